From an optimization exercise on the open Yosys and OpenROAD flow, aimed at small area and a short achievable clock period; shortcuts taken in it are not production practice.
At most, simulation tests tie the RTL to the original design; equivalence was not proved.
Runs are listed by start time; runs that overlapped did not see each other's results, and the first one shown may already differ from the original design.
The series may have gaps, and a smaller design here may also do less where the tests do not look.
For runs 3 to 11, only the layout was checked, not whether the RTL still works.

**design/flow/config.mk**
```make
export PLATFORM = sky130hd
export DESIGN_NAME = dmem_responder
export DESIGN_NICKNAME = dmem_responder
export VERILOG_FILES = /design/flow/design.v
export SDC_FILE = /design/flow/constraint.sdc
export NUM_CORES = 4
export LEC_CHECK = 0
export CAP_MARGIN = 20
export CORE_MARGIN = 2
export CORE_UTILIZATION = 35
export SLEW_MARGIN = 20
```
**design/flow/constraint.sdc**
```tcl
create_clock -name core_clock -period 4.4 [get_ports {clk}]
set_input_delay 0.8800 -clock core_clock [delete_from_list [all_inputs] [get_ports {clk}]]
set_output_delay 0.8800 -clock core_clock [all_outputs]
set_load 0.01 [all_outputs]
```
**design/flow/design.v**
```verilog
package dmem_pkg;
  typedef enum logic [1:0] {
    IDLE = 2'd0,
    WAIT = 2'd1,
    DONE = 2'd2
  } state_e;
  localparam logic [15:0] RAM_REGION = 16'h1001;
  localparam logic [15:0] IO_REGION  = 16'h1003;
  localparam logic [3:0]  LED_OFS    = 4'h0;
  localparam logic [3:0]  CNT_OFS    = 4'h4;
  localparam int CW = 4;
endpackage
module dmem_ram #(
  parameter int Nloc  = 64,
  parameter int Dbits = 32
) (
  input  logic                    clk,
  input  logic                    we,
  input  logic [$clog2(Nloc)-1:0] addr,
  input  logic [Dbits-1:0]        wdata,
  output logic [Dbits-1:0]        rdata
);
  logic [Dbits-1:0] mem [Nloc];
  always_ff @(posedge clk) begin
    if (we) begin
      mem[addr] <= wdata;
    end
  end
  assign rdata = mem[addr];
endmodule
module dmem_responder #(
  parameter int          Nloc        = 64,
  parameter int          Dbits       = 32,
  parameter int          WAIT_CYCLES = 2,
  parameter logic [31:0] RAM_BASE    = {dmem_pkg::RAM_REGION, 16'h0000},
  parameter logic [31:0] IO_BASE     = {dmem_pkg::IO_REGION, 16'h0000}
) (
  input  logic             clk,
  input  logic             reset,
  input  logic             mem_req,
  input  logic             mem_wr,
  input  logic [Dbits-1:0] mem_addr,
  input  logic [Dbits-1:0] mem_writedata,
  output logic [Dbits-1:0] mem_readdata,
  output logic             stall,
  output logic [15:0]      led,
  output logic [Dbits-1:0] cycle_count
);
  localparam int AW = $clog2(Nloc);
  dmem_pkg::state_e state_q;
  logic [dmem_pkg::CW-1:0] cnt_q;
  logic [Dbits-1:0] addr_q;
  logic [Dbits-1:0] wdata_q;
  logic             wr_q;
  logic [Dbits-1:0] rdata_q;
  logic [15:0]      led_q;
  logic [Dbits-1:0] cyc_q;
  logic [Dbits-1:0] cyc_d;
  logic [Dbits-1:0] acc_addr;
  logic [15:0]      io_ofs;
  logic             is_ram;
  logic             is_io;
  logic             is_led;
  logic             is_cnt;
  logic [Dbits-1:0] ram_rdata;
  logic [Dbits-1:0] rd_val;
  logic             ram_we;
  logic             led_we;
  logic             commit;
  logic             unused_addr_bits;
  assign acc_addr = (state_q == dmem_pkg::IDLE) ? mem_addr : addr_q;
  assign io_ofs   = {acc_addr[15:2], 2'b00};
  assign is_ram   = (acc_addr[31:16] == RAM_BASE[31:16]);
  assign is_io    = (acc_addr[31:16] == IO_BASE[31:16]);
  assign is_led   = is_io && (io_ofs == 16'(dmem_pkg::LED_OFS));
  assign is_cnt   = is_io && (io_ofs == 16'(dmem_pkg::CNT_OFS));
  assign unused_addr_bits = ^acc_addr[1:0];
  always_comb begin
    rd_val = '0;
    if (is_ram) begin
      rd_val = ram_rdata;
    end else if (is_led) begin
      rd_val = {{(Dbits-16){1'b0}}, led_q};
    end else if (is_cnt) begin
      rd_val = cyc_q;
    end
  end
  assign commit = (state_q == dmem_pkg::DONE) && mem_req && wr_q;
  assign ram_we = commit && is_ram;
  assign led_we = commit && is_led;
  dmem_ram #(
    .Nloc  (Nloc),
    .Dbits (Dbits)
  ) u_ram (
    .clk   (clk),
    .we    (ram_we),
    .addr  (acc_addr[AW+1:2]),
    .wdata (wdata_q),
    .rdata (ram_rdata)
  );
  always_ff @(posedge clk or posedge reset) begin
    if (reset) begin
      state_q <= dmem_pkg::IDLE;
      cnt_q   <= '0;
      addr_q  <= '0;
      wdata_q <= '0;
      wr_q    <= 1'b0;
      rdata_q <= '0;
      led_q   <= '0;
    end else begin
      unique case (state_q)
        dmem_pkg::IDLE: begin
          if (mem_req) begin
            addr_q  <= mem_addr;
            wr_q    <= mem_wr;
            wdata_q <= mem_writedata;
            if (WAIT_CYCLES == 0) begin
              state_q <= dmem_pkg::DONE;
              rdata_q <= rd_val;
            end else begin
              state_q <= dmem_pkg::WAIT;
              cnt_q   <= dmem_pkg::CW'(WAIT_CYCLES - 1);
            end
          end
        end
        dmem_pkg::WAIT: begin
          if (!mem_req) begin
            state_q <= dmem_pkg::IDLE;
          end else if (cnt_q == '0) begin
            state_q <= dmem_pkg::DONE;
            rdata_q <= rd_val;
          end else begin
            cnt_q <= cnt_q - 1'b1;
          end
        end
        dmem_pkg::DONE: begin
          state_q <= dmem_pkg::IDLE;
          if (led_we) begin
            led_q <= wdata_q[15:0];
          end
        end
        default: state_q <= dmem_pkg::IDLE;
      endcase
    end
  end
  assign cyc_d = cyc_q + 1'b1;
  always_ff @(posedge clk or posedge reset) begin
    if (reset) begin
      cyc_q <= '0;
    end else begin
      cyc_q <= cyc_d;
    end
  end
  assign stall        = mem_req && (state_q != dmem_pkg::DONE) && !reset;
  assign mem_readdata = (state_q == dmem_pkg::DONE) ? rdata_q : '0;
  assign led              = led_q;
  assign cycle_count      = cyc_q;
endmodule
```
**design/flow/run.sh**
```bash
#!/bin/bash
# synth_recipe.tcl (not shown) runs the flow's synth.tcl, then flattens the netlist and writes it again
# the make line also repeats each setting of config.mk as NAME=value (left out here)
make -C /OpenROAD-flow-scripts/flow DESIGN_CONFIG=/design/flow/config.mk WORK_HOME=/design/flow/orfs CLKGATE_MAP_FILE= SYNTH_SCRIPT=/design/flow/synth_recipe.tcl finish
```
==> results of run 1 <==
[cell families (layout without fill, tap and decap cells)]
kind of cell,count (synthesis),after routing,synth area share [%]
xor+xnor,32,32,0.337
buf+inv,331,1169,1.81
compound gates,1395,1395,11.8
flops,2197,2197,78.5
mux,260,260,3.38
fa+ha+maj,3,3,0.0452
simple gates,698,698,4.04
other cells,0,4,0
[metal layers]
metal / up-vias / share of wire [%] / GRT usage, %
met1: 26600 / 39 / 30.6
met4: 8 / 4.3 / 8.85
met3: 489 / 12 / 5.35
li1: 21500 / - / -
met5: - / 0.022 / 0
met2: 3298 / 45 / 33.5
[final cells by class]
cell class | instances | area [sq um]
Multi-Input combinational cell | 2388 | 17100
Antenna cell | 4 | 10.0
Clock inverter | 125 | 1110
Clock buffer | 272 | 5630
Timing Repair Buffer | 763 | 8660
Fill cell | 20700 | 134000
Sequential cell | 2197 | 65300
Inverter | 9 | 37.5
Tap cell | 3150 | 3940
[placed cells by master (no fill, tap or decap), drive strengths merged, types with 5 or more instances in the layout]
| cell | instances |
|---|---|
| edfxtp | 2048 |
| a22oi | 640 |
| buf | 617 |
| clkbuf | 272 |
| nand2 | 266 |
| o21ai | 213 |
| mux2i | 163 |
| dfrtp | 149 |
| clkdlybuf4s50 | 146 |
| a21oi | 124 |
| nor2 | 119 |
| o22ai | 107 |
| mux2 | 93 |
| clkinv | 93 |
| nand4 | 80 |
| a221oi | 68 |
| nand3 | 56 |
| a31oi | 53 |
| a41oi | 42 |
| nor3 | 41 |
| and2 | 39 |
| a22o | 30 |
| and3 | 29 |
| nor4 | 29 |
| o221ai | 29 |
| a222oi | 24 |
| xnor2 | 18 |
| inv | 16 |
| xor2 | 14 |
| bufinv | 14 |
| o32ai | 13 |
| clkinvlp | 11 |
| o211ai | 11 |
| o21a | 6 |
| and4 | 6 |
| a221o | 6 |
| nand2b | 5 |
| nor3b | 5 |
[stage by stage]
step | hold slack [ns] | cell area [sq um] | setup slack (ns)
floorplan | 0.451 | 83100 | 0.0956
global route | 0.414 | 102000 | 0.292
global placement | 0.457 | 95000 | -0.312
CTS | 0.375 | 102000 | 0.340
finish | 0.416 | 102000 | 0.317
detailed placement | 0.460 | 95000 | -0.324
[final timing paths]
| kind | start | to | slack [ns] | cells after the start |
|---|---|---|---|---|
| max | state_q[1]$_DFFE_PP0P_ | rdata_q[17]$_DFFE_PP0P_ | 0.32 | 12 |
| min | reset | cyc_q[18]$_DFF_PP0_ | 0.42 | 2 |
| max reg2reg | state_q[1]$_DFFE_PP0P_ | rdata_q[17]$_DFFE_PP0P_ | 0.32 | 12 |
| min reg2reg | wdata_q[20]$_DFFE_PP0P_ | u_ram.mem[46][20]$_DFFE_PP_ | 0.47 | 0 |
| max in group asynchronous | reset | wdata_q[24]$_DFFE_PP0P_ | 3.13 | 3 |
| min in group core_clock | wdata_q[20]$_DFFE_PP0P_ | u_ram.mem[46][20]$_DFFE_PP_ | 0.47 | 0 |
[sequential cells by signal, indices dropped and copies added (netlist names)]
| name | cells |
|---|---|
| addr_q | 30 |
| cnt_q | 4 |
| cyc_q | 32 |
| led_q | 16 |
| rdata_q | 32 |
| state_q | 2 |
| u_ram.mem | 2048 |
| wdata_q | 32 |
| wr_q | 1 |
[cell usage after synthesis (all sizes together), types with 4 or more instances]
library cell and number:
a222oi 24, a221oi 68, dfrtp 149, o211ai 11, nand2 266, buf 179
a22o 30, a31oi 53, o221ai 29, a22oi 640, mux2 93, inv 9
mux4 4, a41o 4, a21oi 124, a41oi 42, nor2 119, o21ai 213
and2 39, and4 6, o22ai 107, edfxtp 2048, nand2b 5, a221o 6
xnor2 18, o31ai 4, mux2i 163, nor4 29, clkbuf 143, nand3 56
nor3 41, and3 29, o21a 6, xor2 14, a2111oi 4, o32ai 13
nor3b 5, nand4 80
[worst max-delay path: stages (launching register included)]
cell     delay [ns]
dfrtp_1        0.42
or2_2          0.56
buf_4          0.27
mux2i_4        0.19
buf_12         0.18
buf_4          0.17
a22oi_1        0.28
buf_4          0.19
o32ai_1        0.07
nor4_1         0.49
nand3_1        0.31
nor2_1         0.61
o21ai_0        0.15
==> flow_summary.json, run 1 <==
{
  "criticalPathCategory": "reg2reg",
  "syn_to_final_growth_pct": 22.5,
  "hold_class": "in2async",
  "place_congestion": 0.881,
  "insertion_delay_ns": 0.87,
  "cp-end-kind": "flop",
  "die_h_um": 491,
  "cts_tree": "built",
  "drtPass1Iterations": 6,
  "cp_data_required_time_ns": 5.11,
  "instances_no_fill": 8908,
  "totalWireLength_um": 273000,
  "avgSynthCellArea_sq_um": 16.9,
  "synth_seq_area_share_pct": 78.5,
  "rsz0062_at_grt": "false",
  "grt_max_degree": 67,
  "cts-root-buf": "clkbuf_16",
  "htreeDepth": 4,
  "via_count": 51900,
  "avgRoutedWirePerCell_um": 30.7,
  "coreArea_sq_mm": 0.236,
  "hold_violations": 0,
  "finalCritPeriodShare_pct": 92.8,
  "synthArstFlopShare_pct": 6.78,
  "ant_nets": 0,
  "maxCapViolCount": 0,
  "slew-limit-headroom_pct": 20.5,
  "clock-skew-final_ns": 0.0380,
  "synth.distinct_cells": 72,
  "synth-seq-cells": 2197,
  "netlist_area_sq_mm": 0.0830,
  "grt_overflow": 0,
  "worst_slew_pin_slew_ns": 1.19,
  "die_w_um": 491,
  "antenna_found_initial": 20,
  "final-max-slew-violation-count": 0,
  "cts_setup_buffers": 0,
  "synth_ff_type": "edfxtp_1",
  "drive_gt1_share_pct": 20.2,
  "syn_inst": 4916,
  "synth_edf_count": 2048,
  "cts-buffers-inserted": 212,
  "portBuffers": 146,
  "ctsLongestPathBuffers": 3,
  "grt_usage_pct": 22.1,
  "grt_pass1_vias": 50200,
  "cp_max_fo": 15,
  "utilization_pct": 43.2,
  "synth_top_area_share_pct": 74.1,
  "syn_nets": 4987,
  "final.setup.tns_ns": 0,
  "holdBufCountCts": 0,
  "ys_warn_count": 2,
  "setup_viol": 0,
  "pin_count": 149,
  "synthTopCellsByArea": "edfxtp_1 74%, a22oi_1 5.8%, dfrtp_1 4.5%",
  "die_area_sq_mm": 0.241,
  "path_clk_slew_ns": 0.06,
  "cts_sinks": 2197,
  "crit_arrival_ns": 4.79,
  "cts_resized": 0,
  "outcome": "timing/DRC/antenna clean",
  "dp_cells": 8507,
  "final.min_clock_period_ns": 4.08,
  "max_freq_mhz": 245,
  "fp-row-count": 178,
  "avgViaCountPerCell": 5.83,
  "cp-start-kind": "flop",
  "nets": 5642,
  "grt_pass1_wl_um": 384000,
  "dpl.hpwl_um": 173000,
  "synth_top_area_cell": "edfxtp_1",
  "drtIter0Drc": 8223,
  "start_util_pct": 35.2,
  "drc": 0
}
Power of run 1 is not shown: the default activity estimate is doubtful for this run.
==> run 2, diff against run 1 <==
==> design/flow/design.v (replaced) <==
package dmem_pkg;
  localparam logic [15:0] RAM_REGION = 16'h1001;
  localparam logic [15:0] IO_REGION  = 16'h1003;
endpackage
module dmem_ram #(
  parameter int Nloc  = 64,
  parameter int Dbits = 32
) (
  input  logic                      clk,
  input  logic                      ins_en,
  input  logic [$clog2(Nloc)-3:0]   ins_idx,
  input  logic [Dbits-1:0]          wdata,
  input  logic [$clog2(Nloc)-2:0]   rd_idx,
  output logic [Dbits-1:0]          rdata
);
  logic [Nloc-1:0][Dbits-1:0] ring;
  logic [Nloc/2-1:0][Dbits-1:0] taps;
  always_ff @(posedge clk) begin
    for (int i = 0; i < Nloc; i++) begin
      if (i % 4 == 0 && ins_en && ins_idx == ($clog2(Nloc)-2)'(i / 4)) begin
        ring[i] <= wdata;
      end else begin
        ring[i] <= ring[(i + Nloc - 1) % Nloc];
      end
    end
  end
  always_comb begin
    for (int j = 0; j < Nloc / 2; j++) begin
      taps[j] = ring[2 * j];
    end
  end
  assign rdata = taps[rd_idx];
endmodule
module dmem_responder #(
  parameter int          Nloc        = 64,
  parameter int          Dbits       = 32,
  parameter logic [31:0] RAM_BASE    = {dmem_pkg::RAM_REGION, 16'h0000},
  parameter logic [31:0] IO_BASE     = {dmem_pkg::IO_REGION, 16'h0000}
) (
  input  logic             clk,
  input  logic             reset,
  input  logic             mem_req,
  input  logic             mem_wr,
  input  logic [Dbits-1:0] mem_addr,
  input  logic [Dbits-1:0] mem_writedata,
  output logic [Dbits-1:0] mem_readdata,
  output logic             stall,
  output logic [15:0]      led,
  output logic [Dbits-1:0] cycle_count
);
  localparam int AW = $clog2(Nloc);
  logic c1_q, c2_q, c3_q;
  logic idle;
  logic             wr_q;
  logic             ram_q, led_sel_q, cnt_sel_q;
  logic [AW-1:0]    sqn_q;
  logic [Dbits-1:0] wdata_q;
  logic [Dbits-1:0] rdata_q;
  logic [AW-1:0]    ph_q;
  logic             pv_q;
  logic [AW-1:0]    pnext_q;
  logic [Dbits-1:0] pdata_q;
  logic [15:0]      led_q;
  logic [Dbits-1:0] cyc_q;
  logic             is_ram, is_led, is_cnt;
  logic             commit;
  logic             ins_now;
  logic [Dbits-1:0] tap_data;
  logic [Dbits-1:0] ram_val;
  logic [Dbits-1:0] rd_val;
  logic             rd_en;
  assign idle   = !(c1_q || c2_q || c3_q);
  assign is_ram = (mem_addr[31:16] == RAM_BASE[31:16]);
  assign is_led = (mem_addr[31:16] == IO_BASE[31:16]) && (mem_addr[15:2] == 14'd0);
  assign is_cnt = (mem_addr[31:16] == IO_BASE[31:16]) && (mem_addr[15:2] == 14'd1);
  assign commit  = c3_q && mem_req && wr_q;
  assign ins_now = pv_q && (pnext_q[1:0] == 2'd0);
  dmem_ram #(
    .Nloc  (Nloc),
    .Dbits (Dbits)
  ) u_ram (
    .clk     (clk),
    .ins_en  (ins_now),
    .ins_idx (pnext_q[AW-1:2]),
    .wdata   (pdata_q),
    .rd_idx  (sqn_q[AW-1:1]),
    .rdata   (tap_data)
  );
  assign ram_val = (pv_q && (pnext_q == sqn_q)) ? pdata_q : tap_data;
  always_comb begin
    rd_val = '0;
    if (ram_q) begin
      rd_val = ram_val;
    end else if (led_sel_q) begin
      rd_val = {{(Dbits-16){1'b0}}, led_q};
    end else if (cnt_sel_q) begin
      rd_val = cyc_q;
    end
  end
  assign rd_en = ram_q ? ((c1_q || c2_q) && sqn_q[0]) : c2_q;
  always_ff @(posedge clk or posedge reset) begin
    if (reset) begin
      c1_q <= 1'b0;
      c2_q <= 1'b0;
      c3_q <= 1'b0;
    end else begin
      c1_q <= idle && mem_req;
      c2_q <= c1_q && mem_req;
      c3_q <= c2_q && mem_req;
    end
  end
  always_ff @(posedge clk) begin
    ph_q <= ph_q + 1'b1;
    if (idle) begin
      wr_q      <= mem_wr;
      ram_q     <= is_ram;
      led_sel_q <= is_led;
      cnt_sel_q <= is_cnt;
      sqn_q     <= mem_addr[AW+1:2] + ph_q;
      wdata_q   <= mem_writedata;
    end else begin
      sqn_q     <= sqn_q + 1'b1;
    end
    if (rd_en) begin
      rdata_q <= rd_val;
    end
    pv_q    <= (commit && ram_q) || (pv_q && !ins_now);
    pnext_q <= ((commit && ram_q) ? sqn_q : pnext_q) + 1'b1;
    if (commit && ram_q) begin
      pdata_q <= wdata_q;
    end
  end
  always_ff @(posedge clk or posedge reset) begin
    if (reset) begin
      led_q <= '0;
    end else if (commit && led_sel_q) begin
      led_q <= wdata_q[15:0];
    end
  end
  always_ff @(posedge clk or posedge reset) begin
    if (reset) begin
      cyc_q <= '0;
    end else begin
      cyc_q <= cyc_q + 1'b1;
    end
  end
  assign stall        = mem_req && !c3_q && !reset;
  assign mem_readdata = rdata_q;
  assign led          = led_q;
  assign cycle_count  = cyc_q;
endmodule
==> flow_summary.json, run 2 <==
{
  "synth_edf_count": 100,
  "syn_to_final_growth_pct": 17.9,
  "hold_violations": 0,
  "synthTopCellsByCount": "2067 x dfxtp_1, 527 x mux2_2, 192 x mux4_2",
  "grt_usage_pct": 15.3,
  "drtPass1Iterations": 5,
  "insertion_delay_ns": 0.81,
  "r2r_slack_ns": 1.31,
  "max_freq_mhz": 307,
  "fp-row-count": 154,
  "cp-start-kind": "flop",
  "grt_overflow": 0,
  "syn_nets": 3928,
  "instances_no_fill": 6557,
  "netlist_area_sq_mm": 0.0620,
  "crit_chain": "buf_4 -> clkdlybuf4s50_1",
  "grt_pass1_wl_um": 209000,
  "outcome": "timing/DRC/antenna clean",
  "criticalPathCategory": "reg2out",
  "hold_class": "reg2reg",
  "final.min_clock_period_ns": 3.26,
  "coreArea_sq_mm": 0.176,
  "min_from": "u_ram.ring[809]$_DFF_P_",
  "synthArstFlopShare_pct": 2.30,
  "grt_max_degree": 100,
  "layout_common_cells": "2064 x dfxtp_1, 527 x mux2_2, 202 x clkbuf_16, 192 x mux4_2, 146 x clkdlybuf4s50_1",
  "cts_tree": "built",
  "setup_viol": 0,
  "path_buf_inv": 2,
  "fillers": 15900,
  "cts_setup_buffers": 0,
  "cts-buffers-inserted": 195,
  "layout_commonest_cell": "dfxtp_1",
  "postLayoutCellArea_sq_mm": 0.0732,
  "drc": 0,
  "holdBufCountCts": 0,
  "synthTopCellsByArea": "dfxtp_1 67%, mux2_2 9.6%, mux4_2 7.0%",
  "dpl_worst_slack_ns": 1.28,
  "avgViaCountPerCell": 4.62,
  "synth-seq-cells": 2218,
  "wl_met3_um": 4070,
  "avgSynthCellArea_sq_um": 16.1,
  "cpLargestDelayFamily": "buffers and inverters",
  "nets": 4136,
  "synth.distinct_cells": 45,
  "drive_gt1_share_pct": 26.9,
  "final.setup.tns_ns": 0,
  "portBuffers": 146,
  "ys_warn_count": 2,
  "crit_arrival_ns": 2.38,
  "cp_data_required_time_ns": 3.52,
  "via_count": 30300,
  "cpMaxStageDelayCell": "dfrtp_1",
  "cp-end-kind": "output pin",
  "die_h_um": 425,
  "top_register": "u_ram.ring",
  "clock-skew-final_ns": 0.0281,
  "maxCapViolCount": 0,
  "wl_met2_um": 68400,
  "synth_top_area_share_pct": 66.7,
  "synth_top_area_cell": "dfxtp_1",
  "grt_pass1_vias": 31800,
  "die_area_sq_mm": 0.181,
  "start_util_pct": 35.2,
  "slew-limit-headroom_pct": 24.7,
  "finalWorstSetupSlack_ns": 1.14,
  "cts-root-buf": "clkbuf_16",
  "top_layer": "met4",
  "startpoint": "cyc_q[15]$_DFF_PP0_",
  "synth_seq_area_share_pct": 73.6,
  "cp_max_fo": 4,
  "dp_cells": 6201,
  "path_clk_slew_ns": 0.07,
  "rsz0062_at_grt": "false",
  "largest_reg_flops": 2048,
  "avgRoutedWirePerCell_um": 21.3,
  "final-max-slew-violation-count": 0,
  "cts_resized": 0,
  "antenna_found_initial": 1,
  "pin_count": 149,
  "dpl.hpwl_um": 75600,
  "htreeDepth": 4,
  "cts_sinks": 2218,
  "diodes": 0,
  "ctsLongestPathBuffers": 3,
  "placed_area_sq_mm": 0.0665,
  "ant_nets": 0,
  "die_w_um": 425,
  "slowest_delay_ns": 0.64,
  "finalCritPeriodShare_pct": 74.1,
  "place_congestion": 0.747,
  "worst_slew_pin_slew_ns": 1.13,
  "synth_ff_type": "dfxtp_1",
  "wl_met1_um": 62500,
  "syn_inst": 3850,
  "reg2reg_from": "sqn_q[1]$_DFF_P_",
  "yosysMostFrequentCell": "dfxtp_1",
  "drtIter0Drc": 1617,
  "totalWireLength_um": 139000
}
run 2: per-stage QoR:
stage	hold slack (ns)	util [%]
final	0.311	41.5
after floorplan	0.310	-
after CTS	0.309	41.5
after detailed placement	0.312	37.8
after global routing	0.310	41.5
after global placement	0.310	37.8
run 2: worst paths after layout:
kind	cells past startpoint	endpoint
max	2	cycle_count[15]
min	0	u_ram.ring[841]$_DFF_P_
max reg2reg	7	rdata_q[24]$_DFFE_PP_
min reg2reg	0	u_ram.ring[841]$_DFF_P_
max in group asynchronous	3	led_q[2]$_DFFE_PP0P_
min in group asynchronous	2	c1_q$_DFF_PP0_
run 2: cell families (layout without fill, tap and decap cells):
logic type      Yosys count  in the layout  synth area share [%]
compound gates          290            290                  3.41
mux                     852            852                  18.7
buf+inv                 217            584                  1.57
simple gates            209            209                  1.75
xor+xnor                 54             54                 0.762
fa+ha+maj                10             10                 0.214
flops                  2218           2218                  73.6
run 2: routing by layer:
layer / track usage [%] / vias up
li1: - / 14100
met2: 26.1 / 465
met1: 19.7 / 15500
met5: 0 / -
met3: 2.36 / 244
met4: 5.68 / 0
run 2: area by class of cell:
type / instances / area [sq um] / share of cell area (%)
multi-input combinational: 1415 / 15600 / 21.3
tap: 2340 / 2930 / 4.00
sequential: 2218 / 45700 / 62.4
clock buffer: 284 / 5770 / 7.89
inverter: 12 / 45.0 / 0.0616
timing repair buffer: 216 / 2240 / 3.06
clock inverter: 72 / 896 / 1.22
run 2: worst reg2reg max path, cell delays in order, from the launching register on:
cell      delay [ns]
dfxtp_4         0.60
buf_12          0.31
buf_12          0.32
buf_4           0.38
mux4_2          0.54
a211oi_1        0.32
a21oi_1         0.08
a221o_1         0.30
Power of run 2 is not shown: the default activity estimate is doubtful for this run.
==> run 3, diff against run 2 <==
--- a/design/flow/design.v
+++ b/design/flow/design.v
@@ -57,3 +57,2 @@
   logic [Dbits-1:0] wdata_q;
-  logic [Dbits-1:0] rdata_q;
   logic [AW-1:0]    ph_q;
@@ -99,3 +98,3 @@
   end
-  assign rd_en = ram_q ? ((c1_q || c2_q) && sqn_q[0]) : c2_q;
+  assign rd_en = !wr_q && (ram_q ? ((c1_q || c2_q) && sqn_q[0]) : c2_q);
   always_ff @(posedge clk or posedge reset) begin
@@ -122,5 +121,5 @@
       sqn_q     <= sqn_q + 1'b1;
-    end
-    if (rd_en) begin
-      rdata_q <= rd_val;
+      if (rd_en) begin
+        wdata_q <= rd_val;
+      end
     end
@@ -147,3 +146,3 @@
   assign stall        = mem_req && !c3_q && !reset;
-  assign mem_readdata = rdata_q;
+  assign mem_readdata = wdata_q;
   assign led          = led_q;
--- a/design/flow/config.mk
+++ b/design/flow/config.mk
@@ -7,2 +7,3 @@
 export LEC_CHECK = 0
+export ABC_CLOCK_PERIOD_IN_PS = 2500
 export CAP_MARGIN = 20
@@ -10,2 +11,3 @@
 export CORE_UTILIZATION = 35
+export SETUP_SLACK_MARGIN = 1.5
 export SLEW_MARGIN = 20
==> flow_summary.json, run 3 <==
{
  "syn_nets": 3912,
  "die_h_um": 423,
  "portBuffers": 146,
  "layout_common_cells": "2062 x dfxtp_1, 526 x mux2_2, 201 x clkbuf_16, 194 x mux4_2",
  "nets": 4131,
  "diodes": 0,
  "cts-root-buf": "clkbuf_16",
  "cp-end-kind": "output pin",
  "setup_viol": 0,
  "rsz0062_at_grt": "false",
  "grt_pass1_vias": 31800,
  "outcome": "timing/DRC/antenna clean",
  "synth_top_area_share_pct": 67.5,
  "yosysMostFrequentCell": "dfxtp_1",
  "htreeDepth": 4,
  "cpMaxStageDelayCell": "clkdlybuf4s50_1",
  "ctsLongestPathBuffers": 3,
  "r2r-end": "wdata_q[24]$_DFFE_PP_",
  "grt_max_degree": 60,
  "hold_class": "reg2reg",
  "cts_sinks": 2186,
  "cp-start-kind": "flop",
  "start_util_pct": 35.3,
  "clock-skew-final_ns": 0.0205,
  "place_congestion": 0.733,
  "die_area_sq_mm": 0.179,
  "insertion_delay_ns": 0.80,
  "r2r_cells": 7,
  "grt_pass1_wl_um": 209000,
  "layout_commonest_cell": "dfxtp_1",
  "synth-seq-cells": 2186,
  "fp-row-count": 153,
  "max_freq_mhz": 359,
  "grt_usage_pct": 15.6,
  "syn_to_final_growth_pct": 18.0,
  "avgSynthCellArea_sq_um": 16.0,
  "synth.distinct_cells": 56,
  "worst_slew_pin_slew_ns": 1.11,
  "path_buf_inv": 2,
  "path_clk_slew_ns": 0.07,
  "dpl_worst_slack_ns": 1.13,
  "die_w_um": 423,
  "drive_gt1_share_pct": 27.5,
  "netlist_area_sq_mm": 0.0613,
  "synthTopCellsByArea": "dfxtp_1 67%, mux2_2 9.7%, mux4_2 7.1%",
  "via_count": 30200,
  "drtIter0Drc": 1756,
  "top_register": "u_ram.ring",
  "finalCritPeriodShare_pct": 63.3,
  "synth_top_area_cell": "dfxtp_1",
  "r2r_slack_ns": 1.64,
  "hold_depth": 0,
  "coreArea_sq_mm": 0.174,
  "synthArstFlopShare_pct": 2.33,
  "dpl.hpwl_um": 78100,
  "slowest_delay_ns": 0.56,
  "finalWorstSetupSlack_ns": 1.61,
  "antenna_found_initial": 0,
  "final.setup.tns_ns": 0,
  "synth_edf_count": 68,
  "cp_data_required_time_ns": 3.52,
  "maxCapViolCount": 0,
  "ys_warn_count": 2,
  "drc": 0,
  "reg2reg_from": "sqn_q[1]$_DFF_P_",
  "grt_overflow": 0,
  "criticalPathCategory": "reg2out",
  "final.min_clock_period_ns": 2.79,
  "final-max-slew-violation-count": 0,
  "pin_count": 149,
  "crit_chain": "buf_6 -> clkdlybuf4s50_1",
  "holdBufCountCts": 0,
  "cpLargestDelayFamily": "buffers and inverters",
  "min_to": "u_ram.ring[1874]$_DFF_P_",
  "min_from": "u_ram.ring[1842]$_DFF_P_",
  "totalWireLength_um": 140000,
  "synth_ff_type": "dfxtp_1",
  "cp_max_fo": 3,
  "avgRoutedWirePerCell_um": 21.4,
  "avgViaCountPerCell": 4.62,
  "synthTopCellsByCount": "2067 x dfxtp_1, 526 x mux2_2, 194 x mux4_2",
  "slew-limit-headroom_pct": 25.8,
  "drtPass1Iterations": 5,
  "ant_nets": 0,
  "hold_violations": 0,
  "syn_inst": 3834,
  "crit_arrival_ns": 1.91,
  "cts-buffers-inserted": 193,
  "largest_reg_flops": 2048,
  "cts_tree": "built",
  "synth_seq_area_share_pct": 72.9
}
## run 3: final cells by class
cell class	instances	area [sq um]
timing repair buffer	230	2380
sequential	2186	44700
inverter	15	56.3
fill	15700	102000
clock inverter	46	458
tap	2325	2910
multi-input combinational	1427	15900
clock buffer	306	5970
## run 3: cells by family after synthesis
group	share of synthesized area (%)
AOI/OAI and AO/OA	3.68
xor gates and xnor gates	0.742
adders and majority gates	0.216
buffers and inverters	1.64
DFF	72.9
muxes	19.3
and+or+nand+nor	1.58
## run 3: worst max-delay path by stage
stage	cells after the start	end	from
3_5_place_dp	3	stall	mem_req
5_1_grt	6	wdata_q[14]$_DFFE_PP_	pnext_q[3]$_DFF_P_
2_1_floorplan	3	wdata_q[0]$_DFFE_PP_	ram_q$_DFFE_PP_
3_3_place_gp	3	stall	mem_req
6_report	2	cycle_count[31]	cyc_q[31]$_DFF_PP0_
4_1_cts	7	wdata_q[28]$_DFFE_PP_	sqn_q[1]$_DFF_P_
## run 3: through the flow
stage	std cells	util [%]	area (sq um)	hold WS, ns
3_5_place_dp	6172	37.8	65800	0.312
4_1_cts	6528	41.6	72300	0.316
2_1_floorplan	3834	-	61400	0.310
5_1_grt	6535	41.6	72400	0.324
6_report	6535	41.6	72400	0.316
3_3_place_gp	6172	37.8	65800	0.310
## run 3: timing repair
action                                 4_1_cts  5_1_grt
endpoints found under the hold margin        0        0
setup buffers                                3        7
resized for setup                           11        2
gates cloned                                 1        0
setup endpoints to repair                    9        5
## run 3: per-layer routing
| layer | share of wire [%] | up-vias | track usage, % | wire (um) |
|---|---|---|---|---|
| met5 | 0 | - | 0 | 0 |
| met4 | 2.3 | 0 | 4.79 | 3240 |
| met3 | 2.9 | 186 | 2.20 | 3990 |
| met2 | 49 | 469 | 26.7 | 69200 |
| met1 | 45 | 15500 | 20.3 | 63600 |
| li1 | - | 14100 | - | - |
Power of run 3 is not shown: the default activity estimate is doubtful for this run.
==> run 4, diff against run 3 <==
--- a/design/flow/config.mk
+++ b/design/flow/config.mk
@@ -7,3 +7,3 @@
 export LEC_CHECK = 0
-export ABC_CLOCK_PERIOD_IN_PS = 2500
+export ABC_CLOCK_PERIOD_IN_PS = 2000
 export CAP_MARGIN = 20
@@ -11,3 +11,3 @@
 export CORE_UTILIZATION = 35
-export SETUP_SLACK_MARGIN = 1.5
+export SETUP_SLACK_MARGIN = 2.2
 export SLEW_MARGIN = 20
==> flow_summary.json, run 4 <==
{
  "ys_warn_count": 2,
  "drtIter0Drc": 1905,
  "multi_input_area_sq_mm": 0.0160,
  "grt_max_degree": 43,
  "grt_overflow": 0,
  "criticalPathCategory": "reg2reg",
  "htreeDepth": 4,
  "ctsLongestPathBuffers": 3,
  "max_freq_mhz": 397,
  "avgViaCountPerCell": 4.70,
  "die_w_um": 423,
  "synth-seq-cells": 2186,
  "via_count": 31800,
  "synth-simple-area-share_pct": 1.58,
  "fp-row-count": 153,
  "synth_seq_area_share_pct": 72.9,
  "fillers": 15300,
  "nets": 4353,
  "cpMaxStageDelayCell": "mux4_2",
  "final-max-slew-violation-count": 0,
  "final.setup.tns_ns": 0,
  "synth_top_area_cell": "dfxtp_1",
  "grt_pass1_vias": 32900,
  "gr-usage-met1_pct": 22.1,
  "largest_reg_flops": 2048,
  "synth_comb_area_leader": "multiplexers",
  "synthTopCellsByCount": "2067 x dfxtp_1, 526 x mux2_2, 194 x mux4_2",
  "cpLargestDelayFamily": "compound AO/OA/AOI/OAI gates",
  "totalWireLength_um": 154000,
  "cp-end-kind": "flop",
  "netlist_area_sq_mm": 0.0613,
  "avgRoutedWirePerCell_um": 22.8,
  "clock-skew-final_ns": 0.0308,
  "synthXorXnorAreaFrac_pct": 0.742,
  "hold_violations": 0,
  "cts_tree": "built",
  "slew-limit-headroom_pct": 28.1,
  "synthArstFlopShare_pct": 2.33,
  "die_area_sq_mm": 0.179,
  "setup_viol": 0,
  "synth_top_area_share_pct": 67.5,
  "slowest_delay_ns": 0.51,
  "insertion_delay_ns": 0.81,
  "outcome": "timing/DRC/antenna clean",
  "crit_chain": "buf_12 -> buf_6 -> buf_16 -> buf_12 -> mux4_2 -> a22o_1 -> a211o_1 -> o211ai_1 -> a21oi_1",
  "grt_usage_pct": 17.0,
  "top_register": "u_ram.ring",
  "grt_pass1_wl_um": 224000,
  "yosysMostFrequentCell": "dfxtp_1",
  "ant_nets": 0,
  "layout_common_cells": "2060 x dfxtp_1, 525 x mux2_2, 212 x clkbuf_16, 194 x mux4_2, 166 x buf_4",
  "cts-root-buf": "clkbuf_16",
  "antenna_found_initial": 2,
  "place_congestion": 0.734,
  "synthTopCellsByArea": "dfxtp_1 67%, mux2_2 9.7%, mux4_2 7.1%",
  "path_buf_inv": 4,
  "drtPass1Iterations": 5,
  "pin_count": 149,
  "met2_usage_pct": 28.9,
  "hold_class": "reg2reg",
  "cp-start-kind": "flop",
  "rsz0062_at_grt": "true",
  "die_h_um": 423,
  "crit_arrival_ns": 3.06,
  "start_util_pct": 35.3,
  "coreArea_sq_mm": 0.174,
  "cts-buffers-inserted": 195,
  "cts_sinks": 2186,
  "syn_nets": 3912,
  "synth.area.mux_share_pct": 19.3,
  "synth_compound_area_share_pct": 3.68,
  "gr-usage-met3_pct": 2.31,
  "maxCapViolCount": 0,
  "cp_common_cell": "buf_12",
  "drive_gt1_share_pct": 33.7,
  "syn_to_final_growth_pct": 23.3,
  "layout_commonest_cell": "dfxtp_1",
  "grt_most_used_layer": "met2",
  "synth.distinct_cells": 56,
  "dpl.hpwl_um": 77900,
  "regArea_sq_mm": 0.0447,
  "synth_ff_type": "dfxtp_1",
  "syn_inst": 3834,
  "avgSynthCellArea_sq_um": 16.0,
  "synth_edf_count": 68,
  "cp_max_fo": 8,
  "synth_adder_area_share_pct": 0.216,
  "worst_slew_pin_slew_ns": 1.08,
  "final.min_clock_period_ns": 2.52,
  "cp_data_required_time_ns": 4.94,
  "finalCritPeriodShare_pct": 57.3,
  "path_clk_slew_ns": 0.07,
  "portBuffers": 146,
  "drc": 0
}
-- run 4: kinds of logic after synthesis --
kind of cell,Yosys count
adder cells (fa/ha/maj),10
AO/OA/AOI/OAI,298
XOR/XNOR,52
buffers and inverters,221
multiplexers,872
flip-flops,2186
AND/OR/NAND/NOR,195
-- run 4: path summary, 6_finish.rpt --
path                                               start                        to  slack [ns]  cells past startpoint
worst max-delay path                    sqn_q[1]$_DFF_P_      wdata_q[4]$_DFFE_PP_        1.88                      9
worst min-delay path            u_ram.ring[1981]$_DFF_P_  u_ram.ring[2013]$_DFF_P_        0.30                      0
worst max register to register          sqn_q[1]$_DFF_P_      wdata_q[4]$_DFFE_PP_        1.88                      9
worst min register to register  u_ram.ring[1981]$_DFF_P_  u_ram.ring[2013]$_DFF_P_        0.30                      0
max in group asynchronous                          reset        cyc_q[2]$_DFF_PP0_        2.85                      3
min in group asynchronous                          reset            c2_q$_DFF_PP0_        0.71                      2
-- run 4: per-layer routing --
metal / part of all wire (%) / wire (um)
met4: 3.7 / 5730
met1: 45 / 68900
met3: 3.3 / 5070
met5: 0 / 0
met2: 48 / 74700
-- run 4: area by class of cell --
class | count | share of cell area [%]
flip-flops and latches | 2186 | 59.2
multi-input cells | 1429 | 21.2
clock buffers | 293 | 7.80
repair buffers | 448 | 6.90
well taps | 2325 | 3.85
clock inverters | 59 | 0.996
inverters | 15 | 0.0860
diodes | 1 | 0.00331
-- run 4: repair_timing --
item                                    in CTS  in global routing
cloned                                      31                  3
hold endpoints to repair                     0                  0
endpoints found under the setup margin     632                184
setup buffers                              171                 36
hold buffers                                 0                  0
resized for setup                          492                 31
pin swaps                                   95                 56
-- run 4: through the flow --
stage / hold slack, ns / setup slack [ns] / instance area (sq um) / cells / util [%]
final: 0.298 / 1.88 / 75600 / 6756 / 43.5
after global routing: 0.318 / 1.84 / 75600 / 6755 / 43.5
after CTS: 0.296 / 1.70 / 75100 / 6716 / 43.2
after detailed placement: 0.312 / 1.05 / 65700 / 6162 / 37.8
after global placement: 0.310 / 1.03 / 65700 / 6161 / 37.7
after floorplan: 0.310 / 2.20 / 61400 / 3834 / -
Power of run 4 is not shown: the default activity estimate is doubtful for this run.
==> run 5, diff against run 4 <==
==> design/flow/flow/run.sh (new file) <==
#!/bin/bash
# Standard layout with port buffers made of plain buffers and free resizing.
set -euo pipefail
bash standard.sh 'BUFFER_PORTS_ARGS=-buffer_cell sky130_fd_sc_hd__buf_2' MATCH_CELL_FOOTPRINT=0 finish > run_make.log 2>&1
==> design/flow/standard.sh (new file) <==
#!/bin/bash
# synth_recipe.tcl (not shown) runs the flow's synth.tcl, then flattens the netlist and writes it again
# the make line also repeats each setting of config.mk as NAME=value (left out here)
make -C /OpenROAD-flow-scripts/flow DESIGN_CONFIG=/design/flow/config.mk WORK_HOME=/design/flow/orfs CLKGATE_MAP_FILE= SYNTH_SCRIPT=/design/flow/synth_recipe.tcl "${@:-finish}"
removed: design/flow/run.sh
==> flow_summary.json, run 5 <==
{
  "outcome": "timing/DRC/antenna clean",
  "synth-seq-cells": 2186,
  "finalCritPeriodShare_pct": 57.9,
  "cts-buffers-inserted": 194,
  "grt_overflow": 0,
  "maxCapViolCount": 0,
  "rsz0062_at_grt": "true",
  "netlist_area_sq_mm": 0.0613,
  "synth_top_area_cell": "dfxtp_1",
  "top_register": "u_ram.ring",
  "criticalPathCategory": "reg2reg",
  "synth.distinct_cells": 56,
  "grt_pass1_wl_um": 224000,
  "avgViaCountPerCell": 4.70,
  "coreArea_sq_mm": 0.174,
  "cts_sinks": 2186,
  "insertion_delay_ns": 0.82,
  "avgSynthCellArea_sq_um": 16.0,
  "fp-row-count": 153,
  "layout_commonest_cell": "dfxtp_1",
  "largest_reg_flops": 2048,
  "drtIter0Drc": 2003,
  "cp_max_fo": 6,
  "crit_arrival_ns": 3.09,
  "syn_to_final_growth_pct": 23.2,
  "syn_nets": 3912,
  "drc": 0,
  "die_h_um": 423,
  "max_freq_mhz": 393,
  "htreeDepth": 4,
  "clock-skew-final_ns": 0.0267,
  "ctsLongestPathBuffers": 3,
  "via_count": 32000,
  "final.setup.tns_ns": 0,
  "synthTopCellsByArea": "dfxtp_1 67%, mux2_2 9.7%, mux4_2 7.1%",
  "drive_gt1_share_pct": 35.9,
  "die_w_um": 423,
  "path_clk_slew_ns": 0.06,
  "layout_common_cells": "2060 x dfxtp_1, 525 x mux2_2, 216 x clkbuf_16, 198 x buf_4, 194 x mux4_2",
  "totalWireLength_um": 156000,
  "slew-limit-headroom_pct": 37.5,
  "synth_seq_area_share_pct": 72.9,
  "cts-root-buf": "clkbuf_16",
  "grt_max_degree": 42,
  "grt_pass1_vias": 33000,
  "antenna_found_initial": 4,
  "cp-end-kind": "flop",
  "syn_inst": 3834,
  "drtPass1Iterations": 5,
  "synthTopCellsByCount": "2067 x dfxtp_1, 526 x mux2_2, 194 x mux4_2",
  "grt_usage_pct": 16.9,
  "hold_violations": 0,
  "cp-start-kind": "flop",
  "ys_warn_count": 2,
  "portBuffers": 146,
  "hold_class": "in2async",
  "synthArstFlopShare_pct": 2.33,
  "final-max-slew-violation-count": 0,
  "cp_data_required_time_ns": 4.94,
  "synth_edf_count": 68,
  "ant_nets": 0,
  "cts_tree": "built",
  "synth_ff_type": "dfxtp_1",
  "dpl.hpwl_um": 78200,
  "die_area_sq_mm": 0.179,
  "nets": 4389,
  "synth_top_area_share_pct": 67.5,
  "setup_viol": 0,
  "avgRoutedWirePerCell_um": 22.9,
  "place_congestion": 0.739,
  "yosysMostFrequentCell": "dfxtp_1",
  "start_util_pct": 35.3,
  "worst_slew_pin_slew_ns": 0.936,
  "final.min_clock_period_ns": 2.55,
  "pin_count": 149
}
[run 5: worst paths after layout]
path                            depth (start not counted)                     start                  endpoint  slack, ns
worst max-delay path                                    9          sqn_q[1]$_DFF_P_     wdata_q[11]$_DFFE_PP_       1.85
worst min-delay path                                    2                     reset      led_q[0]$_DFFE_PP0P_       0.10
worst max register to register                          9          sqn_q[1]$_DFF_P_     wdata_q[11]$_DFFE_PP_       1.85
worst min register to register                          0  u_ram.ring[1959]$_DFF_P_  u_ram.ring[1991]$_DFF_P_       0.31
max in group asynchronous                               3                     reset       cyc_q[30]$_DFF_PP0_       3.19
min in group core_clock                                 0  u_ram.ring[1959]$_DFF_P_  u_ram.ring[1991]$_DFF_P_       0.31
[run 5: area by class of cell]
cell class                 count  area, sq um
clock buffer                 287         5800
tap                         2325         2910
clock inverter                69          995
timing repair buffer         480         4890
antenna                        1         2.50
inverter                      15         65.1
timing repair inverter         1         7.51
fill                       15200        98500
multi-input combinational   1433        16100
sequential                  2186        44700
[run 5: routing by layer]
metal	GRT usage [%]	vias up	share of wire [%]
met4	5.35	0	3.3
met2	27.8	662	48
met5	0	-	0
met1	22.5	16400	45
li1	-	14600	-
met3	2.81	237	3.9
[run 5: per-stage QoR]
stage                     utilization [%]  cells  setup slack, ns  hold slack, ns  cell area (sq um)
after floorplan                         -   3834             2.20           0.310              61400
after global placement               37.4   6163             1.26           0.310              65000
after detailed placement             37.4   6163             1.29           0.312              65000
after CTS                            42.8   6717             1.81          0.0549              74600
after global routing                 43.4   6796             1.82           0.109              75600
final                                43.4   6797             1.85           0.102              75600
[run 5: cells by family after synthesis]
kind of cell / count (synthesis) / share of synthesized area (%)
buf+inv: 221 / 1.64
simple gates: 195 / 1.58
flops: 2186 / 72.9
mux: 872 / 19.3
compound gates: 298 / 3.68
xor+xnor: 52 / 0.742
fa+ha+maj: 10 / 0.216
[run 5: worst max-delay path: stages, from the launching register on]
cell	delay (ns)
dfxtp_4	0.38
buf_12	0.12
buf_16	0.14
buf_12	0.12
clkbuf_16	0.14
buf_4	0.11
mux4_2	0.49
a211o_1	0.33
o211ai_1	0.30
a21oi_1	0.13
[run 5: what timing repair did]
item                                    4_1_cts  5_1_grt
hold buffers                                  0        0
setup buffers                               171       70
endpoints found under the setup margin      676      420
gates cloned                                 27        9
resized for setup                           130       46
pin swaps                                    79       63
Power of run 5 is not shown: the default activity estimate is doubtful for this run.
==> run 6, diff against run 5 <==
--- a/design/flow/design.v
+++ b/design/flow/design.v
@@ -67,4 +67,6 @@
   logic [Dbits-1:0] tap_data;
-  logic [Dbits-1:0] ram_val;
-  logic [Dbits-1:0] rd_val;
+  logic             byp;
+  logic [Dbits-1:0] io_val;
+  logic [Dbits-1:0] other_val;
+  logic             use_tap;
   logic             rd_en;
@@ -87,13 +89,13 @@
   );
-  assign ram_val = (pv_q && (pnext_q == sqn_q)) ? pdata_q : tap_data;
+  assign byp = pv_q && (pnext_q == sqn_q);
   always_comb begin
-    rd_val = '0;
-    if (ram_q) begin
-      rd_val = ram_val;
-    end else if (led_sel_q) begin
-      rd_val = {{(Dbits-16){1'b0}}, led_q};
+    io_val = '0;
+    if (led_sel_q) begin
+      io_val = {{(Dbits-16){1'b0}}, led_q};
     end else if (cnt_sel_q) begin
-      rd_val = cyc_q;
+      io_val = cyc_q;
     end
   end
+  assign use_tap   = !idle && ram_q && !byp;
+  assign other_val = idle ? mem_writedata : ((ram_q && byp) ? pdata_q : io_val);
   assign rd_en = !wr_q && (ram_q ? ((c1_q || c2_q) && sqn_q[0]) : c2_q);
@@ -118,8 +120,7 @@
       sqn_q     <= mem_addr[AW+1:2] + ph_q;
-      wdata_q   <= mem_writedata;
     end else begin
       sqn_q     <= sqn_q + 1'b1;
-      if (rd_en) begin
-        wdata_q <= rd_val;
-      end
+    end
+    if (idle || rd_en) begin
+      wdata_q <= use_tap ? tap_data : other_val;
     end
==> flow_summary.json, run 6 <==
{
  "outcome": "timing/DRC/antenna clean",
  "slowest_delay_ns": 0.52,
  "avgSynthCellArea_sq_um": 15.9,
  "ys_warn_count": 2,
  "synth.distinct_cells": 54,
  "clock-skew-final_ns": 0.0298,
  "antenna_found_initial": 4,
  "netlist_area_sq_mm": 0.0615,
  "start_util_pct": 35.3,
  "nets": 4399,
  "cts_sinks": 2186,
  "die_h_um": 423,
  "drtPass1Iterations": 7,
  "cts_tree": "built",
  "die_area_sq_mm": 0.179,
  "htreeDepth": 4,
  "regArea_sq_mm": 0.0448,
  "portBuffers": 146,
  "final-max-slew-violation-count": 0,
  "cp-start-kind": "flop",
  "rsz0062_at_grt": "true",
  "path_buf_inv": 1,
  "hold_class": "in2async",
  "place_congestion": 0.757,
  "yosysMostFrequentCell": "dfxtp_1",
  "synth_top_area_share_pct": 67.3,
  "crit_arrival_ns": 1.54,
  "synth_seq_area_share_pct": 72.7,
  "layout_commonest_cell": "dfxtp_1",
  "layout_common_cells": "2057 x dfxtp_1, 492 x mux2_2, 224 x mux4_2, 221 x clkbuf_16, 198 x buf_4",
  "cp-end-kind": "output pin",
  "finalCritPeriodShare_pct": 54.9,
  "fp-row-count": 153,
  "worst_slew_pin_slew_ns": 0.886,
  "synthTopCellsByArea": "dfxtp_1 67%, mux2_2 9.0%, mux4_2 8.2%",
  "final.min_clock_period_ns": 2.42,
  "synth-seq-cells": 2186,
  "hold_violations": 0,
  "cpLargestDelayFamily": "flip-flops",
  "syn_to_final_growth_pct": 22.5,
  "max_freq_mhz": 414,
  "synthTopCellsByCount": "2067 x dfxtp_1, 492 x mux2_2, 224 x mux4_2",
  "holdBufCountCts": 0,
  "largest_reg_flops": 2048,
  "maxCapViolCount": 0,
  "slew-limit-headroom_pct": 41.0,
  "diodes": 0,
  "syn_nets": 3956,
  "cp_max_fo": 2,
  "avgRoutedWirePerCell_um": 24.1,
  "drc": 0,
  "crit_chain": "buf_2",
  "criticalPathCategory": "reg2out",
  "synth_ff_type": "dfxtp_1",
  "grt_overflow": 0,
  "ctsLongestPathBuffers": 3,
  "die_w_um": 423,
  "synthArstFlopShare_pct": 2.33,
  "cts-root-buf": "clkbuf_16",
  "insertion_delay_ns": 0.82,
  "grt_pass1_wl_um": 227000,
  "grt_pass1_vias": 33000,
  "coreArea_sq_mm": 0.174,
  "grt_max_degree": 62,
  "ant_nets": 0,
  "setup_viol": 0,
  "cpMaxStageDelayCell": "edfxtp_1",
  "fillers": 15400,
  "drive_gt1_share_pct": 36.3,
  "dpl.hpwl_um": 83400,
  "top_register": "u_ram.ring",
  "cp_data_required_time_ns": 3.52,
  "totalWireLength_um": 164000,
  "via_count": 32600,
  "multi_input_area_sq_mm": 0.0166,
  "grt_usage_pct": 17.2,
  "synth_top_area_cell": "dfxtp_1",
  "final.setup.tns_ns": 0,
  "pin_count": 149,
  "path_clk_slew_ns": 0.06,
  "cts-buffers-inserted": 194,
  "drtIter0Drc": 2488,
  "synth_edf_count": 68,
  "syn_inst": 3878,
  "avgViaCountPerCell": 4.79
}
[run 6: cell count changes after synthesis, moves of 30 or more]
cell,change
nand2_1,+36
o211ai_1,-36
mux2i_1,-75
a211o_1,-46
mux2_2,-34
mux4_2,+30
a22o_1,-36
mux2_1,+41
o22ai_1,+49
[run 6: final cells by class]
| type | count | area share [%] |
|---|---|---|
| clock buffers | 306 | 7.72 |
| clock inverters | 48 | 0.930 |
| inverters | 15 | 0.128 |
| multi-input cells | 1473 | 22.0 |
| flip-flops and latches | 2186 | 59.4 |
| well taps | 2325 | 3.86 |
| repair buffers | 450 | 6.00 |
| repair inverters | 1 | 0.0116 |
[run 6: path summary, 6_finish.rpt]
path / from / endpoint / slack, ns / cells past startpoint
hold / removal: reset / cyc_q[1]$_DFF_PP0_ / 0.23 / 2
setup / recovery: wdata_q[0]$_DFFE_PP_ / mem_readdata[0] / 1.98 / 1
min in group core_clock: mem_wr / wr_q$_DFFE_PP_ / 0.24 / 1
setup reg to reg: sqn_q[1]$_DFF_P_ / wdata_q[31]$_DFFE_PP_ / 2.06 / 8
hold reg to reg: u_ram.ring[418]$_DFF_P_ / u_ram.ring[450]$_DFF_P_ / 0.31 / 0
max in group asynchronous: reset / cyc_q[2]$_DFF_PP0_ / 3.33 / 3
[run 6: cells by family (layout without fill, tap and decap cells)]
logic type / count (synthesis) / in the layout / share of synthesized area (%)
adder cells (fa/ha/maj): 10 / 10 / 0.216
AND/OR/NAND/NOR: 279 / 284 / 2.28
multiplexers: 834 / 834 / 19.2
AO/OA/AOI/OAI: 287 / 290 / 2.99
flip-flops: 2186 / 2186 / 72.7
XOR/XNOR: 55 / 55 / 0.783
buffers and inverters: 227 / 820 / 1.83
[run 6: routing by layer]
layer	track usage, %	wire, um
met1	23.1	73500
met3	2.56	7430
met2	28.2	77200
met5	0	0
met4	6.16	6070
[run 6: metrics by stage]
step / hold WS, ns / utilization (%) / instance area, sq um / worst slack, ns / instances
final: 0.226 / 43.3 / 75400 / 1.98 / 6804
after global routing: 0.211 / 43.3 / 75400 / 1.92 / 6804
after CTS: 0.184 / 42.1 / 73400 / 1.87 / 6701
after detailed placement: 0.312 / 37.3 / 64900 / 1.25 / 6199
after global placement: 0.310 / 37.3 / 64900 / 1.21 / 6199
after floorplan: 0.310 / - / 61600 / 1.94 / 3878
[run 6: worst register-to-register path: stages (launching register included)]
cell      delay (ns)
dfxtp_4         0.38
buf_6           0.10
buf_12          0.12
buf_16          0.14
mux4_2          0.52
a22o_1          0.28
a211oi_2        0.26
a211oi_2        0.10
a31o_1          0.20
[run 6: what timing repair did]
| action | 4_1_cts | 5_1_grt |
|---|---|---|
| endpoints found under the setup margin | 585 | 221 |
| gates resized for setup | 149 | 158 |
| setup buffers | 133 | 75 |
| gates cloned | 15 | 28 |
| pin swaps | 14 | 45 |
Power of run 6 is not shown: the default activity estimate is doubtful for this run.
==> run 7, diff against run 6 <==
--- a/design/flow/config.mk
+++ b/design/flow/config.mk
@@ -10,4 +10,8 @@
 export CORE_MARGIN = 2
-export CORE_UTILIZATION = 35
-export SETUP_SLACK_MARGIN = 2.2
+export CORE_UTILIZATION = 70
+export CTS_BUF_LIST = sky130_fd_sc_hd__clkbuf_8 sky130_fd_sc_hd__clkbuf_16
+export CTS_CLUSTER_DIAMETER = 40
+export CTS_CLUSTER_SIZE = 20
+export PLACE_DENSITY = 0.8
+export SETUP_SLACK_MARGIN = 2.1
 export SLEW_MARGIN = 20
==> flow_summary.json, run 7 <==
{
  "cts_sinks": 2186,
  "grt_usage_pct": 33.0,
  "start_util_pct": 70.8,
  "ctsLongestPathBuffers": 3,
  "dpl.hpwl_um": 77500,
  "grt_pass1_wl_um": 218000,
  "place_congestion": 0.806,
  "pin_count": 149,
  "multi_input_area_sq_mm": 0.0161,
  "final.setup.tns_ns": 0,
  "worst_slew_pin_slew_ns": 0.929,
  "crit_arrival_ns": 1.57,
  "syn_to_final_growth_pct": 15.8,
  "drtPass1Iterations": 5,
  "grt_max_degree": 51,
  "path_clk_slew_ns": 0.07,
  "hold_violations": 0,
  "top_register": "u_ram.ring",
  "syn_inst": 3878,
  "cp-start-kind": "flop",
  "slowest_delay_ns": 0.45,
  "die_h_um": 300,
  "clock-skew-final_ns": 0.0266,
  "criticalPathCategory": "reg2out",
  "fillers": 4222,
  "rsz0062_at_grt": "true",
  "cp_max_fo": 2,
  "largest_reg_flops": 2048,
  "synth_top_area_share_pct": 67.3,
  "ys_warn_count": 2,
  "avgSynthCellArea_sq_um": 15.9,
  "cpLargestDelayFamily": "flip-flops",
  "synth_ff_type": "dfxtp_1",
  "slew-limit-headroom_pct": 38.1,
  "regArea_sq_mm": 0.0448,
  "hold_class": "in2async",
  "netlist_area_sq_mm": 0.0615,
  "die_w_um": 300,
  "crit_chain": "nor3b_2 -> buf_2",
  "yosysMostFrequentCell": "dfxtp_1",
  "final.min_clock_period_ns": 2.45,
  "layout_commonest_cell": "dfxtp_1",
  "grt_overflow": 0,
  "cts-root-buf": "clkbuf_16",
  "synth.distinct_cells": 54,
  "synthArstFlopShare_pct": 2.33,
  "drc": 0,
  "fp-row-count": 108,
  "cp_data_required_time_ns": 3.52,
  "final-max-slew-violation-count": 0,
  "totalWireLength_um": 153000,
  "avgViaCountPerCell": 6.09,
  "layout_common_cells": "2057 x dfxtp_1, 492 x mux2_2, 224 x mux4_2, 183 x clkbuf_16, 134 x buf_2",
  "nets": 4249,
  "avgRoutedWirePerCell_um": 28.0,
  "cpMaxStageDelayCell": "dfrtp_2",
  "insertion_delay_ns": 0.80,
  "ant_nets": 0,
  "die_area_sq_mm": 0.0903,
  "grt_pass1_vias": 34000,
  "synth-seq-cells": 2186,
  "path_buf_inv": 1,
  "antenna_found_initial": 4,
  "outcome": "timing/DRC/antenna clean",
  "htreeDepth": 4,
  "coreArea_sq_mm": 0.0869,
  "synth_seq_area_share_pct": 72.7,
  "setup_viol": 0,
  "synthTopCellsByArea": "dfxtp_1 67%, mux2_2 9.0%, mux4_2 8.2%",
  "maxCapViolCount": 0,
  "cp-end-kind": "output pin",
  "synth_top_area_cell": "dfxtp_1",
  "drive_gt1_share_pct": 33.4,
  "cts_tree": "built",
  "finalCritPeriodShare_pct": 55.8,
  "via_count": 33300,
  "syn_nets": 3956,
  "synthTopCellsByCount": "2067 x dfxtp_1, 492 x mux2_2, 224 x mux4_2",
  "cts-buffers-inserted": 166,
  "portBuffers": 146,
  "max_freq_mhz": 407,
  "synth_edf_count": 68,
  "drtIter0Drc": 2994
}
[run 7: worst paths after layout]
path                                        start                       end  slack (ns)  cells after the start
min in group core_clock                    mem_wr            wr_q$_DFFE_PP_        0.30                      1
setup / recovery                   c3_q$_DFF_PP0_                     stall        1.95                      2
hold reg to reg            u_ram.ring[50]$_DFF_P_    u_ram.ring[82]$_DFF_P_        0.31                      0
setup reg to reg               pnext_q[0]$_DFF_P_  u_ram.ring[1563]$_DFF_P_        2.04                      7
max in group asynchronous                   reset       cyc_q[22]$_DFF_PP0_        3.21                      3
hold / removal                              reset      led_q[2]$_DFFE_PP0P_        0.30                      2
[run 7: repair_timing]
action / in CTS / in global routing
pin swaps: 18 / 8
gates resized for setup: 92 / 33
setup endpoints to repair: 508 / 185
gates cloned: 7 / 13
hold buffers: 0 / 0
endpoints found under the hold margin: 0 / 0
setup buffers: 79 / 34
[run 7: metrics by stage]
step | instances | utilization, % | instance area [sq um] | hold WS, ns | worst slack, ns
floorplan | 3878 | - | 61600 | 0.310 | 1.94
global placement | 5025 | 73.0 | 63400 | 0.310 | 1.35
detailed placement | 5025 | 73.0 | 63400 | 0.312 | 1.29
CTS | 5417 | 81.2 | 70500 | 0.265 | 1.80
global route | 5464 | 81.9 | 71200 | 0.275 | 1.93
finish | 5465 | 82.0 | 71200 | 0.297 | 1.95
[run 7: kinds of logic (layout without fill, tap and decap cells)]
group                      after synthesis  count (layout)  synth area share (%)
DFF                                   2186            2186                  72.7
muxes                                  834             834                  19.2
AOI/OAI and AO/OA                      287             287                  2.99
and+or+nand+nor                        279             284                  2.28
buffers and inverters                  227             653                  1.83
xor gates and xnor gates                55              55                 0.783
adders and majority gates               10              10                 0.216
other                                    0               1                     0
[run 7: layout make-up]
type	count	share of cell area [%]
repair buffers	331	4.06
multi-input cells	1470	22.6
diodes	1	0.00351
flip-flops and latches	2186	62.9
repair inverters	1	0.0123
well taps	1155	2.03
clock inverters	126	2.12
inverters	15	0.114
clock buffers	180	6.18
[run 7: per-layer routing]
layer | global-route usage (%) | vias up | part of all wire [%]
met2 | 53.0 | 1529 | 47
met3 | 7.14 | 344 | 8.1
li1 | - | 14300 | -
met4 | 12.2 | 8 | 3.2
met1 | 44.8 | 17100 | 42
met5 | 0 | - | 0.036
Power of run 7 is not shown: the default activity estimate is doubtful for this run.
==> run 8, diff against run 7 <==
--- a/design/flow/config.mk
+++ b/design/flow/config.mk
@@ -10,7 +10,7 @@
 export CORE_MARGIN = 2
-export CORE_UTILIZATION = 70
-export CTS_BUF_LIST = sky130_fd_sc_hd__clkbuf_8 sky130_fd_sc_hd__clkbuf_16
-export CTS_CLUSTER_DIAMETER = 40
-export CTS_CLUSTER_SIZE = 20
-export PLACE_DENSITY = 0.8
+export CORE_UTILIZATION = 65
+export CTS_BUF_LIST = sky130_fd_sc_hd__clkbuf_8
+export CTS_CLUSTER_DIAMETER = 50
+export CTS_CLUSTER_SIZE = 16
+export PLACE_DENSITY = 0.75
 export SETUP_SLACK_MARGIN = 2.1
==> flow_summary.json, run 8 <==
{
  "outcome": "timing/DRC/antenna clean",
  "r2r_cells": 3,
  "reg2reg_from": "pnext_q[5]$_DFF_P_",
  "synth_edf_count": 68,
  "drive_gt1_share_pct": 32.6,
  "place_congestion": 0.789,
  "rsz0062_at_grt": "true",
  "antenna_found_initial": 5,
  "coreArea_sq_mm": 0.0936,
  "crit_arrival_ns": 3.27,
  "startpoint": "pnext_q[5]$_DFF_P_",
  "cts_sinks": 2186,
  "die_w_um": 312,
  "final-max-slew-violation-count": 0,
  "layout_common_cells": "2057 x dfxtp_1, 492 x mux2_2, 224 x mux4_2, 176 x clkbuf_8, 164 x buf_4",
  "worst_slew_pin_slew_ns": 1.04,
  "synthArstFlopShare_pct": 2.33,
  "nets": 4287,
  "cts_tree": "built",
  "fp-row-count": 112,
  "synth_seq_area_share_pct": 72.7,
  "via_count": 32000,
  "avgRoutedWirePerCell_um": 26.1,
  "die_area_sq_mm": 0.0971,
  "utilization_pct": 73.5,
  "clock-skew-final_ns": 0.0523,
  "cp-start-kind": "flop",
  "drtPass1Iterations": 5,
  "slew-limit-headroom_pct": 30.1,
  "hold_class": "in2async",
  "finalCritPeriodShare_pct": 57.9,
  "r2r-end": "u_ram.ring[281]$_DFF_P_",
  "maxCapViolCount": 0,
  "cts-root-buf": "clkbuf_8",
  "avgViaCountPerCell": 5.77,
  "die_h_um": 312,
  "final.setup.tns_ns": 0,
  "cp_data_required_time_ns": 5.12,
  "synth_top_area_cell": "dfxtp_1",
  "synthTopCellsByCount": "2067 x dfxtp_1, 492 x mux2_2, 224 x mux4_2",
  "htreeDepth": 4,
  "max_freq_mhz": 393,
  "drtIter0Drc": 2696,
  "portBuffers": 146,
  "totalWireLength_um": 145000,
  "layout_commonest_cell": "dfxtp_1",
  "synth-seq-cells": 2186,
  "dpl.hpwl_um": 75800,
  "ys_warn_count": 2,
  "syn_nets": 3956,
  "cpMaxStageDelayCell": "nor2_1",
  "grt_max_degree": 57,
  "final.min_clock_period_ns": 2.55,
  "ant_nets": 0,
  "grt_usage_pct": 29.0,
  "largest_reg_flops": 2048,
  "cp-end-kind": "flop",
  "grt_pass1_wl_um": 207000,
  "syn_inst": 3878,
  "top_register": "u_ram.ring",
  "drc": 0,
  "postLayoutCellArea_sq_mm": 0.0688,
  "start_util_pct": 65.7,
  "insertion_delay_ns": 0.87,
  "holdWs_ns": 0.171,
  "holdBufCountCts": 0,
  "pin_count": 149,
  "hold_violations": 0,
  "slowest_delay_ns": 0.83,
  "ctsLongestPathBuffers": 3,
  "synth_top_area_share_pct": 67.3,
  "grt_overflow": 0,
  "r2r_slack_ns": 1.85,
  "cp_max_fo": 32,
  "setup_viol": 0,
  "placed_area_sq_mm": 0.0635,
  "criticalPathCategory": "reg2reg",
  "grt_pass1_vias": 32200,
  "synth_ff_type": "dfxtp_1",
  "syn_to_final_growth_pct": 11.9,
  "netlist_area_sq_mm": 0.0615,
  "yosysMostFrequentCell": "dfxtp_1",
  "synth.distinct_cells": 54,
  "crit_chain": "nor2_1 -> nand2_8 -> mux2_2",
  "cts-buffers-inserted": 160,
  "path_clk_slew_ns": 0.10,
  "synthTopCellsByArea": "dfxtp_1 67%, mux2_2 9.0%, mux4_2 8.2%",
  "avgSynthCellArea_sq_um": 15.9
}
run 8: cell counts after synthesis:
Identical to the previous run, type by type.
run 8: critical path, delay by kind of cell (launching register included):
family | cells | cell delay, ns
AND/OR/NAND/NOR | 2 | 1.46
flip-flops | 1 | 0.44
multiplexers | 1 | 0.47
run 8: routing by layer:
layer | up-vias | part of all wire [%] | GRT usage [%]
li1 | 14300 | - | -
met1 | 16300 | 45 | 41.2
met2 | 1101 | 46 | 45.6
met3 | 248 | 6.7 | 5.81
met4 | 4 | 2.5 | 8.29
met5 | - | 0.019 | 0
run 8: kinds of logic after synthesis:
group,count (synthesis),share of synthesized area [%]
AO/OA/AOI/OAI,287,2.99
XOR/XNOR,55,0.783
adder cells (fa/ha/maj),10,0.216
buffers and inverters,227,1.83
flip-flops,2186,72.7
multiplexers,834,19.2
AND/OR/NAND/NOR,279,2.28
run 8: worst max path at each step:
| stage | to | slack, ns | cells after the start |
|---|---|---|---|
| 3_5_place_dp | pnext_q[4]$_DFF_P_ | 1.25 | 10 |
| 6_report | u_ram.ring[281]$_DFF_P_ | 1.85 | 3 |
| 4_1_cts | stall | 1.83 | 2 |
| 3_3_place_gp | pnext_q[4]$_DFF_P_ | 1.28 | 10 |
| 2_1_floorplan | pnext_q[4]$_DFF_P_ | 1.94 | 9 |
| 5_1_grt | stall | 1.81 | 2 |
run 8: what timing repair did:
item                                    4_1_cts  5_1_grt
setup buffers                               105       49
pin swaps                                    13       10
gates cloned                                 12       12
gates resized for setup                     114       55
endpoints found under the setup margin      510      368
run 8: final cells by class:
type / instances / area, sq um
diodes: 8 / 20.0
clock buffers: 175 / 2410
clock inverters: 57 / 407
fillers: 5881 / 24800
inverters: 15 / 83.8
multi-input cells: 1473 / 16300
flip-flops and latches: 2186 / 44700
well taps: 1254 / 1570
repair buffers: 372 / 3310
repair inverters: 1 / 8.76
run 8: per-stage QoR:
step | setup WS (ns) | cells
final | 1.85 | 5541
after global placement | 1.28 | 5123
after floorplan | 1.94 | 3878
after global routing | 1.81 | 5539
after CTS | 1.83 | 5472
after detailed placement | 1.25 | 5123
Power of run 8 is not shown: the default activity estimate is doubtful for this run.
==> run 9, diff against run 8 <==
--- a/design/flow/design.v
+++ b/design/flow/design.v
@@ -9,6 +9,5 @@
   input  logic                      clk,
-  input  logic                      ins_en,
-  input  logic [$clog2(Nloc)-3:0]   ins_idx,
+  input  logic [Nloc/4-1:0]         ins_sel,
   input  logic [Dbits-1:0]          wdata,
-  input  logic [$clog2(Nloc)-2:0]   rd_idx,
+  input  logic [Nloc/2-1:0]         rd_sel,
   output logic [Dbits-1:0]          rdata
@@ -16,6 +15,5 @@
   logic [Nloc-1:0][Dbits-1:0] ring;
-  logic [Nloc/2-1:0][Dbits-1:0] taps;
   always_ff @(posedge clk) begin
     for (int i = 0; i < Nloc; i++) begin
-      if (i % 4 == 0 && ins_en && ins_idx == ($clog2(Nloc)-2)'(i / 4)) begin
+      if (i % 4 == 0 && ins_sel[i / 4]) begin
         ring[i] <= wdata;
@@ -27,7 +25,7 @@
   always_comb begin
+    rdata = '0;
     for (int j = 0; j < Nloc / 2; j++) begin
-      taps[j] = ring[2 * j];
+      rdata = rdata | (ring[2 * j] & {Dbits{rd_sel[j]}});
     end
   end
-  assign rdata = taps[rd_idx];
 endmodule
@@ -56,2 +54,4 @@
   logic [AW-1:0]    sqn_q;
+  logic [Nloc/2-1:0] tsel_q;
+  logic [AW-1:0]    s1;
   logic [Dbits-1:0] wdata_q;
@@ -61,2 +61,5 @@
   logic [Dbits-1:0] pdata_q;
+  logic [Nloc/4-1:0] ins_q;
+  logic             pv_d;
+  logic [AW-1:0]    pnext_d;
   logic [15:0]      led_q;
@@ -73,2 +76,3 @@
   assign idle   = !(c1_q || c2_q || c3_q);
+  assign s1     = mem_addr[AW+1:2] + ph_q;
   assign is_ram = (mem_addr[31:16] == RAM_BASE[31:16]);
@@ -78,2 +82,4 @@
   assign ins_now = pv_q && (pnext_q[1:0] == 2'd0);
+  assign pv_d    = (commit && ram_q) || (pv_q && !ins_now);
+  assign pnext_d = ((commit && ram_q) ? sqn_q : pnext_q) + 1'b1;
   dmem_ram #(
@@ -83,6 +89,5 @@
     .clk     (clk),
-    .ins_en  (ins_now),
-    .ins_idx (pnext_q[AW-1:2]),
+    .ins_sel (ins_q),
     .wdata   (pdata_q),
-    .rd_idx  (sqn_q[AW-1:1]),
+    .rd_sel  (tsel_q),
     .rdata   (tap_data)
@@ -119,3 +124,4 @@
       cnt_sel_q <= is_cnt;
-      sqn_q     <= mem_addr[AW+1:2] + ph_q;
+      sqn_q     <= s1;
+      tsel_q    <= (Nloc/2)'(1) << s1[AW-1:1];
     end else begin
@@ -126,4 +132,5 @@
     end
-    pv_q    <= (commit && ram_q) || (pv_q && !ins_now);
-    pnext_q <= ((commit && ram_q) ? sqn_q : pnext_q) + 1'b1;
+    pv_q    <= pv_d;
+    pnext_q <= pnext_d;
+    ins_q   <= pv_d && (pnext_d[1:0] == 2'd0) ? (Nloc/4)'(1) << pnext_d[AW-1:2] : '0;
     if (commit && ram_q) begin
--- a/design/flow/config.mk
+++ b/design/flow/config.mk
@@ -10,7 +10,7 @@
 export CORE_MARGIN = 2
-export CORE_UTILIZATION = 65
-export CTS_BUF_LIST = sky130_fd_sc_hd__clkbuf_8
-export CTS_CLUSTER_DIAMETER = 50
-export CTS_CLUSTER_SIZE = 16
-export PLACE_DENSITY = 0.75
+export CORE_UTILIZATION = 70
+export CTS_BUF_LIST = sky130_fd_sc_hd__clkbuf_8 sky130_fd_sc_hd__clkbuf_16
+export CTS_CLUSTER_DIAMETER = 40
+export CTS_CLUSTER_SIZE = 20
+export PLACE_DENSITY = 0.8
 export SETUP_SLACK_MARGIN = 2.1
==> flow_summary.json, run 9 <==
{
  "synthTopCellsByCount": "2083 x dfxtp_1, 530 x mux2_2, 512 x a22oi_1",
  "rsz0062_at_grt": "true",
  "die_area_sq_mm": 0.0886,
  "cp_common_cell": "buf_12",
  "instances_no_fill": 5640,
  "maxCapViolCount": 0,
  "crit_arrival_ns": 3.00,
  "cpLargestDelayFamily": "buffers and inverters",
  "totalWireLength_um": 190000,
  "syn_inst": 4069,
  "clock-skew-final_ns": 0.0395,
  "ant_nets": 0,
  "yosysMostFrequentCell": "dfxtp_1",
  "synth_seq_area_share_pct": 76.1,
  "drtIter0Drc": 5293,
  "outcome": "timing/DRC/antenna clean",
  "drive_gt1_share_pct": 30.2,
  "htreeDepth": 4,
  "synth_top_area_cell": "dfxtp_1",
  "start_util_pct": 70.8,
  "grt_overflow": 0,
  "cpMaxStageDelayCell": "edfxtp_1",
  "criticalPathCategory": "reg2reg",
  "synth.distinct_cells": 46,
  "dpl.hpwl_um": 93800,
  "reg2reg_from": "tsel_q[30]$_SDFFCE_PN0P_",
  "syn_nets": 4148,
  "drtPass1Iterations": 8,
  "grt_max_degree": 53,
  "r2r_cells": 8,
  "synthTopCellsByArea": "dfxtp_1 69%, mux2_2 9.9%, a22oi_1 6.4%",
  "slew-limit-headroom_pct": 22.8,
  "r2r_slack_ns": 1.92,
  "cp-start-kind": "flop",
  "path_clk_slew_ns": 0.08,
  "coreArea_sq_mm": 0.0853,
  "setup_viol": 0,
  "syn_to_final_growth_pct": 17.1,
  "die_w_um": 298,
  "synth_ff_type": "dfxtp_1",
  "path_buf_inv": 3,
  "hold_class": "in2async",
  "avgSynthCellArea_sq_um": 14.8,
  "largest_reg_flops": 2048,
  "drc": 0,
  "pin_count": 149,
  "insertion_delay_ns": 0.81,
  "synth_top_area_share_pct": 69.1,
  "slowest_delay_ns": 0.54,
  "ys_warn_count": 2,
  "place_congestion": 0.855,
  "worst_slew_pin_slew_ns": 1.16,
  "layout_commonest_cell": "dfxtp_1",
  "cp_max_fo": 6,
  "grt_usage_pct": 40.4,
  "cts_sinks": 2234,
  "hold_violations": 0,
  "netlist_area_sq_mm": 0.0604,
  "crit_chain": "buf_12 -> buf_12 -> a22oi_1 -> nand4_1 -> nor4_2 -> buf_4 -> a2bb2oi_1 -> o21ai_0",
  "dp_cells": 5194,
  "top_register": "u_ram.ring",
  "avgViaCountPerCell": 6.69,
  "synth-seq-cells": 2234,
  "cts_tree": "built",
  "fp-row-count": 107,
  "max_freq_mhz": 404,
  "antenna_found_initial": 10,
  "final-max-slew-violation-count": 0,
  "holdBufCountCts": 0,
  "cts-root-buf": "clkbuf_16",
  "nets": 4431,
  "portBuffers": 146,
  "finalCritPeriodShare_pct": 56.3,
  "synth_edf_count": 100,
  "via_count": 37700,
  "final.setup.tns_ns": 0,
  "layout_common_cells": "2064 x dfxtp_1, 530 x mux2_2, 466 x a22oi_1, 181 x clkbuf_16, 145 x buf_2",
  "final.min_clock_period_ns": 2.48,
  "ctsLongestPathBuffers": 3,
  "r2r-end": "wdata_q[14]$_DFFE_PP_",
  "grt_pass1_vias": 36700,
  "cts-buffers-inserted": 168,
  "cp-end-kind": "flop",
  "avgRoutedWirePerCell_um": 33.7,
  "die_h_um": 298,
  "cp_data_required_time_ns": 4.92,
  "grt_pass1_wl_um": 256000,
  "synthArstFlopShare_pct": 2.28
}
==> run 9: per-stage QoR <==
stage          worst slack [ns]  hold slack [ns]  cell area (sq um)  util (%)
2_1_floorplan              1.62            0.310              60600         -
3_3_place_gp               1.30            0.310              62400      73.2
3_5_place_dp               1.29            0.312              62400      73.2
4_1_cts                    1.99            0.243              69600      81.6
5_1_grt                    1.95            0.258              70700      82.9
6_report                   1.92            0.251              70700      82.9
==> run 9: cell families after synthesis <==
group	share of synthesized area, %
flip-flops	76.1
AO/OA/AOI/OAI	7.50
multiplexers	10.3
AND/OR/NAND/NOR	3.45
buffers and inverters	1.52
XOR/XNOR	0.825
adder cells (fa/ha/maj)	0.240
==> run 9: worst max path at each step <==
stage | from | to | slack, ns | cells past startpoint
6_report | tsel_q[30]$_SDFFCE_PN0P_ | wdata_q[14]$_DFFE_PP_ | 1.92 | 8
4_1_cts | c3_q$_DFF_PP0_ | stall | 1.99 | 2
2_1_floorplan | mem_req | ins_q[12]$_SDFF_PN0_ | 1.62 | 11
3_3_place_gp | tsel_q[2]$_SDFFCE_PP0P_ | wdata_q[2]$_DFFE_PP_ | 1.30 | 6
3_5_place_dp | tsel_q[2]$_SDFFCE_PP0P_ | wdata_q[2]$_DFFE_PP_ | 1.29 | 6
5_1_grt | tsel_q[4]$_SDFFCE_PP0P_ | wdata_q[14]$_DFFE_PP_ | 1.95 | 8
==> run 9: layer usage <==
| layer | part of all wire (%) | GRT usage, % |
|---|---|---|
| met1 | 37 | 53.0 |
| met2 | 44 | 62.1 |
| met3 | 11 | 8.65 |
| met4 | 7.6 | 24.0 |
| met5 | 0.041 | 0 |
==> run 9: what timing repair did <==
action,4_1_cts,5_1_grt
gates cloned,3,9
endpoints found under the setup margin,171,119
gates resized for setup,117,130
endpoints found under the hold margin,0,0
setup buffers,86,34
pin swaps,7,33
==> run 9: final cells by class <==
| cell class | instances | area [sq um] |
|---|---|---|
| Inverter | 10 | 47.5 |
| Fill cell | 3966 | 14500 |
| Sequential cell | 2234 | 46100 |
| Timing Repair Buffer | 337 | 2910 |
| Tap cell | 1144 | 1430 |
| Multi-Input combinational cell | 1601 | 14300 |
| Clock buffer | 185 | 4460 |
| Antenna cell | 3 | 7.51 |
| Clock inverter | 126 | 1540 |
Power of run 9 is not shown: the default activity estimate is doubtful for this run.
==> run 10, diff against run 9 <==
==> design/flow/flow/run.sh (replaced) <==
#!/bin/bash
# Standard layout with port buffers made of plain buffers, free resizing, and a
# clock tree of clkbuf_16 trunks and clkbuf_8 leaves without dummy loads.
set -euo pipefail
CTS="-sink_clustering_enable -repair_clock_nets -sink_clustering_size 20 -sink_clustering_max_diameter 50"
CTS="$CTS -buf_list {sky130_fd_sc_hd__clkbuf_8 sky130_fd_sc_hd__clkbuf_16} -root_buf sky130_fd_sc_hd__clkbuf_16"
CTS="$CTS -sink_clustering_buffer sky130_fd_sc_hd__clkbuf_8 -dont_use_dummy_load"
bash standard.sh 'BUFFER_PORTS_ARGS=-buffer_cell sky130_fd_sc_hd__buf_2' MATCH_CELL_FOOTPRINT=0 "CTS_ARGS=$CTS" finish > run_make.log 2>&1
==> flow_summary.json, run 10 <==
{
  "antenna_found_initial": 1,
  "synth_compound_area_share_pct": 7.50,
  "drc": 0,
  "portBuffers": 146,
  "cts_sinks": 2234,
  "slew-limit-headroom_pct": 26.8,
  "synth-seq-cells": 2234,
  "nets": 4330,
  "crit_arrival_ns": 2.85,
  "criticalPathCategory": "reg2reg",
  "synthArstFlopShare_pct": 2.28,
  "drtIter0Drc": 4245,
  "rsz0062_at_grt": "true",
  "met2_usage_pct": 58.5,
  "cp-start-kind": "flop",
  "syn_inst": 4069,
  "synth_adder_area_share_pct": 0.240,
  "grt_most_used_layer": "met2",
  "outcome": "timing/DRC/antenna clean",
  "die_area_sq_mm": 0.0886,
  "clock-skew-final_ns": 0.0559,
  "grt_pass1_wl_um": 239000,
  "fillers": 4946,
  "layout_common_cells": "2063 x dfxtp_1, 530 x mux2_2, 475 x a22oi_1, 145 x buf_2, 140 x nand4_1",
  "synthXorXnorAreaFrac_pct": 0.825,
  "layout_commonest_cell": "dfxtp_1",
  "min_from": "u_ram.ring[687]$_DFF_P_",
  "avgRoutedWirePerCell_um": 31.9,
  "cts-buffers-inserted": 139,
  "ctsLongestPathBuffers": 3,
  "synth_comb_area_leader": "multiplexers",
  "synthTopCellsByCount": "2083 x dfxtp_1, 530 x mux2_2, 512 x a22oi_1",
  "place_congestion": 0.855,
  "die_h_um": 298,
  "via_count": 35100,
  "pin_count": 149,
  "holdBufCountCts": 0,
  "cp-end-kind": "flop",
  "synth_top_area_share_pct": 69.1,
  "die_w_um": 298,
  "yosysMostFrequentCell": "dfxtp_1",
  "multi_input_area_sq_mm": 0.0142,
  "final.min_clock_period_ns": 2.40,
  "synth.distinct_cells": 46,
  "netlist_area_sq_mm": 0.0604,
  "htreeDepth": 4,
  "hold_class": "reg2reg",
  "top_register": "u_ram.ring",
  "avgSynthCellArea_sq_um": 14.8,
  "grt_max_degree": 53,
  "synth_edf_count": 100,
  "gr-usage-met1_pct": 50.5,
  "ys_warn_count": 2,
  "synthTopCellsByArea": "dfxtp_1 69%, mux2_2 9.9%, a22oi_1 6.4%",
  "ant_nets": 0,
  "largest_reg_flops": 2048,
  "synth_ff_type": "dfxtp_1",
  "drive_gt1_share_pct": 25.9,
  "maxCapViolCount": 0,
  "placed_area_sq_mm": 0.0624,
  "startpoint": "tsel_q[30]$_SDFFCE_PN0P_",
  "coreArea_sq_mm": 0.0853,
  "grt_overflow": 0,
  "synth.area.mux_share_pct": 10.3,
  "utilization_pct": 77.4,
  "cp_max_fo": 8,
  "max_freq_mhz": 417,
  "cp_data_required_time_ns": 4.86,
  "drtPass1Iterations": 6,
  "worst_slew_pin_slew_ns": 1.10,
  "cts-root-buf": "clkbuf_16",
  "finalCritPeriodShare_pct": 54.5,
  "gr-usage-met3_pct": 8.22,
  "avgViaCountPerCell": 6.52,
  "hold_violations": 0,
  "syn_nets": 4148,
  "grt_usage_pct": 37.7,
  "syn_to_final_growth_pct": 9.30,
  "final-max-slew-violation-count": 0,
  "totalWireLength_um": 172000,
  "path_clk_slew_ns": 0.11,
  "synth-simple-area-share_pct": 3.45,
  "final.setup.tns_ns": 0,
  "start_util_pct": 70.8,
  "dpl.hpwl_um": 93800,
  "insertion_delay_ns": 0.75,
  "synth_seq_area_share_pct": 76.1,
  "reg2reg_from": "tsel_q[30]$_SDFFCE_PN0P_",
  "setup_viol": 0,
  "cts_tree": "built",
  "fp-row-count": 107,
  "grt_pass1_vias": 34700,
  "postLayoutCellArea_sq_mm": 0.0660,
  "regArea_sq_mm": 0.0461,
  "synth_top_area_cell": "dfxtp_1"
}
==> run 10: area by class of cell <==
type	instances	area share [%]
tap	1144	2.17
inverter	10	0.0720
clock buffer	139	3.19
sequential	2234	69.8
timing repair buffer	265	3.23
antenna	1	0.00379
multi-input combinational	1601	21.6
==> run 10: final timing paths <==
check / cells past startpoint / to / slack [ns]
setup / recovery: 8 / wdata_q[14]$_DFFE_PP_ / 2.00
hold / removal: 0 / u_ram.ring[719]$_DFF_P_ / 0.30
setup reg to reg: 8 / wdata_q[14]$_DFFE_PP_ / 2.00
hold reg to reg: 0 / u_ram.ring[719]$_DFF_P_ / 0.30
max in group asynchronous: 2 / cyc_q[20]$_DFF_PP0_ / 3.45
min in group asynchronous: 2 / cyc_q[5]$_DFF_PP0_ / 0.33
==> run 10: cells by family after synthesis <==
family / Yosys count
buffers and inverters: 235
multiplexers: 557
flip-flops: 2234
AND/OR/NAND/NOR: 353
adder cells (fa/ha/maj): 11
XOR/XNOR: 56
AO/OA/AOI/OAI: 623
==> run 10: worst max-delay path: stages (launching register included) <==
cell and delay, ns:
edfxtp_1 0.55, buf_12 0.20, buf_6 0.16, a22oi_2 0.16
nand4_1 0.19, nor4_4 0.42, buf_6 0.20, a2bb2oi_2 0.13
o21ai_0 0.08
==> run 10: repair_timing <==
item / CTS / global route
gates resized for setup: 89 / 111
setup endpoints to repair: 135 / 99
pin swaps: 8 / 26
setup buffers: 46 / 7
gates cloned: 1 / 6
==> run 10: routing by layer <==
layer	wire length (um)	up-vias
met1	67200	17600
met4	9770	0
met5	0	-
li1	-	14700
met3	17700	531
met2	77100	2241
==> run 10: stage by stage <==
step | setup slack [ns] | cells | hold WS (ns)
2_1_floorplan | 1.62 | 4069 | 0.310
3_3_place_gp | 1.30 | 5193 | 0.310
3_5_place_dp | 1.29 | 5194 | 0.312
4_1_cts | 2.00 | 5380 | 0.302
5_1_grt | 1.98 | 5394 | 0.306
6_report | 2.00 | 5394 | 0.295
Power of run 10 is not shown: the default activity estimate is doubtful for this run.
==> run 11, diff against run 10 <==
--- a/design/flow/design.v
+++ b/design/flow/design.v
@@ -10,2 +10,3 @@
   input  logic [Nloc/4-1:0]         ins_sel,
+  input  logic [Nloc/4-1:0]         ins_keep,
   input  logic [Dbits-1:0]          wdata,
@@ -17,4 +18,5 @@
     for (int i = 0; i < Nloc; i++) begin
-      if (i % 4 == 0 && ins_sel[i / 4]) begin
-        ring[i] <= wdata;
+      if (i % 4 == 0) begin
+        ring[i] <= (ring[(i + Nloc - 1) % Nloc] & {Dbits{ins_keep[i / 4]}})
+                 | (wdata & {Dbits{ins_sel[i / 4]}});
       end else begin
@@ -62,2 +64,4 @@
   logic [Nloc/4-1:0] ins_q;
+  logic [Nloc/4-1:0] keep_q;
+  logic [Nloc/4-1:0] ins_d;
   logic             pv_d;
@@ -72,5 +76,5 @@
   logic [Dbits-1:0] io_val;
-  logic [Dbits-1:0] other_val;
-  logic             use_tap;
-  logic             rd_en;
+  logic [Dbits-1:0] ram_val;
+  logic             hold1;
+  logic [Dbits-1:0] rdata_q;
   assign idle   = !(c1_q || c2_q || c3_q);
@@ -84,2 +88,3 @@
   assign pnext_d = ((commit && ram_q) ? sqn_q : pnext_q) + 1'b1;
+  assign ins_d   = (pv_d && (pnext_d[1:0] == 2'd0)) ? (Nloc/4)'(1) << pnext_d[AW-1:2] : '0;
   dmem_ram #(
@@ -90,2 +95,3 @@
     .ins_sel (ins_q),
+    .ins_keep(keep_q),
     .wdata   (pdata_q),
@@ -103,5 +109,4 @@
   end
-  assign use_tap   = !idle && ram_q && !byp;
-  assign other_val = idle ? mem_writedata : ((ram_q && byp) ? pdata_q : io_val);
-  assign rd_en = !wr_q && (ram_q ? ((c1_q || c2_q) && sqn_q[0]) : c2_q);
+  assign ram_val = byp ? pdata_q : tap_data;
+  assign hold1 = c1_q && !wr_q && sqn_q[0];
   always_ff @(posedge clk or posedge reset) begin
@@ -125,3 +130,2 @@
       sqn_q     <= s1;
-      tsel_q    <= (Nloc/2)'(1) << s1[AW-1:1];
     end else begin
@@ -129,8 +133,13 @@
     end
-    if (idle || rd_en) begin
-      wdata_q <= use_tap ? tap_data : other_val;
+    tsel_q <= (Nloc/2)'(1) << (idle ? s1[AW-1:1] : sqn_q[AW-1:1]);
+    if (idle) begin
+      wdata_q <= mem_writedata;
+    end else if (hold1) begin
+      wdata_q <= ram_val;
     end
+    rdata_q <= !ram_q ? io_val : (sqn_q[0] ? ram_val : wdata_q);
     pv_q    <= pv_d;
     pnext_q <= pnext_d;
-    ins_q   <= pv_d && (pnext_d[1:0] == 2'd0) ? (Nloc/4)'(1) << pnext_d[AW-1:2] : '0;
+    ins_q   <= ins_d;
+    keep_q  <= ~ins_d;
     if (commit && ram_q) begin
@@ -154,3 +163,3 @@
   assign stall        = mem_req && !c3_q && !reset;
-  assign mem_readdata = wdata_q;
+  assign mem_readdata = rdata_q;
   assign led          = led_q;
--- a/design/flow/config.mk
+++ b/design/flow/config.mk
@@ -11,7 +11,4 @@
 export CORE_UTILIZATION = 70
-export CTS_BUF_LIST = sky130_fd_sc_hd__clkbuf_8 sky130_fd_sc_hd__clkbuf_16
-export CTS_CLUSTER_DIAMETER = 40
-export CTS_CLUSTER_SIZE = 20
 export PLACE_DENSITY = 0.8
-export SETUP_SLACK_MARGIN = 2.1
+export SETUP_SLACK_MARGIN = 2.3
 export SLEW_MARGIN = 20
==> flow_summary.json, run 11 <==
{
  "largest_reg_flops": 2048,
  "criticalPathCategory": "reg2reg",
  "fp-row-count": 107,
  "avgSynthCellArea_sq_um": 14.0,
  "dpl.hpwl_um": 109000,
  "hold_class": "in2async",
  "ctsLongestPathBuffers": 3,
  "synthTopCellsByArea": "dfxtp_1 72%, a22o_1 7.4%, a22oi_1 6.4%",
  "fillers": 4624,
  "coreArea_sq_mm": 0.0854,
  "drtIter0Drc": 6949,
  "reg2reg_from": "c3_q$_DFF_PP0_",
  "synth_edf_count": 68,
  "totalWireLength_um": 202000,
  "finalCritPeriodShare_pct": 56.8,
  "place_congestion": 0.878,
  "nets": 4678,
  "synth_top_area_cell": "dfxtp_1",
  "r2r_cells": 14,
  "final.min_clock_period_ns": 2.50,
  "synth_ff_type": "dfxtp_1",
  "setup_viol": 0,
  "rsz0062_at_grt": "true",
  "cp-start-kind": "flop",
  "die_h_um": 298,
  "outcome": "timing/DRC/antenna clean",
  "final.setup.tns_ns": 0,
  "syn_inst": 4310,
  "cts-root-buf": "clkbuf_16",
  "hold_violations": 0,
  "avgViaCountPerCell": 7.15,
  "ys_warn_count": 2,
  "cp_max_fo": 4,
  "htreeDepth": 4,
  "maxCapViolCount": 0,
  "synth.distinct_cells": 54,
  "start_util_pct": 70.8,
  "insertion_delay_ns": 0.75,
  "ant_nets": 0,
  "cp_data_required_time_ns": 5.03,
  "wl_met2_um": 86300,
  "avgRoutedWirePerCell_um": 35.2,
  "wl_met1_um": 71000,
  "crit_arrival_ns": 3.13,
  "die_area_sq_mm": 0.0888,
  "final-max-slew-violation-count": 0,
  "layout_commonest_cell": "dfxtp_1",
  "via_count": 41100,
  "regArea_sq_mm": 0.0468,
  "grt_pass1_vias": 38600,
  "slew-limit-headroom_pct": 16.0,
  "grt_usage_pct": 43.1,
  "worst_slew_pin_slew_ns": 1.26,
  "top_layer": "met5",
  "cp-end-kind": "flop",
  "antenna_found_initial": 6,
  "layout_common_cells": "2075 x dfxtp_1, 512 x a22o_1, 483 x a22oi_1, 223 x buf_4, 143 x nand4_1",
  "drc": 0,
  "path_clk_slew_ns": 0.12,
  "yosysMostFrequentCell": "dfxtp_1",
  "cts-buffers-inserted": 143,
  "cts_tree": "built",
  "grt_pass1_wl_um": 272000,
  "pin_count": 149,
  "netlist_area_sq_mm": 0.0605,
  "die_w_um": 298,
  "synthTopCellsByCount": "2163 x dfxtp_1, 512 x a22o_1, 512 x a22oi_1",
  "portBuffers": 146,
  "cts_sinks": 2282,
  "drive_gt1_share_pct": 18.8,
  "synthArstFlopShare_pct": 2.23,
  "r2r-end": "ins_q[1]$_DFF_P_",
  "max_freq_mhz": 400,
  "multi_input_area_sq_mm": 0.0138,
  "grt_overflow": 0,
  "syn_nets": 4389,
  "syn_to_final_growth_pct": 12.6,
  "clock-skew-final_ns": 0.0628,
  "grt_max_degree": 65,
  "r2r_slack_ns": 1.90,
  "synth_seq_area_share_pct": 77.1,
  "synth_top_area_share_pct": 71.6,
  "drtPass1Iterations": 8,
  "synth-seq-cells": 2282,
  "top_register": "u_ram.ring",
  "wl_met3_um": 30800
}
## run 11: timing repair
item / in CTS / in global routing
cloned: 4 / 2
hold buffers: 0 / 0
setup endpoints to repair: 202 / 209
setup buffers: 124 / 69
pin swaps: 39 / 50
gates resized for setup: 208 / 132
## run 11: cell families after synthesis
group,Yosys count,synth area share [%]
compound gates,1181,15.5
simple gates,445,3.99
xor+xnor,51,0.739
buf+inv,315,1.98
fa+ha+maj,11,0.240
mux,25,0.451
flops,2282,77.1
## run 11: worst max-delay path by stage
stage / start / endpoint / slack [ns] / cells past startpoint
floorplan: mem_req / ins_q[14]$_DFF_P_ / 1.83 / 11
global placement: mem_req / ins_q[6]$_DFF_P_ / 1.32 / 13
detailed placement: mem_req / keep_q[8]$_DFF_P_ / 1.28 / 13
CTS: c3_q$_DFF_PP0_ / stall / 2.09 / 2
global route: c3_q$_DFF_PP0_ / ins_q[11]$_DFF_P_ / 1.81 / 14
finish: c3_q$_DFF_PP0_ / ins_q[1]$_DFF_P_ / 1.90 / 14
## run 11: area by class of cell
cell class / count / area share (%)
Sequential cell: 2282 / 68.8
Multi-Input combinational cell: 1716 / 20.2
Timing Repair Buffer: 439 / 5.57
Clock buffer: 143 / 3.17
Tap cell: 1144 / 2.10
Inverter: 15 / 0.140
Timing Repair inverter: 2 / 0.0331
Antenna cell: 5 / 0.0184
## run 11: metrics by stage
step | util [%] | hold WS (ns) | worst slack [ns] | area, sq um | instances
2_1_floorplan | - | 0.310 | 1.83 | 60700 | 4310
3_3_place_gp | 73.3 | 0.310 | 1.32 | 62600 | 5396
3_5_place_dp | 73.4 | 0.312 | 1.28 | 62700 | 5398
4_1_cts | 78.3 | 0.301 | 2.09 | 66800 | 5669
5_1_grt | 79.7 | 0.252 | 1.81 | 68100 | 5741
6_report | 79.8 | 0.232 | 1.90 | 68100 | 5746
## run 11: layer usage
metal,GRT usage (%),vias up
met2,62.5,3869
met1,56.9,20100
met4,25.2,4
met5,0,-
li1,-,16200
met3,14.2,894
## run 11: critical path: stages (launching register included)
cell	delay, ns
dfrtp_2	0.43
buf_6	0.13
buf_6	0.11
nand4_1	0.07
buf_6	0.18
clkinv_16	0.06
nand2_4	0.05
and2_4	0.16
inv_4	0.04
ha_4	0.17
a311oi_2	0.22
a211o_1	0.32
buf_4	0.18
nand2_1	0.13
nor2_1	0.18
Power of run 11 is not shown: the default activity estimate is doubtful for this run.
==> run 12, diff against run 11 <==
--- a/design/flow/design.v
+++ b/design/flow/design.v
@@ -66,2 +66,7 @@
   logic [Nloc/4-1:0] ins_d;
+  logic [Nloc/4-1:0] ins_new;
+  logic [Nloc/4-1:0] ins_old;
+  logic [AW-1:0]    sq1;
+  logic [AW-1:0]    pn1;
+  logic             commit_ram;
   logic             pv_d;
@@ -85,6 +90,11 @@
   assign commit  = c3_q && mem_req && wr_q;
+  assign commit_ram = commit && ram_q;
   assign ins_now = pv_q && (pnext_q[1:0] == 2'd0);
-  assign pv_d    = (commit && ram_q) || (pv_q && !ins_now);
-  assign pnext_d = ((commit && ram_q) ? sqn_q : pnext_q) + 1'b1;
-  assign ins_d   = (pv_d && (pnext_d[1:0] == 2'd0)) ? (Nloc/4)'(1) << pnext_d[AW-1:2] : '0;
+  assign pv_d    = commit_ram || (pv_q && !ins_now);
+  assign sq1     = sqn_q + 1'b1;
+  assign pn1     = pnext_q + 1'b1;
+  assign pnext_d = commit_ram ? sq1 : pn1;
+  assign ins_new = (sq1[1:0] == 2'd0) ? (Nloc/4)'(1) << sq1[AW-1:2] : '0;
+  assign ins_old = (pv_q && !ins_now && (pn1[1:0] == 2'd0)) ? (Nloc/4)'(1) << pn1[AW-1:2] : '0;
+  assign ins_d   = commit_ram ? ins_new : ins_old;
   dmem_ram #(
@@ -144,3 +154,3 @@
     keep_q  <= ~ins_d;
-    if (commit && ram_q) begin
+    if (commit_ram) begin
       pdata_q <= wdata_q;
--- a/design/flow/flow/run.sh
+++ b/design/flow/flow/run.sh
@@ -4,3 +4,3 @@
 set -euo pipefail
-CTS="-sink_clustering_enable -repair_clock_nets -sink_clustering_size 20 -sink_clustering_max_diameter 50"
+CTS="-sink_clustering_enable -repair_clock_nets -sink_clustering_size 16 -sink_clustering_max_diameter 50"
 CTS="$CTS -buf_list {sky130_fd_sc_hd__clkbuf_8 sky130_fd_sc_hd__clkbuf_16} -root_buf sky130_fd_sc_hd__clkbuf_16"
--- a/design/flow/config.mk
+++ b/design/flow/config.mk
@@ -10,5 +10,5 @@
 export CORE_MARGIN = 2
-export CORE_UTILIZATION = 70
-export PLACE_DENSITY = 0.8
-export SETUP_SLACK_MARGIN = 2.3
+export CORE_UTILIZATION = 65
+export PLACE_DENSITY = 0.75
+export SETUP_SLACK_MARGIN = 2.2
 export SLEW_MARGIN = 20
==> flow_summary.json, run 12 <==
{
  "syn_nets": 4438,
  "worst_slew_pin_slew_ns": 1.19,
  "clock-skew-final_ns": 0.0650,
  "synthTopCellsByCount": "2163 x dfxtp_1, 512 x a22o_1, 512 x a22oi_1",
  "grt_pass1_wl_um": 271000,
  "grt_overflow": 0,
  "multi_input_area_sq_mm": 0.0138,
  "drtIter0Drc": 6266,
  "finalCritPeriodShare_pct": 53.3,
  "die_h_um": 310,
  "placed_area_sq_mm": 0.0630,
  "cts_tree": "built",
  "ys_warn_count": 2,
  "cp-start-kind": "flop",
  "hold_class": "reg2reg",
  "met2_usage_pct": 58.4,
  "rsz0062_at_grt": "true",
  "fillers": 5995,
  "holdWs_ns": 0.298,
  "synth_top_area_cell": "dfxtp_1",
  "grt_pass1_vias": 38200,
  "die_area_sq_mm": 0.0962,
  "drtPass1Iterations": 9,
  "drc": 0,
  "criticalPathCategory": "reg2out",
  "nets": 4687,
  "synth_top_area_share_pct": 71.1,
  "path_clk_slew_ns": 0.09,
  "syn_to_final_growth_pct": 11.3,
  "netlist_area_sq_mm": 0.0609,
  "final.min_clock_period_ns": 2.35,
  "pin_count": 149,
  "ctsLongestPathBuffers": 3,
  "crit_arrival_ns": 1.47,
  "totalWireLength_um": 197000,
  "synthArstFlopShare_pct": 2.23,
  "gr-usage-met3_pct": 12.4,
  "slew-limit-headroom_pct": 20.9,
  "holdBufCountCts": 0,
  "cp-end-kind": "output pin",
  "avgSynthCellArea_sq_um": 14.0,
  "start_util_pct": 65.5,
  "cp_max_fo": 2,
  "synth-seq-cells": 2282,
  "place_congestion": 0.888,
  "max_freq_mhz": 426,
  "postLayoutCellArea_sq_mm": 0.0678,
  "dp_cells": 5545,
  "final-max-slew-violation-count": 0,
  "synth_ff_type": "dfxtp_1",
  "dpl.hpwl_um": 109000,
  "grt_usage_pct": 40.0,
  "gr-usage-met1_pct": 54.5,
  "layout_commonest_cell": "dfxtp_1",
  "crit_chain": "nor3b_2 -> buf_2",
  "synth_seq_area_share_pct": 76.5,
  "syn_inst": 4357,
  "portBuffers": 146,
  "synth.distinct_cells": 55,
  "die_w_um": 310,
  "fp-row-count": 112,
  "synth_edf_count": 68,
  "via_count": 40100,
  "ant_nets": 0,
  "insertion_delay_ns": 0.76,
  "synthTopCellsByArea": "dfxtp_1 71%, a22o_1 7.4%, a22oi_1 6.3%",
  "htreeDepth": 4,
  "top_register": "u_ram.ring",
  "cts-buffers-inserted": 168,
  "avgViaCountPerCell": 6.84,
  "maxCapViolCount": 0,
  "slowest_delay_ns": 0.42,
  "avgRoutedWirePerCell_um": 33.6,
  "largest_reg_flops": 2048,
  "cts-root-buf": "clkbuf_16",
  "layout_common_cells": "2096 x dfxtp_1, 512 x a22o_1, 504 x a22oi_1, 186 x buf_4, 154 x nand4_1",
  "final.setup.tns_ns": 0,
  "hold_violations": 0,
  "outcome": "timing/DRC/antenna clean",
  "regArea_sq_mm": 0.0468,
  "grt_most_used_layer": "met2",
  "drive_gt1_share_pct": 16.7,
  "instances_no_fill": 5862,
  "coreArea_sq_mm": 0.0930,
  "cts_sinks": 2282,
  "grt_max_degree": 66,
  "cpMaxStageDelayCell": "dfrtp_1",
  "yosysMostFrequentCell": "dfxtp_1",
  "antenna_found_initial": 9,
  "setup_viol": 0,
  "cp_data_required_time_ns": 3.52
}
==> run 12: cell types whose count changed in the layout (fill, tap and decap cells not counted), moves of 29 or more <==
cell	change
nor2_1	+42
buf_6	-39
buf_4	-37
nand2_1	-37
o21ai_0	-34
a21oi_1	+29
nand3_1	+29
==> run 12: final timing paths <==
| path | cells after the start | end | from | slack [ns] |
|---|---|---|---|---|
| worst max-delay path | 2 | stall | c3_q$_DFF_PP0_ | 2.05 |
| worst min-delay path | 0 | u_ram.ring[986]$_DFF_P_ | u_ram.ring[954]$_DFF_P_ | 0.30 |
| worst max register to register | 6 | wdata_q[9]$_DFFE_PP_ | tsel_q[30]$_SDFF_PN0_ | 2.14 |
| worst min register to register | 0 | u_ram.ring[986]$_DFF_P_ | u_ram.ring[954]$_DFF_P_ | 0.30 |
| max in group asynchronous | 2 | cyc_q[23]$_DFF_PP0_ | reset | 3.49 |
| min in group asynchronous | 2 | c2_q$_DFF_PP0_ | reset | 0.31 |
==> run 12: cell type report <==
type                    count  share of cell area [%]
flip-flops and latches   2282                    69.0
well taps                1254                    2.31
repair buffers            386                    4.59
inverters                  15                  0.0959
clock buffers             168                    3.69
multi-input cells        1753                    20.3
diodes                      4                  0.0148
==> run 12: repair_timing <==
action                     in CTS  in global routing
gates resized for setup       164                 62
setup buffers                  89                 50
hold endpoints to repair        0                  0
cloned                          2                  3
setup endpoints to repair     181                168
pin swaps                      20                 16
==> run 12: per-layer routing <==
layer / routed length [um] / vias to the layer above
li1: - / 16300
met1: 75000 / 19800
met2: 83900 / 3225
met3: 27300 / 690
met4: 10700 / 9
met5: 135 / -
==> run 12: critical path, delay by kind of cell, from the launching register on <==
kind,cells,cell delay (ns)
buffers and inverters,1,0.15
flip-flops,1,0.42
AND/OR/NAND/NOR,1,0.16
==> run 12: logic make-up (layout without fill, tap and decap cells) <==
kind of cell	Yosys count	after routing	synth area share [%]
xor gates and xnor gates	54	54	0.788
muxes	16	16	0.296
other	0	4	0
AOI/OAI and AO/OA	1184	1184	15.6
buffers and inverters	324	569	2.06
and+or+nand+nor	484	486	4.46
adders and majority gates	13	13	0.279
DFF	2282	2282	76.5
==> run 12: through the flow <==
| step | util, % | worst slack (ns) |
|---|---|---|
| after floorplan | - | 1.93 |
| after global placement | 67.7 | 1.37 |
| after detailed placement | 67.7 | 1.40 |
| after CTS | 72.0 | 2.02 |
| after global routing | 72.9 | 2.01 |
| final | 72.9 | 2.05 |
Power of run 12 is not shown: the default activity estimate is doubtful for this run.
==> run 13, diff against run 12 <==
--- a/design/flow/design.v
+++ b/design/flow/design.v
@@ -52,2 +52,3 @@
   logic c1_q, c2_q, c3_q;
+  logic nd_q;
   logic idle;
@@ -123,2 +124,9 @@
     if (reset) begin
+      nd_q <= 1'b1;
+    end else begin
+      nd_q <= !(c2_q && mem_req);
+    end
+  end
+  always_ff @(posedge clk or posedge reset) begin
+    if (reset) begin
       c1_q <= 1'b0;
@@ -172,3 +180,3 @@
   end
-  assign stall        = mem_req && !c3_q && !reset;
+  assign stall        = mem_req && nd_q && !reset;
   assign mem_readdata = rdata_q;
==> flow_summary.json, run 13 <==
{
  "criticalPathCategory": "reg2out",
  "cts_sinks": 2283,
  "cp_max_fo": 1,
  "met2_usage_pct": 59.6,
  "grt_max_degree": 84,
  "drtPass1Iterations": 6,
  "hold_violations": 0,
  "antenna_found_initial": 7,
  "synth_ff_type": "dfxtp_1",
  "layout_commonest_cell": "dfxtp_1",
  "synth_seq_area_share_pct": 76.6,
  "drtIter0Drc": 5932,
  "drive_gt1_share_pct": 17.2,
  "cts_tree": "built",
  "multi_input_area_sq_mm": 0.0137,
  "finalWorstSetupSlack_ns": 2.01,
  "largest_reg_flops": 2048,
  "grt_overflow": 0,
  "synth_edf_count": 68,
  "place_congestion": 0.891,
  "gr-usage-met1_pct": 55.1,
  "cts-root-buf": "clkbuf_16",
  "totalWireLength_um": 200000,
  "syn_inst": 4358,
  "rsz0062_at_grt": "true",
  "avgSynthCellArea_sq_um": 14.0,
  "dpl.hpwl_um": 111000,
  "synthTopCellsByCount": "2163 x dfxtp_1, 512 x a22o_1, 512 x a22oi_1",
  "syn_to_final_growth_pct": 11.7,
  "grt_pass1_wl_um": 275000,
  "grt_most_used_layer": "met2",
  "grt_usage_pct": 40.7,
  "synth-seq-cells": 2283,
  "htreeDepth": 4,
  "syn_nets": 4439,
  "fp-row-count": 112,
  "cp_data_required_time_ns": 3.52,
  "synthArstFlopShare_pct": 2.28,
  "avgRoutedWirePerCell_um": 34.0,
  "gr-usage-met3_pct": 11.4,
  "portBuffers": 146,
  "ys_warn_count": 2,
  "die_area_sq_mm": 0.0962,
  "maxCapViolCount": 0,
  "die_h_um": 310,
  "clock-skew-final_ns": 0.0854,
  "setup_viol": 0,
  "grt_pass1_vias": 38500,
  "holdBufCountCts": 0,
  "max_freq_mhz": 418,
  "finalCritPeriodShare_pct": 54.4,
  "final.min_clock_period_ns": 2.39,
  "regArea_sq_mm": 0.0468,
  "synth.distinct_cells": 56,
  "nets": 4703,
  "insertion_delay_ns": 0.75,
  "synthTopCellsByArea": "dfxtp_1 71%, a22o_1 7.4%, a22oi_1 6.3%",
  "cts-buffers-inserted": 166,
  "holdWs_ns": 0.300,
  "cp-end-kind": "output pin",
  "hold_class": "reg2reg",
  "ant_nets": 0,
  "die_w_um": 310,
  "top_register": "u_ram.ring",
  "dpl_worst_slack_ns": 1.40,
  "layout_common_cells": "2094 x dfxtp_1, 512 x a22o_1, 500 x a22oi_1, 197 x buf_4, 156 x nand4_1",
  "netlist_area_sq_mm": 0.0609,
  "final.setup.tns_ns": 0,
  "via_count": 40200,
  "final-max-slew-violation-count": 0,
  "yosysMostFrequentCell": "dfxtp_1",
  "path_clk_slew_ns": 0.10,
  "synth_top_area_cell": "dfxtp_1",
  "worst_slew_pin_slew_ns": 1.15,
  "avgViaCountPerCell": 6.83,
  "ctsLongestPathBuffers": 3,
  "crit_arrival_ns": 1.51,
  "drc": 0,
  "start_util_pct": 65.5,
  "pin_count": 149,
  "fillers": 6029,
  "slew-limit-headroom_pct": 23.5,
  "coreArea_sq_mm": 0.0930,
  "cp-start-kind": "flop",
  "synth_top_area_share_pct": 71.1,
  "outcome": "timing/DRC/antenna clean"
}
==> run 13: cell types whose count changed after synthesis, moves of 3 or more <==
cell     change
nand2_1      +8
xnor2_1      +3
nor3b_1      +7
buf_1        -3
buf_6        +3
nor3b_2      -8
a21oi_1      -8
o21ai_0      -8
o22ai_1      +8
==> run 13: logic make-up (layout without fill, tap and decap cells) <==
| logic type | after synthesis | after routing | share of synthesized area, % |
|---|---|---|---|
| flops | 2283 | 2283 | 76.6 |
| compound gates | 1176 | 1177 | 15.6 |
| simple gates | 490 | 492 | 4.42 |
| buf+inv | 326 | 585 | 2.11 |
| xor+xnor | 54 | 54 | 0.776 |
| mux | 16 | 16 | 0.296 |
| fa+ha+maj | 13 | 13 | 0.279 |
| other cells | 0 | 6 | 0 |
==> run 13: metal layers <==
metal | up-vias | share of wire [%] | wire length [um]
met4 | 4 | 6.0 | 11900
met2 | 3209 | 43 | 85900
met1 | 19800 | 38 | 75300
met5 | - | 0.015 | 29
li1 | 16400 | - | -
met3 | 746 | 13 | 26700
==> run 13: worst paths after layout <==
check                      depth (start not counted)                        to                startpoint  slack, ns
max                                                2                     stall            nd_q$_DFF_PP1_       2.01
min                                                0  u_ram.ring[1118]$_DFF_P_  u_ram.ring[1086]$_DFF_P_       0.30
max reg2reg                                        8     wdata_q[12]$_DFFE_PP_      tsel_q[3]$_SDFF_PP0_       2.18
min reg2reg                                        0  u_ram.ring[1118]$_DFF_P_  u_ram.ring[1086]$_DFF_P_       0.30
max in group asynchronous                          3        cyc_q[2]$_DFF_PP0_                     reset       3.51
min in group asynchronous                          3     led_q[11]$_DFFE_PP0P_                     reset       0.37
==> run 13: final cells by class <==
class	count	share of cell area, %
antenna	6	0.0221
clock buffer	166	3.64
inverter	16	0.0993
multi-input combinational	1752	20.2
sequential	2283	68.8
tap	1254	2.31
timing repair buffer	403	4.93
==> run 13: worst max-delay path, stage by stage, from the launching register on <==
cell     delay [ns]
dfstp_2        0.52
and3_4         0.17
buf_6          0.10
==> run 13: timing repair <==
item	4_1_cts	5_1_grt
resized for setup	133	71
setup endpoints to repair	173	181
gates cloned	2	5
setup buffers	107	43
hold endpoints to repair	0	0
pin swaps	17	29
==> run 13: per-stage QoR <==
| step | cells | area, sq um | util, % |
|---|---|---|---|
| final | 5880 | 68100 | 73.1 |
| after global routing | 5874 | 68000 | 73.1 |
| after CTS | 5826 | 67200 | 72.2 |
| after detailed placement | 5551 | 63100 | 67.8 |
| after global placement | 5551 | 63100 | 67.8 |
| after floorplan | 4358 | 61100 | - |
Power of run 13 is not shown: the default activity estimate is doubtful for this run.
==> run 14, diff against run 13 <==
--- a/design/flow/flow/run.sh
+++ b/design/flow/flow/run.sh
@@ -4,3 +4,3 @@
 set -euo pipefail
-CTS="-sink_clustering_enable -repair_clock_nets -sink_clustering_size 16 -sink_clustering_max_diameter 50"
+CTS="-sink_clustering_enable -repair_clock_nets -sink_clustering_size 14 -sink_clustering_max_diameter 50"
 CTS="$CTS -buf_list {sky130_fd_sc_hd__clkbuf_8 sky130_fd_sc_hd__clkbuf_16} -root_buf sky130_fd_sc_hd__clkbuf_16"
--- a/design/flow/config.mk
+++ b/design/flow/config.mk
@@ -10,5 +10,5 @@
 export CORE_MARGIN = 2
-export CORE_UTILIZATION = 65
-export PLACE_DENSITY = 0.75
-export SETUP_SLACK_MARGIN = 2.2
+export CORE_UTILIZATION = 70
+export PLACE_DENSITY = 0.8
+export SETUP_SLACK_MARGIN = 2.25
 export SLEW_MARGIN = 20
==> flow_summary.json, run 14 <==
{
  "synth_seq_area_share_pct": 76.6,
  "setup_viol": 0,
  "r2r_slack_ns": 2.16,
  "syn_to_final_growth_pct": 13.4,
  "syn_inst": 4358,
  "cp_max_fo": 1,
  "drtPass1Iterations": 6,
  "via_count": 41900,
  "insertion_delay_ns": 0.79,
  "htreeDepth": 4,
  "finalCritPeriodShare_pct": 54.6,
  "slew-limit-headroom_pct": 23.0,
  "layout_common_cells": "2088 x dfxtp_1, 512 x a22o_1, 472 x a22oi_1, 201 x buf_4, 166 x clkbuf_8",
  "ys_warn_count": 2,
  "netlist_area_sq_mm": 0.0609,
  "worst_slew_pin_slew_ns": 1.15,
  "drc": 0,
  "avgSynthCellArea_sq_um": 14.0,
  "largest_reg_flops": 2048,
  "rsz0062_at_grt": "true",
  "grt_pass1_wl_um": 278000,
  "final-max-slew-violation-count": 0,
  "grt_usage_pct": 43.8,
  "avgViaCountPerCell": 7.18,
  "synth_edf_count": 68,
  "synthArstFlopShare_pct": 2.28,
  "hold_class": "reg2reg",
  "grt_overflow": 0,
  "die_w_um": 299,
  "synth_top_area_share_pct": 71.1,
  "layout_commonest_cell": "dfxtp_1",
  "cts_tree": "built",
  "cts_sinks": 2283,
  "cp-end-kind": "output pin",
  "utilization_pct": 79.9,
  "fp-row-count": 108,
  "startpoint": "nd_q$_DFF_PP1_",
  "clock-skew-final_ns": 0.0814,
  "final.min_clock_period_ns": 2.40,
  "grt_pass1_vias": 39900,
  "ctsLongestPathBuffers": 3,
  "cp-start-kind": "flop",
  "totalWireLength_um": 210000,
  "die_area_sq_mm": 0.0894,
  "start_util_pct": 70.5,
  "synth-seq-cells": 2283,
  "cts-root-buf": "clkbuf_16",
  "coreArea_sq_mm": 0.0865,
  "outcome": "timing/DRC/antenna clean",
  "die_h_um": 299,
  "drive_gt1_share_pct": 19.3,
  "cts-buffers-inserted": 183,
  "synth.distinct_cells": 56,
  "criticalPathCategory": "reg2out",
  "maxCapViolCount": 0,
  "yosysMostFrequentCell": "dfxtp_1",
  "nets": 4751,
  "synthTopCellsByCount": "2163 x dfxtp_1, 512 x a22o_1, 512 x a22oi_1",
  "max_freq_mhz": 416,
  "avgRoutedWirePerCell_um": 36.0,
  "synthTopCellsByArea": "dfxtp_1 71%, a22o_1 7.4%, a22oi_1 6.3%",
  "place_congestion": 0.890,
  "pin_count": 149,
  "cp_data_required_time_ns": 3.52,
  "drtIter0Drc": 7545,
  "dpl.hpwl_um": 108000,
  "grt_max_degree": 73,
  "final.setup.tns_ns": 0,
  "crit_arrival_ns": 1.52,
  "syn_nets": 4439,
  "portBuffers": 146,
  "reg2reg_from": "tsel_q[1]$_SDFF_PP0_",
  "path_clk_slew_ns": 0.09,
  "min_from": "u_ram.ring[806]$_DFF_P_",
  "top_register": "u_ram.ring",
  "antenna_found_initial": 16,
  "synth_top_area_cell": "dfxtp_1",
  "hold_violations": 0,
  "holdBufCountCts": 0,
  "ant_nets": 0,
  "synth_ff_type": "dfxtp_1"
}
run 14: cell counts after synthesis:
Identical to the previous run, type by type.
run 14: worst paths after layout:
kind	depth (start not counted)	endpoint
max reg2reg	8	wdata_q[14]$_DFFE_PP_
min in group asynchronous	3	led_q[9]$_DFFE_PP0P_
min reg2reg	0	u_ram.ring[838]$_DFF_P_
max in group asynchronous	3	cyc_q[7]$_DFF_PP0_
min	0	u_ram.ring[838]$_DFF_P_
max	2	stall
run 14: stage by stage:
step	cells	hold WS, ns	cell area, sq um	setup WS, ns
2_1_floorplan	4358	0.310	61100	1.52
3_3_place_gp	5446	0.310	62900	1.47
3_5_place_dp	5448	0.312	63000	1.38
4_1_cts	5749	0.303	67600	1.99
5_1_grt	5825	0.313	69100	1.98
6_report	5832	0.299	69100	2.00
run 14: area by class of cell:
type                    count  area [sq um]
multi-input cells        1751         14000
clock buffers             183          2710
fillers                  4640         17400
diodes                      9          22.5
inverters                  16          67.6
flip-flops and latches   2283         46800
well taps                1155          1450
repair buffers            435          3990
run 14: per-layer routing:
metal	global-route usage (%)	vias to the layer above	wire length [um]	part of all wire (%)
met3	16.9	1047	34100	16
met2	64.1	3992	87300	42
met1	56.3	20300	72700	35
met5	0	-	117	0.056
li1	-	16500	-	-
met4	24.4	12	15600	7.4
run 14: kinds of logic after synthesis:
logic type               after synthesis  share of synthesized area (%)
adder cells (fa/ha/maj)               13                          0.279
buffers and inverters                326                           2.11
multiplexers                          16                          0.296
flip-flops                          2283                           76.6
AO/OA/AOI/OAI                       1176                           15.6
AND/OR/NAND/NOR                      490                           4.42
XOR/XNOR                              54                          0.776
run 14: worst max-delay path, stage by stage (launching register included):
cell	delay (ns)
dfstp_2	0.52
and3_4	0.17
buf_6	0.10
run 14: timing repair:
action / in CTS / in global routing
resized for setup: 201 / 129
setup buffers: 114 / 59
cloned: 4 / 15
endpoints found under the setup margin: 232 / 175
pin swaps: 22 / 53
Power of run 14 is not shown: the default activity estimate is doubtful for this run.
==> run 15, diff against run 14 <==
--- a/design/flow/design.v
+++ b/design/flow/design.v
@@ -52,3 +52,2 @@
   logic c1_q, c2_q, c3_q;
-  logic nd_q;
   logic idle;
@@ -82,4 +81,5 @@
   logic [Dbits-1:0] io_val;
-  logic [Dbits-1:0] ram_val;
   logic             hold1;
+  logic             w_tap, r_tap;
+  logic [Dbits-1:0] w_alt, r_alt;
   logic [Dbits-1:0] rdata_q;
@@ -120,11 +120,7 @@
   end
-  assign ram_val = byp ? pdata_q : tap_data;
+  assign w_tap   = !idle && !byp;
+  assign w_alt   = idle ? mem_writedata : pdata_q;
+  assign r_tap   = ram_q && sqn_q[0] && !byp;
+  assign r_alt   = !ram_q ? io_val : (sqn_q[0] ? pdata_q : wdata_q);
   assign hold1 = c1_q && !wr_q && sqn_q[0];
-  always_ff @(posedge clk or posedge reset) begin
-    if (reset) begin
-      nd_q <= 1'b1;
-    end else begin
-      nd_q <= !(c2_q && mem_req);
-    end
-  end
   always_ff @(posedge clk or posedge reset) begin
@@ -152,8 +148,6 @@
     tsel_q <= (Nloc/2)'(1) << (idle ? s1[AW-1:1] : sqn_q[AW-1:1]);
-    if (idle) begin
-      wdata_q <= mem_writedata;
-    end else if (hold1) begin
-      wdata_q <= ram_val;
+    if (idle || hold1) begin
+      wdata_q <= w_tap ? tap_data : w_alt;
     end
-    rdata_q <= !ram_q ? io_val : (sqn_q[0] ? ram_val : wdata_q);
+    rdata_q <= r_tap ? tap_data : r_alt;
     pv_q    <= pv_d;
@@ -180,3 +174,3 @@
   end
-  assign stall        = mem_req && nd_q && !reset;
+  assign stall        = mem_req && !c3_q && !reset;
   assign mem_readdata = rdata_q;
--- a/design/flow/flow/run.sh
+++ b/design/flow/flow/run.sh
@@ -4,3 +4,3 @@
 set -euo pipefail
-CTS="-sink_clustering_enable -repair_clock_nets -sink_clustering_size 14 -sink_clustering_max_diameter 50"
+CTS="-sink_clustering_enable -repair_clock_nets -sink_clustering_size 16 -sink_clustering_max_diameter 50"
 CTS="$CTS -buf_list {sky130_fd_sc_hd__clkbuf_8 sky130_fd_sc_hd__clkbuf_16} -root_buf sky130_fd_sc_hd__clkbuf_16"
--- a/design/flow/config.mk
+++ b/design/flow/config.mk
@@ -10,5 +10,5 @@
 export CORE_MARGIN = 2
-export CORE_UTILIZATION = 70
-export PLACE_DENSITY = 0.8
-export SETUP_SLACK_MARGIN = 2.25
+export CORE_UTILIZATION = 65
+export PLACE_DENSITY = 0.75
+export SETUP_SLACK_MARGIN = 2.2
 export SLEW_MARGIN = 20
==> flow_summary.json, run 15 <==
{
  "outcome": "timing/DRC/antenna clean",
  "hold_violations": 0,
  "worst_slew_pin_slew_ns": 1.27,
  "grt_overflow": 0,
  "final-max-slew-violation-count": 0,
  "finalCritPeriodShare_pct": 53.4,
  "synth.distinct_cells": 50,
  "setup_viol": 0,
  "cp_data_required_time_ns": 3.52,
  "grt_pass1_vias": 37600,
  "avgRoutedWirePerCell_um": 33.4,
  "criticalPathCategory": "reg2out",
  "coreArea_sq_mm": 0.0932,
  "synthTopCellsByArea": "dfxtp_1 71%, a22o_1 7.6%, a22oi_1 6.5%",
  "path_clk_slew_ns": 0.10,
  "ant_nets": 0,
  "layout_commonest_cell": "dfxtp_1",
  "synth_top_area_share_pct": 71.0,
  "insertion_delay_ns": 0.76,
  "synth_seq_area_share_pct": 76.4,
  "largest_reg_flops": 2048,
  "synthTopCellsByCount": "2163 x dfxtp_1, 528 x a22o_1, 528 x a22oi_1",
  "syn_nets": 4420,
  "finalWorstSetupSlack_ns": 2.05,
  "synthArstFlopShare_pct": 2.23,
  "place_congestion": 0.869,
  "cts-buffers-inserted": 165,
  "syn_inst": 4339,
  "final.setup.tns_ns": 0,
  "avgViaCountPerCell": 6.76,
  "drtPass1Iterations": 7,
  "cp-start-kind": "flop",
  "syn_to_final_growth_pct": 10.7,
  "holdBufCountCts": 0,
  "crit_arrival_ns": 1.47,
  "antenna_found_initial": 3,
  "postLayoutCellArea_sq_mm": 0.0675,
  "synth_ff_type": "dfxtp_1",
  "die_w_um": 310,
  "cp-end-kind": "output pin",
  "grt_usage_pct": 39.4,
  "max_freq_mhz": 426,
  "grt_max_degree": 65,
  "drtIter0Drc": 5739,
  "nets": 4675,
  "clock-skew-final_ns": 0.0641,
  "dpl.hpwl_um": 107000,
  "synth-seq-cells": 2282,
  "drc": 0,
  "layout_common_cells": "2096 x dfxtp_1, 528 x a22o_1, 524 x a22oi_1, 205 x buf_4, 148 x clkbuf_8",
  "final.min_clock_period_ns": 2.35,
  "dpl_worst_slack_ns": 1.41,
  "yosysMostFrequentCell": "dfxtp_1",
  "fillers": 6109,
  "rsz0062_at_grt": "true",
  "ys_warn_count": 2,
  "hold_class": "in2async",
  "fp-row-count": 112,
  "die_h_um": 310,
  "multi_input_area_sq_mm": 0.0138,
  "totalWireLength_um": 195000,
  "die_area_sq_mm": 0.0963,
  "regArea_sq_mm": 0.0468,
  "cts_sinks": 2282,
  "slew-limit-headroom_pct": 15.0,
  "via_count": 39500,
  "drive_gt1_share_pct": 16.3,
  "ctsLongestPathBuffers": 3,
  "grt_pass1_wl_um": 265000,
  "pin_count": 149,
  "avgSynthCellArea_sq_um": 14.1,
  "top_register": "u_ram.ring",
  "placed_area_sq_mm": 0.0633,
  "htreeDepth": 4,
  "netlist_area_sq_mm": 0.0610,
  "start_util_pct": 65.5,
  "cts-root-buf": "clkbuf_16",
  "synth_top_area_cell": "dfxtp_1",
  "cp_max_fo": 2,
  "synth_edf_count": 68,
  "portBuffers": 146,
  "maxCapViolCount": 0,
  "cts_tree": "built"
}
run 15: changes by cell type in the layout (fill, tap and decap cells not counted), moves of 18 or more:
| cell | change |
|---|---|
| mux2i_1 | +32 |
| and2_1 | +21 |
| nor2_1 | -47 |
| clkbuf_8 | -18 |
| a22oi_1 | +52 |
| nand3_1 | -26 |
| buf_6 | -28 |
| o21ai_1 | +28 |
| nand4_1 | -19 |
| mux2_2 | +32 |
| a22oi_2 | -36 |
run 15: logic make-up (layout without fill, tap and decap cells):
kind of cell | after synthesis | in the layout | synth area share, %
AO/OA/AOI/OAI | 1193 | 1193 | 15.4
XOR/XNOR | 55 | 55 | 0.790
adder cells (fa/ha/maj) | 13 | 13 | 0.279
buffers and inverters | 317 | 566 | 1.99
flip-flops | 2282 | 2282 | 76.4
multiplexers | 80 | 80 | 1.41
other | 0 | 3 | 0
AND/OR/NAND/NOR | 399 | 403 | 3.68
run 15: area by class of cell:
| type | instances | area share, % |
|---|---|---|
| sequential | 2282 | 69.3 |
| multi-input combinational | 1744 | 20.4 |
| timing repair buffer | 385 | 4.25 |
| clock buffer | 165 | 3.65 |
| tap | 1254 | 2.32 |
| inverter | 16 | 0.0945 |
| antenna | 3 | 0.0111 |
run 15: what timing repair did:
item,CTS,global route
endpoints found under the setup margin,223,100
gates resized for setup,98,37
setup buffers,76,53
pin swaps,13,17
gates cloned,1,3
run 15: final timing paths:
| path | cells after the start | endpoint | startpoint | slack, ns |
|---|---|---|---|---|
| max reg2reg | 8 | tsel_q[15]$_SDFF_PP0_ | c3_q$_DFF_PP0_ | 2.17 |
| min in group core_clock | 0 | u_ram.ring[1237]$_DFF_P_ | u_ram.ring[1205]$_DFF_P_ | 0.29 |
| max | 2 | stall | c3_q$_DFF_PP0_ | 2.05 |
| max in group asynchronous | 3 | cyc_q[8]$_DFF_PP0_ | reset | 3.30 |
| min | 2 | c1_q$_DFF_PP0_ | reset | 0.20 |
| min reg2reg | 0 | u_ram.ring[1237]$_DFF_P_ | u_ram.ring[1205]$_DFF_P_ | 0.29 |
run 15: layer usage:
| metal | up-vias | GRT usage [%] | share of wire (%) |
|---|---|---|---|
| li1 | 16200 | - | - |
| met1 | 19700 | 52.8 | 38 |
| met2 | 2934 | 57.6 | 43 |
| met3 | 687 | 9.64 | 12 |
| met4 | 0 | 24.8 | 6.9 |
| met5 | - | 0 | 0 |
run 15: stage by stage:
step,util (%),instances,hold WS [ns]
after floorplan,-,4339,0.310
after global placement,67.9,5547,0.310
after detailed placement,67.9,5547,0.312
after CTS,71.7,5789,0.186
after global routing,72.5,5846,0.237
final,72.5,5849,0.204
run 15: worst max-delay path, stage by stage (launching register included):
cell and delay, ns:
dfrtp_1 0.43, nor3b_2 0.16, buf_2 0.15
Power of run 15 is not shown: the default activity estimate is doubtful for this run.
==> run 16, diff against run 15 <==
--- a/design/flow/config.mk
+++ b/design/flow/config.mk
@@ -10,5 +10,5 @@
 export CORE_MARGIN = 2
-export CORE_UTILIZATION = 65
-export PLACE_DENSITY = 0.75
-export SETUP_SLACK_MARGIN = 2.2
+export CORE_UTILIZATION = 60
+export PLACE_DENSITY = 0.7
+export SETUP_SLACK_MARGIN = 2.15
 export SLEW_MARGIN = 20
==> flow_summary.json, run 16 <==
{
  "synthTopCellsByArea": "dfxtp_1 71%, a22o_1 7.6%, a22oi_1 6.5%",
  "insertion_delay_ns": 0.76,
  "synth_seq_area_share_pct": 76.4,
  "criticalPathCategory": "reg2out",
  "drive_gt1_share_pct": 15.4,
  "yosysMostFrequentCell": "dfxtp_1",
  "synth_top_area_cell": "dfxtp_1",
  "layout_commonest_cell": "dfxtp_1",
  "netlist_area_sq_mm": 0.0610,
  "clock-skew-final_ns": 0.0696,
  "cts-buffers-inserted": 168,
  "final-max-slew-violation-count": 0,
  "setup_viol": 0,
  "nets": 4620,
  "start_util_pct": 60.7,
  "pin_count": 149,
  "final.setup.tns_ns": 0,
  "grt_overflow": 0,
  "synth.distinct_cells": 50,
  "cts_sinks": 2282,
  "dpl.hpwl_um": 111000,
  "grt_pass1_wl_um": 270000,
  "holdBufCountCts": 0,
  "syn_nets": 4420,
  "drc": 0,
  "synthTopCellsByCount": "2163 x dfxtp_1, 528 x a22o_1, 528 x a22oi_1",
  "synth_ff_type": "dfxtp_1",
  "rsz0062_at_grt": "true",
  "synth-seq-cells": 2282,
  "via_count": 38800,
  "syn_inst": 4339,
  "die_w_um": 323,
  "crit_chain": "nor3b_2 -> buf_2",
  "synthArstFlopShare_pct": 2.23,
  "cp_max_fo": 2,
  "cpMaxStageDelayCell": "dfrtp_2",
  "layout_common_cells": "2096 x dfxtp_1, 528 x a22o_1, 526 x a22oi_1, 151 x clkbuf_8, 150 x buf_4",
  "ys_warn_count": 2,
  "slowest_delay_ns": 0.42,
  "hold_class": "in2async",
  "syn_to_final_growth_pct": 10.2,
  "drtPass1Iterations": 7,
  "grt_usage_pct": 36.9,
  "slew-limit-headroom_pct": 16.5,
  "outcome": "timing/DRC/antenna clean",
  "totalWireLength_um": 196000,
  "drtIter0Drc": 5110,
  "cp-start-kind": "flop",
  "synth_edf_count": 68,
  "top_register": "u_ram.ring",
  "cts-root-buf": "clkbuf_16",
  "fp-row-count": 116,
  "avgSynthCellArea_sq_um": 14.1,
  "hold_violations": 0,
  "finalCritPeriodShare_pct": 52.1,
  "worst_slew_pin_slew_ns": 1.25,
  "cp-end-kind": "output pin",
  "largest_reg_flops": 2048,
  "crit_arrival_ns": 1.41,
  "portBuffers": 146,
  "coreArea_sq_mm": 0.100,
  "ctsLongestPathBuffers": 3,
  "die_area_sq_mm": 0.104,
  "fillers": 7225,
  "htreeDepth": 4,
  "dpl_worst_slack_ns": 1.36,
  "die_h_um": 323,
  "path_clk_slew_ns": 0.08,
  "avgViaCountPerCell": 6.59,
  "final.min_clock_period_ns": 2.29,
  "ant_nets": 0,
  "cp_data_required_time_ns": 3.52,
  "finalWorstSetupSlack_ns": 2.11,
  "cts_tree": "built",
  "synth_top_area_share_pct": 71.0,
  "place_congestion": 0.862,
  "max_freq_mhz": 436,
  "antenna_found_initial": 2,
  "maxCapViolCount": 0,
  "grt_pass1_vias": 37300,
  "grt_max_degree": 65,
  "avgRoutedWirePerCell_um": 33.3
}
-- run 16: cell count changes in the layout (fill, tap and decap cells not counted), sizes merged --
| cell | before | now |
|---|---|---|
| or3 | 5 | 4 |
| diode | 3 | 2 |
| buf | 384 | 328 |
| clkbuf | 166 | 169 |
| inv | 15 | 16 |
| clkinv | 1 | 0 |
| nand3 | 26 | 25 |
-- run 16: critical path: cells and delay by family (launching register included) --
family,cells,cell delay (ns)
buffers and inverters,1,0.14
and+or+nand+nor,1,0.15
DFF,1,0.42
-- run 16: per-layer routing --
metal | vias to the layer above | part of all wire, % | track usage (%)
met5 | - | 0.0061 | 0
met4 | 2 | 5.1 | 19.2
met3 | 491 | 11 | 8.26
li1 | 16100 | - | -
met1 | 19600 | 40 | 51.1
met2 | 2607 | 44 | 54.7
-- run 16: path summary, 6_finish.rpt --
check / depth (start not counted) / start / end / slack [ns]
max: 2 / c3_q$_DFF_PP0_ / stall / 2.11
min: 2 / reset / cyc_q[31]$_DFF_PP0_ / 0.17
max reg2reg: 7 / tsel_q[1]$_SDFF_PP0_ / wdata_q[16]$_DFFE_PP_ / 2.15
min reg2reg: 0 / u_ram.ring[953]$_DFF_P_ / u_ram.ring[985]$_DFF_P_ / 0.30
max in group asynchronous: 3 / reset / cyc_q[8]$_DFF_PP0_ / 3.34
min in group core_clock: 0 / u_ram.ring[953]$_DFF_P_ / u_ram.ring[985]$_DFF_P_ / 0.30
-- run 16: logic make-up (layout without fill, tap and decap cells) --
group / after synthesis / in the layout / share of synthesized area [%]
AOI/OAI and AO/OA: 1193 / 1193 / 15.4
xor gates and xnor gates: 55 / 55 / 0.790
adders and majority gates: 13 / 13 / 0.279
buffers and inverters: 317 / 513 / 1.99
DFF: 2282 / 2282 / 76.4
muxes: 80 / 80 / 1.41
other: 0 / 2 / 0
and+or+nand+nor: 399 / 401 / 3.68
-- run 16: area by class of cell --
cell class | instances | area, sq um | area share [%]
diodes | 2 | 5.00 | 0.00745
clock buffers | 168 | 2500 | 3.73
inverters | 16 | 62.6 | 0.0931
multi-input cells | 1742 | 13800 | 20.5
flip-flops and latches | 2282 | 46800 | 69.6
well taps | 1357 | 1700 | 2.53
repair buffers | 329 | 2380 | 3.55
-- run 16: repair_timing --
item	in CTS	in global routing
gates cloned	2	0
pin swaps	15	8
setup buffers	40	36
setup endpoints to repair	203	80
gates resized for setup	101	42
-- run 16: through the flow --
step | util, % | hold slack (ns) | std cells | area (sq um)
after global routing | 66.9 | 0.194 | 5894 | 67200
after floorplan | - | 0.310 | 4339 | 61100
after global placement | 63.1 | 0.310 | 5647 | 63400
after CTS | 66.4 | 0.148 | 5858 | 66700
final | 66.9 | 0.172 | 5896 | 67200
after detailed placement | 63.1 | 0.312 | 5648 | 63400
Power of run 16 is not shown: the default activity estimate is doubtful for this run.
==> run 17, diff against run 16 <==
--- a/design/flow/config.mk
+++ b/design/flow/config.mk
@@ -10,4 +10,4 @@
 export CORE_MARGIN = 2
-export CORE_UTILIZATION = 60
-export PLACE_DENSITY = 0.7
+export CORE_UTILIZATION = 55
+export PLACE_DENSITY = 0.65
 export SETUP_SLACK_MARGIN = 2.15
==> flow_summary.json, run 17 <==
{
  "outcome": "timing/DRC/antenna clean",
  "max_freq_mhz": 433,
  "dpl.hpwl_um": 114000,
  "synth_edf_count": 68,
  "avgViaCountPerCell": 6.41,
  "r2r-end": "wdata_q[2]$_DFFE_PP_",
  "r2r_slack_ns": 2.14,
  "multi_input_area_sq_mm": 0.0137,
  "layout_commonest_cell": "dfxtp_1",
  "synth_seq_area_share_pct": 76.4,
  "syn_to_final_growth_pct": 11.2,
  "finalWorstSetupSlack_ns": 2.09,
  "start_util_pct": 55.3,
  "criticalPathCategory": "reg2out",
  "drtIter0Drc": 4974,
  "grt_pass1_vias": 37000,
  "yosysMostFrequentCell": "dfxtp_1",
  "rsz0062_at_grt": "true",
  "synth-seq-cells": 2282,
  "top_register": "u_ram.ring",
  "finalCritPeriodShare_pct": 52.5,
  "final-max-slew-violation-count": 0,
  "place_congestion": 0.851,
  "avgRoutedWirePerCell_um": 33.7,
  "drc": 0,
  "r2r_cells": 7,
  "syn_inst": 4339,
  "synth_top_area_cell": "dfxtp_1",
  "hold_violations": 0,
  "die_w_um": 337,
  "synth_ff_type": "dfxtp_1",
  "synthArstFlopShare_pct": 2.23,
  "cp-end-kind": "output pin",
  "final.setup.tns_ns": 0,
  "cpMaxStageDelayCell": "dfrtp_1",
  "cts-root-buf": "clkbuf_16",
  "via_count": 38900,
  "ctsLongestPathBuffers": 3,
  "die_h_um": 337,
  "slew-limit-headroom_pct": 21.2,
  "drtPass1Iterations": 6,
  "hold_class": "in2async",
  "fillers": 8548,
  "portBuffers": 146,
  "ant_nets": 0,
  "syn_nets": 4420,
  "nets": 4666,
  "regArea_sq_mm": 0.0468,
  "crit_arrival_ns": 1.43,
  "cts-buffers-inserted": 170,
  "dpl_worst_slack_ns": 1.34,
  "synth_top_area_share_pct": 71.0,
  "worst_slew_pin_slew_ns": 1.18,
  "grt_overflow": 0,
  "ys_warn_count": 2,
  "pin_count": 149,
  "totalWireLength_um": 204000,
  "grt_max_degree": 65,
  "htreeDepth": 4,
  "antenna_found_initial": 8,
  "reg2reg_from": "tsel_q[28]$_SDFF_PN0_",
  "fp-row-count": 122,
  "synth.distinct_cells": 50,
  "slowest_delay_ns": 0.41,
  "cp_data_required_time_ns": 3.52,
  "final.min_clock_period_ns": 2.31,
  "netlist_area_sq_mm": 0.0610,
  "cp_max_fo": 3,
  "crit_chain": "nor3b_2 -> buf_2",
  "synthTopCellsByArea": "dfxtp_1 71%, a22o_1 7.6%, a22oi_1 6.5%",
  "clock-skew-final_ns": 0.0669,
  "holdBufCountCts": 0,
  "cts_sinks": 2282,
  "holdWs_ns": 0.280,
  "grt_pass1_wl_um": 277000,
  "cp-start-kind": "flop",
  "grt_usage_pct": 35.1,
  "die_area_sq_mm": 0.114,
  "maxCapViolCount": 0,
  "avgSynthCellArea_sq_um": 14.1,
  "insertion_delay_ns": 0.76,
  "layout_common_cells": "2097 x dfxtp_1, 528 x a22o_1, 525 x a22oi_1, 182 x buf_4, 153 x clkbuf_8",
  "synthTopCellsByCount": "2163 x dfxtp_1, 528 x a22o_1, 528 x a22oi_1",
  "setup_viol": 0,
  "coreArea_sq_mm": 0.110,
  "path_clk_slew_ns": 0.09,
  "drive_gt1_share_pct": 16.3,
  "cts_tree": "built",
  "largest_reg_flops": 2048
}
==> run 17: critical path: cells and delay by family, from the launching register on <==
| kind | cells | cell delay [ns] |
|---|---|---|
| AND/OR/NAND/NOR | 1 | 0.15 |
| flip-flops | 1 | 0.41 |
| buffers and inverters | 1 | 0.14 |
==> run 17: cell type report <==
class	count	area share, %
inverters	16	0.0922
diodes	2	0.00738
flip-flops and latches	2282	69.0
multi-input cells	1741	20.2
repair buffers	374	4.19
well taps	1488	2.74
clock buffers	170	3.73
==> run 17: cell families after synthesis <==
| kind of cell | count (synthesis) | synth area share [%] |
|---|---|---|
| AOI/OAI and AO/OA | 1193 | 15.4 |
| xor gates and xnor gates | 55 | 0.790 |
| adders and majority gates | 13 | 0.279 |
| buffers and inverters | 317 | 1.99 |
| DFF | 2282 | 76.4 |
| muxes | 80 | 1.41 |
| and+or+nand+nor | 399 | 3.68 |
==> run 17: what timing repair did <==
item,in CTS,in global routing
endpoints found under the setup margin,139,109
gates cloned,0,2
pin swaps,15,13
setup buffers,74,43
resized for setup,109,29
==> run 17: per-layer routing <==
layer	GRT usage [%]	share of wire, %	vias to the layer above
li1	-	-	16200
met1	48.3	41	19900
met2	52.5	44	2306
met3	7.99	10	506
met4	16.7	5.0	4
met5	0	0.015	-
==> run 17: how the worst max path moves through the flow <==
stage | from | endpoint | slack [ns] | cells after the start
CTS | c3_q$_DFF_PP0_ | stall | 2.05 | 2
floorplan | mem_addr[6] | tsel_q[31]$_SDFF_PN0_ | 1.94 | 8
global placement | mem_addr[6] | tsel_q[4]$_SDFF_PP0_ | 1.35 | 7
finish | c3_q$_DFF_PP0_ | stall | 2.09 | 2
detailed placement | mem_addr[6] | tsel_q[10]$_SDFF_PP0_ | 1.34 | 7
global route | sqn_q[3]$_DFF_P_ | rdata_q[17]$_DFF_P_ | 2.02 | 6
==> run 17: through the flow <==
step	instance area (sq um)	instances	util [%]
finish	67800	6073	61.5
global route	67800	6071	61.5
CTS	67300	6026	61.0
detailed placement	63600	5782	57.6
global placement	63600	5781	57.6
floorplan	61100	4339	-
Power of run 17 is not shown: the default activity estimate is doubtful for this run.
==> run 18, diff against run 17 <==
--- a/design/flow/config.mk
+++ b/design/flow/config.mk
@@ -10,4 +10,5 @@
 export CORE_MARGIN = 2
-export CORE_UTILIZATION = 55
-export PLACE_DENSITY = 0.65
+export CORE_UTILIZATION = 60
+export GPL_TIMING_DRIVEN = 1
+export PLACE_DENSITY = 0.7
 export SETUP_SLACK_MARGIN = 2.15
==> flow_summary.json, run 18 <==
{
  "outcome": "timing/DRC/antenna clean",
  "synth_ff_type": "dfxtp_1",
  "portBuffers": 146,
  "grt_overflow": 0,
  "final-max-slew-violation-count": 0,
  "syn_to_final_growth_pct": 10.2,
  "die_h_um": 323,
  "cts_sinks": 2282,
  "insertion_delay_ns": 0.76,
  "cp_data_required_time_ns": 3.52,
  "avgViaCountPerCell": 6.59,
  "via_count": 38800,
  "max_freq_mhz": 436,
  "start_util_pct": 60.7,
  "coreArea_sq_mm": 0.100,
  "r2r_cells": 7,
  "synthTopCellsByCount": "2163 x dfxtp_1, 528 x a22o_1, 528 x a22oi_1",
  "setup_viol": 0,
  "maxCapViolCount": 0,
  "ant_nets": 0,
  "finalCritPeriodShare_pct": 52.1,
  "avgRoutedWirePerCell_um": 33.3,
  "path_clk_slew_ns": 0.08,
  "drc": 0,
  "cp-end-kind": "output pin",
  "cts-buffers-inserted": 168,
  "place_congestion": 0.862,
  "slew-limit-headroom_pct": 16.5,
  "worst_slew_pin_slew_ns": 1.25,
  "synth_edf_count": 68,
  "cts-root-buf": "clkbuf_16",
  "pin_count": 149,
  "synth.distinct_cells": 50,
  "clock-skew-final_ns": 0.0696,
  "synth_top_area_cell": "dfxtp_1",
  "nets": 4620,
  "drtIter0Drc": 5110,
  "largest_reg_flops": 2048,
  "synth_top_area_share_pct": 71.0,
  "top_register": "u_ram.ring",
  "cp-start-kind": "flop",
  "grt_max_degree": 65,
  "die_area_sq_mm": 0.104,
  "ys_warn_count": 2,
  "final.min_clock_period_ns": 2.29,
  "rsz0062_at_grt": "true",
  "synth-seq-cells": 2282,
  "drive_gt1_share_pct": 15.4,
  "layout_common_cells": "2096 x dfxtp_1, 528 x a22o_1, 526 x a22oi_1, 151 x clkbuf_8, 150 x buf_4",
  "grt_pass1_vias": 37300,
  "layout_commonest_cell": "dfxtp_1",
  "die_w_um": 323,
  "antenna_found_initial": 2,
  "dpl.hpwl_um": 111000,
  "totalWireLength_um": 196000,
  "ctsLongestPathBuffers": 3,
  "grt_pass1_wl_um": 270000,
  "drtPass1Iterations": 7,
  "syn_inst": 4339,
  "final.setup.tns_ns": 0,
  "holdBufCountCts": 0,
  "syn_nets": 4420,
  "synthArstFlopShare_pct": 2.23,
  "netlist_area_sq_mm": 0.0610,
  "startpoint": "c3_q$_DFF_PP0_",
  "grt_usage_pct": 36.9,
  "synthTopCellsByArea": "dfxtp_1 71%, a22o_1 7.6%, a22oi_1 6.5%",
  "hold_class": "in2async",
  "htreeDepth": 4,
  "fp-row-count": 116,
  "reg2reg_from": "tsel_q[1]$_SDFF_PP0_",
  "crit_arrival_ns": 1.41,
  "criticalPathCategory": "reg2out",
  "cts_tree": "built",
  "avgSynthCellArea_sq_um": 14.1,
  "cp_max_fo": 2,
  "yosysMostFrequentCell": "dfxtp_1",
  "synth_seq_area_share_pct": 76.4,
  "hold_violations": 0
}
[run 18: cell types whose count changed in the layout (fill, tap and decap cells not counted), moves of 2 or more]
cell	delta
clkbuf_8	-2
dfxtp_4	-10
nand2_2	-4
buf_4	-32
nor3_2	-2
nor4_1	-3
buf_6	-3
dfxtp_2	+11
nor4_4	+2
buf_12	-9
nand2_1	+4
[run 18: worst paths after layout]
check	to	slack, ns
max	stall	2.11
min	cyc_q[31]$_DFF_PP0_	0.17
max reg2reg	wdata_q[16]$_DFFE_PP_	2.15
min reg2reg	u_ram.ring[985]$_DFF_P_	0.30
max in group asynchronous	cyc_q[8]$_DFF_PP0_	3.34
min in group core_clock	u_ram.ring[985]$_DFF_P_	0.30
[run 18: logic make-up after synthesis]
logic type	after synthesis	synth area share [%]
flops	2282	76.4
fa+ha+maj	13	0.279
buf+inv	317	1.99
simple gates	399	3.68
mux	80	1.41
compound gates	1193	15.4
xor+xnor	55	0.790
[run 18: final cells by class]
type,instances,area (sq um)
inverter,16,62.6
tap,1357,1700
timing repair buffer,329,2380
multi-input combinational,1742,13800
fill,7225,33200
clock buffer,168,2500
antenna,2,5.00
sequential,2282,46800
[run 18: per-stage QoR]
step	utilization [%]	hold WS [ns]	cell area [sq um]	worst slack [ns]	instances
after floorplan	-	0.310	61100	1.94	4339
after global placement	63.1	0.310	63400	1.40	5647
after detailed placement	63.1	0.312	63400	1.36	5648
after CTS	66.4	0.148	66700	2.06	5858
after global routing	66.9	0.194	67200	2.04	5894
final	66.9	0.172	67200	2.11	5896
[run 18: what timing repair did]
action                     CTS  global route
pin swaps                   15             8
gates cloned                 2             0
gates resized for setup    101            42
setup endpoints to repair  203            80
setup buffers               40            36
[run 18: layer usage]
| layer | track usage (%) | vias to the layer above | wire (um) |
|---|---|---|---|
| li1 | - | 16100 | - |
| met1 | 51.1 | 19600 | 78600 |
| met2 | 54.7 | 2607 | 85900 |
| met3 | 8.26 | 491 | 21700 |
| met4 | 19.2 | 2 | 10100 |
| met5 | 0 | - | 12 |
[run 18: critical path, stage by stage (launching register included)]
cell,delay [ns]
dfrtp_2,0.42
nor3b_2,0.15
buf_2,0.14
Power of run 18 is not shown: the default activity estimate is doubtful for this run.
==> run 19, diff against run 18 <==
--- a/design/flow/config.mk
+++ b/design/flow/config.mk
@@ -11,5 +11,4 @@
 export CORE_UTILIZATION = 60
-export GPL_TIMING_DRIVEN = 1
 export PLACE_DENSITY = 0.7
-export SETUP_SLACK_MARGIN = 2.15
+export SETUP_SLACK_MARGIN = 2.05
 export SLEW_MARGIN = 20
==> flow_summary.json, run 19 <==
{
  "outcome": "timing/DRC/antenna clean",
  "syn_to_final_growth_pct": 8.89,
  "drtPass1Iterations": 6,
  "layout_commonest_cell": "dfxtp_1",
  "cp_data_required_time_ns": 4.89,
  "synthTopCellsByArea": "dfxtp_1 71%, a22o_1 7.6%, a22oi_1 6.5%",
  "nets": 4560,
  "antenna_found_initial": 2,
  "final.setup.tns_ns": 0,
  "syn_nets": 4420,
  "synthTopCellsByCount": "2163 x dfxtp_1, 528 x a22o_1, 528 x a22oi_1",
  "yosysMostFrequentCell": "dfxtp_1",
  "drc": 0,
  "maxCapViolCount": 0,
  "slew-limit-headroom_pct": 14.1,
  "syn_inst": 4339,
  "die_h_um": 323,
  "grt_pass1_wl_um": 266000,
  "drive_gt1_share_pct": 13.8,
  "synthArstFlopShare_pct": 2.23,
  "fp-row-count": 116,
  "finalCritPeriodShare_pct": 53.5,
  "largest_reg_flops": 2048,
  "grt_max_degree": 65,
  "synth_ff_type": "dfxtp_1",
  "top_register": "u_ram.ring",
  "start_util_pct": 60.7,
  "max_freq_mhz": 425,
  "layout_common_cells": "2098 x dfxtp_1, 528 x a22o_1, 527 x a22oi_1, 151 x clkbuf_8, 146 x buf_2",
  "insertion_delay_ns": 0.76,
  "drtIter0Drc": 4920,
  "path_clk_slew_ns": 0.09,
  "netlist_area_sq_mm": 0.0610,
  "grt_overflow": 0,
  "synth_top_area_share_pct": 71.0,
  "cp-end-kind": "flop",
  "die_w_um": 323,
  "cp-start-kind": "flop",
  "place_congestion": 0.870,
  "avgRoutedWirePerCell_um": 33.0,
  "ctsLongestPathBuffers": 3,
  "worst_slew_pin_slew_ns": 1.29,
  "pin_count": 149,
  "hold_class": "reg2reg",
  "final-max-slew-violation-count": 0,
  "grt_usage_pct": 36.4,
  "cts-buffers-inserted": 168,
  "portBuffers": 146,
  "via_count": 38300,
  "synth-seq-cells": 2282,
  "htreeDepth": 4,
  "cts-root-buf": "clkbuf_16",
  "criticalPathCategory": "reg2reg",
  "grt_pass1_vias": 36600,
  "synth_seq_area_share_pct": 76.4,
  "ys_warn_count": 2,
  "synth_top_area_cell": "dfxtp_1",
  "totalWireLength_um": 192000,
  "coreArea_sq_mm": 0.100,
  "final.min_clock_period_ns": 2.35,
  "clock-skew-final_ns": 0.0896,
  "avgViaCountPerCell": 6.56,
  "setup_viol": 0,
  "dpl.hpwl_um": 112000,
  "avgSynthCellArea_sq_um": 14.1,
  "synth_edf_count": 68,
  "ant_nets": 0,
  "die_area_sq_mm": 0.104,
  "cts_tree": "built",
  "hold_violations": 0,
  "crit_arrival_ns": 2.84,
  "cp_max_fo": 14,
  "synth.distinct_cells": 50,
  "cts_sinks": 2282,
  "rsz0062_at_grt": "true"
}
[run 19: changes by cell type in the layout (fill, tap and decap cells not counted), sizes merged]
| cell | delta |
|---|---|
| clkbuf | -1 |
| buf | -57 |
| or3 | -2 |
[run 19: what timing repair did]
item / in CTS / in global routing
hold buffers: 0 / 0
resized for setup: 61 / 19
setup endpoints to repair: 110 / 67
setup buffers: 10 / 3
pin swaps: 10 / 3
[run 19: logic make-up (layout without fill, tap and decap cells)]
family / Yosys count / in the layout / synth area share [%]
other cells: 0 / 2 / 0
simple gates: 399 / 399 / 3.68
fa+ha+maj: 13 / 13 / 0.279
flops: 2282 / 2282 / 76.4
buf+inv: 317 / 455 / 1.99
compound gates: 1193 / 1193 / 15.4
mux: 80 / 80 / 1.41
xor+xnor: 55 / 55 / 0.790
[run 19: path summary, 6_finish.rpt]
kind                                                from                        to  slack, ns  cells after the start
worst max-delay path               tsel_q[24]$_SDFF_PN0_     wdata_q[15]$_DFFE_PP_       2.05                      7
worst min-delay path            u_ram.ring[1081]$_DFF_P_  u_ram.ring[1113]$_DFF_P_       0.27                      0
worst max register to register     tsel_q[24]$_SDFF_PN0_     wdata_q[15]$_DFFE_PP_       2.05                      7
worst min register to register  u_ram.ring[1081]$_DFF_P_  u_ram.ring[1113]$_DFF_P_       0.27                      0
max in group asynchronous                          reset       cyc_q[15]$_DFF_PP0_       3.19                      3
min in group asynchronous                          reset      led_q[8]$_DFFE_PP0P_       0.34                      2
[run 19: layout make-up]
cell class | count | area [sq um]
timing repair buffer | 271 | 1770
sequential | 2282 | 46800
fill | 7343 | 34000
multi-input combinational | 1740 | 13600
antenna | 2 | 5.00
inverter | 16 | 67.6
clock buffer | 168 | 2500
tap | 1357 | 1700
[run 19: critical path, cell delays in order (launching register included)]
cell     delay (ns)
dfxtp_2        0.51
buf_4          0.37
a22oi_1        0.21
nand4_1        0.16
nor4_2         0.40
buf_4          0.22
and2_1         0.13
o21ai_1        0.08
[run 19: per-stage QoR]
step	util, %	worst slack [ns]	cell area [sq um]	hold WS (ns)	cells
final	66.1	2.05	66400	0.272	5836
after global routing	66.1	2.03	66400	0.262	5834
after CTS	66.0	2.04	66300	0.270	5831
after detailed placement	63.1	1.42	63400	0.312	5653
after global placement	63.1	1.45	63400	0.310	5653
after floorplan	-	1.94	61100	0.310	4339
[run 19: layer usage]
metal / GRT usage (%) / wire, um / vias to the layer above
li1: - / - / 16000
met1: 51.0 / 78200 / 19400
met2: 53.1 / 83200 / 2426
met3: 7.86 / 20500 / 503
met4: 19.2 / 10500 / 0
met5: 0 / 0 / -
Power of run 19 is not shown: the default activity estimate is doubtful for this run.
==> run 20, diff against run 19 <==
--- a/design/flow/config.mk
+++ b/design/flow/config.mk
@@ -12,3 +12,3 @@
 export PLACE_DENSITY = 0.7
-export SETUP_SLACK_MARGIN = 2.05
+export SETUP_SLACK_MARGIN = 2.25
 export SLEW_MARGIN = 20
==> flow_summary.json, run 20 <==
{
  "outcome": "timing/DRC/antenna clean",
  "ctsLongestPathBuffers": 3,
  "grt_pass1_wl_um": 274000,
  "cts_tree": "built",
  "final-max-slew-violation-count": 0,
  "synthTopCellsByCount": "2163 x dfxtp_1, 528 x a22o_1, 528 x a22oi_1",
  "start_util_pct": 60.7,
  "slowest_delay_ns": 0.42,
  "portBuffers": 146,
  "ys_warn_count": 2,
  "worst_slew_pin_slew_ns": 1.27,
  "htreeDepth": 4,
  "holdBufCountCts": 0,
  "die_h_um": 323,
  "synth_seq_area_share_pct": 76.4,
  "avgRoutedWirePerCell_um": 33.4,
  "crit_arrival_ns": 1.41,
  "avgViaCountPerCell": 6.58,
  "max_freq_mhz": 436,
  "cts-root-buf": "clkbuf_16",
  "top_register": "u_ram.ring",
  "coreArea_sq_mm": 0.100,
  "final.min_clock_period_ns": 2.29,
  "syn_nets": 4420,
  "criticalPathCategory": "reg2out",
  "synth_top_area_share_pct": 71.0,
  "maxCapViolCount": 0,
  "cts_sinks": 2282,
  "syn_to_final_growth_pct": 12.4,
  "grt_max_degree": 65,
  "rsz0062_at_grt": "true",
  "clock-skew-final_ns": 0.0644,
  "pin_count": 149,
  "path_buf_inv": 1,
  "insertion_delay_ns": 0.76,
  "grt_usage_pct": 37.4,
  "cpMaxStageDelayCell": "dfrtp_2",
  "avgSynthCellArea_sq_um": 14.1,
  "netlist_area_sq_mm": 0.0610,
  "crit_chain": "nor3b_2 -> buf_2",
  "cp_data_required_time_ns": 3.52,
  "syn_inst": 4339,
  "finalCritPeriodShare_pct": 52.1,
  "synth.distinct_cells": 50,
  "final.setup.tns_ns": 0,
  "cts-buffers-inserted": 168,
  "synth_edf_count": 68,
  "antenna_found_initial": 5,
  "place_congestion": 0.862,
  "drc": 0,
  "cpLargestDelayFamily": "flip-flops",
  "synth_top_area_cell": "dfxtp_1",
  "cp-end-kind": "output pin",
  "totalWireLength_um": 201000,
  "cp_max_fo": 2,
  "drtPass1Iterations": 6,
  "hold_violations": 0,
  "path_clk_slew_ns": 0.08,
  "slew-limit-headroom_pct": 15.4,
  "cp-start-kind": "flop",
  "ant_nets": 0,
  "die_w_um": 323,
  "layout_common_cells": "2094 x dfxtp_1, 528 x a22o_1, 510 x a22oi_1, 233 x buf_4, 151 x clkbuf_8",
  "die_area_sq_mm": 0.104,
  "setup_viol": 0,
  "synthTopCellsByArea": "dfxtp_1 71%, a22o_1 7.6%, a22oi_1 6.5%",
  "synth-seq-cells": 2282,
  "grt_overflow": 0,
  "nets": 4726,
  "yosysMostFrequentCell": "dfxtp_1",
  "drive_gt1_share_pct": 17.9,
  "drtIter0Drc": 5491,
  "via_count": 39500,
  "hold_class": "in2async",
  "dpl.hpwl_um": 111000,
  "layout_commonest_cell": "dfxtp_1",
  "synthArstFlopShare_pct": 2.23,
  "fp-row-count": 116,
  "grt_pass1_vias": 37800,
  "synth_ff_type": "dfxtp_1",
  "largest_reg_flops": 2048
}
-- run 20: cell counts after synthesis --
No cell type changed its count.
-- run 20: path summary, 6_finish.rpt --
path,endpoint,cells after the start,slack (ns),from
min in group core_clock,u_ram.ring[985]$_DFF_P_,0,0.31,u_ram.ring[953]$_DFF_P_
max in group asynchronous,cyc_q[8]$_DFF_PP0_,3,3.34,reset
hold / removal,cyc_q[20]$_DFF_PP0_,2,0.16,reset
setup reg to reg,wdata_q[5]$_DFFE_PP_,7,2.21,tsel_q[29]$_SDFF_PN0_
setup / recovery,stall,2,2.11,c3_q$_DFF_PP0_
hold reg to reg,u_ram.ring[985]$_DFF_P_,0,0.31,u_ram.ring[953]$_DFF_P_
-- run 20: routing by layer --
metal  vias to the layer above  wire, um  global-route usage, %
li1                      16300         -                      -
met1                     19900     80000                   51.7
met2                      2703     86500                   54.8
met3                       594     22400                   8.70
met4                         4     11900                   20.4
met5                         -        32                      0
-- run 20: layout make-up --
cell class / count / area, sq um
sequential: 2282 / 46800
inverter: 16 / 62.6
clock buffer: 168 / 2500
antenna: 3 / 7.51
multi-input combinational: 1743 / 13900
tap: 1357 / 1700
timing repair buffer: 434 / 3570
fill: 7037 / 31900
-- run 20: cell families (layout without fill, tap and decap cells) --
| group | Yosys count | after routing | share of synthesized area (%) |
|---|---|---|---|
| other cells | 0 | 3 | 0 |
| mux | 80 | 80 | 1.41 |
| compound gates | 1193 | 1193 | 15.4 |
| xor+xnor | 55 | 55 | 0.790 |
| simple gates | 399 | 402 | 3.68 |
| buf+inv | 317 | 618 | 1.99 |
| flops | 2282 | 2282 | 76.4 |
| fa+ha+maj | 13 | 13 | 0.279 |
-- run 20: through the flow --
stage               area, sq um  worst slack [ns]  cells  hold WS, ns  util [%]
global route              68600              2.05   6000        0.193      68.3
detailed placement        63400              1.36   5648        0.312      63.1
global placement          63400              1.40   5647        0.310      63.1
floorplan                 61100              1.94   4339        0.310         -
finish                    68600              2.11   6003        0.162      68.3
CTS                       67600              2.06   5931        0.148      67.3
-- run 20: repair_timing --
action	in CTS	in global routing
gates cloned	2	3
pin swaps	20	37
resized for setup	166	71
setup buffers	113	66
setup endpoints to repair	238	179
Power of run 20 is not shown: the default activity estimate is doubtful for this run.
==> run 21, diff against run 20 <==
--- a/design/flow/flow/run.sh
+++ b/design/flow/flow/run.sh
@@ -4,3 +4,3 @@
 set -euo pipefail
-CTS="-sink_clustering_enable -repair_clock_nets -sink_clustering_size 16 -sink_clustering_max_diameter 50"
+CTS="-sink_clustering_enable -repair_clock_nets -sink_clustering_size 18 -sink_clustering_max_diameter 50"
 CTS="$CTS -buf_list {sky130_fd_sc_hd__clkbuf_8 sky130_fd_sc_hd__clkbuf_16} -root_buf sky130_fd_sc_hd__clkbuf_16"
--- a/design/flow/config.mk
+++ b/design/flow/config.mk
@@ -12,3 +12,3 @@
 export PLACE_DENSITY = 0.7
-export SETUP_SLACK_MARGIN = 2.25
+export SETUP_SLACK_MARGIN = 2.15
 export SLEW_MARGIN = 20
==> flow_summary.json, run 21 <==
{
  "ant_nets": 0,
  "htreeDepth": 4,
  "syn_inst": 4339,
  "netlist_area_sq_mm": 0.0610,
  "nets": 4600,
  "drc": 0,
  "reg2reg_from": "tsel_q[21]$_SDFF_PN0_",
  "die_h_um": 323,
  "portBuffers": 146,
  "regArea_sq_mm": 0.0468,
  "layout_commonest_cell": "dfxtp_1",
  "setup_viol": 0,
  "final-max-slew-violation-count": 0,
  "grt_pass1_wl_um": 270000,
  "drive_gt1_share_pct": 15.1,
  "start_util_pct": 60.7,
  "cts_sinks": 2282,
  "maxCapViolCount": 0,
  "startpoint": "c3_q$_DFF_PP0_",
  "antenna_found_initial": 1,
  "synthTopCellsByCount": "2163 x dfxtp_1, 528 x a22o_1, 528 x a22oi_1",
  "synthTopCellsByArea": "dfxtp_1 71%, a22o_1 7.6%, a22oi_1 6.5%",
  "synth-seq-cells": 2282,
  "holdBufCountCts": 0,
  "synth_ff_type": "dfxtp_1",
  "utilization_pct": 66.7,
  "yosysMostFrequentCell": "dfxtp_1",
  "synth_top_area_cell": "dfxtp_1",
  "diodes": 0,
  "layout_common_cells": "2096 x dfxtp_1, 528 x a22o_1, 526 x a22oi_1, 146 x buf_2, 144 x buf_4",
  "multi_input_area_sq_mm": 0.0138,
  "hold_violations": 0,
  "totalWireLength_um": 196000,
  "cts-root-buf": "clkbuf_16",
  "cts_tree": "built",
  "criticalPathCategory": "reg2out",
  "coreArea_sq_mm": 0.100,
  "grt_usage_pct": 36.8,
  "top_register": "u_ram.ring",
  "ctsLongestPathBuffers": 3,
  "clock-skew-final_ns": 0.0675,
  "crit_arrival_ns": 1.41,
  "avgViaCountPerCell": 6.60,
  "syn_nets": 4420,
  "avgRoutedWirePerCell_um": 33.4,
  "via_count": 38800,
  "ys_warn_count": 2,
  "insertion_delay_ns": 0.76,
  "synthArstFlopShare_pct": 2.23,
  "die_area_sq_mm": 0.104,
  "drtIter0Drc": 5469,
  "r2r_slack_ns": 2.16,
  "cp-start-kind": "flop",
  "largest_reg_flops": 2048,
  "slew-limit-headroom_pct": 19.1,
  "instances_no_fill": 5874,
  "grt_pass1_vias": 36900,
  "drtPass1Iterations": 6,
  "synth_top_area_share_pct": 71.0,
  "pin_count": 149,
  "hold_class": "in2async",
  "die_w_um": 323,
  "finalCritPeriodShare_pct": 52.1,
  "place_congestion": 0.862,
  "rsz0062_at_grt": "true",
  "synth_edf_count": 68,
  "dpl.hpwl_um": 111000,
  "outcome": "timing/DRC/antenna clean",
  "max_freq_mhz": 436,
  "dp_cells": 5648,
  "fillers": 7261,
  "cp-end-kind": "output pin",
  "synth_seq_area_share_pct": 76.4,
  "cts-buffers-inserted": 154,
  "avgSynthCellArea_sq_um": 14.1,
  "final.min_clock_period_ns": 2.29,
  "path_clk_slew_ns": 0.08,
  "worst_slew_pin_slew_ns": 1.21,
  "fp-row-count": 116,
  "cp_max_fo": 2,
  "final.setup.tns_ns": 0,
  "cp_data_required_time_ns": 3.52,
  "synth.distinct_cells": 50,
  "grt_max_degree": 65,
  "grt_overflow": 0,
  "syn_to_final_growth_pct": 9.76
}
[run 21: kinds of logic (layout without fill, tap and decap cells)]
family / after synthesis / count (layout) / share of synthesized area, %
compound gates: 1193 / 1193 / 15.4
fa+ha+maj: 13 / 13 / 0.279
flops: 2282 / 2282 / 76.4
xor+xnor: 55 / 55 / 0.790
mux: 80 / 80 / 1.41
buf+inv: 317 / 493 / 1.99
simple gates: 399 / 401 / 3.68
[run 21: routing by layer]
layer / global-route usage (%) / vias up / wire length, um
met3: 7.95 / 531 / 21700
met5: 0 / - / 0
met2: 54.6 / 2615 / 85300
met4: 18.2 / 0 / 10300
met1: 51.4 / 19500 / 78700
li1: - / 16100 / -
[run 21: final timing paths]
kind,to,cells after the start
worst max-delay path,stall,2
worst min-delay path,cyc_q[31]$_DFF_PP0_,2
worst max register to register,wdata_q[16]$_DFFE_PP_,7
worst min register to register,u_ram.ring[1145]$_DFF_P_,0
max in group asynchronous,cyc_q[8]$_DFF_PP0_,3
min in group core_clock,u_ram.ring[1145]$_DFF_P_,0
[run 21: repair_timing]
action                                 4_1_cts  5_1_grt
setup endpoints to repair                  200      125
endpoints found under the hold margin        0        0
cloned                                       1        1
gates resized for setup                     99       42
setup buffers                               31       39
pin swaps                                   13        9
[run 21: final cells by class]
type	count	share of cell area, %
Sequential cell	2282	69.9
Tap cell	1357	2.54
Timing Repair Buffer	323	3.48
Clock buffer	154	3.45
Multi-Input combinational cell	1742	20.6
Inverter	16	0.0897
[run 21: worst max-delay path: stages, from the launching register on]
cell and delay [ns]:
dfrtp_2 0.42, nor3b_2 0.15, buf_2 0.15
[run 21: stage by stage]
step	setup WS [ns]	area, sq um	hold slack, ns
finish	2.11	66900	0.175
global route	2.05	66900	0.200
CTS	2.07	66400	0.154
detailed placement	1.36	63400	0.312
global placement	1.40	63400	0.310
floorplan	1.94	61100	0.310
Power of run 21 is not shown: the default activity estimate is doubtful for this run.
==> run 22, diff against run 21 <==
--- a/design/flow/flow/run.sh
+++ b/design/flow/flow/run.sh
@@ -4,3 +4,3 @@
 set -euo pipefail
-CTS="-sink_clustering_enable -repair_clock_nets -sink_clustering_size 18 -sink_clustering_max_diameter 50"
+CTS="-sink_clustering_enable -repair_clock_nets -sink_clustering_size 16 -sink_clustering_max_diameter 50"
 CTS="$CTS -buf_list {sky130_fd_sc_hd__clkbuf_8 sky130_fd_sc_hd__clkbuf_16} -root_buf sky130_fd_sc_hd__clkbuf_16"
--- a/design/flow/config.mk
+++ b/design/flow/config.mk
@@ -10,4 +10,4 @@
 export CORE_MARGIN = 2
-export CORE_UTILIZATION = 60
-export PLACE_DENSITY = 0.7
+export CORE_UTILIZATION = 62
+export PLACE_DENSITY = 0.72
 export SETUP_SLACK_MARGIN = 2.15
==> flow_summary.json, run 22 <==
{
  "drc": 0,
  "final.min_clock_period_ns": 2.31,
  "via_count": 39000,
  "synth_edf_count": 68,
  "ant_nets": 0,
  "criticalPathCategory": "reg2out",
  "nets": 4626,
  "grt_pass1_wl_um": 269000,
  "syn_to_final_growth_pct": 10.1,
  "grt_pass1_vias": 37300,
  "cp_data_required_time_ns": 3.52,
  "cp-end-kind": "output pin",
  "totalWireLength_um": 197000,
  "die_w_um": 318,
  "dpl.hpwl_um": 112000,
  "r2r_slack_ns": 2.13,
  "finalCritPeriodShare_pct": 52.6,
  "path_clk_slew_ns": 0.10,
  "worst_slew_pin_slew_ns": 1.25,
  "wl_met3_um": 23500,
  "reg2reg_from": "sqn_q[3]$_DFF_P_",
  "max_freq_mhz": 432,
  "insertion_delay_ns": 0.76,
  "synth_ff_type": "dfxtp_1",
  "grt_usage_pct": 37.6,
  "ys_warn_count": 2,
  "cts_tree": "built",
  "start_util_pct": 62.2,
  "syn_inst": 4339,
  "yosysMostFrequentCell": "dfxtp_1",
  "cpLargestDelayFamily": "flip-flops",
  "clock-skew-final_ns": 0.0669,
  "r2r-end": "rdata_q[18]$_DFF_P_",
  "cts-buffers-inserted": 166,
  "top_register": "u_ram.ring",
  "cp_max_fo": 2,
  "final.setup.tns_ns": 0,
  "hold_violations": 0,
  "synthArstFlopShare_pct": 2.23,
  "r2r_cells": 6,
  "multi_input_area_sq_mm": 0.0137,
  "drtIter0Drc": 5619,
  "antenna_found_initial": 3,
  "grt_overflow": 0,
  "crit_chain": "nor3b_2 -> buf_2",
  "drive_gt1_share_pct": 15.6,
  "maxCapViolCount": 0,
  "pin_count": 149,
  "synth_top_area_cell": "dfxtp_1",
  "ctsLongestPathBuffers": 3,
  "cpMaxStageDelayCell": "dfrtp_1",
  "synthTopCellsByCount": "2163 x dfxtp_1, 528 x a22o_1, 528 x a22oi_1",
  "synth-seq-cells": 2282,
  "coreArea_sq_mm": 0.0980,
  "largest_reg_flops": 2048,
  "rsz0062_at_grt": "true",
  "synth_top_area_share_pct": 71.0,
  "grt_max_degree": 65,
  "portBuffers": 146,
  "crit_end": "stall",
  "htreeDepth": 4,
  "setup_viol": 0,
  "top_layer": "met5",
  "cts_sinks": 2282,
  "drtPass1Iterations": 8,
  "wl_met2_um": 84800,
  "slowest_delay_ns": 0.41,
  "avgSynthCellArea_sq_um": 14.1,
  "final-max-slew-violation-count": 0,
  "synth_seq_area_share_pct": 76.4,
  "syn_nets": 4420,
  "outcome": "timing/DRC/antenna clean",
  "crit_arrival_ns": 1.43,
  "slew-limit-headroom_pct": 16.7,
  "holdBufCountCts": 0,
  "hold_class": "in2async",
  "netlist_area_sq_mm": 0.0610,
  "avgRoutedWirePerCell_um": 33.7,
  "cp.depth": 2,
  "regArea_sq_mm": 0.0468,
  "fp-row-count": 115,
  "synthTopCellsByArea": "dfxtp_1 71%, a22o_1 7.6%, a22oi_1 6.5%",
  "path_buf_inv": 1,
  "avgViaCountPerCell": 6.69,
  "die_h_um": 318,
  "synth.distinct_cells": 50,
  "fillers": 6847,
  "startpoint": "c3_q$_DFF_PP0_",
  "cts-root-buf": "clkbuf_16",
  "cp-start-kind": "flop",
  "layout_commonest_cell": "dfxtp_1",
  "die_area_sq_mm": 0.101,
  "place_congestion": 0.862,
  "layout_common_cells": "2096 x dfxtp_1, 528 x a22o_1, 527 x a22oi_1, 161 x buf_4, 149 x clkbuf_8",
  "wl_met1_um": 77700
}
[run 22: worst reg2reg max path, stage by stage, from the launching register on]
cell and delay (ns):
dfxtp_1 0.47, xor2_1 0.10, nor4_1 0.26, nand4_1 0.19, nand3_2 0.40, buf_6 0.36
mux2i_1 0.39
[run 22: per-stage QoR]
stage	hold slack, ns	instances	cell area (sq um)	setup slack [ns]	utilization [%]
after floorplan	0.310	4339	61100	1.94	-
after global placement	0.310	5586	63400	1.47	64.7
after detailed placement	0.312	5586	63400	1.42	64.7
after CTS	0.158	5785	66500	1.98	67.9
after global routing	0.202	5830	67200	2.03	68.5
final	0.160	5833	67200	2.09	68.5
[run 22: routing by layer]
| layer | global-route usage (%) | vias up |
|---|---|---|
| li1 | - | 16100 |
| met1 | 52.7 | 19600 |
| met2 | 55.5 | 2723 |
| met3 | 8.09 | 563 |
| met4 | 19.2 | 4 |
| met5 | 0 | - |
[run 22: cell families (layout without fill, tap and decap cells)]
kind of cell / after synthesis / in the layout / synth area share [%]
XOR/XNOR: 55 / 55 / 0.790
buffers and inverters: 317 / 521 / 1.99
flip-flops: 2282 / 2282 / 76.4
adder cells (fa/ha/maj): 13 / 13 / 0.279
AND/OR/NAND/NOR: 399 / 399 / 3.68
other: 0 / 3 / 0
multiplexers: 80 / 80 / 1.41
AO/OA/AOI/OAI: 1193 / 1193 / 15.4
[run 22: worst min-delay path by stage]
stage / startpoint / end / slack [ns] / cells past startpoint
after CTS: reset / cyc_q[21]$_DFF_PP0_ / 0.16 / 2
final: reset / c1_q$_DFF_PP0_ / 0.16 / 2
after detailed placement: u_ram.ring[1084]$_DFF_P_ / u_ram.ring[1116]$_DFF_P_ / 0.31 / 0
after global routing: reset / cyc_q[21]$_DFF_PP0_ / 0.20 / 2
after floorplan: u_ram.ring[1056]$_DFF_P_ / u_ram.ring[1088]$_DFF_P_ / 0.31 / 0
after global placement: u_ram.ring[1084]$_DFF_P_ / u_ram.ring[1116]$_DFF_P_ / 0.31 / 0
[run 22: cell type report]
class	count	area share (%)
sequential	2282	69.7
inverter	16	0.104
clock buffer	166	3.69
antenna	3	0.0112
timing repair buffer	339	3.71
multi-input combinational	1740	20.4
tap	1287	2.40
[run 22: what timing repair did]
item / CTS / global route
cloned: 0 / 3
setup endpoints to repair: 178 / 140
hold endpoints to repair: 0 / 0
gates resized for setup: 79 / 42
pin swaps: 14 / 9
setup buffers: 33 / 41
Power of run 22 is not shown: the default activity estimate is doubtful for this run.

==> afterwards: timing with drivers on the ports <==
The flow's constraints put no driver on any port. The routed layouts listed below were extracted and timed again, unchanged, in two steps. Step 1 sets driving cells, clkbuf_16 on the clock port and buf_2 on the other inputs (assumed; they add their load-dependent delay and slew). Step 2, shift: input delay + t, output delay - t, t = (earliest + latest rising clock arrival at the registers) / 2. This alone moves slack from input paths to output paths. Three values: ideal, step 1, step 2; two values: the first two.
run | t, ns | slack for setup (ns) | worst data-port slew with drivers (ns) | pins driven straight from the clock port
run 1 | 0.934 | 0.317 / 0.317 / -0.455 | 0.20 | 1
run 2 | 0.873 | 1.141 / 1.066 / 1.242 | 0.04 | 1
run 3 | 0.873 | 1.614 / 1.535 / 1.558 | 0.04 | 1
run 4 | 0.875 | 1.879 / 1.855 / 1.554 | 0.06 | 1
run 5 | 0.889 | 1.853 / 1.853 / 1.853 | 0.08 | 1
run 6 | 0.887 | 1.985 / 1.906 / 1.995 | 0.08 | 1
run 7 | 0.857 | 1.946 / 1.870 / 1.678 | 0.13 | 1
run 8 | 0.920 | 1.854 / 1.788 / 1.709 | 0.20 | 1
run 9 | 0.863 | 1.923 / 1.895 / 1.529 | 0.11 | 1
run 10 | 0.789 | 2.002 / 1.952 / 1.484 | 0.08 | 1
run 11 | 0.799 | 1.901 / 1.901 / 1.476 | 0.06 | 1
run 12 | 0.808 | 2.054 / 1.977 / 1.566 | 0.05 | 1
run 13 | 0.787 | 2.005 / 1.933 / 1.496 | 0.06 | 1
run 14 | 0.819 | 1.999 / 1.927 / 1.588 | 0.05 | 1
run 15 | 0.796 | 2.051 / 1.977 / 1.538 | 0.05 | 1
run 16 | 0.806 | 2.106 / 2.030 / 1.616 | 0.06 | 1
run 17 | 0.799 | 2.091 / 2.015 / 1.540 | 0.06 | 1
run 18 | 0.806 | 2.106 / 2.030 / 1.616 | 0.06 | 1
run 19 | 0.789 | 2.047 / 2.008 / 1.543 | 0.04 | 1
run 20 | 0.804 | 2.106 / 2.029 / 1.576 | 0.06 | 1
run 21 | 0.801 | 2.106 / 2.031 / 1.612 | 0.06 | 1
run 22 | 0.792 | 2.088 / 2.017 / 1.515 | 0.06 | 1
Met with ideal ports but missed after step 2: setup timing in run 1. For run 1, which loses most, drivers alone change the setup slack by 0.000 ns; drivers and shift together by -0.772 ns.
